This is an optimization exercise on Yosys and OpenROAD, whose aim is small area, not a production implementation.
At most, simulation tests tie the RTL to the original design; equivalence was not proved.
Runs are listed by start time; runs that overlapped did not see each other's results, and the first one shown may already differ from the original design.
The series may have gaps, and a smaller design here may also do less where the tests do not look.
Only the layout flow was run in runs 8 and 9; the RTL was not checked for function there.
Power figures rest on the tool's default switching activity, not on a simulated workload.

==> flow/design.v <==
module calc_core #(
  parameter  int WIDTH = 32,
  localparam int NIB   = WIDTH / 4,
  localparam int SHW   = $clog2(WIDTH)
) (
  input  logic               clk,
  input  logic               rst,
  input  logic [NIB-1:0]     inc_pulse,
  input  logic               dec,
  input  logic               sel,
  input  logic [3:0]         op,
  input  logic               start,
  output logic               busy,
  output logic               done,
  output logic [WIDTH-1:0]   opa,
  output logic [WIDTH-1:0]   opb,
  output logic [2*WIDTH-1:0] result,
  output logic [2*WIDTH-1:0] last_result,
  output logic               zf,
  output logic               sf,
  output logic               cf,
  output logic               of,
  output logic               err
);
  localparam int W2 = 2 * WIDTH;
  logic             busy_q, done_q, ph2_q, zv_q;
  logic [SHW:0]     cnt_q;
  logic [3:0]       opr_q;
  logic [WIDTH-1:0] x_q, y_q, opa_q, opb_q;
  logic [W2-1:0]    res_q, last_q;
  logic             sf_q, cf_q, of_q, err_q;
  logic o_add, o_sub, o_mul, o_div, o_and, o_or, o_nor, o_not, o_slt, o_sltu;
  logic o_shl, o_shr, o_sra, o_rol, o_pass, o_arith, o_cmp, o_logic, o_shift;
  always_comb begin
    o_add   = opr_q == 4'h0;
    o_sub   = opr_q == 4'h1;
    o_mul   = opr_q == 4'h2;
    o_div   = opr_q == 4'h3;
    o_and   = opr_q == 4'h4;
    o_or    = opr_q == 4'h5;
    o_nor   = opr_q == 4'h6;
    o_not   = opr_q == 4'h7;
    o_slt   = opr_q == 4'h8;
    o_sltu  = opr_q == 4'h9;
    o_shl   = opr_q == 4'hA;
    o_shr   = opr_q == 4'hB;
    o_sra   = opr_q == 4'hC;
    o_rol   = opr_q == 4'hD;
    o_pass  = opr_q == 4'hE;
    o_cmp   = o_slt | o_sltu;
    o_arith = o_add | o_sub | o_cmp;
    o_logic = o_and | o_or | o_nor | o_not | o_pass;
    o_shift = o_shl | o_shr | o_sra | o_rol;
  end
  logic [SHW:0]   cnt_inc;
  logic [SHW-1:0] tgt;
  logic           last, fin, p1end, dup, rot;
  always_comb begin
    cnt_inc = cnt_q + 1'b1;
    tgt     = ((o_shl | o_rol) && !ph2_q) ? opb_q[SHW-1:0] : '0;
    last    = cnt_inc[SHW] && (cnt_inc[SHW-1:0] == tgt);
    fin     = busy_q && last && (!o_shift || ph2_q);
    p1end   = last && o_shift && !ph2_q;
    dup     = o_rol && !ph2_q && !cnt_q[SHW];
    rot     = o_shift && !ph2_q && !dup;
  end
  logic             xa, yb, fbit, y0in, e, inv, cout, q, lt, ovf, x0in;
  logic [WIDTH-1:0] t, bp, s, x_step, y_step;
  logic [WIDTH+1:0] sum;
  always_comb begin
    xa = x_q[WIDTH-1];
    yb = y_q[WIDTH-1];
    unique case (1'b1)
      o_mul:  fbit = 1'b0;
      dup:    fbit = yb;
      o_and:  fbit = xa & yb;
      o_or:   fbit = xa | yb;
      o_nor:  fbit = ~(xa | yb);
      o_not:  fbit = ~xa;
      default: fbit = xa;
    endcase
    t    = {y_q[WIDTH-2:0], fbit};
    e    = !o_mul || xa;
    inv  = o_sub || o_div || o_cmp;
    bp   = (opb_q & {WIDTH{e}}) ^ {WIDTH{inv}};
    sum  = {1'b0, t, 1'b1} + {1'b0, bp, inv};
    s    = sum[WIDTH:1];
    cout = sum[WIDTH+1];
    q    = yb | cout;
    ovf  = (t[WIDTH-1] == bp[WIDTH-1]) && (s[WIDTH-1] != t[WIDTH-1]);
    lt   = o_slt ? ((t[WIDTH-1] != opb_q[WIDTH-1]) ? t[WIDTH-1] : !cout)
                 : !cout;
    if (o_mul || (o_div && q) || ((o_add || o_sub) && last))
      y_step = s;
    else if (o_cmp && last)
      y_step = {{(WIDTH-1){1'b0}}, lt};
    else
      y_step = t;
    if (o_mul || rot || dup)
      x0in = yb;
    else
      x0in = o_div && q;
    x_step = {x_q[WIDTH-2:0], x0in} + (o_mul & cout);
  end
  logic             i_shift, i_logic, i_shr;
  logic [WIDTH-1:0] x_load, y_load;
  always_comb begin
    i_shift = op[3] && (op[2:1] == 2'b01 || op[2:0] == 3'b100 || op[2:0] == 3'b101);
    i_logic = (op[3:2] == 2'b01) || op == 4'hE;
    i_shr   = op == 4'hB || op == 4'hC;
    if (i_shift)
      x_load = {WIDTH{op == 4'hC && res_q[WIDTH-1]}};
    else
      x_load = opa_q;
    if (i_logic)
      y_load = opb_q;
    else if (i_shift)
      y_load = res_q[WIDTH-1:0];
    else
      y_load = '0;
  end
  logic [WIDTH-1:0] ed, opa_d, opb_d;
  logic             edit;
  always_comb begin
    edit  = !busy_q && !start;
    ed    = sel ? opb_q : opa_q;
    for (int i = 0; i < NIB; i++) begin
      if (inc_pulse[i]) begin
        ed[4*i +: 4] = dec ? ed[4*i +: 4] - 4'd1 : ed[4*i +: 4] + 4'd1;
      end
    end
    opa_d = (edit && !sel) ? ed : opa_q;
    opb_d = (edit &&  sel) ? ed : opb_q;
  end
  logic bz;
  assign bz = (opb_q == '0);
  always_ff @(posedge clk) begin
    if (busy_q) begin
      x_q   <= x_step;
      y_q   <= y_step;
      cnt_q <= p1end ? '0 : cnt_inc;
      ph2_q <= ph2_q | p1end;
    end else begin
      x_q   <= x_load;
      y_q   <= y_load;
      cnt_q <= {1'b0, i_shr ? opb_q[SHW-1:0] : {SHW{1'b0}}};
      ph2_q <= 1'b0;
      opr_q <= op;
    end
  end
  always_ff @(posedge clk or posedge rst) begin
    if (rst) begin
      busy_q <= 1'b0;
      done_q <= 1'b0;
      opa_q  <= '0;
      opb_q  <= '0;
      res_q  <= '0;
      last_q <= '0;
      zv_q   <= 1'b0;
      sf_q   <= 1'b0;
      cf_q   <= 1'b0;
      of_q   <= 1'b0;
      err_q  <= 1'b0;
    end else begin
      opa_q  <= opa_d;
      opb_q  <= opb_d;
      done_q <= fin || (!busy_q && start && op == 4'hF);
      if (busy_q) begin
        if (fin) busy_q <= 1'b0;
      end else if (start && op != 4'hF) begin
        busy_q <= 1'b1;
      end
      if (!busy_q && start && op == 4'hF) err_q <= 1'b1;
      if (fin) begin
        res_q  <= {x_step, y_step};
        last_q <= res_q;
        zv_q   <= 1'b1;
        sf_q   <= o_mul ? x_step[WIDTH-1] : y_step[WIDTH-1];
        cf_q   <= (o_add || o_sub) && cout;
        of_q   <= (o_add || o_sub) && ovf;
        err_q  <= o_div && bz;
      end
    end
  end
  assign busy        = busy_q;
  assign done        = done_q;
  assign opa         = opa_q;
  assign opb         = opb_q;
  assign result      = res_q;
  assign last_result = last_q;
  assign zf          = zv_q && (res_q == '0);
  assign sf          = sf_q;
  assign cf          = cf_q;
  assign of          = of_q;
  assign err         = err_q;
endmodule
==> flow/run.sh <==
#!/bin/bash
# synth_recipe.tcl (not shown) runs the flow's synth.tcl, then flattens the netlist and writes it again
# the make line also repeats each setting of config.mk as NAME=value (left out here)
make -C /OpenROAD-flow-scripts/flow DESIGN_CONFIG=/design/flow/config.mk WORK_HOME=/design/flow/orfs CLKGATE_MAP_FILE= SYNTH_SCRIPT=/design/flow/synth_recipe.tcl finish
==> flow/config.mk <==
export PLATFORM = sky130hd
export DESIGN_NAME = calc_core
export DESIGN_NICKNAME = calc_core
export VERILOG_FILES = /design/flow/design.v
export SDC_FILE = /design/flow/constraint.sdc
export NUM_CORES = 4
export LEC_CHECK = 0
export CAP_MARGIN = 40
export CORE_MARGIN = 2
export CORE_UTILIZATION = 40
export SLEW_MARGIN = 20
==> flow/constraint.sdc <==
create_clock -name core_clock -period 8.0 [get_ports {clk}]
set_input_delay 1.6000 -clock core_clock [delete_from_list [all_inputs] [get_ports {clk}]]
set_output_delay 1.6000 -clock core_clock [all_outputs]
set_load 0.01 [all_outputs]
==> summary.txt, run 1 <==
The run finished with no timing, DRC or antenna violations. Summed over all layers, the routed wires come to 47800 microns. In this run, the combinational gates consume 50.8% of the power.

The flip-flop and latch count after synthesis is 274. The clock-pin slew on the worst setup and hold paths is 50 ps. The post-route minimum period came out at 6620 ps.

The top-level I/O count is 216. The total global-route track usage is 24.3%. Of all flip-flops after synthesis, the portion carrying an async set or reset was 72.6%. The total count of hold-check failures in the final report is 0. Counting every net in the synthesized netlist gives 1635. The fill cell instance count of the final layout is 3461.

The worst setup path is of the reg2reg kind. The clock network accounts for 17.7% of the total power. The number of buffers on the longest clock path is 3. The post-synthesis average cell area came out at 9.77 sq um. Data on the critical path arrives at its endpoint at 7030 ps. The area growth from synthesis to final layout is 25.4%. The internal power of the cells came out at 5.05 mW.

STA classifies the critical path startpoint as a flop. The share of synthesized area occupied by flip-flops and latches came out at 42.8%. The area enclosed by the die boundary came out at 0.0396 sq mm. The worst reg-to-reg setup slack came out at 1380 ps. Input and output buffers added on the ports amount to 215. The switching part of the total is 42.2%. The post-place setup slack is 1500 ps.

The final max-slew violation count is 0. The final number of setup-violating endpoints came out at 0. After clock tree synthesis, the flow added hold-fix buffers numbering 0.

Final hold analysis gives a worst-case slack of 465 ps. The post-detailed-placement half-perimeter wirelength came out at 35200 microns. The global-route wire length before repair came out at 73800 microns. TritonCTS built the clock tree. The dominant register cell in the synthesized netlist is sky130_fd_sc_hd__dfrtp_1. The library cell used as clock root buffer is sky130_fd_sc_hd__clkbuf_16. The clock sink count came out at 274. For this run, global-route usage on met1 was measured as 34.4%. The max-capacitance violation count is 0. Per report_power, the sequential group accounts for 31.5% of the total. For this run, the number of standard cells in the final layout without fillers is 2286. Gates resized during post-CTS repair numbered 0. The leakage power summed over all cells came out at 8.54 nW. The element type at the critical path end is a flop. The area of the mapped netlist is 0.0152 sq mm. The synthesized netlist cell count came out at 1558. The distinct cell type count after synthesis is 65.

The placer's final routability congestion estimate is 0.907. The detailed-route vias per instance came out at 5.49. Across all setup checks in the final design, the least slack found is 1380 ps. Along the worst path, the maximum fanout reaches 19.

Global routing used 4.54% of the available met3 tracks. The overall die width is 199 microns. The net switching power is 3.69 mW.

The deepest level of the CTS H-tree is 2. After detailed routing, the number of remaining DRC violations is 0. Leaving out fill and tap cells, the most frequent cell in the layout is sky130_fd_sc_hd__clkdlybuf4s50_1. The critical path required time came out at 8410 ps. The source-to-sink clock delay at the later pin of the worst-skew pair came out at 530 ps. The detailed router finished its first iteration with 922 violations. The routed layout has 12600 vias. The overall die height came out at 199 microns.

The via count of the first global-routing pass is 12200. The number of flops mapped to enable cells by yosys came out at 4. Row generation in the floorplan step produced 71 rows. The total negative slack for setup checks is 0 ps.

The timing-limited maximum frequency came out at 151 MHz. Setup repair after global routing left no endpoint under its margin. For this run, the number of Yosys warnings is 1. The maximum resistive drop on vdd is 201 uV. The total placed instance area came out at 0.0180 sq mm.

The area inside the core boundary came out at 0.0376 sq mm. The min-delay analysis places its worst path in the category reg2reg. At the pin with the least slew margin, the transition time is 833 ps.

The final non-filler cell area came out at 0.0191 sq mm. For this run, global-route usage on met2 was measured as 36.9%. Entering global routing, the biggest net connects 94 pins.

The top cell types in the final layout, fill and taps aside, are sky130_fd_sc_hd__clkdlybuf4s50_1, sky130_fd_sc_hd__dfrtp_1, sky130_fd_sc_hd__nand2_1, sky130_fd_sc_hd__a21oi_1, sky130_fd_sc_hd__xnor2_1. The total power per unit cell area came out at 458 mW/mm^2. The wire length per cell is 20.9 microns. The CTS buffer count is 34. Cells with a size suffix above 1 make up 10.8% of the layout. The net count of the finished layout is 1828. The number of routed nets with antenna violations is 0. After global routing the overflow that remains totals 0.

The first TritonRoute pass finished after 5 iterations. The layer with the highest usage is met2. The final critical-path share of the clock period came out at 82.7%. The number of antenna violations at the first check in global routing was 2. The number of antenna diodes in the final layout is 0. In this run, placement finished with an instance count of 2226. Measured against its own limit, the worst slew margin works out to 43.7%. The final worst clock skew is 25.2 ps.

The starting utilization of the core area is 40.5%. Post-CTS timing repair inserted 0 buffers for setup.
[worst paths after layout]
check | startpoint | cells after the start | to
min in group asynchronous | rst | 2 | last_q[25]
max reg2reg | opr_q[1] | 24 | sf_q
min | zv_q | 1 | zv_q
max | opr_q[1] | 24 | sf_q
min reg2reg | zv_q | 1 | zv_q
max in group asynchronous | rst | 4 | busy_q
[cells by family after synthesis]
kind of cell	count (synthesis)	synth area share, %
AND/OR/NAND/NOR	429	13.2
AO/OA/AOI/OAI	410	16.4
flip-flops	274	42.8
XOR/XNOR	145	8.34
buffers and inverters	130	3.83
multiplexers	109	9.98
adder cells (fa/ha/maj)	61	5.39
[worst max-delay path: stages (launching register included)]
cell,delay (ps)
sky130_fd_sc_hd__edfxtp_1,590
sky130_fd_sc_hd__nor2b_1,300
sky130_fd_sc_hd__nor2_1,110
sky130_fd_sc_hd__nor2_4,570
sky130_fd_sc_hd__xnor2_1,160
sky130_fd_sc_hd__ha_1,390
sky130_fd_sc_hd__and3_1,230
sky130_fd_sc_hd__and2_1,160
sky130_fd_sc_hd__nor3b_1,200
sky130_fd_sc_hd__a21bo_2,230
sky130_fd_sc_hd__a41oi_1,250
sky130_fd_sc_hd__o31ai_1,310
sky130_fd_sc_hd__buf_4,210
sky130_fd_sc_hd__a41oi_1,120
sky130_fd_sc_hd__nor2_1,190
sky130_fd_sc_hd__ha_1,230
sky130_fd_sc_hd__and3_1,200
sky130_fd_sc_hd__nand4_1,220
sky130_fd_sc_hd__or2_2,360
sky130_fd_sc_hd__nor2_1,250
sky130_fd_sc_hd__and3_1,310
sky130_fd_sc_hd__nand3_1,120
sky130_fd_sc_hd__xor2_1,320
sky130_fd_sc_hd__o221ai_1,180
sky130_fd_sc_hd__mux2_4,290
[power groups by stage]
stage	clock, mW	sequential [mW]	combinational [mW]
after floorplan	0	2.60	2.73
after detailed placement	0	2.77	4.41
after global routing	1.64	2.83	4.90
final	1.55	2.76	4.44
after global placement	0	2.77	4.35
after CTS	1.58	2.75	4.44
[sequential cells by signal, indices dropped and copies added, names as in the netlist]
register	cells
busy_q	1
cf_q	1
cnt_q	6
done_q	1
err_q	1
last_q	64
of_q	1
opa_q	32
opb_q	32
opr_q	4
ph2_q	1
res_q	64
sf_q	1
x_q	32
y_q	32
zv_q	1
[area by class of cell]
cell class | count | area, sq um | share of cell area, %
repair buffers | 247 | 2480 | 13.0
inverters | 40 | 158 | 0.826
multi-input cells | 1154 | 8160 | 42.8
flip-flops and latches | 274 | 6520 | 34.2
clock inverters | 11 | 125 | 0.655
well taps | 511 | 639 | 3.35
clock buffers | 49 | 998 | 5.23
[Yosys cell counts (all sizes together) (6+ instances only)]
cell / count / area (sq um)
clkbuf: 65 / 244
a21oi: 121 / 606
dfrtp: 199 / 4980
dfxtp: 71 / 1420
o31ai: 6 / 45.0
nand2b: 10 / 62.6
a31oi: 18 / 113
xor2: 61 / 534
o21ai: 141 / 706
xnor2: 84 / 736
nor3: 15 / 75.1
nand4: 11 / 68.8
o21bai: 13 / 97.6
mux2i: 10 / 100
a221oi: 17 / 149
a21o: 18 / 135
ha: 52 / 651
nor2: 54 / 203
a221o: 18 / 180
nor4: 25 / 156
fa: 8 / 160
nor2b: 11 / 68.8
buf: 25 / 189
nand2: 197 / 739
and2: 6 / 37.5
o21a: 25 / 188
nand3: 54 / 270
and3: 21 / 131
mux2: 99 / 1420
inv: 40 / 150
[through the flow]
stage	util [%]	power, mW
5_1_grt	50.8	9.37
6_report	50.8	8.75
3_5_place_dp	47.8	7.17
4_1_cts	50.8	8.77
3_3_place_gp	47.4	7.13
2_1_floorplan	-	5.32
[routing by layer]
layer | wire [microns] | share of wire [%]
met3 | 2570 | 5.4
met5 | 31 | 0.065
met4 | 1680 | 3.5
met2 | 21200 | 44
met1 | 22300 | 47
==> run 2: changes to the inputs <==
--- a/flow/config.mk
+++ b/flow/config.mk
@@ -8,4 +8,7 @@
 export CAP_MARGIN = 40
 export CORE_MARGIN = 2
 export CORE_UTILIZATION = 40
+export CTS_BUF_LIST = sky130_fd_sc_hd__clkbuf_8
+export CTS_CLUSTER_DIAMETER = 60
+export CTS_CLUSTER_SIZE = 20
 export SLEW_MARGIN = 20
==> run 2 against run 1 <==
Compared with the run above: still clean; non-clock buffer count unchanged; setup slack worse by 23 ps; sequential share of layout area up 0.95 points; register-to-register slack worse by 20 ps; core utilization down 1.4 points; clock-buffer cell count down 22; power down 6.6%; first-iteration DRC count up 7.3%; via count down 0.45%; largest cell class unchanged.
==> summary.txt, run 2 <==
The critical path required time is 8500 ps. The library cell used most frequently in the layout, excluding fill and tap cells, is sky130_fd_sc_hd__clkdlybuf4s50_1. The final number of setup-violating endpoints came out at 0. The worst path uses 83.0% of the clock period. The total negative slack for setup checks is 0 ps.

The maximum resistive drop on vdd is 186 uV. The distinct cell type count after synthesis is 65. No sink is reached through more buffers than the 3 on the longest clock path.

The startpoint identified for the worst register-to-register timing path is opr_q[1]. The fill cell instance count of the final layout came out at 3513. The wire length per cell came out at 20.9 microns. The tool flagged a number of max-cap violations equal to 0. The leakage power summed over all cells came out at 8.30 nW. The largest net degree at the start of global routing came out at 94.

For this run, the number of Yosys warnings is 1. In the final layout, the registers with the most flip-flops are last_q: 64 flops, res_q: 64 flops. The post-detailed-placement half-perimeter wirelength came out at 35200 microns. The global-route wire length before repair came out at 73300 microns.

The share of synthesized registers carrying an async set or reset is 72.6%. Counting instances, the worst hold path has a depth of 1. After synthesis the cells add up to 0.0152 sq mm. For the worst flop-to-flop path, the logic depth is 24. Once the clock tree was built, the setup fixing pass inserted 0 buffers. The via count of the first global-routing pass came out at 12100. The layout cell share with drive strength beyond 1 is 10.6%.

With fillers left out, the area of the finished cells amounts to 0.0186 sq mm. The worst setup path is captured at a flop. The total placed instance area is 0.0180 sq mm. The internal power of the cells is 4.50 mW. Averaged over all synthesized cells, the footprint is 9.77 sq um. The CTS buffer count came out at 26. The critical path's largest stage delay is 610 ps. The share of total power in the clock network is 12.1%. The startpoint identified for the worst hold timing path is zv_q.

The number of antenna cells inserted came out at 0. The area enclosed by the die boundary came out at 0.0396 sq mm. The top-area cell type share of the netlist area came out at 32.7%. In this run the register-to-register setup slack is 1360 ps. For this run, the post-layout net count is 1820. Headroom to the max-slew limit came out at 46.8%. Setup repair after global routing left no endpoint under its margin. By area the synthesized netlist is led by sky130_fd_sc_hd__dfrtp_1, sky130_fd_sc_hd__dfxtp_1, sky130_fd_sc_hd__mux2_4.

Of the total power, the share spent switching nets is 44.9%. Power spread over the standard cell area amounts to 440 mW/mm^2. For this block, the initial DRC count from the detailed router was 989. The cell type contributing the most total cell area after synthesis is sky130_fd_sc_hd__dfrtp_1. In this run the critical register-to-register path is captured at sf_q. The number of nets produced by synthesis came out at 1635. The detailed-route vias per instance is 5.50. The final max-slew violation count came to 0. The number of flops mapped to enable cells by yosys is 4.

Timing analysis after detailed placement gives a worst setup slack of 1500 ps. Of all nets on the critical path, the largest fanout is 19. The timing-limited maximum frequency is 151 MHz. The final worst clock skew came out at 35.3 ps.

In the synthesized netlist, the cells that appear most often are sky130_fd_sc_hd__dfrtp_1, sky130_fd_sc_hd__nand2_1, sky130_fd_sc_hd__a21oi_1. The number of routed nets with antenna violations is 0. The worst setup path is launched from a flop. The relative contribution of combinational cells to total power came out at 54.2%.

Clock tree synthesis found a total of 274 sinks. The total power of the final layout is 8.17 mW. Synthesis handed over a netlist of 1558 instances. The starting utilization of the core area is 40.5%. The count of hold buffers inserted by post-cts repair came out at 0. Row generation in the floorplan step produced 71 rows. For this block, the routed nets add up to 47400 microns of wire. In this run, synthesis produced a sequential element count of 274. The overall overflow remaining after global route is 0. The largest individual stage delay along the critical path comes from the cell sky130_fd_sc_hd__edfxtp_1.

The placer's final routability congestion estimate is 0.907. The total global-route track usage came out at 24.0%. In the routed design, unresolved DRC markers number 0.

The source-to-sink clock delay at the later pin of the worst-skew pair is 640 ps. The via count is 12500. The area growth from synthesis to final layout is 22.0%. The overall die width came out at 199 microns. The number of detailed-routing iterations run before antenna repair came out at 5.

Walking the worst path, the cells encountered are nor2b_1 -> nor2_1 -> nor2_4 -> xnor2_1 -> ha_1 -> and3_1 -> and2_1 -> nor3b_1 -> a21bo_2 -> a41oi_1 -> o31ai_1 -> buf_4 -> a41oi_1 -> nor2_1 -> ha_1 -> and3_1 -> nand4_1 -> or2_2 -> nor2_1 -> and3_1 -> nand3_1 -> xor2_1 -> o221ai_1 -> mux2_4. The number of resized instances in the post-cts repair step is 0. The worst hold path terminates at zv_q. TritonCTS built the clock tree. The actual transition at the worst max-transition pin came out at 786 ps.

The clock-pin slew on the worst setup and hold paths is 120 ps. The run finished with no timing, DRC or antenna violations. The worst hold path class is reg2reg. The number of antenna violations at the first check in global routing was 2. The post-route minimum period came out at 6640 ps. The total count of hold-check failures in the final report was 0. Yosys instantiated no cell more often than sky130_fd_sc_hd__dfrtp_1. The port buffer count is 215. The deepest level of the CTS H-tree is 1. In the layout the commonest cells are sky130_fd_sc_hd__clkdlybuf4s50_1, sky130_fd_sc_hd__dfrtp_1, sky130_fd_sc_hd__nand2_1, sky130_fd_sc_hd__a21oi_1, sky130_fd_sc_hd__xnor2_1. Clock tree synthesis selected as its root buffer the cell sky130_fd_sc_hd__clkbuf_8. The net switching power came out at 3.67 mW.

The share of total power in sequential cells is 33.7%. Of the synthesized area, sequential elements account for 42.8%. The worst setup path is of the reg2reg kind. The final setup slack of the worst path came out at 1360 ps. The die is 199 microns tall.

The top-level I/O count came out at 216. The dominant register cell in the synthesized netlist is sky130_fd_sc_hd__dfrtp_1. The area inside the core boundary came out at 0.0376 sq mm.

The final standard cell utilization of the core came out at 49.4%. The arrival time reported for the critical path endpoint is 7150 ps.
[run 2: cell counts after synthesis]
Identical to the previous run, type by type.
[run 2: cell families after synthesis]
kind of cell | Yosys count | share of synthesized area (%)
XOR/XNOR | 145 | 8.34
flip-flops | 274 | 42.8
multiplexers | 109 | 9.98
adder cells (fa/ha/maj) | 61 | 5.39
AO/OA/AOI/OAI | 410 | 16.4
buffers and inverters | 130 | 3.83
AND/OR/NAND/NOR | 429 | 13.2
[run 2: through the flow]
step / hold slack [ps] / std cells
2_1_floorplan: 425 / 1558
3_3_place_gp: 441 / 2220
3_5_place_dp: 449 / 2226
4_1_cts: 481 / 2274
5_1_grt: 517 / 2274
6_report: 479 / 2274
[run 2: routing by layer]
layer  share of wire (%)  global-route usage, %  wire length (microns)
met5               0.065                      0                     31
met4                 3.3                   8.40                   1580
met3                 5.6                   3.95                   2670
met2                  45                   37.0                  21100
met1                  46                   34.1                  22000
[run 2: area by class of cell]
cell class	instances	area (sq um)	share of cell area [%]
tap	511	639	3.44
clock inverter	21	236	1.27
sequential	274	6520	35.1
timing repair buffer	247	2480	13.4
inverter	40	158	0.849
clock buffer	27	372	2.00
multi-input combinational	1154	8160	43.9
[run 2: power by group through the flow]
stage,sequential [mW],clock (mW),combinational [mW]
CTS,2.75,1.02,4.44
global route,2.83,1.07,4.89
floorplan,2.60,0,2.73
global placement,2.77,0,4.35
detailed placement,2.77,0,4.41
finish,2.75,0.989,4.43
[run 2: worst max path at each step]
stage             end     start
6_report         sf_q  opr_q[1]
5_1_grt          sf_q  opr_q[2]
4_1_cts          sf_q  opr_q[1]
3_5_place_dp     sf_q  opr_q[1]
3_3_place_gp     sf_q  opr_q[1]
2_1_floorplan  busy_q       rst
[run 2: critical path, delay by kind of cell (launching register included)]
family | cells | cell delay [ps]
xor+xnor | 2 | 470
simple gates | 13 | 3200
mux | 1 | 290
fa+ha+maj | 2 | 630
compound gates | 5 | 1080
buf+inv | 1 | 210
flops | 1 | 610
==> run 3: changes to the inputs <==
--- a/flow/design.v
+++ b/flow/design.v
@@ -23,7 +23,7 @@
   output logic               err
 );
   localparam int W2 = 2 * WIDTH;
-  logic             busy_q, done_q, ph2_q, zv_q;
+  logic             busy_q, done_q, ph2_q, zv_q, wb_q, cfn_q, ofn_q, cq_q;
   logic [SHW:0]     cnt_q;
   logic [3:0]       opr_q;
   logic [WIDTH-1:0] x_q, y_q, opa_q, opb_q;
@@ -59,14 +59,15 @@
     cnt_inc = cnt_q + 1'b1;
     tgt     = ((o_shl | o_rol) && !ph2_q) ? opb_q[SHW-1:0] : '0;
     last    = cnt_inc[SHW] && (cnt_inc[SHW-1:0] == tgt);
-    fin     = busy_q && last && (!o_shift || ph2_q);
+    fin     = busy_q && !wb_q && last && (!o_shift || ph2_q);
     p1end   = last && o_shift && !ph2_q;
     dup     = o_rol && !ph2_q && !cnt_q[SHW];
     rot     = o_shift && !ph2_q && !dup;
   end
   logic             xa, yb, fbit, y0in, e, inv, cout, q, lt, ovf, x0in;
-  logic [WIDTH-1:0] t, bp, s, x_step, y_step;
-  logic [WIDTH+1:0] sum;
+  logic [WIDTH-1:0] t, bp, s, x_step, y_step, xi;
+  logic [WIDTH-1:0] u;
+  logic             c, cb, pre;
   always_comb begin
     xa = x_q[WIDTH-1];
     yb = y_q[WIDTH-1];
@@ -83,9 +84,26 @@
     e    = !o_mul || xa;
     inv  = o_sub || o_div || o_cmp;
     bp   = (opb_q & {WIDTH{e}}) ^ {WIDTH{inv}};
-    sum  = {1'b0, t, 1'b1} + {1'b0, bp, inv};
-    s    = sum[WIDTH:1];
-    cout = sum[WIDTH+1];
+    cb = inv;
+    for (int k = 0; k < 4; k++) begin
+      c = (k == 0) ? inv : 1'b0;
+      for (int j = 0; j < 8; j++) begin
+        u[8*k+j] = t[8*k+j] ^ bp[8*k+j] ^ c;
+        c = (t[8*k+j] & bp[8*k+j]) | (t[8*k+j] & c) | (bp[8*k+j] & c);
+      end
+      if (k == 0) begin
+        s[7:0] = u[7:0];
+        cb     = c;
+      end else begin
+        pre = 1'b1;
+        for (int j = 0; j < 8; j++) begin
+          s[8*k+j] = u[8*k+j] ^ (cb & pre);
+          pre      = pre & u[8*k+j];
+        end
+        cb = c | (cb & pre);
+      end
+    end
+    cout = cb;
     q    = yb | cout;
     ovf  = (t[WIDTH-1] == bp[WIDTH-1]) && (s[WIDTH-1] != t[WIDTH-1]);
     lt   = o_slt ? ((t[WIDTH-1] != opb_q[WIDTH-1]) ? t[WIDTH-1] : !cout)
@@ -100,7 +118,13 @@
       x0in = yb;
     else
       x0in = o_div && q;
-    x_step = {x_q[WIDTH-2:0], x0in} + (o_mul & cout);
+    xi = x_q;
+    pre = cq_q;
+    for (int j = 0; j < WIDTH; j++) begin
+      xi[j] = x_q[j] ^ pre;
+      pre   = pre & x_q[j];
+    end
+    x_step = {xi[WIDTH-2:0], x0in};
   end
   logic             i_shift, i_logic, i_shr;
   logic [WIDTH-1:0] x_load, y_load;
@@ -119,18 +143,22 @@
     else
       y_load = '0;
   end
-  logic [WIDTH-1:0] ed, opa_d, opb_d;
+  logic [WIDTH-1:0] opa_d, opb_d;
   logic             edit;
+  function automatic logic [3:0] tog(input logic [3:0] n, input logic d, input logic en);
+    logic [3:0] t;
+    t[0] = en;
+    t[1] = t[0] & (n[0] ^ d);
+    t[2] = t[1] & (n[1] ^ d);
+    t[3] = t[2] & (n[2] ^ d);
+    tog = n ^ t;
+  endfunction
   always_comb begin
     edit  = !busy_q && !start;
-    ed    = sel ? opb_q : opa_q;
     for (int i = 0; i < NIB; i++) begin
-      if (inc_pulse[i]) begin
-        ed[4*i +: 4] = dec ? ed[4*i +: 4] - 4'd1 : ed[4*i +: 4] + 4'd1;
-      end
-    end
-    opa_d = (edit && !sel) ? ed : opa_q;
-    opb_d = (edit &&  sel) ? ed : opb_q;
+      opa_d[4*i +: 4] = tog(opa_q[4*i +: 4], dec, edit && inc_pulse[i] && !sel);
+      opb_d[4*i +: 4] = tog(opb_q[4*i +: 4], dec, edit && inc_pulse[i] && sel);
+    end
   end
   logic bz;
   assign bz = (opb_q == '0);
@@ -140,11 +168,17 @@
       y_q   <= y_step;
       cnt_q <= p1end ? '0 : cnt_inc;
       ph2_q <= ph2_q | p1end;
+      wb_q  <= fin;
+      cq_q  <= o_mul && cout;
+      cfn_q <= cout;
+      ofn_q <= ovf;
     end else begin
       x_q   <= x_load;
       y_q   <= y_load;
       cnt_q <= {1'b0, i_shr ? opb_q[SHW-1:0] : {SHW{1'b0}}};
       ph2_q <= 1'b0;
+      wb_q  <= 1'b0;
+      cq_q  <= 1'b0;
       opr_q <= op;
     end
   end
@@ -164,20 +198,20 @@
     end else begin
       opa_q  <= opa_d;
       opb_q  <= opb_d;
-      done_q <= fin || (!busy_q && start && op == 4'hF);
+      done_q <= (busy_q && wb_q) || (!busy_q && start && op == 4'hF);
       if (busy_q) begin
-        if (fin) busy_q <= 1'b0;
+        if (wb_q) busy_q <= 1'b0;
       end else if (start && op != 4'hF) begin
         busy_q <= 1'b1;
       end
       if (!busy_q && start && op == 4'hF) err_q <= 1'b1;
-      if (fin) begin
-        res_q  <= {x_step, y_step};
+      if (busy_q && wb_q) begin
+        res_q  <= {xi, y_q};
         last_q <= res_q;
         zv_q   <= 1'b1;
-        sf_q   <= o_mul ? x_step[WIDTH-1] : y_step[WIDTH-1];
-        cf_q   <= (o_add || o_sub) && cout;
-        of_q   <= (o_add || o_sub) && ovf;
+        sf_q   <= o_mul ? xi[WIDTH-1] : y_q[WIDTH-1];
+        cf_q   <= (o_add || o_sub) && cfn_q;
+        of_q   <= (o_add || o_sub) && ofn_q;
         err_q  <= o_div && bz;
       end
     end
--- a/flow/config.mk
+++ b/flow/config.mk
@@ -8,7 +8,4 @@
 export CAP_MARGIN = 40
 export CORE_MARGIN = 2
 export CORE_UTILIZATION = 40
-export CTS_BUF_LIST = sky130_fd_sc_hd__clkbuf_8
-export CTS_CLUSTER_DIAMETER = 60
-export CTS_CLUSTER_SIZE = 20
 export SLEW_MARGIN = 20
==> run 3 against run 2 <==
Compared with the run above: still clean; core utilization grew 2.0 points; first-iteration DRC count shrank 42%; power shrank 10%; non-clock buffer count shrank 9; synthesized cell count shrank 14%; critical path type unchanged; largest cell class unchanged; largest power group unchanged; highest routed layer unchanged.
==> summary.txt, run 3 <==
In the layout the commonest cells are sky130_fd_sc_hd__clkdlybuf4s50_1, sky130_fd_sc_hd__dfrtp_1, sky130_fd_sc_hd__nand2_1, sky130_fd_sc_hd__xnor2_1. The commonest cells after synthesis are sky130_fd_sc_hd__dfrtp_1, sky130_fd_sc_hd__nand2_1, sky130_fd_sc_hd__xnor2_1. The worst hold path belongs to the class reg2reg. At the end of routability-driven placement, the weighted congestion stood at 0.862. The overall die height is 190 microns.

TritonCTS built the clock tree. The total area inside the core boundary comes to 0.0343 sq mm. The kind of start point of the critical path is a flop. The flip-flop and latch count after synthesis came out at 278. The flow ran to the end and the layout has no timing, DRC or antenna violations. Headroom to the max-slew limit came out at 46.5%. The worst setup path is captured at a flop. The floorplan row count came out at 68. The floorplan step set the die width to 190 microns. The overall overflow remaining after global route came out at 0. The cell sitting at the root of the clock tree is a sky130_fd_sc_hd__clkbuf_16.

The port buffer count is 215. Compared with the post-synthesis result, the final layout area differs by 27.2%. OpenSTA, run right after detailed placement, puts the worst setup slack at 948 ps. The signal on the critical path passes through nor2_1 -> nand2_1 -> nor2_1 -> nand2b_1 -> buf_4 -> nand2_1 -> xnor2_1 -> fa_1 -> fa_1 -> fa_1 -> fa_1 -> fa_1 -> fa_1 -> inv_1 -> fa_1 -> o41ai_2 -> buf_4 -> a31o_1 -> a211oi_1 -> nand3_1 -> a31oi_2 -> buf_4 -> a221o_1. The final critical-path share of the clock period is 88.9%. Summed over all cells, the static leakage comes to 7.70 nW. The number of nets produced by synthesis came out at 1418.

By instance count, the leading cell after synthesis is sky130_fd_sc_hd__dfrtp_1. In this run the remaining antenna-violating nets after routing total 0. Leaving out fill and tap cells, the most frequent cell in the layout is sky130_fd_sc_hd__clkdlybuf4s50_1. In the synthesized netlist the dominant register cell turns out to be sky130_fd_sc_hd__dfrtp_1.

The post-synthesis average cell area came out at 10.4 sq um. The area of the mapped netlist came out at 0.0139 sq mm. After detailed routing, the average wire length per cell comes to 19.1 microns.

At the pin with the least slew margin, the transition time is 802 ps. The number of antenna cells inserted is 0. The synthesized netlist cell count came out at 1334. The share of synthesized area in the top cell type comes to 35.9%. Across the VDD grid, the largest voltage drop is 204 uV. Setup slack on the critical path of the routed design comes to 886 ps. The clock sink count came out at 278. Entering global routing, the biggest net connects 83 pins. The cell type contributing the most total cell area after synthesis is sky130_fd_sc_hd__dfrtp_1. The share of synthesized area occupied by flip-flops and latches is 47.8%. The total negative slack for setup checks came out at 0 ps. The final max-slew violation count came out at 0.

In this run the critical register-to-register path is launched from opr_q[3]. The final wirelength is 38100 microns. The number of antenna violations at the first check in global routing came out at 1.

The post-CTS setup buffer count came out at 0. Counting stages on the worst path, the most repeated cell is sky130_fd_sc_hd__fa_1. The post-detailed-placement half-perimeter wirelength came out at 27200 microns. The net count of the finished layout came out at 1601.

The via count came out at 10600. Counting flops with a built-in enable in the synthesized netlist gives 6. The later pin in the worst-skew pair is clocked with a latency of 580 ps. The total global-route track usage is 21.2%. Power spread over the standard cell area amounts to 416 mW/mm^2. The number of remaining DRC errors is 0. The timing-limited maximum frequency is 141 MHz. No sink is reached through more buffers than the 3 on the longest clock path. The critical path's largest stage delay is 550 ps. For the worst setup path, the data arrival time is 7570 ps. Clock-pin slew was measured on the worst setup and hold paths at 60 ps. The deepest level of the CTS H-tree came out at 1. The standard cell with the maximum stage delay on the critical path is sky130_fd_sc_hd__edfxtp_1. The top-level I/O count came out at 216.

Setup repair after global routing left no endpoint under its margin. The count of warnings emitted by yosys is 1. The CTS buffer count came out at 31. The total count of hold-check failures in the final report came out at 0. The distinct cell type count after synthesis came out at 62. The startpoint identified for the worst hold timing path is zv_q.

The total power of the final layout is 7.33 mW. The number of resized instances in the post-cts repair step came out at 0. The number of detailed-routing iterations run before antenna repair is 5. The starting utilization of the core area is 40.4%. The highest fanout seen on the critical path came out at 32.

The largest registers in the layout are last_q: 64 flops, res_q: 64 flops. The global-route wire length before repair is 60700 microns. The critical path is of the reg2reg type. The via count of the first global-routing pass was 10300. Tracing the worst setup path back leads to its startpoint at opr_q[3]. The die covers 0.0361 sq mm. The post-route minimum period came out at 7110 ps. The final worst clock skew came out at 12.6 ps. The max-capacitance violation count came out at 0. The layout cell share with drive strength beyond 1 came out at 11.6%. The layout has 3042 filler cells. STA puts the critical path data required time at 8450 ps. The share of synthesized registers carrying an async set or reset came out at 71.6%.

The final number of setup-violating endpoints came out at 0. The detailed-route vias per instance is 5.31. Ranked by total cell area, the synthesized netlist is headed by sky130_fd_sc_hd__dfrtp_1, sky130_fd_sc_hd__dfxtp_1, sky130_fd_sc_hd__mux2_2. For this block, the initial DRC count from the detailed router was 576.

Buffers inserted to repair hold after CTS numbered 0.
[run 3: cell count changes after synthesis, moves of 20 or more]
cell,previous run,this run
sky130_fd_sc_hd__a21oi_1,121,87
sky130_fd_sc_hd__a22oi_1,0,31
sky130_fd_sc_hd__fa_1,8,28
sky130_fd_sc_hd__inv_1,40,64
sky130_fd_sc_hd__mux2_2,16,87
sky130_fd_sc_hd__mux2_4,81,0
sky130_fd_sc_hd__nand2_1,197,125
sky130_fd_sc_hd__nor2_1,54,85
sky130_fd_sc_hd__o21a_1,25,1
sky130_fd_sc_hd__o21ai_1,68,1
[run 3: cell families after synthesis]
| group | share of synthesized area (%) |
|---|---|
| flip-flops | 47.8 |
| multiplexers | 7.07 |
| buffers and inverters | 4.38 |
| AND/OR/NAND/NOR | 12.2 |
| adder cells (fa/ha/maj) | 7.57 |
| AO/OA/AOI/OAI | 12.1 |
| XOR/XNOR | 8.98 |
[run 3: layer usage]
| metal | GRT usage, % | part of all wire (%) | vias up | wire length [microns] |
|---|---|---|---|---|
| li1 | - | - | 4994 | - |
| met1 | 31.6 | 47 | 5270 | 18000 |
| met2 | 32.7 | 45 | 286 | 17200 |
| met3 | 3.21 | 5.9 | 44 | 2250 |
| met4 | 4.38 | 1.6 | 2 | 617 |
| met5 | 0 | 0.029 | - | 11 |
[run 3: final cells by class]
class	instances	area, sq um	share of cell area [%]
Multi-Input combinational cell	904	6670	37.8
Sequential cell	278	6620	37.6
Clock buffer	49	965	5.47
Clock inverter	9	138	0.781
Tap cell	455	569	3.23
Timing Repair Buffer	238	2420	13.7
Inverter	64	248	1.41
[run 3: path summary, 6_finish.rpt]
kind                              end  slack, ps  cells past startpoint
min in group asynchronous  last_q[27]       1440                      2
max reg2reg                   y_q[21]        890                     23
max in group asynchronous  last_q[63]       5200                      5
min reg2reg                      zv_q        460                      1
min                              zv_q        460                      1
max                           y_q[21]        890                     23
[run 3: power breakdown]
group | internal (mW) | total, mW | switching [mW]
combinational | 1.62 | 3.25 | 1.63
sequential | 1.89 | 2.57 | 0.684
clock | 0.923 | 1.51 | 0.591
[run 3: critical path, delay by kind of cell (launching register included)]
family | cells | cell delay, ps
compound gates | 5 | 1380
xor+xnor | 1 | 80
fa+ha+maj | 7 | 3000
buf+inv | 4 | 780
flops | 1 | 550
simple gates | 6 | 1170
[run 3: stage by stage]
stage | instance area [sq um] | util, % | instances | hold WS (ps)
after floorplan | 13900 | - | 1334 | 423
after global placement | 16400 | 47.7 | 1931 | 445
after detailed placement | 16500 | 48.1 | 1937 | 445
after CTS | 17600 | 51.3 | 1995 | 461
after global routing | 17600 | 51.4 | 1997 | 479
final | 17600 | 51.4 | 1997 | 461
==> run 4: changes to the inputs <==
==> flow/flow/run.sh (new file) <==
#!/bin/bash
# The standard layout (standard.sh) with two placement/CTS arguments changed:
# port buffers use the smallest buffer cell, and CTS inserts no dummy loads.
set -euo pipefail
export BUFFER_PORTS_ARGS="-buffer_cell sky130_fd_sc_hd__buf_1"
export CTS_ARGS="-sink_clustering_enable -repair_clock_nets -dont_use_dummy_load -buf_list sky130_fd_sc_hd__clkbuf_8 -sink_clustering_size 20 -sink_clustering_max_diameter 60"
bash standard.sh synth > synth.log 2>&1
bash standard.sh finish > layout.log 2>&1
==> flow/standard.sh (new file) <==
#!/bin/bash
# synth_recipe.tcl (not shown) runs the flow's synth.tcl, then flattens the netlist and writes it again
# the make line also repeats each setting of config.mk as NAME=value (left out here)
make -C /OpenROAD-flow-scripts/flow DESIGN_CONFIG=/design/flow/config.mk WORK_HOME=/design/flow/orfs CLKGATE_MAP_FILE= SYNTH_SCRIPT=/design/flow/synth_recipe.tcl "${@:-finish}"
removed: flow/run.sh
==> run 4 against run 3 <==
Compared with the run above: clock-buffer cell count down 25; still clean; largest cell class unchanged; core utilization down 6.2 points; flip-flop and latch count unchanged; combinational power down 12%; sequential power about the same; design area down 12%; highest routed layer unchanged.
==> summary.txt, run 4 <==
The flow ran to the end and the layout has no timing, DRC or antenna violations. The top cell types in the final layout, fill and taps aside, are sky130_fd_sc_hd__buf_1, sky130_fd_sc_hd__dfrtp_1, sky130_fd_sc_hd__nand2_1, sky130_fd_sc_hd__xnor2_1. The final wirelength came out at 36400 microns.

The post-CTS setup buffer count is 0. The net switching power is 2.73 mW. The number of resized instances in the post-cts repair step came out at 0. CTS built an H-tree with a depth of 1.

The worst setup path is launched from a flop. The worst setup path is of the reg2reg kind. The number of detailed-routing iterations run before antenna repair is 5. Dividing the detail-routed wire length by the instance count gives 18.6 microns. Of the cells placed in the final design, the portion with a size suffix greater than 1 is 9.96%. The largest registers in the layout are last_q: 64 flops, res_q: 64 flops. The worst reg-to-reg setup slack is 730 ps. The startpoint identified for the worst hold timing path is y_q[2].

The number of antenna violations at the first check in global routing came out at 1. The via count of the first global-routing pass is 9815. Counting every sink on the clock net gives 278.

The detailed router put a total of 17200 microns of wire on met1. Input and output buffers added on the ports amount to 215. The via count is 10400. Of the total power, combinational logic draws 46.6%. The initial utilization of the core area, before any placement, comes to 40.4%. The endpoint identified for the worst register-to-register timing path is y_q[1]. The worst hold path terminates at y_q[3]. The final max-slew violation count came out at 0. Summing internal, switching and leakage power gives 6.13 mW. The highest fanout seen on the critical path came out at 32. The routed design uses 16300 microns of met2 wire. The area enclosed by the die boundary came out at 0.0361 sq mm. The share of total power in the clock network came out at 11.7%.

The normalized max-slew margin came out at 46.5%. TritonCTS built the clock tree. The commonest non-fill, non-tap cell in the layout is sky130_fd_sc_hd__buf_1.

The detailed-route vias per instance is 5.31. Among all flip-flop cells after synthesis, the most frequent one is sky130_fd_sc_hd__dfrtp_1. The critical path starts at opr_q[3].

No sink is reached through more buffers than the 3 on the longest clock path. The total global-route track usage came out at 20.1%. The area of the mapped netlist came out at 0.0139 sq mm. Summed over all instances, the cell type with the most area after synthesis is sky130_fd_sc_hd__dfrtp_1. After synthesis, the most frequently instantiated cells are sky130_fd_sc_hd__dfrtp_1, sky130_fd_sc_hd__nand2_1, sky130_fd_sc_hd__xnor2_1. Setup repair after global routing left no endpoint under its margin.

The final number of setup-violating endpoints came out at 0. The post-place setup slack is 853 ps. The top-area cell type share of the netlist area is 35.9%. The top-level I/O count is 216. The flip-flop and latch count after synthesis is 278.

STA puts the critical path data required time at 8380 ps. The origin of the critical flop-to-flop path is opr_q[3]. From synthesis to final layout, the design area changed by 12.0%. The CTS buffer count is 24. The overall die height came out at 190 microns. The distinct cell type count after synthesis came out at 62. The floorplan row count is 68. Setup total negative slack on the finished layout was measured at 0 ps.

After technology mapping, the gate count stands at 1334. The initial DRC count is 673. The max-capacitance violation count is 0. The post-detailed-placement half-perimeter wirelength came out at 26500 microns. The number of routed nets with antenna violations is 0.

In the post-synthesis netlist, the biggest area contributors are sky130_fd_sc_hd__dfrtp_1, sky130_fd_sc_hd__dfxtp_1, sky130_fd_sc_hd__mux2_2. The number of nets produced by synthesis came out at 1418. The worst-case IR drop observed on VDD is 165 uV. The overall overflow remaining after global route came out at 0.

The total power per unit cell area is 395 mW/mm^2. The timing-limited maximum frequency is 138 MHz. The post-route minimum period came out at 7270 ps. The switching part of the total came out at 44.5%.

The worst path uses 90.9% of the clock period. The flip-flop and latch area is 0.00662 sq mm. The sum of met3 wire segment lengths after detailed routing is 2300 microns. A synthesized cell averages 10.4 sq um. The share of total power in sequential cells came out at 41.7%. The share of synthesized area occupied by flip-flops and latches came out at 47.8%. The global-route wire length before repair came out at 57400 microns. The library cell used as clock root buffer is sky130_fd_sc_hd__clkbuf_8. The final worst clock skew came out at 112 ps. The total count of hold-check failures in the final report came to 0. The actual transition at the worst max-transition pin is 802 ps. The leakage power summed over all cells came out at 6.83 nW. The length in cells of the worst reg-to-reg path is 22. The fill cell instance count of the final layout is 3231. The source-to-sink clock delay at the later pin of the worst-skew pair is 600 ps. The count of hold buffers inserted by post-cts repair is 0.

The count of cells along the worst hold path is 1. The worst hold path belongs to the class reg2reg. The core region is 0.0343 sq mm. The multi-input gate area in the final layout came out at 0.00667 sq mm. The final setup slack of the worst path came out at 731 ps. The largest net degree at the start of global routing is 82.

For this run, the number of Yosys warnings is 1. Counting flops with a built-in enable in the synthesized netlist gives 6. At the worst endpoint, the arrival time is 7640 ps. STA classifies the critical path endpoint as a flop. The net count of the finished layout is 1592. The congestion estimate from routability-driven global placement came to 0.869. Signal routing reaches up to met5. The number of antenna cells inserted came out at 0.

Among all cell types in the netlist, the one instantiated most often is sky130_fd_sc_hd__dfrtp_1. After synthesis, the share of flip-flops with an asynchronous set or reset is 71.6%. The overall die width came out at 190 microns. After clock tree synthesis, the clock-pin slew on the worst setup and hold paths is 110 ps. The number of remaining DRC errors came out at 0.

The internal power of the cells came out at 3.40 mW.
-- run 4: cell types whose count changed in the layout (fill, tap and decap cells not counted) --
cell                              previous run  this run
sky130_fd_sc_hd__buf_1                       0       214
sky130_fd_sc_hd__clkdlybuf4s50_1           214         0
sky130_fd_sc_hd__clkbuf_16                  32         0
sky130_fd_sc_hd__clkbuf_8                   10        24
sky130_fd_sc_hd__clkbuf_1                    7         0
sky130_fd_sc_hd__clkinv_2                    4         0
sky130_fd_sc_hd__bufinv_16                   3         0
sky130_fd_sc_hd__buf_4                      15        13
sky130_fd_sc_hd__buf_16                      4         5
sky130_fd_sc_hd__buf_2                       2         1
sky130_fd_sc_hd__buf_8                       1         0
sky130_fd_sc_hd__clkbuf_2                    0         1
sky130_fd_sc_hd__clkinvlp_4                  1         0
sky130_fd_sc_hd__inv_16                      1         0
-- run 4: layer usage --
| layer | GRT usage (%) | vias up |
|---|---|---|
| met5 | 0 | - |
| met4 | 4.08 | 2 |
| li1 | - | 4944 |
| met3 | 3.76 | 33 |
| met2 | 31.1 | 248 |
| met1 | 29.5 | 5190 |
-- run 4: worst max-delay path, stage by stage (launching register included) --
cell and delay [ps]:
sky130_fd_sc_hd__edfxtp_1 570, sky130_fd_sc_hd__nor2_1 320, sky130_fd_sc_hd__nand2_1 120, sky130_fd_sc_hd__nor2_1 300, sky130_fd_sc_hd__nand2b_1 140, sky130_fd_sc_hd__buf_4 260, sky130_fd_sc_hd__nand2_1 120, sky130_fd_sc_hd__xnor2_1 80
sky130_fd_sc_hd__fa_1 390, sky130_fd_sc_hd__fa_1 430, sky130_fd_sc_hd__fa_1 420, sky130_fd_sc_hd__fa_1 420, sky130_fd_sc_hd__fa_1 430, sky130_fd_sc_hd__fa_1 400, sky130_fd_sc_hd__inv_1 80, sky130_fd_sc_hd__fa_1 460
sky130_fd_sc_hd__o41ai_2 590, sky130_fd_sc_hd__a31o_1 440, sky130_fd_sc_hd__a211oi_1 160, sky130_fd_sc_hd__nand3_1 150, sky130_fd_sc_hd__a31oi_2 100, sky130_fd_sc_hd__buf_4 260, sky130_fd_sc_hd__a221o_1 380
-- run 4: cell type report --
cell class              count  area share [%]
flip-flops and latches    278            42.7
multi-input cells         904            43.0
well taps                 455            3.67
inverters                  64            1.60
clock buffers              24            2.13
repair buffers            236            6.96
-- run 4: power groups by stage --
stage | Sequential, mW | Clock (mW) | Combinational, mW
after floorplan | 2.40 | 0 | 2.08
after global placement | 2.57 | 0 | 2.77
after detailed placement | 2.59 | 0 | 2.85
after CTS | 2.56 | 0.742 | 2.86
after global routing | 2.64 | 0.792 | 3.22
final | 2.56 | 0.719 | 2.86
-- run 4: through the flow --
| step | instance area, sq um | hold WS, ps | instances | util, % |
|---|---|---|---|---|
| 2_1_floorplan | 13900 | 423 | 1334 | - |
| 3_3_place_gp | 15000 | 441 | 1929 | 43.8 |
| 3_5_place_dp | 15100 | 452 | 1934 | 44.1 |
| 4_1_cts | 15500 | 389 | 1958 | 45.1 |
| 5_1_grt | 15500 | 409 | 1961 | 45.3 |
| 6_report | 15500 | 390 | 1961 | 45.3 |
-- run 4: how the worst max path moves through the flow --
stage	depth (start not counted)	endpoint	slack [ps]
after floorplan	1	busy_q	970
after global placement	22	y_q[17]	1010
after detailed placement	22	y_q[16]	850
after CTS	22	y_q[1]	710
after global routing	22	y_q[24]	150
final	22	y_q[1]	730
-- run 4: cell families after synthesis --
logic type | count (synthesis) | share of synthesized area (%)
XOR/XNOR | 142 | 8.98
AND/OR/NAND/NOR | 353 | 12.2
adder cells (fa/ha/maj) | 67 | 7.57
AO/OA/AOI/OAI | 255 | 12.1
buffers and inverters | 152 | 4.38
multiplexers | 87 | 7.07
flip-flops | 278 | 47.8
==> run 5: changes to the inputs <==
==> flow/design.v (replaced) <==
module calc_core #(
  parameter  int WIDTH = 32,
  localparam int NIB   = WIDTH / 4,
  localparam int SHW   = $clog2(WIDTH)
) (
  input  logic               clk,
  input  logic               rst,
  input  logic [NIB-1:0]     inc_pulse,
  input  logic               dec,
  input  logic               sel,
  input  logic [3:0]         op,
  input  logic               start,
  output logic               busy,
  output logic               done,
  output logic [WIDTH-1:0]   opa,
  output logic [WIDTH-1:0]   opb,
  output logic [2*WIDTH-1:0] result,
  output logic [2*WIDTH-1:0] last_result,
  output logic               zf,
  output logic               sf,
  output logic               cf,
  output logic               of,
  output logic               err
);
  localparam int W2 = 2 * WIDTH;
  logic             busy_q, done_q, zv_q, wb_q, cfn_q, ofn_q, cq_q;
  logic [SHW+1:0]   cnt_q;
  logic [3:0]       opr_q;
  logic [WIDTH-1:0] x_q, y_q, opa_q, opb_q;
  logic [W2-1:0]    res_q, last_q;
  logic             sf_q, cf_q, of_q, err_q;
  logic o_add, o_sub, o_mul, o_div, o_and, o_or, o_nor, o_not, o_slt, o_sltu;
  logic o_shl, o_shr, o_sra, o_rol, o_pass, o_addsub, o_cmp, o_logic;
  always_comb begin
    o_add    = opr_q == 4'h0;
    o_sub    = opr_q == 4'h1;
    o_mul    = opr_q == 4'h2;
    o_div    = opr_q == 4'h3;
    o_and    = opr_q == 4'h4;
    o_or     = opr_q == 4'h5;
    o_nor    = opr_q == 4'h6;
    o_not    = opr_q == 4'h7;
    o_slt    = opr_q == 4'h8;
    o_sltu   = opr_q == 4'h9;
    o_shl    = opr_q == 4'hA;
    o_shr    = opr_q == 4'hB;
    o_sra    = opr_q == 4'hC;
    o_rol    = opr_q == 4'hD;
    o_pass   = opr_q == 4'hE;
    o_cmp    = o_slt | o_sltu;
    o_addsub = o_add | o_sub;
    o_logic  = o_and | o_or | o_nor | o_not | o_pass;
  end
  logic [SHW+1:0] cnt_inc;
  logic [1:0]     hi;
  logic [SHW-1:0] tgt;
  logic           last, lmid, fin;
  always_comb begin
    cnt_inc = cnt_q + 1'b1;
    hi      = (o_shr | o_sra) ? 2'b11 : (o_logic ? 2'b10 : 2'b01);
    tgt     = (o_shl | o_rol) ? opb_q[SHW-1:0] : '0;
    last    = (cnt_inc == {hi, tgt});
    lmid    = (cnt_inc == {2'b01, {SHW{1'b0}}});
    fin     = busy_q && !wb_q && last;
  end
  logic m_xfer, m_rot, m_dupy, m_xrot, m_lgc, m_ldb;
  always_comb begin
    m_ldb  = o_logic && lmid;                        
    m_xrot = o_logic && !cnt_q[SHW];                 
    m_lgc  = o_logic && cnt_q[SHW];                  
    m_rot  = (o_shr | o_sra) && !cnt_q[SHW+1];       
    m_dupy = o_rol && cnt_q[SHW];                    
    m_xfer = !(o_mul | o_div | m_rot | m_dupy | o_logic);
  end
  logic             xa, yb, fbit, inv, cout, q, lt, ovf, x0in, pre, c, cb;
  logic             sel_s, sel_t;
  logic [WIDTH-1:0] t, bp, u, s, xi, x_step, y_step;
  always_comb begin
    xa = x_q[WIDTH-1];
    yb = y_q[WIDTH-1];
    if (o_mul || (o_logic && !cnt_q[SHW]))
      fbit = 1'b0;
    else if (m_dupy)
      fbit = yb;
    else if (m_lgc)
      fbit = o_and ? (xa & yb) : o_or ? (xa | yb) : o_nor ? ~(xa | yb)
           : o_not ? ~xa : xa;
    else
      fbit = xa;
    t   = {y_q[WIDTH-2:0], fbit};
    inv = o_sub || o_div || o_cmp;
    bp  = opb_q ^ {WIDTH{inv}};
    cb = inv;
    for (int k = 0; k < 4; k++) begin
      c = (k == 0) ? inv : 1'b0;
      for (int j = 0; j < 8; j++) begin
        u[8*k+j] = t[8*k+j] ^ bp[8*k+j] ^ c;
        c = (t[8*k+j] & bp[8*k+j]) | (t[8*k+j] & c) | (bp[8*k+j] & c);
      end
      if (k == 0) begin
        s[7:0] = u[7:0];
        cb     = c;
      end else begin
        pre = 1'b1;
        for (int j = 0; j < 8; j++) begin
          s[8*k+j] = u[8*k+j] ^ (cb & pre);
          pre      = pre & u[8*k+j];
        end
        cb = c | (cb & pre);
      end
    end
    cout = cb;
    q    = yb | cout;
    ovf  = (t[WIDTH-1] == bp[WIDTH-1]) && (s[WIDTH-1] != t[WIDTH-1]);
    lt   = o_slt ? ((t[WIDTH-1] != opb_q[WIDTH-1]) ? t[WIDTH-1] : !cout)
                 : !cout;
    sel_s = (o_mul && xa) || (o_div && q) || (o_addsub && last) || m_ldb;
    sel_t = !sel_s && !(o_cmp && last);
    y_step = sel_s ? s : (sel_t ? t : {{(WIDTH-1){1'b0}}, lt});
    xi  = x_q;
    pre = cq_q;
    for (int j = 0; j < WIDTH; j++) begin
      xi[j] = x_q[j] ^ pre;
      pre   = pre & x_q[j];
    end
    if (o_mul || m_rot)
      x0in = yb;
    else if (m_xrot)
      x0in = xa;
    else
      x0in = o_div && q;
    x_step = {xi[WIDTH-2:0], x0in};
  end
  logic             i_shift;
  always_comb begin
    i_shift = op[3] && (op[2:1] == 2'b01 || op[2:0] == 3'b100 || op[2:0] == 3'b101);
  end
  logic [WIDTH-1:0] opa_d, opb_d;
  logic             edit;
  function automatic logic [3:0] tog(input logic [3:0] n, input logic d, input logic en);
    logic [3:0] tt;
    tt[0] = en;
    tt[1] = tt[0] & (n[0] ^ d);
    tt[2] = tt[1] & (n[1] ^ d);
    tt[3] = tt[2] & (n[2] ^ d);
    tog = n ^ tt;
  endfunction
  always_comb begin
    edit  = !busy_q && !start;
    for (int i = 0; i < NIB; i++) begin
      opa_d[4*i +: 4] = tog(opa_q[4*i +: 4], dec, edit && inc_pulse[i] && !sel);
      opb_d[4*i +: 4] = tog(opb_q[4*i +: 4], dec, edit && inc_pulse[i] && sel);
    end
  end
  logic bz;
  assign bz = (opb_q == '0);
  always_ff @(posedge clk) begin
    if (busy_q) begin
      x_q   <= x_step;
      y_q   <= y_step;
      cnt_q <= cnt_inc;
      wb_q  <= fin;
      cq_q  <= o_mul && xa && cout;
      cfn_q <= cout;
      ofn_q <= ovf;
    end else begin
      x_q   <= i_shift ? res_q[WIDTH-1:0] : opa_q;
      y_q   <= {WIDTH{op == 4'hC && res_q[WIDTH-1]}};
      cnt_q <= {2'b00, (op == 4'hB || op == 4'hC) ? opb_q[SHW-1:0] : {SHW{1'b0}}};
      wb_q  <= 1'b0;
      cq_q  <= 1'b0;
      opr_q <= op;
    end
  end
  always_ff @(posedge clk or posedge rst) begin
    if (rst) begin
      busy_q <= 1'b0;
      done_q <= 1'b0;
      opa_q  <= '0;
      opb_q  <= '0;
      res_q  <= '0;
      last_q <= '0;
      zv_q   <= 1'b0;
      sf_q   <= 1'b0;
      cf_q   <= 1'b0;
      of_q   <= 1'b0;
      err_q  <= 1'b0;
    end else begin
      opa_q  <= opa_d;
      opb_q  <= opb_d;
      done_q <= (busy_q && wb_q) || (!busy_q && start && op == 4'hF);
      if (busy_q) begin
        if (wb_q) busy_q <= 1'b0;
      end else if (start && op != 4'hF) begin
        busy_q <= 1'b1;
      end
      if (!busy_q && start && op == 4'hF) err_q <= 1'b1;
      if (busy_q && wb_q) begin
        res_q  <= {xi, y_q};
        last_q <= res_q;
        zv_q   <= 1'b1;
        sf_q   <= o_mul ? xi[WIDTH-1] : y_q[WIDTH-1];
        cf_q   <= o_addsub && cfn_q;
        of_q   <= o_addsub && ofn_q;
        err_q  <= o_div && bz;
      end
    end
  end
  assign busy        = busy_q;
  assign done        = done_q;
  assign opa         = opa_q;
  assign opb         = opb_q;
  assign result      = res_q;
  assign last_result = last_q;
  assign zf          = zv_q && (res_q == '0);
  assign sf          = sf_q;
  assign cf          = cf_q;
  assign of          = of_q;
  assign err         = err_q;
endmodule
==> flow/flow/run.sh (replaced) <==
#!/bin/bash
# The standard layout (standard.sh), with three changes:
#  - synthesis maps with an area-recovering ABC script (same Yosys flow,
#    same registers; only the ABC script differs), see abc.script
#  - port buffers use the smallest buffer cell
#  - CTS inserts no dummy loads and uses clkbuf_8 leaves
set -euo pipefail
here=$(pwd)
rm -rf "$here/scripts_abc"
cp -r "$FLOW_HOME/scripts" "$here/scripts_abc"
cp "$here/flow/abc.script" "$here/scripts_abc/abc_speed.script"
SCRIPTS_DIR="$here/scripts_abc" bash standard.sh synth > synth.log 2>&1
export BUFFER_PORTS_ARGS="-buffer_cell sky130_fd_sc_hd__buf_1"
export CTS_ARGS="-sink_clustering_enable -repair_clock_nets -dont_use_dummy_load -buf_list sky130_fd_sc_hd__clkbuf_8 -sink_clustering_size 20 -sink_clustering_max_diameter 60"
bash standard.sh finish > layout.log 2>&1
==> flow/flow/abc.script (new file) <==
&get -n
&st
&dch
&nf -R 1000
&put
topo
stime -c
dnsize -c
==> run 5 against run 4 <==
Compared with the run above: still clean on timing, DRC and antenna; wire length fell by 12%; core utilization grew 1.9 points; fmax fell by 2.0%; non-clock buffer count increased by 2; sequential share of layout area is 1.6 points higher; critical path type unchanged; largest power group is now registers.
==> summary.txt, run 5 <==
In this run the worst hold path is classified as reg2reg. The critical path start-end classification is reg2reg. The detailed-route vias per instance is 5.17.

Across the run, the number of max-cap violations was 0. The number of antenna violations at the first check in global routing came out at 0. The congestion estimate from routability-driven global placement came to 0.866. After synthesis, the share of flip-flops with an asynchronous set or reset is 71.6%. The post-detailed-placement half-perimeter wirelength came out at 23400 microns. In the layout the commonest cells are sky130_fd_sc_hd__buf_1, sky130_fd_sc_hd__dfrtp_1, sky130_fd_sc_hd__mux2_1, sky130_fd_sc_hd__nand2_1. The clock sink count came out at 278. In this run, distinct cell masters in the synthesized netlist total 40. The worst setup path is captured at a flop. The area inside the core boundary is 0.0317 sq mm. The later pin in the worst-skew pair is clocked with a latency of 580 ps.

Counting the fill cells in the layout gives 3009. At the worst endpoint, the required time is 8470 ps. The number of nets produced by synthesis came out at 1205. Counting instances in the post-synthesis netlist gives the leading cell types as sky130_fd_sc_hd__dfrtp_1, sky130_fd_sc_hd__mux2_1, sky130_fd_sc_hd__nand2_1. The normalized max-slew margin is 49.2%. The deepest level of the CTS H-tree is 1. The leakage power summed over all cells came out at 6.76 nW. The most frequent cell after synthesis is sky130_fd_sc_hd__dfrtp_1. The arrival time reported for the critical path endpoint is 7890 ps.

The slowest stage of the critical path is the sky130_fd_sc_hd__edfxtp_1 cell. Input and output buffers added on the ports amount to 215. The cell area that synthesis handed to floorplanning was 0.0130 sq mm. The cell that appears most often on the critical path is sky130_fd_sc_hd__fa_1. The top-area cell type share of the netlist area is 38.4%. The final number of setup-violating endpoints came out at 0. Setup repair after global routing left no endpoint under its margin. Each instance of the synthesized netlist takes up on average 11.6 sq um.

The worst path in the final design needs a cycle of 7420 ps, including I/O delays and setup. The number of routed nets with antenna violations came out at 0. The overall die width is 184 microns. The actual transition at the worst max-transition pin came out at 762 ps. The CTS buffer count is 26. TritonCTS built the clock tree. Global routing consumed, over all layers together, 19.2% of the routing resources. The first global-routing pass estimated 51600 microns of wire. The maximum resistive drop on vdd came out at 171 uV. The highest fanout seen on the critical path came out at 33.

The initialized floorplan defines 65 standard-cell rows. The flip-flop and latch count after synthesis came out at 278. For this run, the leading register cell type out of synthesis is sky130_fd_sc_hd__dfrtp_1. Cells with a size suffix above 1 make up 4.12% of the layout. The starting utilization of the core area came out at 40.9%.

Summing the sequential cell areas from Yosys gives 51.0% of the chip area. On the worst path, the slowest cell contributes a delay of 540 ps. By area the synthesized netlist is led by sky130_fd_sc_hd__dfrtp_1, sky130_fd_sc_hd__dfxtp_1, sky130_fd_sc_hd__mux2_1.

The number of antenna cells inserted is 0. The final layout contains 1471 nets. Derived from the worst setup path, the maximum achievable clock frequency is 135 MHz. In the routed design, unresolved DRC markers number 0. The largest registers in the layout are last_q: 64 flops, res_q: 64 flops. The total count of hold-check failures in the final report is 0.

The final critical-path share of the clock period came out at 92.7%. The number of buffers on the longest clock path came out at 3. The library cell used as clock root buffer is sky130_fd_sc_hd__clkbuf_8. The via count of the first global-routing pass came out at 9182. The first routing iteration left 545 violations. sky130_fd_sc_hd__dfrtp_1 takes more of the synthesized area than any other cell. The count of hold buffers inserted by post-cts repair is 0. The overall overflow remaining after global route is 0. The via count came out at 9231.

The final max-slew violation count is 0. The top-level I/O count came out at 216. The largest net degree at the start of global routing is 82. The final wirelength came out at 32000 microns. The total power per unit cell area is 380 mW/mm^2. The kind of start point of the critical path is a flop. The commonest non-fill, non-tap cell in the layout is sky130_fd_sc_hd__buf_1. The clock arrives with 53.4 ps of skew. The overall die height came out at 184 microns. After routing, the total negative slack on setup checks comes to 0 ps. The minimum hold slack came out at 470 ps. The flow ran to the end and the layout has no timing, DRC or antenna violations. Dividing the detail-routed wire length by the instance count gives 17.9 microns. The synthesized netlist cell count came out at 1120. Before antenna repair, the detailed router went through 5 iterations.

The clock-pin slew on the worst setup and hold paths is 110 ps. The area growth from synthesis to final layout came out at 15.3%. The count of warnings emitted by yosys is 1. The number of flops mapped to enable cells by yosys came out at 6.

The die covers 0.0339 sq mm.
run 5: what timing repair did:
item	4_1_cts	5_1_grt
gates resized for setup	0	1
setup endpoints to repair	0	2
setup buffers	0	6
run 5: cell families (layout without fill, tap and decap cells):
group                      Yosys count  count (layout)  synth area share (%)
AOI/OAI and AO/OA                  149             149                  6.19
xor gates and xnor gates           166             166                  11.2
adders and majority gates           68              68                  8.18
buffers and inverters               27             291                 0.781
DFF                                278             278                  51.0
muxes                              147             147                  12.5
and+or+nand+nor                    285             285                  10.1
run 5: critical path: cells and delay by family, from the launching register on:
kind | cells | cell delay, ps
buf+inv | 2 | 320
simple gates | 8 | 1790
compound gates | 9 | 1850
flops | 1 | 540
fa+ha+maj | 7 | 2820
run 5: worst paths after layout:
check | from | end | slack, ps | cells after the start
max in group asynchronous | rst | res_q[5] | 5890 | 4
worst min register to register | y_q[0] | res_q[0] | 470 | 2
worst max register to register | opr_q[1] | y_q[19] | 580 | 26
min in group asynchronous | rst | res_q[39] | 1060 | 2
worst max-delay path | opr_q[1] | y_q[19] | 580 | 26
worst min-delay path | y_q[0] | res_q[0] | 470 | 2
run 5: routing by layer:
layer | wire (microns) | track usage [%] | up-vias | part of all wire (%)
met5 | 0 | 0 | - | 0
met4 | 670 | 4.70 | 0 | 2.1
met2 | 15000 | 31.2 | 215 | 47
li1 | - | - | 4430 | -
met1 | 14800 | 27.2 | 4539 | 46
met3 | 1440 | 2.44 | 47 | 4.5
run 5: through the flow:
step | power, mW | util, % | setup slack (ps) | area [sq um] | instances
finish | 5.68 | 47.2 | 580 | 15000 | 1786
global route | 6.18 | 47.2 | 19.4 | 15000 | 1786
CTS | 5.74 | 47.0 | 415 | 14900 | 1780
detailed placement | 4.98 | 45.8 | 552 | 14500 | 1754
global placement | 4.90 | 45.4 | 470 | 14400 | 1747
floorplan | 4.06 | - | 16.2 | 13000 | 1120
run 5: final cells by class:
cell class | instances | area [sq um] | area share (%)
inverter | 27 | 109 | 0.728
clock buffer | 26 | 358 | 2.39
multi-input combinational | 815 | 6290 | 42.0
timing repair buffer | 238 | 1080 | 7.21
tap | 402 | 503 | 3.36
sequential | 278 | 6620 | 44.3
run 5: report_power, final:
| group | leakage [nW] | switching, mW | internal (mW) | total (mW) |
|---|---|---|---|---|
| Combinational | 3.29 | 1.28 | 1.04 | 2.32 |
| Sequential | 3.29 | 0.640 | 1.98 | 2.62 |
| Clock | 0.187 | 0.452 | 0.289 | 0.742 |
| Total | 6.76 | 2.37 | 3.31 | 5.68 |
==> run 6: changes to the inputs <==
==> flow/flow/abc.script (replaced) <==
&get -n
&st
&dch
&nf -R 1000
&put
buffer -c
topo
stime -c
upsize -c
dnsize -c
==> run 6 against run 5 <==
Compared with the run above: still clean on timing, DRC and antenna; setup slack better by 310 ps; design area about the same; critical path depth unchanged; clock-buffer cell count down 1; die area up 2.3%; power up 0.43%; flip-flop and latch count unchanged; highest routed layer unchanged.
==> summary.txt, run 6 <==
The run finished with no timing, DRC or antenna violations. The share of synthesized area in the top cell type comes to 37.5%. For this run, the leading register cell type out of synthesis is sky130_fd_sc_hd__dfrtp_1. The total negative slack for setup checks is 0 ps.

The total count of hold-check failures in the final report is 0. The origin of the critical flop-to-flop path is opr_q[0]. In the layout the commonest cells are sky130_fd_sc_hd__buf_1, sky130_fd_sc_hd__dfrtp_1, sky130_fd_sc_hd__mux2_2, sky130_fd_sc_hd__nand2_1, sky130_fd_sc_hd__xnor2_1. For the worst setup path, the data arrival time is 7570 ps.

The worst setup path is captured at a flop. The via count of the first global-routing pass came out at 8723. The number of nets produced by synthesis is 1267.

The start point of the critical path is opr_q[0]. For this design, the CTS-stage hold fixing added 0 buffers. The total global-route track usage came out at 18.3%. The number of resized instances in the post-cts repair step came out at 0. The via count came out at 9072. The simple logic cell fraction of the synthesized area came out at 10.0%. The flip-flop and latch count after synthesis is 278. The layout has 3116 filler cells. The post-CTS setup buffer count came out at 0. The area share of fa/ha/maj cells after synthesis is 7.99%. The distinct cell type count after synthesis is 53.

From bottom edge to top edge, the die measures 186 microns. The normalized max-slew margin came out at 50.7%. The worst reg-to-reg setup slack is 890 ps. The count of warnings emitted by yosys is 1. The port buffer count came out at 215. The overall die width is 186 microns.

In the post-synthesis netlist, the biggest area contributors are sky130_fd_sc_hd__dfrtp_1, sky130_fd_sc_hd__dfxtp_1, sky130_fd_sc_hd__mux2_2. The setup path with the least slack is of type reg2reg. The multi-input gate area in the final layout came out at 0.00632 sq mm. The net count of the finished layout came out at 1463.

By count the netlist is led by sky130_fd_sc_hd__dfrtp_1, sky130_fd_sc_hd__mux2_2, sky130_fd_sc_hd__nand2_1. Once the floorplan was initialized, standard cells occupied 40.7% of the core. After clock tree synthesis, the clock-pin slew on the worst setup and hold paths is 110 ps. Data on the critical path is required at its endpoint by 8460 ps. The core region is 0.0326 sq mm. The area enclosed by the die boundary is 0.0347 sq mm. The compound-cell area share of the yosys netlist is 6.22%. The largest registers in the layout are last_q: 64 flops, res_q: 64 flops. The min-delay analysis places its worst path in the category reg2reg. The fraction of synthesized area in multiplexers is 12.2%.

In this run the critical register-to-register path is captured at y_q[26]. The global-route wire length before repair is 49700 microns. TritonCTS built the clock tree. The top-level I/O count came out at 216. The number of antenna violations at the first check in global routing is 1. The post-route minimum period came out at 7110 ps. The commonest non-fill, non-tap cell in the layout is sky130_fd_sc_hd__buf_1. The largest net degree at the start of global routing came out at 85. The deepest level of the CTS H-tree is 1. Setup repair after global routing left no endpoint under its margin. The synthesized netlist cell count came out at 1182. Counting the buffers created by CTS gives 25. The actual transition at the worst max-transition pin came out at 739 ps. After synthesis, the largest family of logic cells by area is multiplexers. The post-place setup slack came out at 984 ps.

The overall overflow remaining after global route came out at 0. The clock sink count came out at 278. The leakage power summed over all cells is 6.75 nW. The number of detailed-routing iterations run before antenna repair is 5. The source-to-sink clock delay at the later pin of the worst-skew pair is 580 ps. Following the worst setup path forward leads to its endpoint at y_q[26]. The final worst clock skew is 56.8 ps. The maximum resistive drop on vdd came out at 130 uV. The final critical-path share of the clock period came out at 88.9%. The total power per unit cell area is 381 mW/mm^2. The length in cells of the worst reg-to-reg path came out at 26. The fraction of synthesized cell area in xor and xnor cells came out at 10.9%. The timing-limited maximum frequency is 141 MHz.

The root buffer cell chosen for the clock tree is sky130_fd_sc_hd__clkbuf_8. For this run, design rule violations remaining after detail routing come to 0. After layout, the worst setup slack is 892 ps. The share of synthesized area occupied by flip-flops and latches came out at 49.8%. The finished cells cover 0.0150 sq mm. The count of nets left with antenna violations once routing finished came out at 0. The final wirelength is 31900 microns.

The final max-slew violation count is 0. The final number of setup-violating endpoints came out at 0. sky130_fd_sc_hd__dfrtp_1 takes more of the synthesized area than any other cell. After synthesis the cells add up to 0.0133 sq mm. Of the cells placed in the final design, the portion with a size suffix greater than 1 is 12.6%. The HPWL after detailed placement is 23600 microns. The number of antenna cells inserted is 0. After floorplanning, the core was divided into 66 placement rows.

The number of flops mapped to enable cells by yosys came out at 6. The flip-flop and latch area came out at 0.00662 sq mm. The highest fanout seen on the critical path is 33. After detailed routing, the number of vias per cell comes to 4.99. The worst setup path is launched from a flop. In this run, the number of DRC markers left after iteration 0 of detailed routing was 565. The most common cell in the synthesized netlist is sky130_fd_sc_hd__dfrtp_1.

The tool flagged a number of max-cap violations equal to 0. The share of synthesized registers carrying an async set or reset came out at 71.6%. The placer's final routability congestion estimate came out at 0.851. After detailed routing, the average wire length per cell comes to 17.6 microns. The post-synthesis average cell area came out at 11.2 sq um. The number of buffers on the longest clock path is 3. The total placed instance area is 0.0146 sq mm.

Compared with the post-synthesis result, the final layout area differs by 12.6%.
-- run 6: cell type report --
class / count / share of cell area, %
Multi-Input combinational cell: 815 / 42.2
Clock buffer: 25 / 2.30
Tap cell: 442 / 3.70
Inverter: 27 / 0.727
Timing Repair Buffer: 231 / 6.80
Sequential cell: 278 / 44.3
-- run 6: how the worst min path moves through the flow --
stage          cells past startpoint    to  startpoint  slack, ps
2_1_floorplan                      1  zv_q        zv_q        430
3_3_place_gp                       1  zv_q        zv_q        450
3_5_place_dp                       1  zv_q        zv_q        450
4_1_cts                            1  zv_q        zv_q        480
5_1_grt                            1  zv_q        zv_q        500
6_report                           1  zv_q        zv_q        480
-- run 6: cells by family (layout without fill, tap and decap cells) --
logic type / Yosys count / count (layout)
AOI/OAI and AO/OA: 149 / 149
xor gates and xnor gates: 166 / 166
adders and majority gates: 68 / 68
buffers and inverters: 89 / 283
DFF: 278 / 278
muxes: 147 / 147
and+or+nand+nor: 285 / 285
-- run 6: per-stage QoR --
| step | instances | hold WS [ps] | power (mW) | util (%) |
|---|---|---|---|---|
| floorplan | 1182 | 434 | 4.16 | - |
| global placement | 1786 | 450 | 4.97 | 44.4 |
| detailed placement | 1792 | 454 | 5.04 | 44.8 |
| CTS | 1817 | 480 | 5.77 | 45.8 |
| global route | 1818 | 500 | 6.19 | 45.9 |
| finish | 1818 | 482 | 5.71 | 45.9 |
-- run 6: worst max-delay path: stages (launching register included) --
cell	delay, ps
sky130_fd_sc_hd__edfxtp_1	560
sky130_fd_sc_hd__nand2b_1	260
sky130_fd_sc_hd__o21ai_0	110
sky130_fd_sc_hd__o211ai_1	110
sky130_fd_sc_hd__a21oi_1	120
sky130_fd_sc_hd__o21ai_0	230
sky130_fd_sc_hd__o21ai_0	160
sky130_fd_sc_hd__fa_1	440
sky130_fd_sc_hd__fa_1	420
sky130_fd_sc_hd__fa_1	420
sky130_fd_sc_hd__fa_1	420
sky130_fd_sc_hd__fa_1	420
sky130_fd_sc_hd__fa_1	400
sky130_fd_sc_hd__inv_1	90
sky130_fd_sc_hd__fa_1	220
sky130_fd_sc_hd__and4_1	250
sky130_fd_sc_hd__and2_2	200
sky130_fd_sc_hd__nand4_1	180
sky130_fd_sc_hd__o21a_1	250
sky130_fd_sc_hd__o31a_1	350
sky130_fd_sc_hd__nor3b_1	200
sky130_fd_sc_hd__or2_1	200
sky130_fd_sc_hd__o21ai_1	100
sky130_fd_sc_hd__and4_1	210
sky130_fd_sc_hd__buf_4	260
sky130_fd_sc_hd__o31a_1	330
sky130_fd_sc_hd__o21ai_1	100
-- run 6: where the power goes --
group          total (mW)  internal (mW)  switching, mW  leakage (nW)
logic                2.34           1.08           1.26          3.28
clock network       0.719          0.279          0.441         0.180
registers            2.65           1.98          0.668          3.29
-- run 6: layer usage --
metal | routed length [microns] | global-route usage [%] | vias up | share of wire, %
li1 | - | - | 4408 | -
met1 | 15900 | 27.6 | 4423 | 50
met2 | 14100 | 28.6 | 206 | 44
met3 | 1410 | 2.08 | 35 | 4.4
met4 | 492 | 3.59 | 0 | 1.5
met5 | 0 | 0 | - | 0
==> run 7: changes to the inputs <==
==> flow/flow/abc.script (replaced) <==
strash
dch -f
amap -m -F 4 -A 8
topo
buffer -c
topo
stime -c
upsize -c
dnsize -c
==> run 7 against run 6 <==
Compared with the run above: still clean on timing, DRC and antenna; clock power increased by 7.6%; wire length rose by 17%; via count increased by 17%; critical endpoint is now y_q[0]; largest power group unchanged; highest routed layer unchanged.
==> summary.txt, run 7 <==
The flow ran to the end and the layout has no timing, DRC or antenna violations. The worst setup path is of the reg2reg kind. The timing-limited maximum frequency came out at 137 MHz. The dominant register cell in the synthesized netlist is sky130_fd_sc_hd__dfrtp_1. The area enclosed by the die boundary is 0.0339 sq mm. The overall die height is 184 microns. The maximum resistive drop on vdd came out at 169 uV. The source-to-sink clock delay at the later pin of the worst-skew pair is 590 ps. Sequential cells were found to cover 51.1% of the synthesized design area. The detailed-route vias per instance is 5.64. The commonest non-fill, non-tap cell in the layout is sky130_fd_sc_hd__buf_1.

The post-place setup slack is 659 ps. Across all setup checks in the final design, the least slack found is 724 ps. The first TritonRoute pass finished after 6 iterations.

The number of remaining DRC errors is 0. The total negative slack for setup checks came out at 0 ps. The overall overflow remaining after global route came out at 0.

The starting utilization of the core area came out at 40.9%. The flip-flop and latch count after synthesis is 278. After layout, the worst path uses 91.0% of the clock period. The normalized max-slew margin is 44.2%. The standard cell with the maximum stage delay on the critical path is sky130_fd_sc_hd__edfxtp_1. For the worst setup path, the data required time is 8520 ps. In this run, placement finished with an instance count of 1850. The CTS buffer count came out at 28. The number of nets in the synthesized netlist is 1377. The total power per unit cell area is 435 mW/mm^2. Setup repair after global routing left no endpoint under its margin. The synthesized netlist cell count is 1292. The post-synthesis average cell area came out at 10.0 sq um. For this design the static power due to leakage is 6.33 nW. The deepest level of the CTS H-tree came out at 1.

Clock tree synthesis selected as its root buffer the cell sky130_fd_sc_hd__clkbuf_8. For this run, the number of Yosys warnings is 1. The final standard cell utilization of the core came out at 46.0%. The arrival time reported for the critical path endpoint came out at 7790 ps. The largest net degree at the start of global routing came out at 85. The first global-routing pass estimated 58400 microns of wire.

The distinct cell type count after synthesis is 51. Of all flip-flops after synthesis, the portion carrying an async set or reset was 71.6%. After the last flow step, the layout net total stands at 1564.

After clock tree synthesis, the clock-pin slew on the worst setup and hold paths is 110 ps. The number of routed nets with antenna violations is 0. For the pin with the worst max-slew slack, the measured transition is 837 ps. Setup violations remaining at the end of the flow were counted as 0. The placer's final routability congestion estimate came out at 0.885. The number of buffers on the longest clock path is 3. The cell type contributing the most total cell area after synthesis is sky130_fd_sc_hd__dfrtp_1. The top-area cell type share of the netlist area is 38.4%.

The number of flops mapped to enable cells by yosys is 6. Across all hold checks on the routed design, the worst slack comes to 475 ps. The most frequent cell after synthesis is sky130_fd_sc_hd__dfrtp_1. Buffers placed on the I/O ports in this run total 215. The area growth from synthesis to layout is 12.5%.

Wires add up to 37300 microns. The max-capacitance violation count came out at 0. The total global-route track usage came out at 21.9%. The clock sink count came out at 278. The top-level I/O count came out at 216.

The worst setup path is captured at a flop. The via count of the first global-routing pass is 10100. The TritonCTS clock tree is built. The floorplan row count is 65. The post-detailed-placement half-perimeter wirelength is 26400 microns. The final worst clock skew came out at 39.3 ps.

The highest fanout seen on the critical path came out at 33. The library cells used most frequently in the layout, excluding fill and tap cells, are sky130_fd_sc_hd__buf_1, sky130_fd_sc_hd__dfrtp_1, sky130_fd_sc_hd__inv_1, sky130_fd_sc_hd__nor2_1, sky130_fd_sc_hd__o22a_1. By instance count, the cell type seen most on the critical path is sky130_fd_sc_hd__fa_1. Ranked by total cell area, the synthesized netlist is headed by sky130_fd_sc_hd__dfrtp_1, sky130_fd_sc_hd__dfxtp_1, sky130_fd_sc_hd__o22a_1.

The count of hold buffers inserted by post-cts repair is 0. The area of the mapped netlist is 0.0130 sq mm. The worst setup path is launched from a flop. The number of antenna diodes in the final layout is 0.

The total count of hold-check failures in the final report is 0. In the final layout, the registers with the most flip-flops are last_q: 64 flops, res_q: 64 flops. The commonest cells after synthesis are sky130_fd_sc_hd__dfrtp_1, sky130_fd_sc_hd__inv_1, sky130_fd_sc_hd__nor2_1.

The overall die width is 184 microns. The wire length per cell came out at 19.8 microns. The post-route minimum period came out at 7280 ps. The initial DRC count came out at 814. The via count is 10600.

The final max-slew violation count is 0. For this run, the slowest stage of the critical path takes 510 ps. The non-filler instance count after layout came out at 1879. The tightest min-delay check is of the reg2reg type. The layout cell share with drive strength beyond 1 came out at 5.62%. The area inside the core boundary is 0.0317 sq mm. The number of antenna violations at the first check in global routing is 0.
## run 7: cell types whose count changed after synthesis, sizes merged, moves of 15 or more
cell    change
inv       +139
nor3       +17
xnor2      -91
o21ai      -31
nor4       -15
o22a      +116
nand2      -77
xor2       -75
a21oi      +68
o22ai     +100
o221ai     +51
mux2      -115
mux2i      -32
nor2       +55
## run 7: path summary, 6_finish.rpt
| path | startpoint | endpoint | slack [ps] | cells after the start |
|---|---|---|---|---|
| max in group asynchronous | rst | res_q[8] | 5490 | 5 |
| hold reg to reg | zv_q | zv_q | 470 | 1 |
| hold / removal | zv_q | zv_q | 470 | 1 |
| setup / recovery | opr_q[1] | y_q[0] | 720 | 38 |
| setup reg to reg | opr_q[1] | y_q[0] | 720 | 38 |
| min in group asynchronous | rst | last_q[52] | 1030 | 2 |
## run 7: metrics by stage
step	power (mW)	instance area, sq um
detailed placement	5.60	14200
CTS	6.38	14600
global placement	5.53	14100
global route	6.90	14600
floorplan	4.55	13000
finish	6.35	14600
## run 7: where the power goes
| group | leakage (nW) | switching (mW) | total (mW) | internal (mW) |
|---|---|---|---|---|
| clock | 0.201 | 0.464 | 0.774 | 0.310 |
| combinational | 3.10 | 1.63 | 2.78 | 1.14 |
| sequential | 3.03 | 0.729 | 2.80 | 2.07 |
## run 7: what timing repair did
action / 4_1_cts / 5_1_grt
endpoints found under the hold margin: 0 / 0
setup buffers: 0 / 0
gates resized for setup: 0 / 1
endpoints found under the setup margin: 0 / 1
## run 7: per-layer routing
| layer | vias to the layer above | GRT usage [%] | share of wire [%] |
|---|---|---|---|
| met5 | - | 0 | 0 |
| met4 | 0 | 4.54 | 1.8 |
| met3 | 48 | 2.83 | 5.2 |
| met2 | 311 | 34.0 | 44 |
| met1 | 5165 | 32.7 | 49 |
| li1 | 5074 | - | - |
## run 7: cell type report
type / count / area, sq um
inverter: 166 / 636
clock buffer: 28 / 385
tap: 402 / 503
fill: 3091 / 17100
timing repair buffer: 231 / 1000
sequential: 278 / 6620
multi-input combinational: 774 / 5450
## run 7: cells by family after synthesis
group / share of synthesized area, %
DFF: 51.1
adders and majority gates: 8.18
buffers and inverters: 7.11
and+or+nand+nor: 8.61
AOI/OAI and AO/OA: 25.0
## run 7: critical path: cells and delay by family (launching register included)
family | cells | cell delay, ps
fa+ha+maj | 7 | 2730
compound gates | 11 | 2050
buf+inv | 9 | 970
simple gates | 11 | 940
flops | 1 | 510
==> run 8: changes to the inputs <==
--- a/flow/design.v
+++ b/flow/design.v
@@ -23,7 +23,7 @@
   output logic               err
 );
   localparam int W2 = 2 * WIDTH;
-  logic             busy_q, done_q, zv_q, wb_q, cfn_q, ofn_q, cq_q;
+  logic             busy_q, done_q, zv_q, wb_q, cq_q;
   logic [SHW+1:0]   cnt_q;
   logic [3:0]       opr_q;
   logic [WIDTH-1:0] x_q, y_q, opa_q, opb_q;
@@ -72,7 +72,7 @@
     m_dupy = o_rol && cnt_q[SHW];                    
     m_xfer = !(o_mul | o_div | m_rot | m_dupy | o_logic);
   end
-  logic             xa, yb, fbit, inv, cout, q, lt, ovf, x0in, pre, c, cb;
+  logic             xa, yb, fbit, inv, cout, q, lt, x0in, pre, c, cb;
   logic             sel_s, sel_t;
   logic [WIDTH-1:0] t, bp, u, s, xi, x_step, y_step;
   always_comb begin
@@ -111,7 +111,6 @@
     end
     cout = cb;
     q    = yb | cout;
-    ovf  = (t[WIDTH-1] == bp[WIDTH-1]) && (s[WIDTH-1] != t[WIDTH-1]);
     lt   = o_slt ? ((t[WIDTH-1] != opb_q[WIDTH-1]) ? t[WIDTH-1] : !cout)
                  : !cout;
     sel_s = (o_mul && xa) || (o_div && q) || (o_addsub && last) || m_ldb;
@@ -154,6 +153,14 @@
   end
   logic bz;
   assign bz = (opb_q == '0);
+  logic wb_a, wb_b, wb_s, wb_cf, wb_of;
+  always_comb begin
+    wb_a  = opa_q[WIDTH-1];
+    wb_b  = opb_q[WIDTH-1] ^ o_sub;
+    wb_s  = y_q[WIDTH-1];
+    wb_cf = (wb_a & wb_b) | ((wb_a | wb_b) & !wb_s);
+    wb_of = (wb_a == wb_b) && (wb_s != wb_a);
+  end
   always_ff @(posedge clk) begin
     if (busy_q) begin
       x_q   <= x_step;
@@ -161,8 +168,6 @@
       cnt_q <= cnt_inc;
       wb_q  <= fin;
       cq_q  <= o_mul && xa && cout;
-      cfn_q <= cout;
-      ofn_q <= ovf;
     end else begin
       x_q   <= i_shift ? res_q[WIDTH-1:0] : opa_q;
       y_q   <= {WIDTH{op == 4'hC && res_q[WIDTH-1]}};
@@ -200,8 +205,8 @@
         last_q <= res_q;
         zv_q   <= 1'b1;
         sf_q   <= o_mul ? xi[WIDTH-1] : y_q[WIDTH-1];
-        cf_q   <= o_addsub && cfn_q;
-        of_q   <= o_addsub && ofn_q;
+        cf_q   <= o_addsub && wb_cf;
+        of_q   <= o_addsub && wb_of;
         err_q  <= o_div && bz;
       end
     end
==> run 8 against run 7 <==
Compared with the run above: worst hold slack lost 3.7 ps; non-clock buffer count increased by 4; highest routed layer unchanged; synthesized area shrank 0.90%; clock-buffer cell count fell by 1; largest cell class unchanged; critical path depth is 4 higher; wire length is 1.7% lower; largest power group unchanged; first-iteration DRC count down 11%; sequential share of layout area decreased by 0.21 points.
==> summary.txt, run 8 <==
On the critical path, the stage with the largest delay is an instance of sky130_fd_sc_hd__edfxtp_1. The run finished with no timing, DRC or antenna violations. The timing-limited maximum frequency is 136 MHz. The share of synthesized registers carrying an async set or reset is 72.1%. The total count of hold-check failures in the final report is 0. Setup repair after global routing left no endpoint under its margin. Setup total negative slack on the finished layout was measured at 0 ps. Measured along the x axis, the die boundary spans 183 microns. The startpoint of the most critical hold path is zv_q. The worst register-to-register path has a setup slack of 660 ps. The highest fanout seen on the critical path is 17.

The number of antenna violations at the first check in global routing is 0. The floorplan row count came out at 65. The number of antenna cells inserted is 0.

The placer's final routability congestion estimate is 0.896. The min-delay analysis places its worst path in the category reg2reg. The synthesized design contains 4 enable-type register cells. The total placed instance area came out at 0.0141 sq mm. The clock-pin slew on the worst setup and hold paths came out at 90 ps. The initial utilization of the core area, before any placement, comes to 40.6%. The worst register-to-register path begins at opr_q[1].

Entering global routing, the biggest net connects 67 pins. The non-filler instance count after layout is 1880. In this run the remaining antenna-violating nets after routing total 0.

The post-place setup slack is 106 ps. The port buffer count is 215. The via count of the first global-routing pass is 9871.

The path with the worst hold slack has its endpoint at zv_q. The cell type contributing the most total cell area after synthesis is sky130_fd_sc_hd__dfrtp_1. The maximum resistive drop on vdd is 156 uV. The minimum hold slack is 471 ps. The TritonCTS clock tree is built. The endpoint of the worst register-to-register path is y_q[0]. The cell that appears most often on the critical path is sky130_fd_sc_hd__fa_1. The final critical path takes up 91.7% of the cycle. The detailed-route vias per instance is 5.63. The most frequent cell after synthesis is sky130_fd_sc_hd__dfrtp_1. The final non-filler cell area came out at 0.0145 sq mm.

The distinct cell type count after synthesis came out at 52. The wire length per cell is 19.5 microns. The worst setup path is launched from a flop. The longest clock path from root to sink contains 3 buffers. The area inside the core boundary is 0.0316 sq mm. In the final layout, the registers with the most flip-flops are last_q: 64 flops, res_q: 64 flops. The via count came out at 10600.

The number of detailed-routing iterations run before antenna repair is 6. By area, the combinational part of the netlist is dominated by compound AO/OA/AOI/OAI gates. The post-route minimum period came out at 7340 ps. The synthesized netlist cell count came out at 1289. Measured against the total synthesized area, the mux share comes to 0%. From synthesis to final layout, the design area changed by 13.0%.

The fill cell instance count of the final layout is 3049. The fraction of synthesized cell area in xor and xnor cells is 0%. The area enclosed by the die boundary came out at 0.0336 sq mm. Headroom to the max-slew limit came out at 26.6%. The overall overflow remaining after global route came out at 0. The area share of fa/ha/maj cells after synthesis came out at 8.35%. Among all flip-flop cells after synthesis, the most frequent one is sky130_fd_sc_hd__dfrtp_1.

The final max-slew violation count is 0. The area of the mapped netlist is 0.0129 sq mm. The library cells used most frequently in the layout, excluding fill and tap cells, are sky130_fd_sc_hd__buf_1, sky130_fd_sc_hd__dfrtp_1, sky130_fd_sc_hd__inv_1, sky130_fd_sc_hd__nor2_1, sky130_fd_sc_hd__o22a_1. Of the cells placed in the final design, the portion with a size suffix greater than 1 is 4.94%. The max-capacitance violation count came out at 0. The deepest level of the CTS H-tree came out at 1.

The actual transition at the worst max-transition pin came out at 1090 ps. The number of nets handed over by synthesis was 1375. The final worst clock skew came out at 68.8 ps.

The count of cells along the worst hold path came out at 1. The simple logic cell fraction of the synthesized area is 8.62%. The clock sink count is 276. For this run, the post-layout net count is 1566. The final wirelength is 36700 microns. After detailed routing, the number of remaining DRC violations is 0. The total power of the final layout is 6.11 mW. The share of synthesized area in the top cell type comes to 38.7%. The length in cells of the worst reg-to-reg path is 42. The critical path required time came out at 8510 ps. The final setup slack of the worst path came out at 662 ps. The top-level I/O count came out at 216. The largest single stage delay on the critical path is 500 ps. The commonest cells after synthesis are sky130_fd_sc_hd__dfrtp_1, sky130_fd_sc_hd__inv_1, sky130_fd_sc_hd__nor2_1. The total power per unit cell area is 421 mW/mm^2.

The CTS buffer count is 27. The cell sitting at the root of the clock tree is a sky130_fd_sc_hd__clkbuf_8. The global-route wire length before repair is 57200 microns. The share of synthesized area occupied by flip-flops and latches is 51.0%.

The critical path in this run is classified as reg2reg. Dividing the synthesized area by the synthesized cell count gives 9.97 sq um. Leaving out fill and tap cells, the most frequent cell in the layout is sky130_fd_sc_hd__buf_1. Including well taps, the total number of placed cells is 1850. By area the synthesized netlist is led by sky130_fd_sc_hd__dfrtp_1, sky130_fd_sc_hd__dfxtp_1, sky130_fd_sc_hd__o22a_1. The overall die height is 183 microns.

For this run, the number of Yosys warnings is 1. Setup violations remaining at the end of the flow were counted as 0. The final standard cell utilization of the core is 45.9%. The worst setup path is captured at a flop. The flip-flop and latch count after synthesis is 276.

The post-detailed-placement half-perimeter wirelength is 26300 microns. The leakage power summed over all cells is 6.38 nW. The total global-route track usage is 21.5%. The compound-cell area share of the yosys netlist came out at 24.9%.

For the worst-skew pair, the clock arrives at the later sink with an insertion delay of 600 ps. The initial DRC count is 728. The arrival time reported for the critical path endpoint came out at 7840 ps.
## run 8: cells by family after synthesis
logic type / after synthesis
simple gates: 239
buf+inv: 235
compound gates: 470
fa+ha+maj: 69
flops: 276
## run 8: area by class of cell
| cell class | count | area (sq um) | share of cell area (%) |
|---|---|---|---|
| multi-input combinational | 780 | 5440 | 37.4 |
| timing repair buffer | 235 | 1040 | 7.15 |
| clock buffer | 27 | 372 | 2.56 |
| inverter | 160 | 616 | 4.24 |
| sequential | 276 | 6560 | 45.2 |
| tap | 402 | 503 | 3.46 |
## run 8: repair_timing
action                                  in CTS  in global routing
hold buffers                                 0                  0
endpoints found under the setup margin       0                 32
endpoints found under the hold margin        0                  0
setup buffers                                0                  2
resized for setup                            0                  9
## run 8: routing by layer
layer,global-route usage (%),wire [microns],vias to the layer above
met5,0,0,-
li1,-,-,5087
met1,33.0,17800,5079
met2,31.6,15900,362
met4,6.05,893,0
met3,2.98,2170,53
## run 8: power by group
part	switching (mW)	internal, mW
clock	0.460	0.300
combinational	1.56	1.12
sequential	0.661	2.02
total	2.68	3.44
## run 8: worst max-delay path: cells and delay by family, from the launching register on
kind                       cells  cell delay [ps]
AOI/OAI and AO/OA             11             1670
adders and majority gates      7             2710
buffers and inverters          9              820
DFF                            1              500
and+or+nand+nor               15             1570
## run 8: how the worst max path moves through the flow
stage                   from  endpoint  slack [ps]  cells after the start
finish              opr_q[1]    y_q[0]         660                     42
CTS                 opr_q[1]    y_q[0]         100                     43
detailed placement  opr_q[1]    y_q[0]         110                     43
global placement    opr_q[3]    y_q[0]         220                     34
floorplan                rst    busy_q         970                      1
global route        opr_q[1]    y_q[0]          10                     42
==> run 9: changes to the inputs <==
--- a/flow/flow/run.sh
+++ b/flow/flow/run.sh
@@ -11,5 +11,5 @@
 cp "$here/flow/abc.script" "$here/scripts_abc/abc_speed.script"
 SCRIPTS_DIR="$here/scripts_abc" bash standard.sh synth > synth.log 2>&1
 export BUFFER_PORTS_ARGS="-buffer_cell sky130_fd_sc_hd__buf_1"
-export CTS_ARGS="-sink_clustering_enable -repair_clock_nets -dont_use_dummy_load -buf_list sky130_fd_sc_hd__clkbuf_8 -sink_clustering_size 20 -sink_clustering_max_diameter 60"
+export CTS_ARGS="-sink_clustering_enable -repair_clock_nets -dont_use_dummy_load -buf_list sky130_fd_sc_hd__clkbuf_16 -sink_clustering_size 30 -sink_clustering_max_diameter 80"
 bash standard.sh finish > layout.log 2>&1
==> run 9 against run 8 <==
Compared with the run above: critical path type unchanged; largest cell class unchanged; sequential power barely moved; via count fell by 0.60%; power grew 1.8%; fmax down 0.21%.
==> summary.txt, run 9 <==
The run finished with no timing, DRC or antenna violations. The final critical path takes up 91.9% of the cycle. The number of remaining DRC errors is 0. The number of flops mapped to enable cells by yosys is 4. The top-area cell type share of the netlist area is 38.7%.

The actual transition at the worst max-transition pin is 1100 ps. The final worst clock skew came out at 60.1 ps. In this run the power density over the cells is 426 mW/mm^2. The total overflow left after global routing is 0. The clock sink count is 276. The via count of the first global-routing pass came out at 9797. In the layout the commonest cells are sky130_fd_sc_hd__buf_1, sky130_fd_sc_hd__dfrtp_1, sky130_fd_sc_hd__inv_1, sky130_fd_sc_hd__nor2_1, sky130_fd_sc_hd__o22a_1. The dominant register cell in the synthesized netlist is sky130_fd_sc_hd__dfrtp_1.

The area inside the core boundary came out at 0.0316 sq mm. The net count of the finished layout came out at 1557. The total global-route track usage is 21.5%.

The clock-pin slew on the worst setup and hold paths is 110 ps. TritonCTS built the clock tree. The number of antenna violations at the first check in global routing came out at 0. The maximum resistive drop on vdd is 179 uV. The element type at the critical path end is a flop.

The post-route minimum period is 7350 ps. The synthesized netlist cell count came out at 1289. For this design, the slowest cell found on the critical path is sky130_fd_sc_hd__edfxtp_1. The floorplan step set the die width to 183 microns. The total count of hold-check failures in the final report is 0. In this design, the critical path's most frequently occurring cell is sky130_fd_sc_hd__fa_1.

In the final layout, the share of cells above drive strength 1 is 4.42%. The origin of the critical flop-to-flop path is opr_q[1]. The total negative slack for setup checks is 0 ps. The final wirelength is 36800 microns. The number of detailed-routing iterations run before antenna repair came out at 5. The critical path start-end classification is reg2reg.

The clock reaches the later pin of the worst-skew pair after 520 ps. The area enclosed by the die boundary came out at 0.0336 sq mm. The final number of setup-violating endpoints is 0. The number of antenna cells inserted came out at 0. CTS built an H-tree with a depth of 1. In this run the mean area of a mapped cell was 9.97 sq um.

Derived from the worst setup path, the maximum achievable clock frequency is 136 MHz. The commonest non-fill, non-tap cell in the layout is sky130_fd_sc_hd__buf_1. The completed layout was analyzed and its total power is 6.22 mW.

After floorplanning, the core was divided into 65 placement rows. The number of buffers on the longest clock path came out at 3. The root buffer cell chosen for the clock tree is sky130_fd_sc_hd__clkbuf_16. The final setup slack of the worst path came out at 647 ps. By area the synthesized netlist is led by sky130_fd_sc_hd__dfrtp_1, sky130_fd_sc_hd__dfxtp_1, sky130_fd_sc_hd__o22a_1.

The count of cells in the finished layout, fillers not included, comes to 1871. The final max-slew violation count is 0. The number of nets produced by synthesis is 1375. In this design, the stage delay of the slowest critical-path cell is 510 ps. The share of synthesized area occupied by flip-flops and latches is 51.0%. The destination of the worst hold path is zv_q. At the placement stage, the worst setup path has a slack of 106 ps. The minimum hold slack came out at 476 ps. Measured in cells, the most critical reg-to-reg path has a length of 42. Routability-driven placement finished with a final weighted congestion of 0.896.

The min-delay analysis places its worst path in the category reg2reg. For flop-to-flop paths, the worst setup slack is 650 ps. The fill cell instance count of the final layout came out at 3048. The endpoint of the worst register-to-register path is y_q[0]. The top-level I/O count came out at 216.

The largest registers in the layout are last_q: 64 flops, res_q: 64 flops. By count the netlist is led by sky130_fd_sc_hd__dfrtp_1, sky130_fd_sc_hd__inv_1, sky130_fd_sc_hd__nor2_1. After detailed routing, the average wire length per cell comes to 19.6 microns. STA classifies the critical path startpoint as a flop. The leakage power summed over all cells came out at 6.40 nW. The area of the mapped netlist came out at 0.0129 sq mm. The count of warnings emitted by yosys came out at 1. The critical path required time is 8410 ps.

From bottom edge to top edge, the die measures 183 microns. The flip-flop and latch count after synthesis is 276. The CTS buffer count came out at 18. The max-capacitance violation count is 0. The starting utilization of the core area is 40.6%.

The via count came out at 10500. The placed instance count is 1850. The arrival time reported for the critical path endpoint came out at 7770 ps. The initial DRC count is 774. The post-detailed-placement half-perimeter wirelength is 26300 microns. Counting instances, the worst hold path has a depth of 1. The most frequent cell after synthesis is sky130_fd_sc_hd__dfrtp_1. Synthesis instantiated 52 different standard cells from the library. The largest net degree at the start of global routing came out at 67. The port buffer count came out at 215.

The startpoint identified for the worst hold timing path is zv_q. The area growth from synthesis to final layout is 13.6%. The share of synthesized registers carrying an async set or reset is 72.1%. The cell type contributing the most total cell area after synthesis is sky130_fd_sc_hd__dfrtp_1. In this run the worst path has a maximum fanout of 17. The detailed-route vias per instance is 5.62. The detail route stage leaves a number of antenna-violating nets equal to 0. The global-route wire length before repair is 57100 microns. The normalized max-slew margin came out at 25.7%.

Setup repair after global routing left no endpoint under its margin.
-- run 9: metrics by stage --
step           utilization (%)  cell area, sq um
2_1_floorplan                -             12900
3_3_place_gp              44.2             14000
3_5_place_dp              44.6             14100
4_1_cts                   46.0             14600
5_1_grt                   46.2             14600
6_report                  46.2             14600
-- run 9: critical path: cells and delay by family (launching register included) --
family	cells	cell delay (ps)
buffers and inverters	9	820
flip-flops	1	510
AND/OR/NAND/NOR	15	1560
adder cells (fa/ha/maj)	7	2710
AO/OA/AOI/OAI	11	1650
-- run 9: logic make-up after synthesis --
group	share of synthesized area, %
compound gates	24.9
fa+ha+maj	8.35
buf+inv	7.04
flops	51.0
simple gates	8.62
-- run 9: metal layers --
metal / part of all wire, % / track usage [%]
met1: 49 / 33.0
met2: 43 / 31.5
met3: 5.2 / 2.86
met4: 2.7 / 6.27
met5: 0 / 0
-- run 9: final cells by class --
class | instances | area, sq um | area share (%)
multi-input cells | 780 | 5440 | 37.2
clock buffers | 18 | 450 | 3.08
well taps | 402 | 503 | 3.44
repair buffers | 235 | 1040 | 7.11
flip-flops and latches | 276 | 6560 | 44.9
inverters | 160 | 616 | 4.21
-- run 9: repair_timing --
item / in CTS / in global routing
setup endpoints to repair: 0 / 32
hold buffers: 0 / 0
setup buffers: 0 / 2
resized for setup: 0 / 10
-- run 9: power by group --
group          switching, mW  internal (mW)
logic                   1.55           1.12
clock network          0.468          0.401
registers              0.667           2.02
total                   2.69           3.54
-- run 9: how the worst max path moves through the flow --
stage	from	endpoint	depth (start not counted)
final	opr_q[1]	y_q[0]	42
after global routing	opr_q[1]	y_q[0]	42
after CTS	opr_q[1]	y_q[0]	43
after detailed placement	opr_q[1]	y_q[0]	43
after global placement	opr_q[3]	y_q[0]	34
after floorplan	rst	busy_q	1
==> run 10: changes to the inputs <==
--- a/flow/design.v
+++ b/flow/design.v
@@ -54,48 +54,41 @@
   logic [SHW+1:0] cnt_inc;
   logic [1:0]     hi;
   logic [SHW-1:0] tgt;
-  logic           last, lmid, fin;
+  logic           last, lmid, fin, c_lo, c_mid;
   always_comb begin
     cnt_inc = cnt_q + 1'b1;
-    hi      = (o_shr | o_sra) ? 2'b11 : (o_logic ? 2'b10 : 2'b01);
+    hi      = (o_shr | o_sra | o_div | o_sub) ? 2'b11 : (o_logic ? 2'b10 : 2'b01);
     tgt     = (o_shl | o_rol) ? opb_q[SHW-1:0] : '0;
     last    = (cnt_inc == {hi, tgt});
     lmid    = (cnt_inc == {2'b01, {SHW{1'b0}}});
     fin     = busy_q && !wb_q && last;
-  end
-  logic m_xfer, m_rot, m_dupy, m_xrot, m_lgc, m_ldb;
-  always_comb begin
-    m_ldb  = o_logic && lmid;                        
-    m_xrot = o_logic && !cnt_q[SHW];                 
-    m_lgc  = o_logic && cnt_q[SHW];                  
-    m_rot  = (o_shr | o_sra) && !cnt_q[SHW+1];       
-    m_dupy = o_rol && cnt_q[SHW];                    
-    m_xfer = !(o_mul | o_div | m_rot | m_dupy | o_logic);
-  end
-  logic             xa, yb, fbit, inv, cout, q, lt, x0in, pre, c, cb;
+    c_lo    = cnt_q[SHW+1:SHW] == 2'b00;             
+    c_mid   = cnt_q[SHW+1:SHW] == 2'b01;             
+  end
+  logic             xa, yb, fbit, cout, q, lt, x0in, pre, c, cb;
   logic             sel_s, sel_t;
-  logic [WIDTH-1:0] t, bp, u, s, xi, x_step, y_step;
+  logic [WIDTH-1:0] t, u, s, xi, x_step, y_step;
   always_comb begin
     xa = x_q[WIDTH-1];
     yb = y_q[WIDTH-1];
-    if (o_mul || (o_logic && !cnt_q[SHW]))
+    if (o_mul || (o_logic && c_lo))
       fbit = 1'b0;
-    else if (m_dupy)
+    else if (o_div || ((o_sub || o_cmp) && c_lo))
+      fbit = ~xa;
+    else if (o_rol && !c_lo)
       fbit = yb;
-    else if (m_lgc)
+    else if (o_logic)
       fbit = o_and ? (xa & yb) : o_or ? (xa | yb) : o_nor ? ~(xa | yb)
            : o_not ? ~xa : xa;
     else
       fbit = xa;
-    t   = {y_q[WIDTH-2:0], fbit};
-    inv = o_sub || o_div || o_cmp;
-    bp  = opb_q ^ {WIDTH{inv}};
-    cb = inv;
+    t = {y_q[WIDTH-2:0], fbit};
+    cb = 1'b0;
     for (int k = 0; k < 4; k++) begin
-      c = (k == 0) ? inv : 1'b0;
+      c = 1'b0;
       for (int j = 0; j < 8; j++) begin
-        u[8*k+j] = t[8*k+j] ^ bp[8*k+j] ^ c;
-        c = (t[8*k+j] & bp[8*k+j]) | (t[8*k+j] & c) | (bp[8*k+j] & c);
+        u[8*k+j] = t[8*k+j] ^ opb_q[8*k+j] ^ c;
+        c = (t[8*k+j] & opb_q[8*k+j]) | (t[8*k+j] & c) | (opb_q[8*k+j] & c);
       end
       if (k == 0) begin
         s[7:0] = u[7:0];
@@ -110,11 +103,11 @@
       end
     end
     cout = cb;
-    q    = yb | cout;
-    lt   = o_slt ? ((t[WIDTH-1] != opb_q[WIDTH-1]) ? t[WIDTH-1] : !cout)
-                 : !cout;
-    sel_s = (o_mul && xa) || (o_div && q) || (o_addsub && last) || m_ldb;
-    sel_t = !sel_s && !(o_cmp && last);
+    q    = ~(yb & cout);
+    lt   = (o_slt && (opa_q[WIDTH-1] != opb_q[WIDTH-1])) ? opa_q[WIDTH-1] : cout;
+    sel_s = (o_mul && xa) || (o_div && c_lo && q) ||
+            ((o_add || o_sub || o_logic) && lmid);
+    sel_t = !sel_s && !(o_cmp && lmid);
     y_step = sel_s ? s : (sel_t ? t : {{(WIDTH-1){1'b0}}, lt});
     xi  = x_q;
     pre = cq_q;
@@ -122,12 +115,14 @@
       xi[j] = x_q[j] ^ pre;
       pre   = pre & x_q[j];
     end
-    if (o_mul || m_rot)
+    if (o_mul || ((o_shr || o_sra) && !cnt_q[SHW+1]) || (o_div && !c_lo))
       x0in = yb;
-    else if (m_xrot)
+    else if (o_logic && c_lo)
       x0in = xa;
+    else if (o_div)
+      x0in = ~q;
     else
-      x0in = o_div && q;
+      x0in = o_sub && c_mid && ~yb;
     x_step = {xi[WIDTH-2:0], x0in};
   end
   logic             i_shift;
@@ -170,7 +165,7 @@
       cq_q  <= o_mul && xa && cout;
     end else begin
       x_q   <= i_shift ? res_q[WIDTH-1:0] : opa_q;
-      y_q   <= {WIDTH{op == 4'hC && res_q[WIDTH-1]}};
+      y_q   <= {WIDTH{(op == 4'hC && res_q[WIDTH-1]) || op == 4'h3}};
       cnt_q <= {2'b00, (op == 4'hB || op == 4'hC) ? opb_q[SHW-1:0] : {SHW{1'b0}}};
       wb_q  <= 1'b0;
       cq_q  <= 1'b0;
--- a/flow/flow/run.sh
+++ b/flow/flow/run.sh
@@ -11,5 +11,5 @@
 cp "$here/flow/abc.script" "$here/scripts_abc/abc_speed.script"
 SCRIPTS_DIR="$here/scripts_abc" bash standard.sh synth > synth.log 2>&1
 export BUFFER_PORTS_ARGS="-buffer_cell sky130_fd_sc_hd__buf_1"
-export CTS_ARGS="-sink_clustering_enable -repair_clock_nets -dont_use_dummy_load -buf_list sky130_fd_sc_hd__clkbuf_16 -sink_clustering_size 30 -sink_clustering_max_diameter 80"
+export CTS_ARGS="-sink_clustering_enable -repair_clock_nets -dont_use_dummy_load -buf_list sky130_fd_sc_hd__clkbuf_8 -sink_clustering_size 20 -sink_clustering_max_diameter 60"
 bash standard.sh finish > layout.log 2>&1
==> run 10 against run 9 <==
Compared with the run above: design area fell by 1.7%; sequential power fell by 4%; first-iteration DRC count rose by 22%; clock-buffer cell count rose by 6; still clean; critical endpoint unchanged.
==> summary.txt, run 10 <==
The final setup slack of the worst path is 815 ps. Setup repair after global routing left no endpoint under its margin. The distinct cell type count after synthesis came out at 51. The floorplan row count is 65. The leakage power summed over all cells came out at 5.97 nW. For this run, the slowest stage of the critical path takes 500 ps. Summed over all layers, the global routing overflow is 0. The number of resized instances in the post-cts repair step is 0. Timing would allow up to 139 MHz. Sorting the synthesized cells by area gives the leading types as sky130_fd_sc_hd__dfrtp_1, sky130_fd_sc_hd__dfxtp_1, sky130_fd_sc_hd__o22a_1. Clock tree synthesis found a total of 276 sinks.

In the synthesized netlist the dominant register cell turns out to be sky130_fd_sc_hd__dfrtp_1. The number of antenna violations at the first check in global routing was 0. The area of the mapped netlist came out at 0.0127 sq mm. Leaving out fill and tap cells, the most frequent cell in the layout is sky130_fd_sc_hd__buf_1.

The overall die width came out at 182 microns. The number of detailed-routing iterations run before antenna repair came out at 6. The length in cells of the worst reg-to-reg path came out at 36. The cell type contributing the most total cell area after synthesis is sky130_fd_sc_hd__dfrtp_1. The layout cell share with drive strength beyond 1 came out at 4.59%. The final max-slew violation count is 0. The via count of the first global-routing pass came out at 9783. The source-to-sink clock delay at the later pin of the worst-skew pair is 560 ps. In the final layout, the registers with the most flip-flops are last_q: 64 flops, res_q: 64 flops. The maximum resistive drop on vdd came out at 137 uV.

The via count is 10400. Tracing the worst setup path back leads to its startpoint at opr_q[2]. The library cells used most frequently in the layout, excluding fill and tap cells, are sky130_fd_sc_hd__buf_1, sky130_fd_sc_hd__dfrtp_1, sky130_fd_sc_hd__inv_1, sky130_fd_sc_hd__nor2_1, sky130_fd_sc_hd__o22a_1. The post-detailed-placement half-perimeter wirelength is 25700 microns. In this run the deepest clock path goes through 3 buffers. The tightest min-delay check is of the reg2reg type. Summed over all nets, wire length on met3 after detailed routing comes to 2000 microns. The global-route wire length before repair came out at 56600 microns.

The port buffer count is 215. The worst setup path is launched from a flop. The actual transition at the worst max-transition pin is 846 ps. The element type at the critical path end is a flop.

The deepest level of the CTS H-tree is 1. TritonCTS built the clock tree. The final worst clock skew is 45.3 ps. The worst path uses 89.8% of the clock period.

The most common cell in the synthesized netlist is sky130_fd_sc_hd__dfrtp_1. The net count of the finished layout is 1528. Counting stages on the worst path, the most repeated cell is sky130_fd_sc_hd__fa_1. The flip-flop and latch count after synthesis came out at 276.

The count of nets left with antenna violations once routing finished came out at 0. In this run the register-to-register setup slack is 820 ps. The run finished with no timing, DRC or antenna violations. The number of remaining DRC errors is 0. Counting every net in the synthesized netlist gives 1340. The wire length per cell is 19.6 microns. The area growth from synthesis to final layout came out at 12.9%.

The final number of setup-violating endpoints came out at 0. The critical path required time is 8500 ps. The share of synthesized registers carrying an async set or reset came out at 72.1%. The synthesized netlist cell count came out at 1253. The CTS buffer count came out at 24. The final non-filler cell area came out at 0.0144 sq mm. Sorting the synthesized cells by how often they occur yields sky130_fd_sc_hd__dfrtp_1, sky130_fd_sc_hd__inv_1, sky130_fd_sc_hd__nor2_1. The max-capacitance violation count is 0. The number of flops mapped to enable cells by yosys is 4. The uppermost layer routed is met4. The endpoint identified for the worst register-to-register timing path is y_q[0]. The critical path is of the reg2reg type. The routed metal-1 wire length is 17600 microns. The highest fanout seen on the critical path came out at 32.

Summed over all failing endpoints, the final setup total negative slack is 0 ps. The floorplan step defined a core boundary enclosing 0.0315 sq mm. Measured against its own limit, the worst slew margin works out to 43.5%. The clock-pin slew on the worst setup and hold paths is 110 ps. Across all hold checks on the routed design, the worst slack comes to 440 ps. The largest net degree at the start of global routing came out at 98. The end point of the critical path is y_q[0]. A synthesized cell averages 10.2 sq um.

The congestion estimate from routability-driven global placement came to 0.883. The count of hold buffers inserted by post-cts repair came out at 0. The die is 182 microns tall. The origin of the critical flop-to-flop path is opr_q[2]. In this run the clock root is driven by a sky130_fd_sc_hd__clkbuf_8. For the worst setup path, the data arrival time is 7690 ps. The post-route minimum period is 7180 ps. The final wirelength is 36100 microns.

0 antenna diodes ended up in the layout. The post-CTS setup buffer count came out at 0. The total placed instance area is 0.0140 sq mm.

The starting utilization of the core area came out at 40.4%. The top-level I/O count is 216. The detailed-route vias per instance came out at 5.65. The total power of the final layout is 5.70 mW. The area enclosed by the die boundary is 0.0333 sq mm.

The share of synthesized area occupied by flip-flops and latches is 51.6%. Timing analysis after detailed placement gives a worst setup slack of 875 ps. The top-area cell type share of the netlist area came out at 39.1%.

On the critical path, the stage with the largest delay is an instance of sky130_fd_sc_hd__a2111oi_0. The met2 wire length is 15800 microns. The total global-route track usage came out at 21.4%.

The initial DRC count came out at 945. The total count of hold-check failures in the final report is 0. For this run, the number of Yosys warnings is 1. The total power per unit cell area came out at 397 mW/mm^2.
## run 10: cell type report
| cell class | count | area, sq um |
|---|---|---|
| tap | 402 | 503 |
| clock buffer | 24 | 330 |
| timing repair buffer | 233 | 1060 |
| sequential | 276 | 6560 |
| inverter | 153 | 586 |
| fill | 3045 | 17100 |
| multi-input combinational | 753 | 5320 |
## run 10: cell families (layout without fill, tap and decap cells)
kind of cell,Yosys count,after routing,share of synthesized area [%]
flip-flops,276,276,51.6
buffers and inverters,224,410,6.75
XOR/XNOR,1,1,0.0688
AO/OA/AOI/OAI,433,433,24.3
AND/OR/NAND/NOR,249,249,8.81
adder cells (fa/ha/maj),70,70,8.53
## run 10: report_power, final
group	switching [mW]	leakage, nW	internal (mW)	total [mW]
Combinational	1.41	2.92	0.997	2.41
Clock	0.448	0.173	0.268	0.716
Sequential	0.612	2.88	1.97	2.58
Total	2.47	5.97	3.23	5.70
## run 10: worst max-delay path, delay by kind of cell (launching register included)
family,cells,cell delay (ps)
AND/OR/NAND/NOR,13,2570
adder cells (fa/ha/maj),8,1750
AO/OA/AOI/OAI,10,1710
buffers and inverters,5,720
flip-flops,1,400
## run 10: per-stage QoR
step | std cells | util, %
after floorplan | 1253 | -
after global placement | 1811 | 44.1
after detailed placement | 1817 | 44.6
after CTS | 1841 | 45.6
after global routing | 1841 | 45.6
final | 1841 | 45.6
## run 10: metal layers
| metal | vias to the layer above | global-route usage (%) |
|---|---|---|
| met5 | - | 0 |
| met4 | 0 | 4.61 |
| met3 | 40 | 2.85 |
| met2 | 335 | 32.6 |
| met1 | 5086 | 32.5 |
| li1 | 4945 | - |
## run 10: how the worst min path moves through the flow
stage	cells past startpoint	slack, ps	to	from
floorplan	1	410	busy_q	wb_q
global placement	1	430	busy_q	wb_q
detailed placement	1	440	busy_q	wb_q
CTS	1	450	busy_q	wb_q
global route	1	460	busy_q	wb_q
finish	1	440	busy_q	wb_q
==> run 11: changes to the inputs <==
--- a/flow/flow/run.sh
+++ b/flow/flow/run.sh
@@ -11,5 +11,5 @@
 cp "$here/flow/abc.script" "$here/scripts_abc/abc_speed.script"
 SCRIPTS_DIR="$here/scripts_abc" bash standard.sh synth > synth.log 2>&1
 export BUFFER_PORTS_ARGS="-buffer_cell sky130_fd_sc_hd__buf_1"
-export CTS_ARGS="-sink_clustering_enable -repair_clock_nets -dont_use_dummy_load -buf_list sky130_fd_sc_hd__clkbuf_8 -sink_clustering_size 20 -sink_clustering_max_diameter 60"
+export CTS_ARGS='-sink_clustering_enable -repair_clock_nets -dont_use_dummy_load -buf_list {sky130_fd_sc_hd__clkbuf_2 sky130_fd_sc_hd__clkbuf_4 sky130_fd_sc_hd__clkbuf_8} -sink_clustering_size 20 -sink_clustering_max_diameter 60'
 bash standard.sh finish > layout.log 2>&1
==> run 11 against run 10 <==
Compared with the run above: highest routed layer unchanged; combinational power is essentially flat; sequential power is essentially flat; largest power group unchanged; still clean on timing, DRC and antenna; setup slack is the same; fmax is the same; synthesized area is the same; sequential share of layout area is the same; first-iteration DRC count is the same; worst hold slack is the same; die area is the same; wire length is the same.
==> summary.txt, run 11 <==
The run finished with no timing, DRC or antenna violations. The leakage power summed over all cells came out at 5.97 nW. The total power of the final layout came out at 5.70 mW. The final worst clock skew is 45.3 ps.

The deepest level of the CTS H-tree is 1. The number of flops mapped to enable cells by yosys came out at 4. STA puts the critical path data arrival time at 7690 ps. In this design, the stage delay of the slowest critical-path cell is 500 ps.

Before antenna repair, the detailed router went through 6 iterations. The post-synthesis average cell area came out at 10.2 sq um. The flip-flop and latch count after synthesis is 276. Setup repair after global routing left no endpoint under its margin.

The count of hold buffers inserted by post-cts repair is 0. The via count is 10400. After detailed routing, the average wire length per cell comes to 19.6 microns.

In the final layout, the registers with the most flip-flops are last_q: 64 flops, res_q: 64 flops. The library cell used most frequently in the layout, excluding fill and tap cells, is sky130_fd_sc_hd__buf_1. The timing-limited maximum frequency came out at 139 MHz. The final max-slew violation count is 0. The number of nets produced by synthesis is 1340. Dividing the detail-routed via count by the number of cells gives 5.65. The share of synthesized registers carrying an async set or reset came out at 72.1%. The normalized max-slew margin came out at 43.5%. The post-CTS setup buffer count came out at 0. Clock-pin slew was measured on the worst setup and hold paths at 110 ps.

The area of the mapped netlist is 0.0127 sq mm. Counting instances in the post-synthesis netlist gives the leading cell types as sky130_fd_sc_hd__dfrtp_1, sky130_fd_sc_hd__inv_1, sky130_fd_sc_hd__nor2_1. The number of antenna cells inserted came out at 0. For this run, the number of Yosys warnings is 1. The critical path required time came out at 8500 ps. Synthesis produced 1253 cells. The number of antenna violations at the first check in global routing is 0. The number of different library cells used by synthesis comes to 51. The overall die width is 182 microns. In this design, the critical path's most frequently occurring cell is sky130_fd_sc_hd__fa_1. The number of remaining DRC errors is 0. The net count of the finished layout is 1528.

The final wirelength came out at 36100 microns. The layout cell share with drive strength beyond 1 came out at 4.59%. The overall overflow remaining after global route came out at 0.

The critical path is of the reg2reg type. The placer's final routability congestion estimate is 0.883. The source-to-sink clock delay at the later pin of the worst-skew pair came out at 560 ps.

The number of clock buffers added by TritonCTS is 24. The top-area cell type share of the netlist area came out at 39.1%. The total power per unit cell area is 397 mW/mm^2. The worst setup path is launched from a flop. The final number of setup-violating endpoints is 0.

The global-route wire length before repair is 56600 microns. The final standard cell utilization of the core came out at 45.6%. The total count of hold-check failures in the final report is 0. The library cell used as clock root buffer is sky130_fd_sc_hd__clkbuf_8. The port buffer count is 215. The most used flip-flop cell after synthesis is sky130_fd_sc_hd__dfrtp_1. The non-filler instance count after layout came out at 1841. The area enclosed by the die boundary came out at 0.0333 sq mm. The final critical-path share of the clock period came out at 89.8%. The most frequent cell after synthesis is sky130_fd_sc_hd__dfrtp_1. The share of synthesized area occupied by flip-flops and latches is 51.6%. The worst reg-to-reg setup slack is 820 ps. After routing, the total negative slack on setup checks comes to 0 ps. The multi-input gate area in the final layout is 0.00532 sq mm. The flip-flop and latch area is 0.00656 sq mm. The actual transition at the worst max-transition pin came out at 846 ps. The starting utilization of the core area is 40.4%. In this run the worst hold path is classified as reg2reg. The via count of the first global-routing pass came out at 9783. The initial DRC count came out at 945. Leaving out fill and tap cells, the most frequent cells in the layout are sky130_fd_sc_hd__buf_1, sky130_fd_sc_hd__dfrtp_1, sky130_fd_sc_hd__inv_1, sky130_fd_sc_hd__nor2_1, sky130_fd_sc_hd__o22a_1.

The highest fanout seen on the critical path is 32. The area inside the core boundary is 0.0315 sq mm. The biggest area contributor in the post-synthesis netlist is sky130_fd_sc_hd__dfrtp_1. The max-capacitance violation count came out at 0. The number of routed nets with antenna violations is 0. Compared with the post-synthesis result, the final layout area differs by 12.9%. The overall die height is 182 microns. The maximum resistive drop on vdd came out at 137 uV. The post-route minimum period is 7180 ps. The clock sink count is 276.

The number of buffers on the longest clock path came out at 3. The largest net degree at the start of global routing came out at 98. The TritonCTS clock tree is built. Counting the fill cells in the layout gives 3045.

The standard cell with the maximum stage delay on the critical path is sky130_fd_sc_hd__a2111oi_0. In the post-synthesis netlist, the biggest area contributors are sky130_fd_sc_hd__dfrtp_1, sky130_fd_sc_hd__dfxtp_1, sky130_fd_sc_hd__o22a_1. In the global route stage, overall resource usage came out at 21.4%. The number of resized instances in the post-cts repair step is 0. The placed instance count is 1817. STA classifies the critical path endpoint as a flop.

The HPWL after detailed placement is 25700 microns. The floorplan row count came out at 65. The top-level I/O count came out at 216.
==> run 11: cell counts in the layout (fill, tap and decap cells not counted) <==
Identical to the previous run, type by type.
==> run 11: area by class of cell <==
cell class / instances / area share [%]
clock buffers: 24 / 2.30
inverters: 153 / 4.08
multi-input cells: 753 / 37.0
well taps: 402 / 3.50
flip-flops and latches: 276 / 45.7
repair buffers: 233 / 7.40
==> run 11: per-stage QoR <==
stage	instance area [sq um]	setup WS [ps]	hold slack, ps
after global routing	14400	256	458
after CTS	14400	885	448
after global placement	13900	1110	430
final	14400	815	440
after detailed placement	14000	875	437
after floorplan	12700	974	411
==> run 11: worst paths after layout <==
| check | startpoint | endpoint | depth (start not counted) |
|---|---|---|---|
| setup / recovery | opr_q[2] | y_q[0] | 36 |
| hold / removal | wb_q | busy_q | 1 |
| setup reg to reg | opr_q[2] | y_q[0] | 36 |
| hold reg to reg | wb_q | busy_q | 1 |
| max in group asynchronous | rst | res_q[22] | 5 |
| min in group asynchronous | rst | res_q[31] | 2 |
==> run 11: cells by family (layout without fill, tap and decap cells) <==
kind of cell	Yosys count	after routing	synth area share, %
AOI/OAI and AO/OA	433	433	24.3
xor gates and xnor gates	1	1	0.0688
adders and majority gates	70	70	8.53
buffers and inverters	224	410	6.75
DFF	276	276	51.6
and+or+nand+nor	249	249	8.81
==> run 11: report_power, final <==
group	internal [mW]	switching, mW	total [mW]
Clock	0.268	0.448	0.716
Sequential	1.97	0.612	2.58
Combinational	0.997	1.41	2.41
==> run 11: worst max-delay path, delay by kind of cell (launching register included) <==
kind | cells | cell delay (ps)
flops | 1 | 400
simple gates | 13 | 2570
buf+inv | 5 | 720
compound gates | 10 | 1710
fa+ha+maj | 8 | 1750
==> run 11: layer usage <==
layer	GRT usage, %	routed length [microns]
met4	4.61	606
met3	2.85	2000
met1	32.5	17600
met2	32.6	15800
met5	0	0
==> run 12: changes to the inputs <==
--- a/flow/flow/run.sh
+++ b/flow/flow/run.sh
@@ -11,5 +11,5 @@
 cp "$here/flow/abc.script" "$here/scripts_abc/abc_speed.script"
 SCRIPTS_DIR="$here/scripts_abc" bash standard.sh synth > synth.log 2>&1
 export BUFFER_PORTS_ARGS="-buffer_cell sky130_fd_sc_hd__buf_1"
-export CTS_ARGS='-sink_clustering_enable -repair_clock_nets -dont_use_dummy_load -buf_list {sky130_fd_sc_hd__clkbuf_2 sky130_fd_sc_hd__clkbuf_4 sky130_fd_sc_hd__clkbuf_8} -sink_clustering_size 20 -sink_clustering_max_diameter 60'
+export CTS_ARGS="-sink_clustering_enable -repair_clock_nets -dont_use_dummy_load -buf_list sky130_fd_sc_hd__clkbuf_8 -sink_clustering_size 20 -sink_clustering_max_diameter 45"
 bash standard.sh finish > layout.log 2>&1
==> run 12 against run 11 <==
Compared with the run above: still clean; global-route usage up 0.39 points; sequential share of layout area fell by 0.56 points; clock power rose by 24%; die area unchanged; first-iteration DRC count decreased by 9.2%; clock skew rose by 46 ps; clock-buffer cell count grew 13; register-to-register slack hardly changed; sequential power about the same; largest cell class unchanged; highest routed layer unchanged.
==> summary.txt, run 12 <==
The run finished with no timing, DRC or antenna violations. In this run the power density over the cells is 404 mW/mm^2. The global routing usage on met2 came out at 32.5%.

The overall overflow remaining after global route came out at 0. The deepest level of the CTS H-tree came out at 2. The port buffer count came out at 215. The relative contribution of combinational cells to total power is 41.0%. The number of buffers on the longest clock path is 3.

The overall die width came out at 182 microns. The tree is rooted in a sky130_fd_sc_hd__clkbuf_8. The length in cells of the worst reg-to-reg path came out at 36. For this run, the number of Yosys warnings is 1. The share of synthesized registers carrying an async set or reset is 72.1%.

Entering global routing, the biggest net connects 98 pins. The source-to-sink clock delay at the later pin of the worst-skew pair is 580 ps. In this design, the critical path's most frequently occurring cell is sky130_fd_sc_hd__fa_1. The commonest cells after synthesis are sky130_fd_sc_hd__dfrtp_1, sky130_fd_sc_hd__inv_1, sky130_fd_sc_hd__nor2_1. The starting utilization of the core area is 40.4%.

The number of resized instances in the post-cts repair step is 0. Routability-driven placement finished with a final weighted congestion of 0.883. After detailed routing, the total wire length is 36200 microns. Based on the critical path, the design can be clocked at up to 139 MHz. The area inside the core boundary is 0.0315 sq mm.

In this run the most critical hold path is launched from wb_q. In the routed layout, each cell is associated on average with a via count of 5.69. The mapped netlist covers 0.0127 sq mm. The largest registers in the layout are last_q: 64 flops, res_q: 64 flops.

The clock sink count came out at 276. The floorplan row count is 65. The net count of the finished layout came out at 1541.

After detailed routing, the average wire length per cell comes to 19.5 microns. The number of antenna cells inserted is 0. For this run, the total global-route usage over all layers was measured as 21.8%. STA classifies the critical path endpoint as a flop. The number of nets produced by synthesis came out at 1340.

The non-filler instance count after layout is 1854. The via count is 10500. The overall die height came out at 182 microns. The library cell used most frequently in the layout, excluding fill and tap cells, is sky130_fd_sc_hd__buf_1. The post-CTS setup buffer count came out at 0. The standard cell with the maximum stage delay on the critical path is sky130_fd_sc_hd__a2111oi_0. The number of remaining DRC errors is 0. The post-synthesis average cell area is 10.2 sq um. The max-capacitance violation count came out at 0. The CTS buffer count is 37.

The worst reg-to-reg setup slack is 800 ps. The normalized max-slew margin came out at 44.0%. The area growth from synthesis to final layout is 14.3%.

The share of total power in sequential cells came out at 43.9%. met2 is the most crowded layer. The final number of setup-violating endpoints is 0.

In this run the critical register-to-register path is captured at y_q[0]. The first global-routing pass estimated 57200 microns of wire. The total negative slack for setup checks came out at 0 ps.

In this run the worst hold path is classified as reg2reg. The highest fanout seen on the critical path came out at 32. The count of hold buffers inserted by post-cts repair is 0. The global routing met3 resource utilization came out at 3.93%. The clock-pin slew on the worst setup and hold paths came out at 60 ps. Summed over all instances, the cell type with the most area after synthesis is sky130_fd_sc_hd__dfrtp_1. The actual transition at the worst max-transition pin came out at 837 ps. The share of the Yosys chip area taken by registers is 51.6%. The critical path's largest stage delay came out at 510 ps. The most frequent cell after synthesis is sky130_fd_sc_hd__dfrtp_1.

The final worst clock skew came out at 91.7 ps. The destination of the worst hold path is busy_q. At the worst endpoint, the required time is 8440 ps.

The net switching power came out at 2.50 mW. The total count of hold-check failures in the final report is 0. Of the total power, the share spent switching nets is 42.6%.

Of the total power, the clock network draws 15.1%. After synthesis the netlist holds a flip-flop and latch count of 276. The leakage power summed over all cells is 6.06 nW. Data arrives at the worst endpoint at 7640 ps. For this design the top-level I/O count stands at 216. The number of routed nets with antenna violations came out at 0. The number of flops mapped to enable cells by yosys came out at 4.

The count of cells along the worst hold path is 1. The origin of the critical flop-to-flop path is opr_q[2]. The top-area cell type share of the netlist area is 39.1%. The number of antenna violations at the first check in global routing came out at 0. The initial DRC count is 858. The via count of the first global-routing pass is 9942. By area the synthesized netlist is led by sky130_fd_sc_hd__dfrtp_1, sky130_fd_sc_hd__dfxtp_1, sky130_fd_sc_hd__o22a_1.

The post-detailed-placement half-perimeter wirelength came out at 25700 microns. The final max-slew violation count came to 0. The pre-antenna-repair detailed-routing pass consisted of 7 iterations. The internal power of the cells is 3.38 mW. The layout cell share with drive strength beyond 1 came out at 5.44%. The global routing usage on met1 came out at 32.3%. Yosys mapped the design onto 51 distinct sky130hd cell types. The worst setup path is of the reg2reg kind.

The worst path needs 7200 ps of the cycle, external delays included. The TritonCTS clock tree is built. Counting tap cells, the placed design contains a total of 1817 instances. The most used flip-flop cell after synthesis is sky130_fd_sc_hd__dfrtp_1.

The final critical-path share of the clock period is 90.0%. Across the VDD grid, the largest voltage drop is 129 uV. The area enclosed by the die boundary came out at 0.0333 sq mm.

The kind of start point of the critical path is a flop. Leaving out fill and tap cells, the most frequent cells in the layout are sky130_fd_sc_hd__buf_1, sky130_fd_sc_hd__dfrtp_1, sky130_fd_sc_hd__inv_1, sky130_fd_sc_hd__nor2_1, sky130_fd_sc_hd__o22a_1. The fill cell instance count of the final layout is 3048. Setup repair after global routing left no endpoint under its margin. The synthesized netlist cell count came out at 1253.
[run 12: cell counts after synthesis]
No cell type changed its count.
[run 12: metal layers]
| metal | wire [microns] | part of all wire, % | up-vias |
|---|---|---|---|
| li1 | - | - | 4973 |
| met1 | 17300 | 48 | 5121 |
| met2 | 15700 | 43 | 390 |
| met3 | 2370 | 6.5 | 57 |
| met4 | 767 | 2.1 | 0 |
| met5 | 0 | 0 | - |
[run 12: power by group through the flow]
stage | Combinational (mW) | Clock [mW] | Sequential [mW]
after floorplan | 1.50 | 0 | 2.60
after global placement | 2.35 | 0 | 2.58
after detailed placement | 2.39 | 0 | 2.61
after CTS | 2.41 | 0.921 | 2.58
after global routing | 2.71 | 0.982 | 2.67
final | 2.41 | 0.887 | 2.58
[run 12: worst max path at each step]
stage | end | slack [ps] | start | cells past startpoint
CTS | y_q[0] | 860 | opr_q[2] | 36
floorplan | busy_q | 970 | rst | 1
global route | y_q[0] | 210 | opr_q[2] | 36
detailed placement | y_q[0] | 880 | opr_q[2] | 36
global placement | y_q[0] | 1110 | opr_q[3] | 36
finish | y_q[0] | 800 | opr_q[2] | 36
[run 12: critical path, delay by kind of cell, from the launching register on]
| family | cells | cell delay [ps] |
|---|---|---|
| and+or+nand+nor | 13 | 2570 |
| adders and majority gates | 8 | 1740 |
| AOI/OAI and AO/OA | 10 | 1710 |
| buffers and inverters | 5 | 710 |
| DFF | 1 | 390 |
[run 12: layout make-up]
class / count / area [sq um] / share of cell area (%)
timing repair buffer: 233 / 1060 / 7.31
clock buffer: 37 / 509 / 3.50
inverter: 153 / 586 / 4.03
multi-input combinational: 753 / 5320 / 36.6
sequential: 276 / 6560 / 45.1
tap: 402 / 503 / 3.46
[run 12: logic make-up after synthesis]
family          share of synthesized area (%)
compound gates                           24.3
fa+ha+maj                                8.53
flops                                    51.6
buf+inv                                  6.75
xor+xnor                               0.0688
simple gates                             8.81
[run 12: through the flow]
step	hold WS, ps	power [mW]	cell area (sq um)	utilization, %	setup slack [ps]
floorplan	411	4.10	12700	-	974
global placement	430	4.93	13900	44.1	1110
detailed placement	437	5.00	14000	44.6	875
CTS	446	5.91	14500	46.2	856
global route	456	6.36	14500	46.2	215
finish	437	5.88	14500	46.2	803
==> run 13: changes to the inputs <==
--- a/flow/flow/run.sh
+++ b/flow/flow/run.sh
@@ -11,5 +11,5 @@
 cp "$here/flow/abc.script" "$here/scripts_abc/abc_speed.script"
 SCRIPTS_DIR="$here/scripts_abc" bash standard.sh synth > synth.log 2>&1
 export BUFFER_PORTS_ARGS="-buffer_cell sky130_fd_sc_hd__buf_1"
-export CTS_ARGS="-sink_clustering_enable -repair_clock_nets -dont_use_dummy_load -buf_list sky130_fd_sc_hd__clkbuf_8 -sink_clustering_size 20 -sink_clustering_max_diameter 45"
+export CTS_ARGS="-sink_clustering_enable -repair_clock_nets -dont_use_dummy_load -buf_list sky130_fd_sc_hd__clkbuf_8 -sink_clustering_size 16 -sink_clustering_max_diameter 60"
 bash standard.sh finish > layout.log 2>&1
==> run 13 against run 12 <==
Compared with the run above: still clean on timing, DRC and antenna; critical path depth unchanged; final cell count decreased by 0.70%; clock skew decreased by 56 ps; fmax increased by 0.16%; flip-flop and latch count unchanged; critical path type unchanged; critical endpoint unchanged.
==> summary.txt, run 13 <==
The largest registers in the layout are last_q: 64 flops, res_q: 64 flops. The overall die height is 182 microns. The dominant register cell in the synthesized netlist is sky130_fd_sc_hd__dfrtp_1. After synthesis, flip-flops and latches occupy 51.6% of the total area. The arrival time reported for the critical path endpoint is 7680 ps. The worst hold path begins at wb_q. When the netlist entered floorplanning its net count stood at 1340. The synthesized netlist cell count came out at 1253.

The area of the mapped netlist came out at 0.0127 sq mm. The number of flops mapped to enable cells by yosys is 4. The worst-case IR drop observed on VDD is 137 uV. The area enclosed by the die boundary came out at 0.0333 sq mm. The standard cell with the maximum stage delay on the critical path is sky130_fd_sc_hd__a2111oi_0. The kind of start point of the critical path is a flop. The final route contains 10400 vias. The library cell used most frequently in the layout, excluding fill and tap cells, is sky130_fd_sc_hd__buf_1. The top-level I/O count came out at 216. The number of buffers and inverters on the critical path came out at 5. The post-CTS setup buffer count came out at 0.

The final critical path takes up 89.8% of the cycle. A synthesized cell averages 10.2 sq um. Among the stages of the critical path, the cell type that occurs most often is sky130_fd_sc_hd__fa_1. The net count of the finished layout came out at 1528. The fill cell instance count of the final layout came out at 3059. The post-detailed-placement half-perimeter wirelength is 25700 microns. For this block, the initial DRC count from the detailed router was 880. The max-capacitance violation count is 0. The post-route minimum period came out at 7190 ps. The final wirelength is 36000 microns. The overall overflow remaining after global route came out at 0. The total count of hold-check failures in the final report came out at 0.

The clock passes through at most 3 buffers. In the synthesized netlist, the cells that appear most often are sky130_fd_sc_hd__dfrtp_1, sky130_fd_sc_hd__inv_1, sky130_fd_sc_hd__nor2_1. After routing, the total negative slack on setup checks comes to 0 ps. The clock sink count came out at 276.

The region available for standard cell placement spans 0.0315 sq mm. The count of hold buffers inserted by post-cts repair is 0. After detailed routing, the number of vias per cell comes to 5.66. Ranked by total cell area, the synthesized netlist is headed by sky130_fd_sc_hd__dfrtp_1, sky130_fd_sc_hd__dfxtp_1, sky130_fd_sc_hd__o22a_1. The via count of the first global-routing pass is 9813.

The area growth from synthesis to final layout is 12.9%. The distinct cell type count after synthesis came out at 51. The floorplan row count is 65. The placer's final routability congestion estimate is 0.883. The flow ran to the end and the layout has no timing, DRC or antenna violations. Setup violations remaining at the end of the flow were counted as 0. The worst setup path is of the reg2reg kind. After detailed routing, the average wire length per cell comes to 19.6 microns. The library cell used as clock root buffer is sky130_fd_sc_hd__clkbuf_8. In this run the number of H-tree levels came out at 1.

The actual transition at the worst max-transition pin is 842 ps. The port buffer count is 215. The source-to-sink clock delay at the later pin of the worst-skew pair is 560 ps. Measured against its own limit, the worst slew margin works out to 43.7%. Once the floorplan was initialized, standard cells occupied 40.4% of the core. The final setup slack of the worst path is 815 ps.

The flip-flop and latch count after synthesis is 276. The total power of the final layout came out at 5.70 mW. The number of antenna violations at the first check in global routing is 0. The overall die width is 182 microns. STA classifies the critical path endpoint as a flop. The post-place setup slack came out at 875 ps.

The origin of the critical flop-to-flop path is opr_q[2]. Clock-pin slew was measured on the worst setup and hold paths at 100 ps. The worst hold path class is reg2reg. In the synthesized netlist the async set-or-reset flop fraction comes to 72.1%. The layout cell share with drive strength beyond 1 is 4.59%. Global routing consumed, over all layers together, 21.4% of the routing resources. The number of remaining DRC errors came out at 0. The biggest area contributor in the post-synthesis netlist is sky130_fd_sc_hd__dfrtp_1. Data on the critical path is required at its endpoint by 8500 ps. The global-route wire length before repair is 56700 microns. The number of resized instances in the post-cts repair step came out at 0. The top-area cell type share of the netlist area came out at 39.1%. The leakage power summed over all cells came out at 5.97 nW. Setup repair after global routing left no endpoint under its margin. The timing-limited maximum frequency is 139 MHz. The start point of the critical path is opr_q[2]. The number of routed nets with antenna violations is 0. Broken down by cell family, the worst path's largest delay share belongs to simple AND/OR/NAND/NOR gates. The number of detailed-routing iterations run before antenna repair is 6.

The CTS buffer count came out at 24. The TritonCTS clock tree is built. The final max-slew violation count came out at 0. The repair_antennas step left the layout with diodes totalling 0. By instance count, the leading cell after synthesis is sky130_fd_sc_hd__dfrtp_1. The final worst clock skew came out at 36.1 ps.

The minimum hold slack came out at 440 ps. The total power per unit cell area is 397 mW/mm^2. The largest net degree at the start of global routing is 98.

For this run, the slowest stage of the critical path takes 510 ps. Along the worst path, the maximum fanout reaches 32. The count of warnings emitted by yosys came out at 1. The library cells used most frequently in the layout, excluding fill and tap cells, are sky130_fd_sc_hd__buf_1, sky130_fd_sc_hd__dfrtp_1, sky130_fd_sc_hd__inv_1, sky130_fd_sc_hd__nor2_1, sky130_fd_sc_hd__o22a_1.
[run 13: final timing paths]
path	end	slack, ps	cells past startpoint
max in group asynchronous	res_q[22]	5570	5
min	busy_q	440	1
max	y_q[0]	810	36
min in group asynchronous	res_q[33]	1020	2
min reg2reg	busy_q	440	1
max reg2reg	y_q[0]	810	36
[run 13: per-layer routing]
metal  wire, microns  track usage [%]  vias to the layer above  part of all wire [%]
li1                -                -                     4948                     -
met1           17400             32.5                     5078                    48
met2           15900             32.5                      352                    44
met3            2110             2.89                       40                   5.9
met4             601             4.87                        0                   1.7
met5               0                0                        -                     0
[run 13: cell type report]
cell class | count | area (sq um) | share of cell area, %
clock buffer | 24 | 330 | 2.30
inverter | 153 | 586 | 4.08
multi-input combinational | 753 | 5320 | 37.0
sequential | 276 | 6560 | 45.7
tap | 402 | 503 | 3.50
timing repair buffer | 233 | 1060 | 7.40
[run 13: logic make-up (layout without fill, tap and decap cells)]
kind of cell / Yosys count / after routing / synth area share, %
buffers and inverters: 224 / 410 / 6.75
adders and majority gates: 70 / 70 / 8.53
AOI/OAI and AO/OA: 433 / 433 / 24.3
and+or+nand+nor: 249 / 249 / 8.81
xor gates and xnor gates: 1 / 1 / 0.0688
DFF: 276 / 276 / 51.6
[run 13: metrics by stage]
step / cells / util (%) / cell area [sq um]
after floorplan: 1253 / - / 12700
after global placement: 1811 / 44.1 / 13900
after detailed placement: 1817 / 44.6 / 14000
after CTS: 1841 / 45.6 / 14400
after global routing: 1841 / 45.6 / 14400
final: 1841 / 45.6 / 14400
[run 13: where the power goes]
group,switching [mW],internal (mW)
sequential,0.610,1.97
clock,0.448,0.268
combinational,1.41,0.996
==> run 14: changes to the inputs <==
==> flow/flow/abc.script (replaced) <==
strash
dch -f
amap -m -F 4 -A 8
topo
buffer -c
topo
stime -c
dnsize -c
==> run 14 against run 13 <==
Compared with the run above: fmax down 1.8%; via count is 0.40% higher; register-to-register slack got worse by 130 ps; synthesized cell count did not move; design area shrank 0.44%; critical endpoint unchanged; power up 0.61%; clock skew decreased by 2.0 ps; first-iteration DRC count shrank 7.5%; global-route usage up 0.22 points.
==> summary.txt, run 14 <==
In the layout the commonest cells are sky130_fd_sc_hd__buf_1, sky130_fd_sc_hd__dfrtp_1, sky130_fd_sc_hd__inv_1, sky130_fd_sc_hd__nor2_1, sky130_fd_sc_hd__o22a_1. For this run, the slowest stage of the critical path takes 480 ps. STA classifies the critical path startpoint as a flop. The via count of the first global-routing pass is 9800. The flip-flop and latch count after synthesis is 276. The share of synthesized registers carrying an async set or reset came out at 72.1%.

The floorplan row count came out at 65. The max-capacitance violation count is 0. By area, the combinational part of the netlist is dominated by compound AO/OA/AOI/OAI gates. Setup repair after global routing left no endpoint under its margin. In this design, the critical path's most frequently occurring cell is sky130_fd_sc_hd__fa_1. The count of hold buffers inserted by post-cts repair is 0. The port buffer count came out at 215.

Setup violations remaining at the end of the flow were counted as 0. The CTS buffer count is 27. The area growth from synthesis to final layout is 13.0%. The number of antenna diodes in the final layout is 0.

sky130_fd_sc_hd__dfrtp_1 is the most common cell in the netlist. The total power of the final layout is 5.73 mW. The total count of hold-check failures in the final report came to 0. The clock sink count came out at 276. The global-route wire length before repair came out at 57000 microns. The clock-pin slew on the worst setup and hold paths came out at 90 ps.

The top-level I/O count came out at 216. The actual transition at the worst max-transition pin came out at 851 ps. The normalized max-slew margin came out at 43.1%. The number of detailed-routing iterations run before antenna repair came out at 5. The deepest level of the CTS H-tree is 1. The highest fanout seen on the critical path is 16. The flow ran to the end and the layout has no timing, DRC or antenna violations. The initial DRC count came out at 814. Once detailed placement completed, the half-perimeter wirelength came to 26100 microns. The smallest clock period supported by the final layout is computed as 7320 ps.

The number of flops mapped to enable cells by yosys is 4. The critical path required time is 8440 ps. The critical path start-end classification is reg2reg. Synthesis produced a netlist with a net count of 1340.

The via count came out at 10500. A synthesized cell averages 10.1 sq um. Entering global routing, the biggest net connects 100 pins. The worst setup path is captured at a flop.

The total negative slack for setup checks came out at 0 ps. The number of remaining DRC errors is 0. The detailed-route vias per instance is 5.67.

Sorting the synthesized cells by area gives the leading types as sky130_fd_sc_hd__dfrtp_1, sky130_fd_sc_hd__dfxtp_1, sky130_fd_sc_hd__o22a_1. The final worst clock skew came out at 34.1 ps. The overall overflow remaining after global route is 0.

The area share of fa/ha/maj cells after synthesis is 8.58%. The count of warnings emitted by yosys came out at 1. The count of cells along the worst hold path is 1. The largest total area in the synthesized netlist belongs to sky130_fd_sc_hd__dfrtp_1.

Dividing the detail-routed wire length by the instance count gives 19.8 microns. The worst register-to-register path has a depth of 37. The minimum hold slack came out at 434 ps. The number of buffers on the longest clock path came out at 3. The distinct cell type count after synthesis came out at 44.

The leakage power summed over all cells is 5.96 nW. After Yosys synthesis, and, or, nand and nor cells account for 8.72% of the synthesized area. In the final layout, the registers with the most flip-flops are last_q: 64 flops, res_q: 64 flops. Per report_power, the clock group accounts for 13.2% of the total.

The switching part of the total came out at 43.2%. From bottom edge to top edge, the die measures 182 microns. The tightest min-delay check is of the reg2reg type.

The fraction of synthesized area in multiplexers is 0%. For this design the total switching power over the nets is 2.48 mW. The compound-cell area share of the yosys netlist is 24.1%.

The area inside the core boundary is 0.0314 sq mm. The slowest stage of the critical path belongs to the cell sky130_fd_sc_hd__a2111oi_1. Leaving out fill and tap cells, the most frequent cell in the layout is sky130_fd_sc_hd__buf_1.

The overall die width is 182 microns. Sequential cells account for 45.0% of the total power. TritonCTS built the clock tree. The total power per unit cell area came out at 401 mW/mm^2.

The final wirelength is 36600 microns. The area enclosed by the die boundary is 0.0331 sq mm. The net count of the finished layout came out at 1531. Cell internal power was estimated by the tool at 3.25 mW. The area of the mapped netlist is 0.0127 sq mm. The maximum resistive drop on vdd is 137 uV. The final non-filler cell area is 0.0143 sq mm. The number of antenna violations at the first check in global routing was 0. After Yosys synthesis, XOR and XNOR cells account for 0.0692% of the synthesized area. For this run, the leading register cell type out of synthesis is sky130_fd_sc_hd__dfrtp_1.

The tree is rooted in a sky130_fd_sc_hd__clkbuf_8. The final max-slew violation count came out at 0. The top-area cell type share of the netlist area came out at 39.3%.

The timing-limited maximum frequency came out at 137 MHz. Global routing used 21.6% of the available tracks. Sequential elements use 51.8% of the synthesized area. For this configuration, the core starts out at a cell density of 40.3%. For the worst-skew pair, the clock arrives at the later sink with an insertion delay of 570 ps. The arrival time reported for the critical path endpoint is 7760 ps. The total placed instance area came out at 0.0139 sq mm. At the end of routability-driven placement, the weighted congestion stood at 0.867. The synthesized netlist cell count came out at 1253. The relative contribution of combinational cells to total power came out at 41.8%.

Of the available clock period, the critical path in the final layout requires 91.5%. The number of routed nets with antenna violations is 0. By count the netlist is led by sky130_fd_sc_hd__dfrtp_1, sky130_fd_sc_hd__inv_1, sky130_fd_sc_hd__nor2_1.

The layout cell share with drive strength beyond 1 is 4.44%. The fill cell instance count of the final layout came out at 3005.
run 14: cell count changes after synthesis, moves of 2 or more:
cell / previous run / this run
sky130_fd_sc_hd__clkbuf_1: 61 / 63
sky130_fd_sc_hd__buf_4: 4 / 1
sky130_fd_sc_hd__a21oi_1: 99 / 101
sky130_fd_sc_hd__or3_1: 3 / 5
sky130_fd_sc_hd__or3_4: 2 / 0
sky130_fd_sc_hd__buf_2: 2 / 0
sky130_fd_sc_hd__buf_1: 4 / 7
run 14: final timing paths:
kind / startpoint / to / slack [ps]
max in group asynchronous: rst / opb_q[24] / 5520
max reg2reg: opr_q[3] / y_q[0] / 680
max: opr_q[3] / y_q[0] / 680
min: wb_q / busy_q / 430
min reg2reg: wb_q / busy_q / 430
min in group asynchronous: rst / last_q[29] / 1170
run 14: worst max-delay path: cells and delay by family (launching register included):
family | cells | cell delay (ps)
compound gates | 11 | 1970
buf+inv | 5 | 550
flops | 1 | 450
simple gates | 13 | 2530
fa+ha+maj | 8 | 1710
run 14: stage by stage:
step	setup WS, ps	std cells	utilization (%)
global route	100	1844	45.6
CTS	605	1843	45.5
finish	682	1844	45.6
global placement	882	1814	44.1
detailed placement	621	1816	44.3
floorplan	974	1253	-
run 14: repair_timing:
action | 4_1_cts | 5_1_grt
gates resized for setup | 0 | 1
setup buffers | 0 | 0
endpoints found under the setup margin | 0 | 2
run 14: kinds of logic (layout without fill, tap and decap cells):
group                      count (synthesis)  count (layout)
and+or+nand+nor                          249             249
DFF                                      276             276
AOI/OAI and AO/OA                        433             433
xor gates and xnor gates                   1               1
buffers and inverters                    224             413
adders and majority gates                 70              70
run 14: layer usage:
| layer | global-route usage (%) | vias up | share of wire (%) |
|---|---|---|---|
| met5 | 0 | - | 0 |
| met4 | 5.35 | 0 | 2.2 |
| met3 | 3.05 | 45 | 6.1 |
| met2 | 32.9 | 336 | 44 |
| met1 | 32.5 | 5124 | 48 |
| li1 | - | 4955 | - |
run 14: final cells by class:
type	instances	area (sq um)	area share (%)
multi-input cells	753	5280	36.9
repair buffers	233	1000	7.02
clock buffers	27	372	2.60
flip-flops and latches	276	6560	45.9
well taps	402	503	3.52
inverters	153	586	4.09
run 14: power groups by stage:
stage          sequential [mW]  combinational [mW]  clock (mW)
2_1_floorplan             2.60                1.46           0
3_3_place_gp              2.59                2.32           0
3_5_place_dp              2.61                2.38           0
4_1_cts                   2.58                2.39       0.782
6_report                  2.58                2.40       0.760
5_1_grt                   2.67                2.68       0.834
==> run 15: changes to the inputs <==
==> flow/flow/abc.script (replaced) <==
strash
dch -f
amap -m -F 4 -A 8
topo
stime -c
dnsize -c
==> run 15 against run 14 <==
Compared with the run above: still clean on timing, DRC and antenna; wire length fell by 2.9%; combinational power fell by 2%; global-route usage barely moved; die area fell by 2.0%; sequential share of layout area rose by 0.073 points; critical path type unchanged; largest power group unchanged; highest routed layer unchanged.
==> summary.txt, run 15 <==
The total negative slack for setup checks came out at 0 ps. The path class of the tightest hold or removal check is reg2reg. The number of flops mapped to enable cells by yosys came out at 4.

The source-to-sink clock delay at the later pin of the worst-skew pair is 600 ps. The clock-pin slew on the worst setup and hold paths came out at 90 ps. Synthesis instantiated 40 different standard cells from the library. The number of detailed-routing iterations run before antenna repair is 7. In the routed design, unresolved DRC markers number 0.

Among all cell types in the netlist, the one instantiated most often is sky130_fd_sc_hd__dfrtp_1. The count of warnings emitted by yosys is 1. The max-capacitance violation count came out at 0. The area enclosed by the die boundary came out at 0.0324 sq mm. In this design, the critical path's most frequently occurring cell is sky130_fd_sc_hd__fa_1.

The actual transition at the worst max-transition pin is 881 ps. The floorplan row count is 64. Entering global routing, the biggest net connects 82 pins. The CTS buffer count is 27.

The synthesized netlist cell count is 1183. Global routing consumed, on the met2 layer, 32.4% of the routing resources. The count of hold buffers inserted by post-cts repair is 0. The area of the mapped netlist is 0.0124 sq mm. The normalized max-slew margin came out at 40.8%. After synthesis, the share of flip-flops with an asynchronous set or reset is 72.1%. The largest registers in the layout are last_q: 64 flops, res_q: 64 flops. TritonCTS built the clock tree. In this run the power density over the cells is 399 mW/mm^2.

The post-detailed-placement half-perimeter wirelength came out at 25100 microns. The core region is 0.0306 sq mm. After synthesis, the most frequently instantiated cells are sky130_fd_sc_hd__dfrtp_1, sky130_fd_sc_hd__clkinv_1, sky130_fd_sc_hd__nor2_1. By startpoint and endpoint, the worst setup path is classified as reg2reg. The overall die height is 180 microns.

The final critical-path share of the clock period is 91.5%. The post-synthesis average cell area came out at 10.5 sq um. The number of buffers on the longest clock path came out at 3. In the synthesized netlist the dominant register cell turns out to be sky130_fd_sc_hd__dfrtp_1. The layout cell share with drive strength beyond 1 came out at 3.61%. At the worst endpoint, the arrival time is 7790 ps. The first global-routing pass estimated 56800 microns of wire. The port buffer count is 215. The clock sink count came out at 276. The initial DRC count came out at 752. The global routing met3 resource utilization came out at 3.29%. On the final layout, the worst hold slack is 475 ps.

The placed instance count came out at 1810. The global routing usage on met1 is 33.1%. The total global-route track usage is 21.6%.

The library cell used as clock root buffer is sky130_fd_sc_hd__clkbuf_8. The largest single stage delay on the critical path is 450 ps. The via count came out at 10400. met1 is the most crowded layer.

The congestion estimate from routability-driven global placement came to 0.920. The final number of setup-violating endpoints came out at 0. The kind of start point of the critical path is a flop. The number of nets produced by synthesis came out at 1270. The post-route minimum period is 7320 ps.

The share of synthesized area occupied by flip-flops and latches came out at 52.9%. The overall overflow remaining after global route came out at 0. For this run, the number of standard cells in the final layout without fillers is 1837.

The count of nets left with antenna violations once routing finished came out at 0. The number of buffers and inverters on the critical path is 5. The top-level I/O count is 216. The area growth from synthesis to final layout is 15.2%.

The detailed-route vias per instance is 5.67. The flow ran to the end and the layout has no timing, DRC or antenna violations. Static timing analysis puts the maximum clock frequency at 137 MHz. The library cells used most frequently in the layout, excluding fill and tap cells, are sky130_fd_sc_hd__buf_1, sky130_fd_sc_hd__dfrtp_1, sky130_fd_sc_hd__clkinv_1, sky130_fd_sc_hd__nor2_1, sky130_fd_sc_hd__o22a_1. The wire length per cell is 19.3 microns. Setup repair after global routing left no endpoint under its margin. The fill cell instance count of the final layout came out at 2984. The final wirelength came out at 35500 microns. The highest fanout seen on the critical path came out at 21. The final worst clock skew came out at 63.8 ps. The via count of the first global-routing pass is 9698. The leakage power summed over all cells is 5.31 nW. The flip-flop and latch count after synthesis came out at 276.

The final max-slew violation count came out at 0. 0 antenna diodes ended up in the layout. At the worst endpoint, the required time is 8470 ps. For this run, the post-layout net count is 1530.

STA classifies the critical path endpoint as a flop. The post-CTS setup buffer count came out at 0. The starting utilization of the core area came out at 40.5%.

The maximum resistive drop on vdd is 260 uV. The top-area cell type share of the netlist area is 40.2%. The cell type contributing the most total cell area after synthesis is sky130_fd_sc_hd__dfrtp_1.

The total count of hold-check failures in the final report was 0. Grouping stages by cell kind, the critical path spends the most delay in simple AND/OR/NAND/NOR gates. In the post-synthesis netlist, the biggest area contributors are sky130_fd_sc_hd__dfrtp_1, sky130_fd_sc_hd__dfxtp_1, sky130_fd_sc_hd__o22a_1. The slowest stage of the critical path belongs to the cell sky130_fd_sc_hd__edfxtp_1. In this run the number of H-tree levels came out at 1. The number of antenna violations at the first check in global routing is 0.

The overall die width came out at 180 microns. The commonest non-fill, non-tap cell in the layout is sky130_fd_sc_hd__buf_1.
[run 15: logic make-up after synthesis]
family | synth area share [%]
buffers and inverters | 4.69
and+or+nand+nor | 8.90
AOI/OAI and AO/OA | 24.6
adders and majority gates | 8.76
xor gates and xnor gates | 0.0707
DFF | 52.9
[run 15: worst reg2reg max path, delay by kind of cell (launching register included)]
kind	cells	cell delay, ps
AOI/OAI and AO/OA	9	1870
and+or+nand+nor	12	2500
DFF	1	450
adders and majority gates	8	1720
buffers and inverters	5	690
[run 15: path summary, 6_finish.rpt]
kind,start,end,slack (ps),cells past startpoint
setup / recovery,opr_q[3],y_q[25],680,34
hold / removal,y_q[9],res_q[9],480,2
setup reg to reg,opr_q[3],y_q[25],680,34
hold reg to reg,y_q[9],res_q[9],480,2
max in group asynchronous,rst,opb_q[12],5490,5
min in group asynchronous,rst,last_q[49],1010,2
[run 15: what timing repair did]
action,in CTS,in global routing
resized for setup,0,1
setup endpoints to repair,0,1
hold endpoints to repair,0,0
[run 15: stage by stage]
step	worst slack, ps	power, mW	util (%)	instance area [sq um]
floorplan	524	4.06	-	12400
global placement	820	4.91	45.2	13800
detailed placement	661	4.97	45.5	13900
CTS	615	5.73	46.7	14300
global route	94.8	6.17	46.7	14300
finish	683	5.69	46.7	14300
[run 15: final cells by class]
cell class / count / area [sq um] / area share [%]
flip-flops and latches: 276 / 6560 / 46.0
multi-input cells: 753 / 5280 / 36.9
repair buffers: 232 / 988 / 6.92
inverters: 153 / 586 / 4.10
well taps: 396 / 495 / 3.47
clock buffers: 27 / 372 / 2.60
[run 15: per-layer routing]
layer  wire length (microns)  part of all wire [%]
met2                   15500                    44
met1                   17300                    49
met3                    2080                   5.9
met5                       0                     0
met4                     623                   1.8
[run 15: report_power, final]
part | internal, mW | leakage, nW | switching [mW] | total [mW]
clock | 0.299 | 0.194 | 0.460 | 0.759
sequential | 1.97 | 2.88 | 0.607 | 2.57
combinational | 0.976 | 2.24 | 1.38 | 2.36
total | 3.24 | 5.31 | 2.45 | 5.69
==> run 16: changes to the inputs <==
--- a/flow/flow/run.sh
+++ b/flow/flow/run.sh
@@ -11,5 +11,5 @@
 cp "$here/flow/abc.script" "$here/scripts_abc/abc_speed.script"
 SCRIPTS_DIR="$here/scripts_abc" bash standard.sh synth > synth.log 2>&1
 export BUFFER_PORTS_ARGS="-buffer_cell sky130_fd_sc_hd__buf_1"
-export CTS_ARGS="-sink_clustering_enable -repair_clock_nets -dont_use_dummy_load -buf_list sky130_fd_sc_hd__clkbuf_8 -sink_clustering_size 16 -sink_clustering_max_diameter 60"
+export CTS_ARGS="-sink_clustering_enable -repair_clock_nets -dont_use_dummy_load -buf_list sky130_fd_sc_hd__clkbuf_4 -sink_clustering_size 10 -sink_clustering_max_diameter 40"
 bash standard.sh finish > layout.log 2>&1
==> flow/flow/abc.script (replaced) <==
strash
dch -f
amap -m -F 4 -A 8
topo
buffer -c
topo
stime -c
dnsize -c
==> run 16 against run 15 <==
Compared with the run above: clock-buffer cell count is 15 higher; global-route usage is 0.27 points higher; setup slack worse by 24 ps; power is 0.21% lower; design area is 0.22% lower; critical path type unchanged.
==> summary.txt, run 16 <==
The top-level I/O count came out at 216. The fill cell instance count of the final layout is 3020. The TritonCTS clock tree is built.

The final max-slew violation count came out at 0. The clock sink count came out at 276. Sorting the synthesized cells by area gives the leading types as sky130_fd_sc_hd__dfrtp_1, sky130_fd_sc_hd__dfxtp_1, sky130_fd_sc_hd__o22a_1.

In this run the biggest area consumer among cell types represents 39.3% of the synthesized area. The area enclosed by the die boundary came out at 0.0331 sq mm. Counting instances, the worst hold path has a depth of 1.

The number of buffers on the longest clock path came out at 3. The largest registers in the layout are last_q: 64 flops, res_q: 64 flops. The total power of the final layout came out at 5.68 mW.

The synthesized netlist cell count came out at 1253. The cell occurring most often along the worst timing path is sky130_fd_sc_hd__fa_1. In the final layout, the share of cells above drive strength 1 is 5.42%. The post-synthesis average cell area came out at 10.1 sq um. The area inside the core boundary came out at 0.0314 sq mm. The initial DRC count is 867. The detailed-route vias per instance is 5.71. The number of antenna violations at the first check in global routing came out at 1. For this run, the leading register cell type out of synthesis is sky130_fd_sc_hd__dfrtp_1.

The count of warnings emitted by yosys came out at 1. The number of nets handed over by synthesis was 1340. The most common cell in the synthesized netlist is sky130_fd_sc_hd__dfrtp_1. The floorplan row count came out at 65. The global-route wire length before repair is 57400 microns. The overall overflow remaining after global route is 0.

Data on the critical path is required at its endpoint by 8570 ps. The actual transition at the worst max-transition pin is 855 ps. The overall die width is 182 microns. The standard cell with the maximum stage delay on the critical path is sky130_fd_sc_hd__a2111oi_1. The share of synthesized area occupied by flip-flops and latches came out at 51.8%. The final worst clock skew came out at 86.7 ps.

The final non-filler cell area is 0.0142 sq mm. The final critical-path share of the clock period came out at 91.8%. The number of buffers and inverters on the critical path is 6. The clock-pin slew on the worst setup and hold paths came out at 100 ps.

Based on the critical path, the design can be clocked at up to 136 MHz. The deepest level of the CTS H-tree is 2. Setup repair after global routing left no endpoint under its margin. The count of hold buffers inserted by post-cts repair came out at 0. For the worst-skew pair, the clock arrives at the later sink with an insertion delay of 670 ps. By count the netlist is led by sky130_fd_sc_hd__dfrtp_1, sky130_fd_sc_hd__inv_1, sky130_fd_sc_hd__nor2_1. In this run, placement finished with an instance count of 1816. For this run, asynchronously set or reset flops after synthesis account for 72.1%. The number of resized instances in the post-cts repair step came out at 0.

STA classifies the critical path startpoint as a flop. At the end of routability-driven placement, the weighted congestion stood at 0.867. The overall die height is 182 microns. The number of remaining DRC errors is 0. The port buffer count is 215. The tightest min-delay check is of the reg2reg type. Detailed placement ended at an HPWL of 26100 microns. The critical path in this run is classified as reg2reg. The starting utilization of the core area came out at 40.3%. The synthesized netlist contains 44 unique library cells. The area growth from synthesis to final layout came out at 12.6%. The post-place setup slack came out at 621 ps. The max-capacitance violation count came out at 0. The post-route minimum period is 7340 ps. The element type at the critical path end is a flop. The total count of hold-check failures in the final report is 0.

The normalized max-slew margin came out at 42.8%. In this run the power density over the cells is 399 mW/mm^2. The area of the mapped netlist came out at 0.0127 sq mm. The minimum hold slack came out at 435 ps.

The leakage power summed over all cells came out at 5.96 nW. The final standard cell utilization of the core is 45.4%. The final wirelength is 36800 microns. The via count of the first global-routing pass is 9887. The CTS buffer count is 42. The largest net degree at the start of global routing is 100.

The synthesized design contains 4 enable-type register cells. The number of cells on the worst reg-to-reg path is 35. The final number of setup-violating endpoints is 0.

The net count of the finished layout is 1546. Across the VDD grid, the largest voltage drop is 143 uV. After synthesis the netlist holds a flip-flop and latch count of 276. The biggest area contributor in the post-synthesis netlist is sky130_fd_sc_hd__dfrtp_1. The final setup slack of the worst path is 659 ps. The via count came out at 10600. The top cell types in the final layout, fill and taps aside, are sky130_fd_sc_hd__buf_1, sky130_fd_sc_hd__dfrtp_1, sky130_fd_sc_hd__inv_1, sky130_fd_sc_hd__nor2_1, sky130_fd_sc_hd__o22a_1.

The critical path's largest stage delay is 470 ps. The number of routed nets with antenna violations came out at 0. The number of detailed-routing iterations run before antenna repair came out at 6.

The total placed instance area is 0.0139 sq mm. The flow ran to the end and the layout has no timing, DRC or antenna violations. The total global-route track usage came out at 21.9%. The post-CTS setup buffer count is 0. After detailed routing, the average wire length per cell comes to 19.8 microns.

Counting buffers and inverters, the worst setup path is 35 cells deep. In this run the clock root is driven by a sky130_fd_sc_hd__clkbuf_4. The total negative slack for setup checks came out at 0 ps.

Along the worst path, the maximum fanout reaches 18. At the worst endpoint, the arrival time is 7910 ps. The commonest non-fill, non-tap cell in the layout is sky130_fd_sc_hd__buf_1. The kind of cell adding the most delay to the critical path is simple AND/OR/NAND/NOR gates. The non-filler instance count after layout came out at 1860.
==> run 16: changes by cell type after synthesis, sizes merged <==
cell	change
clkbuf	+63
clkinv	-152
buf	+7
inv	+152
==> run 16: worst paths after layout <==
| check | start | slack (ps) | to |
|---|---|---|---|
| max in group asynchronous | rst | 5580 | opb_q[4] |
| max | opr_q[2] | 660 | y_q[21] |
| max reg2reg | opr_q[2] | 660 | y_q[21] |
| min in group asynchronous | rst | 1090 | res_q[34] |
| min reg2reg | wb_q | 440 | busy_q |
| min | wb_q | 440 | busy_q |
==> run 16: worst register-to-register path, delay by kind of cell, from the launching register on <==
kind / cells / cell delay [ps]
and+or+nand+nor: 12 / 2520
buffers and inverters: 6 / 850
AOI/OAI and AO/OA: 9 / 1780
adders and majority gates: 8 / 1710
DFF: 1 / 400
==> run 16: routing by layer <==
layer  GRT usage (%)  share of wire, %
met1            32.5                48
met2            33.0                44
met3            3.77               6.3
met4            6.03               2.2
met5               0                 0
==> run 16: cells by family (layout without fill, tap and decap cells) <==
family,count (synthesis),count (layout),share of synthesized area (%)
compound gates,433,433,24.1
flops,276,276,51.8
simple gates,249,249,8.72
buf+inv,224,428,6.67
fa+ha+maj,70,70,8.58
xor+xnor,1,1,0.0692
other cells,0,1,0
==> run 16: final cells by class <==
type,instances,area (sq um),share of cell area (%)
Timing Repair Buffer,233,1000,7.04
Inverter,153,586,4.11
Antenna cell,1,2.50,0.0176
Clock buffer,42,315,2.21
Multi-Input combinational cell,753,5280,37.0
Tap cell,402,503,3.53
Sequential cell,276,6560,46.1
==> run 16: power breakdown <==
group	switching [mW]	internal [mW]
Sequential	0.613	1.97
Clock	0.464	0.241
Combinational	1.41	0.990
Total	2.49	3.20
==> run 17: changes to the inputs <==
--- a/flow/config.mk
+++ b/flow/config.mk
@@ -8,4 +8,5 @@
 export CAP_MARGIN = 40
 export CORE_MARGIN = 2
 export CORE_UTILIZATION = 40
+export GPL_TIMING_DRIVEN = 0
 export SLEW_MARGIN = 20
==> run 17 against run 16 <==
Compared with the run above: power rose by 1.3%; sequential power barely moved; synthesized cell count unchanged; register-to-register slack got worse by 120 ps; critical endpoint unchanged; die area unchanged.
==> summary.txt, run 17 <==
The commonest non-fill, non-tap cell in the layout is sky130_fd_sc_hd__buf_1. The placer's final routability congestion estimate came out at 0.930. The top-area cell type share of the netlist area is 39.3%. The die is 182 microns wide. The area of the mapped netlist is 0.0127 sq mm. At the later pin of the worst-skew pair, clock insertion delay measures 660 ps. The fill cell instance count of the final layout came out at 3098. The distinct cell type count after synthesis came out at 44. The top-level I/O count is 216.

The area inside the core boundary is 0.0314 sq mm. The arrival time reported for the critical path endpoint is 7960 ps. The flow ran to the end and the layout has no timing, DRC or antenna violations.

The largest single stage delay on the critical path is 450 ps. The worst setup path is of the reg2reg kind. The die covers 0.0331 sq mm.

Based on the critical path, the design can be clocked at up to 134 MHz. The final max-slew violation count is 0. The combinational family with the most area after synthesis is compound AO/OA/AOI/OAI gates.

The overall overflow remaining after global route came out at 0. The final number of setup-violating endpoints is 0. For this design the total switching power over the nets is 2.56 mW.

The final standard cell utilization of the core came out at 46.0%. The leakage power summed over all cells came out at 6.01 nW. The actual transition at the worst max-transition pin is 851 ps. Data on the critical path is required at its endpoint by 8500 ps. The global-route wire length before repair came out at 63100 microns.

The total count of hold-check failures in the final report came out at 0. The total power per unit cell area is 399 mW/mm^2. The startpoint identified for the worst register-to-register timing path is opr_q[3].

Summed over all instances, the cell type with the most area after synthesis is sky130_fd_sc_hd__dfrtp_1. Clock-pin slew was measured on the worst setup and hold paths at 80 ps. The final non-filler cell area came out at 0.0144 sq mm. The first detailed-routing pass took 5 iterations. The internal power of the cells totals 3.20 mW.

For flop-to-flop paths, the worst setup slack is 540 ps. The share of total power in the clock network is 12.4%. The total global-route track usage came out at 24.9%.

Among the stages of the critical path, the cell type that occurs most often is sky130_fd_sc_hd__fa_1. Max-cap violations in this run came to 0. The final critical path takes up 93.2% of the cycle. The final worst clock skew came out at 77.1 ps.

The critical path crosses 34 cells after its start point. The length in cells of the worst reg-to-reg path came out at 34. The overall die height came out at 182 microns. The slowest stage of the critical path is the sky130_fd_sc_hd__edfxtp_1 cell. The routed layout has 10900 vias. The total placed instance area is 0.0141 sq mm. The kind of cell with the highest combined delay along the critical path is simple AND/OR/NAND/NOR gates. STA classifies the critical path endpoint as a flop. In the synthesized netlist, the cells that appear most often are sky130_fd_sc_hd__dfrtp_1, sky130_fd_sc_hd__inv_1, sky130_fd_sc_hd__nor2_1. Net switching is 44.4% of the power. In the post-synthesis netlist, the cell with the most instances is sky130_fd_sc_hd__dfrtp_1. The share of synthesized registers carrying an async set or reset came out at 72.1%. The net count of the finished layout came out at 1609.

The CTS buffer count is 43. The min-delay analysis places its worst path in the category reg2reg. In the post-synthesis netlist, the biggest area contributors are sky130_fd_sc_hd__dfrtp_1, sky130_fd_sc_hd__dfxtp_1, sky130_fd_sc_hd__o22a_1. Summing the sequential cell areas from Yosys gives 51.8% of the chip area.

The initial DRC count came out at 837. STA classifies the critical path startpoint as a flop. The clock drives 276 sinks. The number of flops mapped to enable cells by yosys is 4. Measured against the total synthesized area, the mux share comes to 0%.

The share of total power in sequential cells came out at 44.9%. The flip-flop and latch count after synthesis came out at 276. The wire length per cell is 21.5 microns. The starting utilization of the core area came out at 40.3%. The relative contribution of combinational cells to total power is 42.7%.

Among all flip-flop cells after synthesis, the most frequent one is sky130_fd_sc_hd__dfrtp_1. The deepest level of the CTS H-tree is 2. The number of buffers on the longest clock path came out at 3.

For this run, design rule violations remaining after detail routing come to 0. The highest fanout seen on the critical path came out at 10. The library cells used most frequently in the layout, excluding fill and tap cells, are sky130_fd_sc_hd__buf_1, sky130_fd_sc_hd__dfrtp_1, sky130_fd_sc_hd__inv_1, sky130_fd_sc_hd__nor2_1, sky130_fd_sc_hd__o22a_1. The final wirelength is 41400 microns. The start point of the critical path is opr_q[3].

The post-synthesis average cell area is 10.1 sq um. TritonCTS built the clock tree. In the final layout, the share of cells above drive strength 1 is 4.87%.

The fraction of synthesized cell area in xor and xnor cells came out at 0.0692%. The wire-length estimate of the detail-placed layout is 31400 microns. The endpoint of the worst register-to-register path is y_q[21].

For this run, the number of Yosys warnings is 1. The port buffer count is 214. Summing the areas of all compound-gate instances in the mapped netlist gives 24.1% of the synthesized area.

Setup repair after global routing left no endpoint under its margin. In this run the remaining antenna-violating nets after routing total 0. The detailed-route vias per instance is 5.68. The number of nets produced by synthesis is 1340.

The synthesized netlist devotes 8.72% of its cell area to simple gates. The count of hold buffers inserted by post-cts repair is 0. In the final layout, the registers with the most flip-flops are last_q: 64 flops, res_q: 64 flops.

The number of antenna violations at the first check in global routing came to 1. The normalized max-slew margin came out at 43.3%. The floorplan has 65 rows. The critical path ends at y_q[21]. The tree is rooted in a sky130_fd_sc_hd__clkbuf_4.

The synthesized netlist cell count came out at 1253. The worst path in the final design needs a cycle of 7460 ps, including I/O delays and setup. The via count of the first global-routing pass came to 10600. After Yosys synthesis, full adders, half adders and majority gates account for 8.58% of the synthesized area.

The number of buffers and inverters on the critical path is 6. The area growth from synthesis to final layout came out at 14.1%. The largest net degree at the start of global routing came out at 94. The maximum resistive drop on vdd came out at 108 uV.
==> run 17: cell counts after synthesis <==
No cell type changed its count.
==> run 17: logic make-up after synthesis <==
logic type / after synthesis
flops: 276
simple gates: 249
xor+xnor: 1
fa+ha+maj: 70
buf+inv: 224
compound gates: 433
==> run 17: area by class of cell <==
class / count / area (sq um) / area share [%]
Tap cell: 402 / 503 / 3.48
Inverter: 153 / 582 / 4.03
Timing Repair Buffer: 224 / 933 / 6.46
Antenna cell: 1 / 2.50 / 0.0173
Buffer: 71 / 277 / 1.91
Sequential cell: 276 / 6560 / 45.4
Multi-Input combinational cell: 753 / 5260 / 36.4
Clock buffer: 43 / 323 / 2.24
==> run 17: what timing repair did <==
| item | in CTS | in global routing |
|---|---|---|
| gates resized for setup | 1 | 13 |
| hold endpoints to repair | 0 | 0 |
| endpoints found under the setup margin | 19 | 32 |
| setup buffers | 0 | 2 |
| pin swaps | 0 | 0 |
==> run 17: power by group through the flow <==
stage | registers [mW] | logic [mW] | clock network, mW
final | 2.59 | 2.46 | 0.716
after global routing | 2.67 | 2.74 | 0.794
after CTS | 2.58 | 2.43 | 0.739
after detailed placement | 2.61 | 2.41 | 0
after global placement | 2.59 | 2.36 | 0
after floorplan | 2.60 | 1.46 | 0
==> run 17: metrics by stage <==
step / TNS, ps / cells / setup WS, ps / total power [mW] / hold slack (ps)
after floorplan: 0 / 1253 / 974 / 4.06 / 411
after global placement: -309230 / 1869 / -1580 / 4.95 / 426
after detailed placement: -655 / 1876 / -68.9 / 5.02 / 438
after CTS: 0 / 1919 / 33.8 / 5.75 / 449
after global routing: 0 / 1923 / 18.8 / 6.20 / 470
final: 0 / 1923 / 542 / 5.76 / 446
==> run 17: worst min-delay path by stage <==
| stage | start | endpoint | slack, ps | cells after the start |
|---|---|---|---|---|
| floorplan | wb_q | busy_q | 410 | 1 |
| global placement | wb_q | busy_q | 430 | 1 |
| detailed placement | wb_q | busy_q | 440 | 1 |
| CTS | wb_q | busy_q | 450 | 1 |
| global route | wb_q | busy_q | 470 | 1 |
| finish | wb_q | busy_q | 450 | 1 |
==> run 17: worst reg2reg max path: cells and delay by family, from the launching register on <==
family	cells	cell delay, ps
AOI/OAI and AO/OA	8	1720
and+or+nand+nor	12	2540
adders and majority gates	8	1710
DFF	1	450
buffers and inverters	6	920
==> run 17: per-layer routing <==
layer | share of wire, % | global-route usage [%]
met1 | 45 | 35.0
met2 | 46 | 39.9
met3 | 6.5 | 3.63
met4 | 2.8 | 7.68
met5 | 0 | 0
==> run 18: changes to the inputs <==
==> flow/config.mk (replaced) <==
export PLATFORM = sky130hd
export DESIGN_NAME = calc_core
export DESIGN_NICKNAME = calc_core
export VERILOG_FILES = /design/flow/design.v
export SDC_FILE = /design/flow/constraint.sdc
export NUM_CORES = 4
export LEC_CHECK = 0
export CAP_MARGIN = 0
export CORE_MARGIN = 2
export CORE_UTILIZATION = 65
export SLEW_MARGIN = 0
==> run 18 against run 17 <==
Compared with the run above: still clean; worst hold slack gained 0.78 ps; final cell count decreased by 11%; wire length shrank 19%; clock-buffer cell count decreased by 6; critical path type unchanged; highest routed layer unchanged.
==> summary.txt, run 18 <==
The number of nets produced by synthesis came out at 1340. The filler cells instantiated in the layout total 1517. The total global-route track usage is 32.1%. TritonCTS built the clock tree. Detailed placement ended at an HPWL of 23300 microns.

For this run, the number of Yosys warnings is 1. The min-delay analysis places its worst path in the category reg2reg. The normalized max-slew margin came out at 14.8%.

The detailed-route vias per instance is 6.30. The routed design uses 2410 microns of met3 wire. The multi-input gate area in the final layout came out at 0.00530 sq mm. The largest net degree at the start of global routing is 129. A synthesized cell averages 10.1 sq um. The tree is rooted in a sky130_fd_sc_hd__clkbuf_4.

Hold timing on the final database bottoms out at a slack of 447 ps. The CTS buffer count is 37. The overall overflow remaining after global route came out at 0. The placer's final routability congestion estimate is 0.892. From synthesis to final layout, the design area changed by 10.2%. In the final layout, the registers with the most flip-flops are last_q: 64 flops, res_q: 64 flops. The share of synthesized area occupied by flip-flops and latches is 51.8%. The highest metal layer carrying signal wires in the routed design is met4. Counting instances in the post-synthesis netlist gives the leading cell types as sky130_fd_sc_hd__dfrtp_1, sky130_fd_sc_hd__inv_1, sky130_fd_sc_hd__nor2_1. In this run the vertical extent of the chip is 144 microns. The post-CTS setup buffer count came out at 0.

The critical path's largest stage delay is 450 ps. The area of the mapped netlist came out at 0.0127 sq mm. The leakage power summed over all cells is 5.89 nW.

The actual transition at the worst max-transition pin came out at 1280 ps. The total power of the final layout is 5.59 mW. The most frequent cell after synthesis is sky130_fd_sc_hd__dfrtp_1. The worst reg-to-reg setup slack came out at 600 ps. Along the worst path, the maximum fanout reaches 15. The final non-filler cell area came out at 0.0139 sq mm. Row generation in the floorplan step produced 51 rows. The length in cells of the worst reg-to-reg path came out at 36. The number of antenna violations at the first check in global routing is 1. After detailed routing, the number of remaining DRC violations is 0.

The via count of the first global-routing pass is 9730. The flip-flop and latch count after synthesis is 276. Timing would allow up to 135 MHz.

Max-cap violations in this run came to 0. The routed design uses 15300 microns of met2 wire. The flip-flop and latch area is 0.00656 sq mm.

The end point of the critical path is y_q[0]. The final wirelength came out at 33400 microns. The count of hold buffers inserted by post-cts repair came out at 0. In this design, the largest share of critical-path delay is due to simple AND/OR/NAND/NOR gates.

The number of flops mapped to enable cells by yosys is 4. The die covers 0.0206 sq mm. The net count of the finished layout came out at 1534. The largest total area in the synthesized netlist belongs to sky130_fd_sc_hd__dfrtp_1. In the layout the commonest cells are sky130_fd_sc_hd__buf_1, sky130_fd_sc_hd__dfrtp_1, sky130_fd_sc_hd__inv_1, sky130_fd_sc_hd__nor2_1, sky130_fd_sc_hd__o22a_1. The post-route minimum period is 7400 ps. IR analysis of the VDD net gives a maximum drop of 227 uV. After layout, the worst path uses 92.5% of the clock period. The starting utilization of the core area is 65.7%. The number of routed nets with antenna violations came out at 0. The routed metal-1 wire length is 14700 microns. Clock-pin slew was measured on the worst setup and hold paths at 90 ps.

The clock net in this run drives a total of 276 sinks. The final worst clock skew is 48.7 ps. For the worst setup path, the data required time is 8470 ps. The overall die width is 144 microns. The critical path in this run is classified as reg2reg. The library cell used most frequently in the layout, excluding fill and tap cells, is sky130_fd_sc_hd__buf_1. The synthesized netlist contains 44 unique library cells. The initial DRC count came out at 913. The port buffer count came out at 215. The deepest level of the CTS H-tree came out at 2. The worst setup path is captured at a flop. The cell count along the critical path came out at 36. The area inside the core boundary is 0.0193 sq mm. No sink is reached through more buffers than the 3 on the longest clock path. The number of detailed-routing iterations run before antenna repair came out at 6.

The final max-slew violation count came to 0. The final number of setup-violating endpoints is 0. The total power per unit cell area is 401 mW/mm^2. The standard cell with the maximum stage delay on the critical path is sky130_fd_sc_hd__edfxtp_1. For the worst-skew pair, the clock arrives at the later sink with an insertion delay of 630 ps. The arrival time reported for the critical path endpoint came out at 7860 ps. For this design the top-level I/O count stands at 216. The endpoint of the worst register-to-register path is y_q[0]. The top-area cell type share of the netlist area is 39.3%. Among all flip-flop cells after synthesis, the most frequent one is sky130_fd_sc_hd__dfrtp_1.

The number of buffers and inverters on the critical path is 4. The synthesized netlist cell count is 1253. Sorting the synthesized cells by area gives the leading types as sky130_fd_sc_hd__dfrtp_1, sky130_fd_sc_hd__dfxtp_1, sky130_fd_sc_hd__o22a_1. The most critical setup path has its startpoint at opr_q[3]. The number of resized instances in the post-cts repair step is 0. The flow ran to the end and the layout has no timing, DRC or antenna violations.

The total placed instance area came out at 0.0136 sq mm. The cell occurring most often along the worst timing path is sky130_fd_sc_hd__fa_1. The via count came out at 10800. The total count of hold-check failures in the final report came out at 0. The layout cell share with drive strength beyond 1 is 4.64%.

The kind of start point of the critical path is a flop. The share of synthesized registers carrying an async set or reset is 72.1%. The global-route wire length before repair came out at 52000 microns. In this run the critical register-to-register path is launched from opr_q[3]. The wire length per cell came out at 19.5 microns.
## run 18: cell types whose count changed in the layout (fill, tap and decap cells not counted), sizes merged
cell,previous run,this run
clkbuf,106,38
buf,232,225
## run 18: worst min path at each step
stage                     cells past startpoint  startpoint      to
after floorplan                               1        wb_q  busy_q
after global placement                        1        wb_q  busy_q
after detailed placement                      1        wb_q  busy_q
after CTS                                     1        wb_q  busy_q
after global routing                          1        wb_q  busy_q
final                                         1        wb_q  busy_q
## run 18: layout make-up
type,instances,share of cell area (%)
repair buffers,226,6.41
inverters,153,4.18
well taps,265,2.38
clock buffers,37,1.99
diodes,1,0.0179
multi-input cells,753,38.0
flip-flops and latches,276,47.0
## run 18: stage by stage
| step | setup slack, ps | cells | utilization (%) | TNS [ps] |
|---|---|---|---|---|
| global route | -37.3 | 1711 | 72.4 | -37.3 |
| finish | 603 | 1711 | 72.4 | 0 |
| detailed placement | 363 | 1673 | 70.8 | 0 |
| CTS | 334 | 1710 | 72.2 | 0 |
| global placement | 685 | 1673 | 70.8 | 0 |
| floorplan | 974 | 1253 | - | 0 |
## run 18: cells by family after synthesis
logic type / share of synthesized area [%]
XOR/XNOR: 0.0692
flip-flops: 51.8
AO/OA/AOI/OAI: 24.1
buffers and inverters: 6.67
adder cells (fa/ha/maj): 8.58
AND/OR/NAND/NOR: 8.72
## run 18: per-layer routing
metal	global-route usage [%]	vias up
met1	46.8	5288
met5	0	-
met2	49.3	445
li1	-	4979
met3	5.60	67
met4	10.6	0
## run 18: worst register-to-register path, delay by kind of cell (launching register included)
family / cells / cell delay (ps)
buf+inv: 4 / 330
fa+ha+maj: 8 / 1710
flops: 1 / 450
simple gates: 13 / 2640
compound gates: 11 / 2100
## run 18: where the power goes
| part | switching [mW] | internal, mW | total, mW |
|---|---|---|---|
| clock network | 0.435 | 0.214 | 0.649 |
| logic | 1.40 | 0.975 | 2.38 |
| registers | 0.600 | 1.97 | 2.57 |
| total | 2.44 | 3.15 | 5.59 |
==> run 19: changes to the inputs <==
--- a/flow/config.mk
+++ b/flow/config.mk
@@ -7,5 +7,5 @@
 export LEC_CHECK = 0
 export CAP_MARGIN = 0
 export CORE_MARGIN = 2
-export CORE_UTILIZATION = 65
+export CORE_UTILIZATION = 55
 export SLEW_MARGIN = 0
==> run 19 against run 18 <==
Compared with the run above: sequential share of layout area decreased by 0.093 points; via count fell by 2.7%; flip-flop and latch count is the same; die area is 18% higher; register-to-register slack improved by 190 ps; design area grew 0.20%; clock-buffer cell count increased by 3; global-route usage decreased by 4.2 points; critical path depth is the same; synthesized cell count did not move; largest cell class unchanged; largest power group unchanged; highest routed layer unchanged.
==> summary.txt, run 19 <==
The run finished with no timing, DRC or antenna violations. The worst setup path is captured at a flop. Measured along the x axis, the die boundary spans 156 microns. The share of synthesized area occupied by flip-flops and latches came out at 51.8%. The floorplan step set the die height to 156 microns. The synthesized design spends more area on one cell type than any other, namely sky130_fd_sc_hd__dfrtp_1. TritonCTS built the clock tree. Entering global routing, the biggest net connects 114 pins. Yosys attributes the largest share of cell area to sky130_fd_sc_hd__dfrtp_1, sky130_fd_sc_hd__dfxtp_1, sky130_fd_sc_hd__o22a_1. Global routing used 41.7% of the available met1 tracks. The flip-flop and latch count after synthesis is 276. sky130_fd_sc_hd__dfrtp_1 is the most common cell in the netlist. The via count of the first global-routing pass came out at 9610. The detailed-route vias per instance is 6.04.

The top cell types in the final layout, fill and taps aside, are sky130_fd_sc_hd__buf_1, sky130_fd_sc_hd__dfrtp_1, sky130_fd_sc_hd__inv_1, sky130_fd_sc_hd__nor2_1, sky130_fd_sc_hd__o22a_1. The max-capacitance violation count is 0. Detailed placement ended at an HPWL of 23500 microns.

Measured against its own limit, the worst slew margin works out to 22.8%. The critical path start-end classification is reg2reg. The post-route netlist has 4.83% of its cells at a drive strength greater than 1. The share of total power in sequential cells came out at 45.8%. The relative contribution of combinational cells to total power came out at 42.1%. The CTS buffer count is 40.

The library cell used as clock root buffer is sky130_fd_sc_hd__clkbuf_4. The number of remaining DRC errors is 0. The number of nets produced by synthesis came out at 1340. IR analysis of the VDD net gives a maximum drop of 190 uV. The net count of the finished layout came out at 1538.

The count of warnings emitted by yosys is 1. The post-synthesis average cell area came out at 10.1 sq um. The dominant register cell in the synthesized netlist is sky130_fd_sc_hd__dfrtp_1. The initial DRC count came out at 927.

The number of resized instances in the post-cts repair step came out at 0. 216 I/O pins were placed. The share of total power in the clock network is 12.2%.

The number of buffers on the longest clock path came out at 3. The deepest level of the CTS H-tree came out at 2. The clock net in this run drives a total of 276 sinks. The total negative slack for setup checks is 0 ps.

STA puts the critical path data required time at 8560 ps. On the final layout, the worst hold slack is 453 ps. The global-route wire length before repair is 53400 microns. The internal power of the cells is 3.16 mW. The switching part of the total came out at 43.5%. The leakage power summed over all cells came out at 5.90 nW. The commonest non-fill, non-tap cell in the layout is sky130_fd_sc_hd__buf_1. The number of antenna violations at the first check in global routing is 1. The post-route minimum period came out at 7200 ps. The final number of setup-violating endpoints is 0. The net switching power came out at 2.43 mW. Fill cells in the final layout number 1977. The global routing usage on met2 is 42.7%.

The global routing met3 resource utilization is 4.42%. The kind of start point of the critical path is a flop. The distinct cell type count after synthesis came out at 44. The total count of hold-check failures in the final report is 0. The total global-route track usage is 27.9%.

The actual transition at the worst max-transition pin is 1160 ps. In the synthesized netlist the async set-or-reset flop fraction comes to 72.1%. For this run, the detailed router's first-pass iteration total came to 6.

The total power per unit cell area is 401 mW/mm^2. The arrival time reported for the critical path endpoint is 7760 ps. In this design, the critical path's most frequently occurring cell is sky130_fd_sc_hd__fa_1. Counting flops with a built-in enable in the synthesized netlist gives 4.

After global routing the overflow that remains totals 0. The clock-pin slew on the worst setup and hold paths is 110 ps. The area of the mapped netlist is 0.0127 sq mm.

After detailed routing, the average wire length per cell comes to 19.5 microns. met2 is the most crowded layer. The final wirelength is 33900 microns.

The starting utilization of the core area came out at 55.9%. Ranked by instance count, the synthesized netlist is headed by sky130_fd_sc_hd__dfrtp_1, sky130_fd_sc_hd__inv_1, sky130_fd_sc_hd__nor2_1. The top-area cell type share of the netlist area came out at 39.3%.

The final max-slew violation count is 0. The final worst clock skew came out at 81.0 ps. The core region is 0.0226 sq mm. The largest registers in the layout are last_q: 64 flops, res_q: 64 flops. During placement, the flow inserted port buffers numbering 215. Setup repair after global routing left no endpoint under its margin. The post-CTS setup buffer count came out at 0. The timing-limited maximum frequency is 139 MHz.

Compared with the post-synthesis result, the final layout area differs by 10.4%. In the finished design, the share of the clock period the worst path needs comes to 90.0%. The count of hold buffers inserted by post-cts repair is 0. The source-to-sink clock delay at the later pin of the worst-skew pair came out at 660 ps.

The worst hold path class is reg2reg. The die covers 0.0242 sq mm. The critical path's largest stage delay came out at 510 ps.

The floorplan row count came out at 55. For this design, the slowest cell found on the critical path is sky130_fd_sc_hd__a2111oi_1. The synthesized netlist cell count came out at 1253. Routability-driven placement finished with a final weighted congestion of 0.923. The final route contains 10500 vias. Once detail routing completed, the nets flagged for antenna violations numbered 0.

The highest fanout seen on the critical path came out at 32.
-- run 19: power by group through the flow --
stage               sequential (mW)  combinational, mW  clock, mW
finish                         2.56               2.35      0.682
global route                   2.64               2.65      0.760
CTS                            2.56               2.35      0.705
detailed placement             2.59               2.33          0
global placement               2.57               2.29          0
floorplan                      2.60               1.46          0
-- run 19: per-stage QoR --
stage	setup slack (ps)	instance area, sq um	util [%]	instances	total power [mW]
final	797	14000	61.7	1735	5.60
after global routing	93.3	14000	61.7	1735	6.05
after CTS	768	14000	61.7	1734	5.61
after detailed placement	801	13700	60.4	1694	4.92
after global placement	936	13700	60.4	1694	4.86
after floorplan	974	12700	-	1253	4.06
-- run 19: area by class of cell --
class | count | area (sq um) | area share (%)
flip-flops and latches | 276 | 6560 | 46.9
multi-input cells | 753 | 5280 | 37.7
repair buffers | 227 | 898 | 6.43
inverters | 153 | 583 | 4.17
well taps | 285 | 357 | 2.55
clock buffers | 40 | 300 | 2.15
diodes | 1 | 2.50 | 0.0179
-- run 19: worst paths after layout --
path / startpoint / to / slack [ps] / cells past startpoint
max in group asynchronous: rst / last_q[54] / 5330 / 3
setup / recovery: opr_q[3] / y_q[0] / 800 / 36
hold / removal: wb_q / busy_q / 450 / 1
min in group asynchronous: rst / last_q[34] / 1070 / 2
setup reg to reg: opr_q[3] / y_q[0] / 800 / 36
hold reg to reg: wb_q / busy_q / 450 / 1
-- run 19: critical path: cells and delay by family (launching register included) --
kind	cells	cell delay [ps]
flip-flops	1	420
AND/OR/NAND/NOR	12	2320
buffers and inverters	5	640
adder cells (fa/ha/maj)	8	1700
AO/OA/AOI/OAI	11	2070
-- run 19: kinds of logic after synthesis --
group / share of synthesized area, %
flip-flops: 51.8
XOR/XNOR: 0.0692
buffers and inverters: 6.67
AO/OA/AOI/OAI: 24.1
AND/OR/NAND/NOR: 8.72
adder cells (fa/ha/maj): 8.58
-- run 19: routing by layer --
metal,vias to the layer above,share of wire [%]
met5,-,0
met4,0,2.3
met3,60,6.6
met2,413,45
met1,5046,46
li1,4966,-
==> run 20: changes to the inputs <==
--- a/flow/config.mk
+++ b/flow/config.mk
@@ -5,7 +5,7 @@
 export SDC_FILE = /design/flow/constraint.sdc
 export NUM_CORES = 4
 export LEC_CHECK = 0
-export CAP_MARGIN = 0
+export CAP_MARGIN = 10
 export CORE_MARGIN = 2
 export CORE_UTILIZATION = 55
-export SLEW_MARGIN = 0
+export SLEW_MARGIN = 10
==> run 20 against run 19 <==
Compared with the run above: final cell count unchanged; setup slack is the same; first-iteration DRC count is the same; clock skew stayed put; worst hold slack stayed put; power unchanged; flip-flop and latch count did not move; via count unchanged; synthesized cell count is the same; clock-buffer cell count stayed put; global-route usage stayed put.
==> summary.txt, run 20 <==
The flow ran to the end and the layout has no timing, DRC or antenna violations. The synthesized netlist devotes 8.72% of its cell area to simple gates. Max-cap violations in this run came to 0. For this run, the number of Yosys warnings is 1. The total global-route track usage came out at 27.9%. Once layout is complete, the utilization of the core stands at 61.7%. The synthesized netlist devotes 24.1% of its cell area to compound gates. The critical path contains buffers and inverters numbering 5 combined.

The standard cell with the maximum stage delay on the critical path is sky130_fd_sc_hd__a2111oi_1. The post-synthesis average cell area is 10.1 sq um. Across the VDD grid, the largest voltage drop is 190 uV. STA classifies the critical path startpoint as a flop.

The H-tree was split into 2 levels. The worst hold path begins at wb_q. The clock passes through at most 3 buffers. The tree built by TritonCTS fans out to 276 sinks. TritonCTS built the clock tree. By area the synthesized netlist is led by sky130_fd_sc_hd__dfrtp_1, sky130_fd_sc_hd__dfxtp_1, sky130_fd_sc_hd__o22a_1. The number of nets produced by synthesis came out at 1340.

The share of total power in the clock network came out at 12.2%. The share of synthesized registers carrying an async set or reset is 72.1%. The overall die height came out at 156 microns.

The combinational family with the most area after synthesis is compound AO/OA/AOI/OAI gates. The area inside the core boundary came out at 0.0226 sq mm. The largest registers in the layout are last_q: 64 flops, res_q: 64 flops. Power spread over the standard cell area amounts to 401 mW/mm^2. Tracing the worst setup path back leads to its startpoint at opr_q[3]. The worst register-to-register path begins at opr_q[3].

The via count is 10500. The count of hold buffers inserted by post-cts repair is 0. Prior to clock tree synthesis, the placed netlist has a worst setup slack of 801 ps. The number of remaining DRC errors came out at 0.

The total count of hold-check failures in the final report is 0. The multi-input gate area in the final layout is 0.00528 sq mm. The number of antenna violations at the first check in global routing is 1. By instance count, the cell type seen most on the critical path is sky130_fd_sc_hd__fa_1. The wire length per cell came out at 19.5 microns. The internal power of the cells is 3.16 mW.

The number of cells on the worst reg-to-reg path is 36. The via count of the first global-routing pass came out at 9610. The area growth from synthesis to final layout is 10.4%.

The cell type contributing the most total cell area after synthesis is sky130_fd_sc_hd__dfrtp_1. The worst path needs 7200 ps of the cycle, external delays included. The starting utilization of the core area is 55.9%.

In this run the most used layer during global routing was met2. The global routing usage on met1 is 41.7%. Counting instances, the worst hold path has a depth of 1.

The distinct cell type count after synthesis is 44. The number of flops mapped to enable cells by yosys came out at 4. The actual transition at the worst max-transition pin came out at 1160 ps. The relative contribution of combinational cells to total power came out at 42.1%. The CTS buffer count came out at 40. Before antenna repair, the detailed router went through 6 iterations. The post-CTS setup buffer count came out at 0. The area enclosed by the die boundary is 0.0242 sq mm. The global routing usage on met2 is 42.7%.

In the synthesized netlist, the cells that appear most often are sky130_fd_sc_hd__dfrtp_1, sky130_fd_sc_hd__inv_1, sky130_fd_sc_hd__nor2_1. In the final layout, the share of cells above drive strength 1 is 4.83%. The first global-routing pass estimated 53400 microns of wire. The final number of setup-violating endpoints is 0. The critical path start-end classification is reg2reg. Based on the critical path, the design can be clocked at up to 139 MHz. The number of routed nets with antenna violations came out at 0. The fill cell instance count of the final layout came out at 1977. The arrival time reported for the critical path endpoint came out at 7760 ps.

Grouping stages by cell kind, the critical path spends the most delay in simple AND/OR/NAND/NOR gates. Entering global routing, the biggest net connects 114 pins. The switching part of the total came out at 43.5%. Across all setup checks in the final design, the least slack found is 797 ps. The final worst clock skew is 81.0 ps. The critical path required time is 8560 ps. Leaving out fill and tap cells, the most frequent cells in the layout are sky130_fd_sc_hd__buf_1, sky130_fd_sc_hd__dfrtp_1, sky130_fd_sc_hd__inv_1, sky130_fd_sc_hd__nor2_1, sky130_fd_sc_hd__o22a_1. The leakage power summed over all cells came out at 5.90 nW. The flip-flop and latch area is 0.00656 sq mm.

The port buffer count came out at 215. The detailed-route vias per instance came out at 6.04. The source-to-sink clock delay at the later pin of the worst-skew pair came out at 660 ps. After legalization and detailed placement, the total HPWL measured 23500 microns.

The die is 156 microns wide. Global routing consumed, on the met3 layer, 4.42% of the routing resources. During I/O placement, the number of pins put on the boundary was 216. Setup repair after global routing left no endpoint under its margin.

The fraction of synthesized cell area in xor and xnor cells is 0.0692%. The worst register-to-register path ends at y_q[0]. The synthesized netlist cell count came out at 1253. In this run the register-to-register setup slack is 800 ps. In this run the biggest area consumer among cell types represents 39.3% of the synthesized area. The final wirelength is 33900 microns. The net switching power is 2.43 mW. CTS placed an instance of sky130_fd_sc_hd__clkbuf_4 at the clock tree root.

The critical path's largest stage delay is 510 ps. Summing the areas of all fa, ha and maj instances in the mapped netlist gives 8.58% of the synthesized area. The initial DRC count came out at 927. The final critical-path share of the clock period came out at 90.0%.

The library cell used most frequently in the layout, excluding fill and tap cells, is sky130_fd_sc_hd__buf_1. The net count of the finished layout is 1538. The cell count along the critical path is 36. The portion of synthesized area spent on multiplexers is 0%. Per report_power, the sequential group accounts for 45.8% of the total.

The clock-pin slew on the worst setup and hold paths came out at 110 ps. The final max-slew violation count came out at 0. The overall overflow remaining after global route is 0. The area of the mapped netlist is 0.0127 sq mm. The element type at the critical path end is a flop. The path class of the tightest hold or removal check is reg2reg. The normalized max-slew margin is 22.8%. For hold timing, the worst endpoint is busy_q.

The placer's final routability congestion estimate is 0.923. The highest fanout seen on the critical path came out at 32. The most common cell in the synthesized netlist is sky130_fd_sc_hd__dfrtp_1. Across all hold checks on the routed design, the worst slack comes to 453 ps. The dominant register cell in the synthesized netlist is sky130_fd_sc_hd__dfrtp_1. The floorplan row count came out at 55. Synthesis inferred 276 register bits.

The share of the Yosys chip area taken by registers is 51.8%. After routing, the total negative slack on setup checks comes to 0 ps.
==> run 20: cell counts after synthesis <==
Identical to the previous run, type by type.
==> run 20: area by class of cell <==
type,instances,area share (%)
Clock buffer,40,2.15
Sequential cell,276,46.9
Inverter,153,4.17
Timing Repair Buffer,227,6.43
Tap cell,285,2.55
Multi-Input combinational cell,753,37.7
Antenna cell,1,0.0179
==> run 20: logic make-up after synthesis <==
| group | count (synthesis) |
|---|---|
| AOI/OAI and AO/OA | 433 |
| xor gates and xnor gates | 1 |
| adders and majority gates | 70 |
| buffers and inverters | 224 |
| DFF | 276 |
| and+or+nand+nor | 249 |
==> run 20: how the worst max path moves through the flow <==
stage | endpoint | slack [ps]
4_1_cts | y_q[0] | 770
3_5_place_dp | y_q[0] | 800
3_3_place_gp | y_q[0] | 940
5_1_grt | y_q[0] | 90
6_report | y_q[0] | 800
2_1_floorplan | busy_q | 970
==> run 20: repair_timing <==
item                       in CTS  in global routing
resized for setup               0                  1
setup endpoints to repair       0                  1
hold endpoints to repair        0                  0
==> run 20: metal layers <==
layer,vias up,share of wire (%)
li1,4966,-
met1,5046,46
met2,413,45
met3,60,6.6
met4,0,2.3
met5,-,0
==> run 20: power groups by stage <==
stage | combinational, mW | sequential (mW) | clock (mW)
floorplan | 1.46 | 2.60 | 0
global placement | 2.29 | 2.57 | 0
detailed placement | 2.33 | 2.59 | 0
CTS | 2.35 | 2.56 | 0.705
global route | 2.65 | 2.64 | 0.760
finish | 2.35 | 2.56 | 0.682
==> run 20: metrics by stage <==
step	total power, mW	area [sq um]	cells
after global placement	4.86	13700	1694
after detailed placement	4.92	13700	1694
after CTS	5.61	14000	1734
after global routing	6.05	14000	1735
after floorplan	4.06	12700	1253
final	5.60	14000	1735
==> run 21: changes to the inputs <==
--- a/flow/design.v
+++ b/flow/design.v
@@ -60,8 +60,8 @@
     hi      = (o_shr | o_sra | o_div | o_sub) ? 2'b11 : (o_logic ? 2'b10 : 2'b01);
     tgt     = (o_shl | o_rol) ? opb_q[SHW-1:0] : '0;
     last    = (cnt_inc == {hi, tgt});
-    lmid    = (cnt_inc == {2'b01, {SHW{1'b0}}});
-    fin     = busy_q && !wb_q && last;
+    lmid    = (cnt_q == {2'b00, {SHW{1'b1}}});
+    fin     = busy_q && last;
     c_lo    = cnt_q[SHW+1:SHW] == 2'b00;             
     c_mid   = cnt_q[SHW+1:SHW] == 2'b01;             
   end
--- a/flow/flow/run.sh
+++ b/flow/flow/run.sh
@@ -3,7 +3,7 @@
 #  - synthesis maps with an area-recovering ABC script (same Yosys flow,
 #    same registers; only the ABC script differs), see abc.script
 #  - port buffers use the smallest buffer cell
-#  - CTS inserts no dummy loads and uses clkbuf_8 leaves
+#  - CTS inserts no dummy loads and uses small (clkbuf_4) leaf clusters
 set -euo pipefail
 here=$(pwd)
 rm -rf "$here/scripts_abc"
==> run 21 against run 20 <==
Compared with the run above: synthesized cell count decreased by 0.88%; clock skew decreased by 14 ps; combinational power increased by 8%; largest power group unchanged; highest routed layer unchanged.
==> summary.txt, run 21 <==
The flow ran to the end and the layout has no timing, DRC or antenna violations. The final worst clock skew is 67.3 ps. The overall overflow remaining after global route is 0.

The routed metal-1 wire length came out at 16000 microns. The clock-pin slew on the worst setup and hold paths is 90 ps. The final wirelength is 33900 microns.

The start point of the critical path is opr_q[2]. The distinct cell type count after synthesis came out at 46. At the end of routability-driven placement, the weighted congestion stood at 0.864. The worst hold path begins at zv_q. After synthesis the cells add up to 0.0126 sq mm. The number of detailed-routing iterations run before antenna repair is 5. The share of total power in sequential cells is 45.7%. The number of nets produced by synthesis came out at 1328. The HPWL after detailed placement is 23800 microns.

By area the synthesized netlist is led by sky130_fd_sc_hd__dfrtp_1, sky130_fd_sc_hd__dfxtp_1, sky130_fd_sc_hd__o22a_1. The cell type contributing the most total cell area after synthesis is sky130_fd_sc_hd__dfrtp_1. The global-route wire length before repair is 53900 microns. At the later pin of the worst-skew pair, clock insertion delay measures 660 ps. The net switching power came out at 2.59 mW. The total count of hold-check failures in the final report was 0.

The via count of the first global-routing pass is 9697. Global routing used 28.3% of the available tracks. The library cell used as clock root buffer is sky130_fd_sc_hd__clkbuf_4. The setup path with the least slack is of type reg2reg.

Of the total power, the share spent switching nets is 43.5%. The critical path's largest stage delay came out at 460 ps. The fill cell instance count of the final layout came out at 2050.

Measured against its own limit, the worst slew margin works out to 27.9%. The number of remaining DRC errors is 0. The net count of the finished layout is 1528. The met2 wire length is 15000 microns. The non-filler instance count after layout is 1727.

The arrival time reported for the critical path endpoint is 7580 ps. The post-synthesis average cell area came out at 10.1 sq um. The final number of setup-violating endpoints came out at 0. The floorplan row count is 55. The most common cell in the synthesized netlist is sky130_fd_sc_hd__dfrtp_1. The actual transition at the worst max-transition pin is 1080 ps. In the layout the commonest cells are sky130_fd_sc_hd__buf_1, sky130_fd_sc_hd__dfrtp_1, sky130_fd_sc_hd__inv_1, sky130_fd_sc_hd__nor2_1, sky130_fd_sc_hd__o22a_1. The final max-slew violation count came out at 0. The kind of start point of the critical path is a flop. Summing all flip-flop and latch instances after layout gives 0.00656 sq mm.

The share of synthesized registers carrying an async set or reset came out at 72.1%. Setup repair after global routing left no endpoint under its margin. In the detailed route, the total length drawn on met3 is 2010 microns.

For this run, the number of Yosys warnings is 1. In the synthesized netlist, the cells that appear most often are sky130_fd_sc_hd__dfrtp_1, sky130_fd_sc_hd__inv_1, sky130_fd_sc_hd__nor2_1. The post-route minimum period came out at 7090 ps. STA classifies the critical path endpoint as a flop. The area growth from synthesis to final layout is 10.6%. The overall die height came out at 155 microns. The number of buffers on the longest clock path is 3.

The largest registers in the layout are last_q: 64 flops, res_q: 64 flops. In this run the critical register-to-register path is launched from opr_q[2]. The relative contribution of combinational cells to total power is 42.7%. The starting utilization of the core area came out at 55.7%.

The multi-input gate area in the final layout is 0.00521 sq mm. In this run, post-CTS hold repair placed 0 buffers. The maximum resistive drop on vdd is 180 uV. The commonest non-fill, non-tap cell in the layout is sky130_fd_sc_hd__buf_1.

The largest individual stage delay along the critical path comes from the cell sky130_fd_sc_hd__or4_1. The CTS buffer count is 41. Cells with a size suffix above 1 make up 4.58% of the layout. The initial DRC count came out at 801. The number of resized instances in the post-cts repair step came out at 0. The number of routed nets with antenna violations came out at 0. The share of synthesized area occupied by flip-flops and latches came out at 52.1%. The total negative slack for setup checks came out at 0 ps. The top-level I/O count is 216. The critical path required time came out at 8490 ps. The clock network accounts for 11.6% of the total power.

Routed signal wires occupy layers up through met4. The timing-limited maximum frequency is 141 MHz. Timing analysis after detailed placement gives a worst setup slack of 886 ps. The largest net degree at the start of global routing is 137. The internal power of the cells is 3.36 mW.

The deepest level of the CTS H-tree came out at 2. In this run the power density over the cells is 428 mW/mm^2. The area inside the core boundary is 0.0226 sq mm. The top-area cell type share of the netlist area came out at 39.6%. The wire length per cell came out at 19.6 microns. The post-CTS setup buffer count is 0. The highest fanout seen on the critical path is 33. The number of flops mapped to enable cells by yosys came out at 4. The synthesized netlist cell count came out at 1242.

In the synthesized netlist the dominant register cell turns out to be sky130_fd_sc_hd__dfrtp_1. The via count is 10300. For this design, the sink count on the clock tree is 276. The number of antenna violations at the first check in global routing came out at 2. Across all setup checks in the final design, the least slack found is 911 ps.

In this run, synthesis produced a sequential element count of 276. In the routed layout, each cell is associated on average with a via count of 5.98. The tool flagged a number of max-cap violations equal to 0. The overall die width is 155 microns. The final critical-path share of the clock period came out at 88.6%.

TritonCTS built the clock tree. The area enclosed by the die boundary came out at 0.0241 sq mm. In this run the worst hold path is classified as reg2reg.

The placed instance count came out at 1684. The port buffer count came out at 215. The analysis attributes to cell leakage a power of 6.14 nW. Once layout is complete, the utilization of the core stands at 61.6%.
-- run 21: final timing paths --
kind                               to  slack, ps  cells past startpoint
min                              zv_q        480                      1
min reg2reg                      zv_q        480                      1
max in group asynchronous   res_q[59]       5410                      3
max                            y_q[0]        910                     38
min in group asynchronous  last_q[32]       1180                      2
max reg2reg                    y_q[0]        910                     38
-- run 21: worst max-delay path, delay by kind of cell, from the launching register on --
family	cells	cell delay (ps)
DFF	1	350
adders and majority gates	8	1640
buffers and inverters	5	640
and+or+nand+nor	13	2560
AOI/OAI and AO/OA	12	1760
-- run 21: metrics by stage --
step	power, mW	hold WS [ps]	cell area (sq um)
6_report	5.95	483	13900
5_1_grt	6.46	522	13900
4_1_cts	5.98	480	13900
3_5_place_dp	5.28	460	13600
3_3_place_gp	5.20	453	13600
2_1_floorplan	4.32	439	12600
-- run 21: routing by layer --
layer	vias up	GRT usage [%]
li1	4941	-
met4	0	9.31
met3	68	4.35
met1	5002	42.5
met5	-	0
met2	320	42.4
-- run 21: cell families after synthesis --
family	synth area share [%]
AOI/OAI and AO/OA	24.1
adders and majority gates	8.53
buffers and inverters	6.62
DFF	52.1
and+or+nand+nor	8.65
-- run 21: layout make-up --
class | count | share of cell area [%]
Antenna cell | 2 | 0.0360
Multi-Input combinational cell | 745 | 37.5
Tap cell | 285 | 2.56
Clock buffer | 41 | 2.21
Timing Repair Buffer | 226 | 6.40
Inverter | 152 | 4.17
Sequential cell | 276 | 47.2
-- run 21: power groups by stage --
stage	logic (mW)	registers [mW]	clock network, mW
3_5_place_dp	2.54	2.74	0
6_report	2.54	2.72	0.688
2_1_floorplan	1.58	2.74	0
3_3_place_gp	2.49	2.72	0
4_1_cts	2.56	2.71	0.713
5_1_grt	2.89	2.80	0.769
==> run 22: changes to the inputs <==
--- a/flow/config.mk
+++ b/flow/config.mk
@@ -8,4 +8,5 @@
 export CAP_MARGIN = 10
 export CORE_MARGIN = 2
 export CORE_UTILIZATION = 55
+export PLACE_DENSITY = 0.8
 export SLEW_MARGIN = 10
==> run 22 against run 21 <==
Compared with the run above: still clean on timing, DRC and antenna; register-to-register slack lost 160 ps; via count grew 2.9%; fmax shrank 2.3%; critical endpoint unchanged; largest cell class unchanged; largest power group unchanged.
==> summary.txt, run 22 <==
The final critical path takes up 90.7% of the cycle. By area the synthesized netlist is led by sky130_fd_sc_hd__dfrtp_1, sky130_fd_sc_hd__dfxtp_1, sky130_fd_sc_hd__o22a_1. In this run the clock root is driven by a sky130_fd_sc_hd__clkbuf_4.

The number of flops mapped to enable cells by yosys is 4. The top-level I/O count came out at 216. The total placed instance area is 0.0136 sq mm. Cells with a size suffix above 1 make up 4.32% of the layout.

Global routing finished with a remaining overflow of 0. The number of routed nets with antenna violations is 0. After synthesis the cells add up to 0.0126 sq mm. The area enclosed by the die boundary is 0.0241 sq mm. The share of the Yosys chip area taken by registers is 52.1%. The area inside the core boundary is 0.0226 sq mm.

The length in cells of the worst reg-to-reg path is 38. The origin of the critical flop-to-flop path is opr_q[2]. After the last flow step, the layout net total stands at 1524. The post-detailed-placement half-perimeter wirelength came out at 23300 microns.

The area share of fa/ha/maj cells after synthesis is 8.53%. Setup violations remaining at the end of the flow were counted as 0. The endpoint of the worst register-to-register path is y_q[0]. The deepest level of the CTS H-tree came out at 2.

In the synthesized netlist, the cells that appear most often are sky130_fd_sc_hd__dfrtp_1, sky130_fd_sc_hd__inv_1, sky130_fd_sc_hd__nor2_1. The total count of hold-check failures in the final report came out at 0. The critical path ends at y_q[0]. The non-filler instance count after layout came out at 1722. Yosys mapped the design onto 46 distinct sky130hd cell types. In this run the deepest clock path goes through 3 buffers. The floorplan has 55 rows.

CTS saw 276 sinks. On the final layout, the worst clock skew is 81.4 ps. The critical path required time came out at 8450 ps. After synthesis the netlist holds a flip-flop and latch count of 276. The number of resized instances in the post-cts repair step is 0. The critical path in this run is classified as reg2reg. The detailed-route vias per instance is 6.17. The CTS buffer count came out at 37.

The normalized max-slew margin came out at 17.6%. Counting flops with an async set or reset pin after synthesis yields a share of 72.1%. Of the total synthesized cell area, the portion taken by AND, OR, NAND and NOR gates is 8.65%. The flow ran to the end and the layout has no timing, DRC or antenna violations. The post-CTS setup buffer count came out at 0. Setup repair after global routing left no endpoint under its margin.

STA classifies the critical path endpoint as a flop. The final non-filler cell area came out at 0.0139 sq mm. Compared with the post-synthesis result, the final layout area differs by 10.3%.

The clock-pin slew on the worst setup and hold paths came out at 110 ps. After detailed placement, the design holds a cell count of 1684. In the final layout, the registers with the most flip-flops are last_q: 64 flops, res_q: 64 flops. Tracing the worst setup path back leads to its startpoint at opr_q[2].

The combinational family with the most area after synthesis is compound AO/OA/AOI/OAI gates. The final standard cell utilization of the core is 61.5%. The worst reg-to-reg setup slack came out at 750 ps. The top-area cell type share of the netlist area came out at 39.6%. The post-synthesis average cell area came out at 10.1 sq um. The via count of the first global-routing pass came out at 10000.

Static timing analysis puts the maximum clock frequency at 138 MHz. In the layout the commonest cells are sky130_fd_sc_hd__buf_1, sky130_fd_sc_hd__dfrtp_1, sky130_fd_sc_hd__inv_1, sky130_fd_sc_hd__nor2_1, sky130_fd_sc_hd__o22a_1. The total global-route track usage came out at 28.0%. The source-to-sink clock delay at the later pin of the worst-skew pair came out at 670 ps. The compound-cell area share of the yosys netlist is 24.1%. The leakage power summed over all cells came out at 6.13 nW. The total power per unit cell area is 428 mW/mm^2.

The overall die height came out at 155 microns. For this run, design rule violations remaining after detail routing come to 0. The synthesized netlist cell count is 1242. The worst setup path is launched from a flop.

The number of nets produced by synthesis is 1328. The cell type contributing the most total cell area after synthesis is sky130_fd_sc_hd__dfrtp_1. For this design, the CTS-stage hold fixing added 0 buffers. The placer's final routability congestion estimate is 0.887. The highest fanout seen on the critical path came out at 33.

Dividing the detail-routed wire length by the instance count gives 19.5 microns. The fraction of synthesized cell area in xor and xnor cells is 0%. The overall die width came out at 155 microns. The initial DRC count is 941.

The starting utilization of the core area came out at 55.7%. The max-capacitance violation count is 0. For the finished layout, the period the worst path requires is 7250 ps. The final max-slew violation count was 0.

The commonest non-fill, non-tap cell in the layout is sky130_fd_sc_hd__buf_1. The critical path's largest stage delay is 460 ps. The port buffer count came out at 215. The most used flip-flop cell after synthesis is sky130_fd_sc_hd__dfrtp_1. The most frequent cell after synthesis is sky130_fd_sc_hd__dfrtp_1.

The via count came out at 10600. The count of warnings emitted by yosys is 1. The total negative slack for setup checks is 0 ps. Before antenna repair, the detailed router went through 6 iterations. The number of antenna violations at the first check in global routing is 2. The largest net degree at the start of global routing is 121. The slowest stage of the critical path belongs to the cell sky130_fd_sc_hd__or4_1.

The actual transition at the worst max-transition pin is 1240 ps. The minimum hold slack is 484 ps. The TritonCTS clock tree is built. The routed design has 33500 microns of wire. The maximum resistive drop on vdd is 197 uV. The min-delay analysis places its worst path in the category reg2reg. Measured against the total synthesized area, the mux share comes to 0%. Data on the critical path arrives at its endpoint at 7700 ps. The global-route wire length before repair is 53600 microns.
run 22: cell counts after synthesis:
Identical to the previous run, type by type.
run 22: layout make-up:
| type | instances | area, sq um |
|---|---|---|
| flip-flops and latches | 276 | 6560 |
| multi-input cells | 745 | 5210 |
| repair buffers | 226 | 891 |
| fillers | 1946 | 8690 |
| clock buffers | 37 | 278 |
| diodes | 1 | 2.50 |
| well taps | 285 | 357 |
| inverters | 152 | 581 |
run 22: kinds of logic (layout without fill, tap and decap cells):
kind of cell / Yosys count / count (layout)
buffers and inverters: 221 / 415
flip-flops: 276 / 276
adder cells (fa/ha/maj): 69 / 69
other: 0 / 1
AO/OA/AOI/OAI: 436 / 436
AND/OR/NAND/NOR: 240 / 240
run 22: worst max-delay path: cells and delay by family (launching register included):
kind	cells	cell delay, ps
buffers and inverters	5	640
adders and majority gates	8	1710
and+or+nand+nor	13	2600
DFF	1	360
AOI/OAI and AO/OA	12	1750
run 22: worst min path at each step:
| stage | from | to | cells after the start |
|---|---|---|---|
| global route | zv_q | zv_q | 1 |
| detailed placement | zv_q | zv_q | 1 |
| CTS | zv_q | zv_q | 1 |
| finish | zv_q | zv_q | 1 |
| global placement | zv_q | zv_q | 1 |
| floorplan | zv_q | zv_q | 1 |
run 22: power by group:
group	switching [mW]	internal, mW	leakage [nW]	total (mW)
registers	0.677	2.04	2.98	2.72
logic	1.48	1.09	2.98	2.57
clock network	0.441	0.214	0.170	0.655
total	2.60	3.34	6.13	5.94
run 22: metrics by stage:
stage | total power, mW | setup slack (ps)
final | 5.94 | 747
after global routing | 6.42 | 93.2
after CTS | 5.93 | 777
after detailed placement | 5.27 | 781
after global placement | 5.16 | 1120
after floorplan | 4.32 | 974
run 22: per-layer routing:
metal / share of wire [%] / vias to the layer above / GRT usage (%)
li1: - / 4912 / -
met1: 44 / 5167 / 40.3
met2: 45 / 475 / 43.1
met3: 7.7 / 75 / 5.04
met4: 3.2 / 0 / 9.57
met5: 0 / - / 0
==> run 23: changes to the inputs <==
==> flow/flow/abc.script (replaced) <==
strash
dch -f
amap -m -F 4 -A 8
topo
stime -c
dnsize -c
--- a/flow/config.mk
+++ b/flow/config.mk
@@ -8,5 +8,4 @@
 export CAP_MARGIN = 10
 export CORE_MARGIN = 2
 export CORE_UTILIZATION = 55
-export PLACE_DENSITY = 0.8
 export SLEW_MARGIN = 10
==> run 23 against run 22 <==
Compared with the run above: worst hold slack lost 42 ps; sequential share of layout area shrank 0.089 points; via count shrank 1.8%; critical endpoint unchanged; largest power group unchanged.
==> summary.txt, run 23 <==
The run finished with no timing, DRC or antenna violations. After legalization and detailed placement, the total HPWL measured 23400 microns. The area of the mapped netlist is 0.0123 sq mm. Among all flip-flop cells after synthesis, the most frequent one is sky130_fd_sc_hd__dfrtp_1. The final max-slew violation count is 0. The layout cell share with drive strength beyond 1 is 4.10%. The initial DRC count came out at 821.

The overall die height came out at 154 microns. Setup violations remaining at the end of the flow were counted as 0. Dividing total power by cell area gives a power density of 428 mW/mm^2. Across all register-to-register paths, the minimum setup slack is 720 ps.

The count of warnings emitted by yosys is 1. Static timing analysis puts the maximum clock frequency at 137 MHz. The fill cell instance count of the final layout came out at 1949.

The detailed-route vias per instance came out at 6.07. The flip-flop and latch count after synthesis is 276. The via count of the first global-routing pass came out at 9668. The global-route wire length before repair is 53900 microns. The synthesized netlist contains 42 unique library cells. The overall overflow remaining after global route came out at 0. The library cells used most frequently in the layout, excluding fill and tap cells, are sky130_fd_sc_hd__buf_1, sky130_fd_sc_hd__dfrtp_1, sky130_fd_sc_hd__clkinv_1, sky130_fd_sc_hd__nor2_1, sky130_fd_sc_hd__o22a_1. The origin of the critical flop-to-flop path is opr_q[2]. The count of hold buffers inserted by post-cts repair is 0.

The setup path with the least slack is of type reg2reg. Across every metal layer, demand over resource in global routing totals 28.2%. The area enclosed by the die boundary is 0.0236 sq mm. The max-capacitance violation count came out at 0.

The CTS buffer count is 40. The placed instance count came out at 1678. The critical path required time is 8520 ps. The number of nets produced by synthesis is 1260. The area inside the core boundary is 0.0219 sq mm.

Counting stages on the worst path, the most repeated cell is sky130_fd_sc_hd__fa_1. Summed over all instances, the cell type with the most area after synthesis is sky130_fd_sc_hd__dfrtp_1. The startpoint identified for the worst hold timing path is y_q[26]. In this design, the stage delay of the slowest critical-path cell is 470 ps. Along the worst path, the maximum fanout reaches 32. The clock sink count is 276.

The fraction of synthesized area in multiplexers came out at 0%. After detailed routing, the total wire length is 33500 microns. sky130_fd_sc_hd__dfrtp_1 is the most common cell in the netlist. TritonCTS built the clock tree. By count the netlist is led by sky130_fd_sc_hd__dfrtp_1, sky130_fd_sc_hd__clkinv_1, sky130_fd_sc_hd__nor2_1. In the final design database the tool counted 1526 nets. The floorplan step set the die width to 154 microns. The number of remaining DRC errors came out at 0. The top-area cell type share of the netlist area is 40.4%. In this run the worst hold path is classified as reg2reg.

The port buffer count is 215. The count of nets left with antenna violations once routing finished came out at 0. For this design the top-level I/O count stands at 216. The number of detailed-routing iterations run before antenna repair came out at 5. The area growth from synthesis to final layout is 12.8%. The number of buffers on the longest clock path came out at 3. The actual transition at the worst max-transition pin came out at 1120 ps. The deepest level of the CTS H-tree came out at 2. The final setup slack of the worst path is 719 ps.

The number of antenna violations at the first check in global routing came out at 1. Headroom to the max-slew limit came out at 25.6%. The non-filler instance count after layout came out at 1719.

The share of synthesized area occupied by flip-flops and latches came out at 53.2%. The number of flops mapped to enable cells by yosys is 4. The floorplan row count came out at 54. The final critical-path share of the clock period came out at 91.0%. The leakage power summed over all cells came out at 5.43 nW.

The congestion estimate from routability-driven global placement came to 0.881. The synthesized netlist cell count is 1174. The worst setup path is launched from a flop.

The library cell used most frequently in the layout, excluding fill and tap cells, is sky130_fd_sc_hd__buf_1. The total negative slack for setup checks is 0 ps. The simple logic cell fraction of the synthesized area is 8.83%. The total count of hold-check failures in the final report is 0.

Data arrives at the worst endpoint at 7800 ps. The largest net degree at the start of global routing is 133. For this configuration, the core starts out at a cell density of 56.3%.

After clock tree synthesis, the clock-pin slew on the worst setup and hold paths is 110 ps. Overall power consumption after layout is estimated at 5.95 mW. Yosys attributes the largest share of cell area to sky130_fd_sc_hd__dfrtp_1, sky130_fd_sc_hd__dfxtp_1, sky130_fd_sc_hd__o22a_1. The largest individual stage delay along the critical path comes from the cell sky130_fd_sc_hd__or4_1. The compound-cell area share of the yosys netlist is 24.6%. The post-synthesis average cell area came out at 10.5 sq um. Tracing the worst setup path back leads to its startpoint at opr_q[2]. The via count is 10400. By area, the combinational part of the netlist is dominated by compound AO/OA/AOI/OAI gates. The wire length per cell came out at 19.5 microns.

The final worst clock skew came out at 94.9 ps. The post-place setup slack is 570 ps. The maximum resistive drop on vdd came out at 320 uV. The element type at the critical path end is a flop. After Yosys synthesis, XOR and XNOR cells account for 0% of the synthesized area. The share of synthesized registers carrying an async set or reset is 72.1%.

Summing the areas of all fa, ha and maj instances in the mapped netlist gives 8.71% of the synthesized area. Clock latency on the worst-skew pair, taken at its later pin, is 670 ps. The post-route minimum period is 7280 ps.

The cell sitting at the root of the clock tree is a sky130_fd_sc_hd__clkbuf_4. Setup repair after global routing left no endpoint under its margin. The largest registers in the layout are last_q: 64 flops, res_q: 64 flops.
## run 23: final cells by class
cell class	count	area (sq um)	area share (%)
Sequential cell	276	6560	47.2
Multi-Input combinational cell	745	5230	37.6
Timing Repair Buffer	225	887	6.38
Inverter	152	581	4.17
Tap cell	280	350	2.52
Clock buffer	40	300	2.16
Antenna cell	1	2.50	0.0180
## run 23: cells by family (layout without fill, tap and decap cells)
family	Yosys count	count (layout)
AO/OA/AOI/OAI	436	436
flip-flops	276	276
AND/OR/NAND/NOR	240	240
buffers and inverters	153	417
adder cells (fa/ha/maj)	69	69
other	0	1
## run 23: final timing paths
check,depth (start not counted),endpoint
hold / removal,2,res_q[26]
min in group asynchronous,2,last_q[35]
setup reg to reg,37,y_q[0]
hold reg to reg,2,res_q[26]
max in group asynchronous,3,last_q[24]
setup / recovery,37,y_q[0]
## run 23: metal layers
metal | wire length [microns] | global-route usage, %
met5 | 0 | 0
met4 | 684 | 7.47
met3 | 2280 | 4.90
met2 | 14800 | 41.5
met1 | 15700 | 43.5
## run 23: what timing repair did
action | in CTS | in global routing
setup buffers | 0 | 0
endpoints found under the hold margin | 0 | 0
endpoints found under the setup margin | 0 | 21
gates resized for setup | 0 | 3
## run 23: stage by stage
step           cell area, sq um  hold WS [ps]  util, %
2_1_floorplan             12300           443        -
3_5_place_dp              13600           465     62.1
5_1_grt                   13900           463     63.5
4_1_cts                   13900           426     63.4
3_3_place_gp              13600           462     62.1
6_report                  13900           441     63.5
## run 23: power by group
group / internal (mW) / switching (mW) / total [mW]
registers: 2.04 / 0.677 / 2.72
logic: 1.09 / 1.47 / 2.56
clock network: 0.230 / 0.445 / 0.676
total: 3.36 / 2.59 / 5.95
## run 23: critical path: cells and delay by family (launching register included)
| family | cells | cell delay (ps) |
|---|---|---|
| AO/OA/AOI/OAI | 11 | 1820 |
| AND/OR/NAND/NOR | 13 | 2660 |
| flip-flops | 1 | 350 |
| adder cells (fa/ha/maj) | 8 | 1670 |
| buffers and inverters | 5 | 700 |
==> run 24: changes to the inputs <==
--- a/flow/flow/run.sh
+++ b/flow/flow/run.sh
@@ -11,5 +11,5 @@
 cp "$here/flow/abc.script" "$here/scripts_abc/abc_speed.script"
 SCRIPTS_DIR="$here/scripts_abc" bash standard.sh synth > synth.log 2>&1
 export BUFFER_PORTS_ARGS="-buffer_cell sky130_fd_sc_hd__buf_1"
-export CTS_ARGS="-sink_clustering_enable -repair_clock_nets -dont_use_dummy_load -buf_list sky130_fd_sc_hd__clkbuf_4 -sink_clustering_size 10 -sink_clustering_max_diameter 40"
+export CTS_ARGS="-sink_clustering_enable -repair_clock_nets -dont_use_dummy_load -buf_list sky130_fd_sc_hd__clkbuf_4 -sink_clustering_size 12 -sink_clustering_max_diameter 45"
 bash standard.sh finish > layout.log 2>&1
==> flow/flow/abc.script (replaced) <==
strash
dch -f
amap -m -F 4 -A 8
topo
buffer -c
topo
stime -c
dnsize -c
==> run 24 against run 23 <==
Compared with the run above: clock skew is 24 ps lower; clock power is 3.4% lower; design area is 0.22% lower; core utilization is 2.1 points lower; register-to-register slack better by 170 ps; largest cell class unchanged; non-clock buffer count is 1 higher.
==> summary.txt, run 24 <==
The flow ran to the end and the layout has no timing, DRC or antenna violations. Global routing finished with a remaining overflow of 0. The total count of hold-check failures in the final report is 0. The layer with the highest usage is met2. The largest registers in the layout are last_q: 64 flops, res_q: 64 flops. The clock sink count came out at 276. The overall die width is 155 microns.

The relative contribution of combinational cells to total power came out at 43.0%. The critical path's largest stage delay came out at 460 ps. The number of flops mapped to enable cells by yosys came out at 4. The final number of setup-violating endpoints came out at 0. In this run the most critical hold path is launched from zv_q. The global routing usage on met1 came out at 42.3%. At the worst endpoint, the arrival time is 7570 ps. The internal power of the cells is 3.33 mW. The cell type contributing the most total cell area after synthesis is sky130_fd_sc_hd__dfrtp_1. STA classifies the critical path startpoint as a flop. After the flow finishes, the layout carries non-filler instances totaling 1722. On the final layout, the worst hold slack is 484 ps. In the synthesized netlist the dominant register cell turns out to be sky130_fd_sc_hd__dfrtp_1. The distinct cell type count after synthesis is 46. Dividing the detail-routed via count by the number of cells gives 6.01.

The via count of the first global-routing pass is 9656. The number of nets produced by synthesis came out at 1328. The multi-input gate area in the final layout came out at 0.00521 sq mm.

The normalized max-slew margin came out at 26.6%. The worst setup path is captured at a flop. Setup repair after global routing left no endpoint under its margin. The post-synthesis average cell area came out at 10.1 sq um. The share of synthesized registers carrying an async set or reset is 72.1%.

The largest net degree at the start of global routing came out at 137. Global routing consumed, over all layers together, 28.1% of the routing resources. The final standard cell utilization of the core came out at 61.5%. The global routing met3 resource utilization came out at 4.40%. The area enclosed by the die boundary came out at 0.0241 sq mm. The total negative slack for setup checks came out at 0 ps. The final worst clock skew is 70.7 ps. Counting instances in the post-synthesis netlist gives the leading cell types as sky130_fd_sc_hd__dfrtp_1, sky130_fd_sc_hd__inv_1, sky130_fd_sc_hd__nor2_1. The area of the mapped netlist came out at 0.0126 sq mm. The timing-limited maximum frequency came out at 141 MHz. Across the run, the number of max-cap violations was 0. The overall die height is 155 microns.

The number of routed nets with antenna violations came out at 0. The number of detailed-routing iterations run before antenna repair is 5. The count of cells along the worst hold path is 1. The initial DRC count is 882. At the pin with the least slew margin, the transition time is 1100 ps.

The top-area cell type share of the netlist area came out at 39.6%. The source-to-sink clock delay at the later pin of the worst-skew pair is 660 ps. Net switching is 43.7% of the power.

The worst reg-to-reg setup slack came out at 890 ps. The wire length per cell is 19.7 microns. The final critical-path share of the clock period is 88.9%. The port buffer count came out at 215. Clock-pin slew was measured on the worst setup and hold paths at 100 ps.

The total power per unit cell area came out at 426 mW/mm^2. The core region is 0.0226 sq mm. Compared with the post-synthesis result, the final layout area differs by 10.3%. The filler cells instantiated in the layout total 2040. Leaving out fill and tap cells, the most frequent cell in the layout is sky130_fd_sc_hd__buf_1. The number of antenna violations at the first check in global routing came out at 2. The origin of the critical flop-to-flop path is opr_q[2]. The clock passes through at most 3 buffers. The placer's final routability congestion estimate came out at 0.864. The initial utilization of the core area, before any placement, comes to 55.7%. The tightest min-delay check is of the reg2reg type.

The share of the Yosys chip area taken by registers is 52.1%. The final layout contains 1523 nets. The critical path required time came out at 8460 ps. The deepest level of the CTS H-tree is 2.

The TritonCTS clock tree is built. Once placement completed, the tool counted placed cells totaling 1684. Clock tree synthesis selected as its root buffer the cell sky130_fd_sc_hd__clkbuf_4.

The length in cells of the worst reg-to-reg path is 38. The endpoint of the worst register-to-register path is y_q[0]. The maximum resistive drop on vdd is 198 uV. The most frequent cell after synthesis is sky130_fd_sc_hd__dfrtp_1. The global-route wire length before repair came out at 53600 microns. The top-level I/O count is 216. After synthesis, the cell types taking the most area are sky130_fd_sc_hd__dfrtp_1, sky130_fd_sc_hd__dfxtp_1, sky130_fd_sc_hd__o22a_1.

The floorplan has 55 rows. The share of total power in the clock network is 11.0%. After clock tree synthesis, the flow added hold-fix buffers numbering 0. Across all layers, the routed design uses 10400 vias. The flip-flop and latch area came out at 0.00656 sq mm. Once detailed placement completed, the half-perimeter wirelength came to 23800 microns. The flip-flop and latch count after synthesis is 276. Global routing used 42.7% of the available met2 tracks. The synthesized netlist cell count is 1242. Leaving out fill and tap cells, the most frequent cells in the layout are sky130_fd_sc_hd__buf_1, sky130_fd_sc_hd__dfrtp_1, sky130_fd_sc_hd__inv_1, sky130_fd_sc_hd__nor2_1, sky130_fd_sc_hd__o22a_1. The highest fanout seen on the critical path came out at 33. The largest individual stage delay along the critical path comes from the cell sky130_fd_sc_hd__or4_1. The critical path in this run is classified as reg2reg. The worst hold path terminates at zv_q. The final wirelength is 33900 microns. The post-route minimum period came out at 7110 ps. The number of remaining DRC errors came out at 0. The layout cell share with drive strength beyond 1 is 4.25%.

The final max-slew violation count came out at 0. The number of resized instances in the post-cts repair step is 0. For this run, the number of Yosys warnings is 1. The share of total power in sequential cells is 45.9%.

Counting the buffers created by CTS gives 36. For this design the static power due to leakage is 6.12 nW. The post-CTS setup buffer count came out at 0. The net switching power is 2.59 mW.
-- run 24: cell types whose count changed in the layout (fill, tap and decap cells not counted), sizes merged --
cell / delta
buf: +1
clkbuf: -4
clkinv: -149
diode: +1
inv: +149
-- run 24: critical path: cells and delay by family, from the launching register on --
kind                     cells  cell delay (ps)
buffers and inverters        5              640
adder cells (fa/ha/maj)      8             1640
flip-flops                   1              360
AND/OR/NAND/NOR             13             2560
AO/OA/AOI/OAI               12             1770
-- run 24: cell type report --
cell class                      count  area share (%)
Multi-Input combinational cell    745            37.6
Sequential cell                   276            47.3
Inverter                          152            4.18
Timing Repair Buffer              226            6.42
Clock buffer                       36            1.95
Tap cell                          285            2.57
Antenna cell                        2          0.0361
-- run 24: how the worst max path moves through the flow --
stage / from / endpoint / slack [ps] / depth (start not counted)
floorplan: rst / busy_q / 970 / 1
global placement: opr_q[2] / y_q[0] / 1030 / 38
detailed placement: opr_q[2] / y_q[0] / 890 / 38
CTS: opr_q[2] / y_q[0] / 870 / 38
global route: opr_q[2] / y_q[0] / 60 / 38
finish: opr_q[2] / y_q[0] / 890 / 38
-- run 24: cells by family (layout without fill, tap and decap cells) --
logic type               Yosys count  count (layout)  share of synthesized area, %
buffers and inverters            221             414                          6.62
adder cells (fa/ha/maj)           69              69                          8.53
other                              0               2                             0
AO/OA/AOI/OAI                    436             436                          24.1
AND/OR/NAND/NOR                  240             240                          8.65
flip-flops                       276             276                          52.1
-- run 24: power by group through the flow --
| stage | clock [mW] | combinational (mW) | sequential, mW |
|---|---|---|---|
| 2_1_floorplan | 0 | 1.58 | 2.74 |
| 3_3_place_gp | 0 | 2.49 | 2.72 |
| 3_5_place_dp | 0 | 2.54 | 2.74 |
| 4_1_cts | 0.672 | 2.56 | 2.71 |
| 5_1_grt | 0.726 | 2.89 | 2.80 |
| 6_report | 0.653 | 2.55 | 2.72 |
-- run 24: per-stage QoR --
| stage | area [sq um] | setup WS (ps) | power, mW |
|---|---|---|---|
| 2_1_floorplan | 12600 | 974 | 4.32 |
| 3_3_place_gp | 13600 | 1030 | 5.20 |
| 3_5_place_dp | 13600 | 886 | 5.28 |
| 4_1_cts | 13900 | 870 | 5.93 |
| 5_1_grt | 13900 | 55.7 | 6.42 |
| 6_report | 13900 | 886 | 5.92 |
-- run 24: per-layer routing --
layer / wire (microns) / vias up
met3: 1880 / 53
met5: 0 / -
met4: 819 / 0
met2: 15000 / 328
met1: 16200 / 5049
li1: - / 4924

[re-timing with driven ports]
No port has a modelled driver above. Below, the same layouts with a new extraction and two added sets of constraints.
Step 1 (the two cells are an assumption about what drives the block):
set clk [get_ports {clk}]
set_driving_cell -lib_cell sky130_fd_sc_hd__clkbuf_16 $clk
set_driving_cell -lib_cell sky130_fd_sc_hd__buf_2 [delete_from_list [all_inputs] $clk]
Step 2 also shifts input and output timing later by t, the mid clock arrival at the registers, as if the neighbouring blocks saw the same clock.
Slacks: ideal ports / drivers / drivers and shift; pairs: ideal ports / drivers.
run | t, ns | setup WS [ns] | worst slew at a driven data input, ns | cell pins on the clock port's net
run 1 | 0.577 | 1.381 / 1.381 / 1.381 | 0.09 | 1
run 2 | 0.667 | 1.358 / 1.358 / 1.358 | 0.09 | 1
run 3 | 0.625 | 0.886 / 0.886 / 0.886 | 0.07 | 1
run 4 | 0.595 | 0.731 / 0.731 / 0.731 | 0.07 | 1
run 5 | 0.594 | 0.580 / 0.580 / 0.580 | 0.06 | 1
run 6 | 0.599 | 0.892 / 0.892 / 0.892 | 0.03 | 1
run 7 | 0.617 | 0.724 / 0.724 / 0.724 | 0.07 | 1
run 8 | 0.607 | 0.662 / 0.662 / 0.662 | 0.05 | 1
run 9 | 0.546 | 0.647 / 0.647 / 0.647 | 0.05 | 1
run 10 | 0.589 | 0.815 / 0.815 / 0.815 | 0.03 | 1
run 11 | 0.589 | 0.815 / 0.815 / 0.815 | 0.03 | 1
run 12 | 0.582 | 0.803 / 0.803 / 0.803 | 0.03 | 1
run 13 | 0.589 | 0.815 / 0.815 / 0.815 | 0.03 | 1
run 14 | 0.599 | 0.682 / 0.682 / 0.682 | 0.04 | 1
run 15 | 0.610 | 0.683 / 0.683 / 0.683 | 0.03 | 1
run 16 | 0.677 | 0.659 / 0.659 / 0.659 | 0.04 | 1
run 17 | 0.679 | 0.542 / 0.542 / 0.542 | 0.04 | 1
run 18 | 0.653 | 0.603 / 0.603 / 0.603 | 0.04 | 1
run 19 | 0.663 | 0.797 / 0.797 / 0.797 | 0.04 | 1
run 20 | 0.663 | 0.797 / 0.797 / 0.797 | 0.04 | 1
run 21 | 0.672 | 0.911 / 0.911 / 0.911 | 0.07 | 1
run 22 | 0.665 | 0.747 / 0.747 / 0.747 | 0.06 | 1
run 23 | 0.664 | 0.719 / 0.719 / 0.719 | 0.04 | 1
run 24 | 0.667 | 0.886 / 0.886 / 0.886 | 0.07 | 1
After both steps setup and hold are still met in every run listed.
